This is an optimization exercise on Yosys and OpenROAD, whose aim is small area and a short achievable clock period, not a production implementation. Where RTL was checked, it was by simulation tests only, not by an equivalence proof against the original. Order is by start time. A run may have started before the one above it ended, and the first run may already hold edits. Not every run is shown, and edits may drop behaviour that the tests do not exercise. No functional check of the RTL was part of runs 2, 5, 6, 11 and 12.

==> flow/design.v <==
package posit_pkg;
    localparam OP_SIZE = 2;
    typedef enum logic [OP_SIZE-1:0] {
        ADD = 2'd0,
        SUB = 2'd1,
        MUL = 2'd2,
        DIV = 2'd3
    } op_t;
endpackage
`timescale 1ns/1ps
module posit_decode #(
    parameter N  = 16,
    parameter ES = 1,
    localparam TE = $clog2(N) + ES + 3,
    localparam M  = N - ES - 2
) (
    input  logic [N-1:0]         word,
    output logic                 sign,
    output logic signed [TE-1:0] te,
    output logic [M-1:0]         mant,
    output logic                 is_zero,
    output logic                 is_nar
);
    logic [N-1:0]        neg_word;
    logic [N-2:0]        body;
    logic [N-2:0]        rest;
    logic [$clog2(N):0]  run;
    logic                run_done;
    logic signed [TE-1:0] regime;
    logic [ES-1:0]       exp_bits;
    assign is_zero  = (word == '0);
    assign is_nar   = (word == {1'b1, {(N-1){1'b0}}});
    assign sign     = word[N-1];
    assign neg_word = -word;
    assign body     = sign ? neg_word[N-2:0] : word[N-2:0];  
    always_comb begin
        run      = '0;
        run_done = 1'b0;
        for (int i = N - 2; i >= 0; i--) begin
            if (!run_done && body[i] == body[N-2]) begin
                run = run + 1'b1;
            end else begin
                run_done = 1'b1;
            end
        end
    end
    assign regime = body[N-2] ? TE'(run) - TE'(1) : -(TE'(run));
    assign rest     = body << (run + 1'b1);  
    assign exp_bits = rest[N-2 -: ES];
    assign te       = (regime <<< ES) + $signed(TE'(exp_bits));
    assign mant     = {1'b1, rest[N-2-ES -: M-1]};
endmodule
`timescale 1ns/1ps
module core_add_sub #(
    parameter N   = 16,
    parameter ES  = 1,
    localparam TE  = $clog2(N) + ES + 3,
    localparam M   = N - ES - 2,
    localparam R   = 2 * M,
    localparam LZW = $clog2(R + 1)
) (
    input  logic signed [TE-1:0] te1,
    input  logic signed [TE-1:0] te2,
    input  logic [M-1:0]         mant1,
    input  logic [M-1:0]         mant2,
    input  logic                 sign1,
    input  logic                 sign2,
    input  logic                 sub,
    output logic [R-1:0]         mant_out,
    output logic signed [TE-1:0] te_out,
    output logic                 sign_out,
    output logic                 frac_truncated
);
    logic                 sign2_eff;
    logic                 swap;
    logic                 eff_sub;
    logic signed [TE-1:0] te_big;
    logic [TE-1:0]        te_diff;
    logic [TE-1:0]        shamt;
    logic [R-1:0]         big_ext;
    logic [R-1:0]         small_ext;
    logic [2*R-1:0]       small_full;
    logic [R-1:0]         small_sh;
    logic                 sticky;
    logic [R-1:0]         sum;
    logic [LZW-1:0]       lz;
    assign sign2_eff = sign2 ^ sub;
    assign eff_sub   = sign1 ^ sign2_eff;
    assign swap      = (te2 > te1) || (te2 == te1 && mant2 > mant1);  
    assign te_big    = swap ? te2 : te1;
    assign te_diff   = swap ? te2 - te1 : te1 - te2;
    assign shamt     = (te_diff > TE'(R)) ? TE'(R) : te_diff;
    assign sign_out  = swap ? sign2_eff : sign1;
    assign big_ext   = {1'b0, swap ? mant2 : mant1, {(M-1){1'b0}}};
    assign small_ext = {1'b0, swap ? mant1 : mant2, {(M-1){1'b0}}};
    assign small_full = {small_ext, {R{1'b0}}} >> shamt;
    assign small_sh   = small_full[2*R-1:R];
    assign sticky     = |small_full[R-1:0];  
    assign sum = eff_sub ? big_ext - small_sh - R'(sticky) : big_ext + small_sh;
    always_comb begin
        lz = LZW'(R);
        for (int i = 0; i < R; i++) begin
            if (sum[i]) begin
                lz = LZW'(R - 1 - i);
            end
        end
    end
    always_comb begin
        if (sum[R-1]) begin  
            mant_out       = sum >> 1;
            te_out         = te_big + TE'(1);
            frac_truncated = sticky | sum[0];
        end else begin
            mant_out       = sum << (lz - 1'b1);
            te_out         = te_big - TE'(lz) + TE'(1);
            frac_truncated = sticky;
        end
    end
endmodule
`timescale 1ns/1ps
module core_mul #(
    parameter N  = 16,
    parameter ES = 1,
    localparam TE = $clog2(N) + ES + 3,
    localparam M  = N - ES - 2
) (
    input  logic signed [TE-1:0] te1,
    input  logic signed [TE-1:0] te2,
    input  logic [M-1:0]         mant1,
    input  logic [M-1:0]         mant2,
    output logic [2*M-1:0]       mant_out,
    output logic signed [TE-1:0] te_out,
    output logic                 frac_truncated
);
    logic [2*M-1:0] product;
    logic           ovf;
    assign product = mant1 * mant2;
    assign ovf     = product[2*M-1];  
    assign mant_out       = ovf ? product >> 1 : product;
    assign te_out         = te1 + te2 + TE'(ovf);
    assign frac_truncated = ovf & product[0];
endmodule
`timescale 1ns/1ps
module core_div #(
    parameter N  = 16,
    parameter ES = 1,
    localparam TE = $clog2(N) + ES + 3,
    localparam M  = N - ES - 2,
    localparam F  = 2 * (N - ES - 2),
    localparam Q  = F + 2
) (
    input  logic signed [TE-1:0] te1,
    input  logic signed [TE-1:0] te2,
    input  logic [M-1:0]         mant1,
    input  logic [M-1:0]         mant2,
    output logic [F-1:0]         mant_out,
    output logic signed [TE-1:0] te_out,
    output logic                 frac_truncated
);
    logic [Q-1:0] quot;  
    logic [M:0]   rem;
    always_comb begin
        rem = {1'b0, mant1};
        for (int i = Q - 1; i >= 0; i--) begin
            if (rem >= {1'b0, mant2}) begin
                quot[i] = 1'b1;
                rem     = rem - {1'b0, mant2};
            end else begin
                quot[i] = 1'b0;
            end
            rem = rem << 1;
        end
    end
    assign mant_out = quot[Q-1] ? quot[Q-2:1] : quot[Q-3:0];
    assign te_out   = te1 - te2 - TE'(!quot[Q-1]);
    assign frac_truncated = (rem != '0) | (quot[Q-1] & quot[0]);
endmodule
`timescale 1ns/1ps
module core_op #(
    parameter N  = 16,
    parameter ES = 1,
    localparam TE = $clog2(N) + ES + 3,
    localparam M  = N - ES - 2,
    localparam F  = 2 * (N - ES - 2)
) (
    input  posit_pkg::op_t       op,
    input  logic                 sign1,
    input  logic                 sign2,
    input  logic signed [TE-1:0] te1,
    input  logic signed [TE-1:0] te2,
    input  logic [M-1:0]         mant1,
    input  logic [M-1:0]         mant2,
    output logic signed [TE-1:0] te_out_core_op,
    output logic [F-1:0]         frac_out_core_op,
    output logic                 frac_truncated,
    output logic                 sign_out
);
    logic [2*M-1:0]       mant_add_sub;
    logic [2*M-1:0]       mant_mul;
    logic [F-1:0]         mant_div;
    logic signed [TE-1:0] te_add_sub;
    logic signed [TE-1:0] te_mul;
    logic signed [TE-1:0] te_div;
    logic                 trunc_add_sub;
    logic                 trunc_mul;
    logic                 trunc_div;
    logic [F-1:0]         frac_add_sub;
    logic [F-1:0]         frac_mul;
    core_add_sub #(.N(N), .ES(ES)) add_sub_i (
        .te1(te1), .te2(te2), .mant1(mant1), .mant2(mant2),
        .sign1(sign1), .sign2(sign2), .sub(op == posit_pkg::SUB),
        .mant_out(mant_add_sub), .te_out(te_add_sub),
        .sign_out(sign_out), .frac_truncated(trunc_add_sub)
    );
    core_mul #(.N(N), .ES(ES)) mul_i (
        .te1(te1), .te2(te2), .mant1(mant1), .mant2(mant2),
        .mant_out(mant_mul), .te_out(te_mul), .frac_truncated(trunc_mul)
    );
    core_div #(.N(N), .ES(ES)) div_i (
        .te1(te1), .te2(te2), .mant1(mant1), .mant2(mant2),
        .mant_out(mant_div), .te_out(te_div), .frac_truncated(trunc_div)
    );
    assign frac_add_sub = (F'(mant_add_sub) << (F - 2 * M)) << 2;
    assign frac_mul     = (F'(mant_mul) << (F - 2 * M)) << 2;
    always_comb begin
        case (op)
            posit_pkg::MUL: begin
                te_out_core_op   = te_mul;
                frac_out_core_op = frac_mul;
                frac_truncated   = trunc_mul;
            end
            posit_pkg::DIV: begin
                te_out_core_op   = te_div;
                frac_out_core_op = mant_div;  
                frac_truncated   = trunc_div;
            end
            default: begin
                te_out_core_op   = te_add_sub;
                frac_out_core_op = frac_add_sub;
                frac_truncated   = trunc_add_sub;
            end
        endcase
    end
endmodule
`timescale 1ns/1ps
module posit_encode #(
    parameter N  = 16,
    parameter ES = 1,
    localparam TE = $clog2(N) + ES + 3,
    localparam F  = 2 * (N - ES - 2),
    localparam W  = 2 + ES + F + N
) (
    input  logic                 sign,
    input  logic signed [TE-1:0] te,
    input  logic [F-1:0]         frac,
    input  logic                 frac_truncated,
    output logic [N-1:0]         word
);
    logic signed [TE-1:0] k;
    logic [TE-1:0]        shamt;
    logic [W-1:0]         seed;
    logic [W-1:0]         body;
    logic [N-2:0]         trunc_mag;
    logic                 guard;
    logic                 sticky;
    logic                 round_up;
    logic [N-1:0]         rounded;
    logic [N-2:0]         mag;
    assign k = te >>> ES;  
    assign shamt = k[TE-1] ? ~k : k;
    assign seed  = {~k[TE-1], k[TE-1], te[ES-1:0], frac, {N{1'b0}}};
    always_comb begin
        if (k[TE-1]) begin
            body = seed >> shamt;
        end else begin
            body = $signed(seed) >>> shamt;
        end
    end
    assign trunc_mag = body[W-1 -: N-1];
    assign guard     = body[W-N];
    assign sticky    = |body[W-N-1:0] | frac_truncated;
    assign round_up  = guard & (sticky | trunc_mag[0]);  
    assign rounded   = {1'b0, trunc_mag} + N'(round_up);
    always_comb begin
        if (k > N - 2 || rounded[N-1]) begin
            mag = {(N-1){1'b1}};
        end else if (k < 2 - N) begin
            mag = {{(N-2){1'b0}}, 1'b1};
        end else begin
            mag = rounded[N-2:0];
        end
    end
    assign word = sign ? -{1'b0, mag} : {1'b0, mag};
endmodule
`timescale 1ns/1ps
module posit_unit #(
    parameter N  = 16,
    parameter ES = 1,
    localparam TE = $clog2(N) + ES + 3,
    localparam M  = N - ES - 2,
    localparam F  = 2 * (N - ES - 2)
) (
    input  logic           clk,
    input  logic           rst_n,
    input  logic           in_valid,
    input  logic [1:0]     op,
    input  logic [N-1:0]   a,
    input  logic [N-1:0]   b,
    output logic           out_valid,
    output logic [N-1:0]   result
);
    localparam logic [N-1:0] NAR = {1'b1, {(N-1){1'b0}}};
    logic [N-1:0]         opnd [2];
    logic                 d_sign [2];
    logic signed [TE-1:0] d_te [2];
    logic [M-1:0]         d_mant [2];
    logic                 d_zero [2];
    logic                 d_nar [2];
    logic                 valid_q;
    posit_pkg::op_t       op_q;
    logic [N-1:0]         opnd_q [2];
    logic                 sign_q [2];
    logic signed [TE-1:0] te_q [2];
    logic [M-1:0]         mant_q [2];
    logic                 zero_q [2];
    logic                 nar_q [2];
    logic signed [TE-1:0] te_core;
    logic [F-1:0]         frac_core;
    logic                 trunc_core;
    logic                 sign_add_sub;
    logic                 is_add_sub;
    logic                 res_sign;
    logic                 cancel;
    logic [N-1:0]         enc_word;
    logic [N-1:0]         final_word;
    assign opnd[0] = a;
    assign opnd[1] = b;
    for (genvar g = 0; g < 2; g++) begin : g_dec
        posit_decode #(.N(N), .ES(ES)) dec_i (
            .word(opnd[g]), .sign(d_sign[g]), .te(d_te[g]), .mant(d_mant[g]),
            .is_zero(d_zero[g]), .is_nar(d_nar[g])
        );
    end
    always_ff @(posedge clk) begin
        if (!rst_n) begin
            valid_q <= 1'b0;
        end else begin
            valid_q <= in_valid;
        end
    end
    always_ff @(posedge clk) begin
        if (in_valid) begin
            op_q <= posit_pkg::op_t'(op);
            for (int i = 0; i < 2; i++) begin
                opnd_q[i] <= opnd[i];
                sign_q[i] <= d_sign[i];
                te_q[i]   <= d_te[i];
                mant_q[i] <= d_mant[i];
                zero_q[i] <= d_zero[i];
                nar_q[i]  <= d_nar[i];
            end
        end
    end
    core_op #(.N(N), .ES(ES)) core_op_i (
        .op(op_q), .sign1(sign_q[0]), .sign2(sign_q[1]),
        .te1(te_q[0]), .te2(te_q[1]), .mant1(mant_q[0]), .mant2(mant_q[1]),
        .te_out_core_op(te_core), .frac_out_core_op(frac_core),
        .frac_truncated(trunc_core), .sign_out(sign_add_sub)
    );
    assign is_add_sub = (op_q == posit_pkg::ADD) || (op_q == posit_pkg::SUB);
    assign res_sign   = is_add_sub ? sign_add_sub : sign_q[0] ^ sign_q[1];
    assign cancel = is_add_sub && te_q[0] == te_q[1] && mant_q[0] == mant_q[1]
                    && (sign_q[0] ^ sign_q[1] ^ (op_q == posit_pkg::SUB));
    posit_encode #(.N(N), .ES(ES)) enc_i (
        .sign(res_sign), .te(te_core), .frac(frac_core),
        .frac_truncated(trunc_core), .word(enc_word)
    );
    always_comb begin
        final_word = enc_word;
        if (nar_q[0] || nar_q[1] || (op_q == posit_pkg::DIV && zero_q[1])) begin
            final_word = NAR;
        end else if (op_q == posit_pkg::MUL && (zero_q[0] || zero_q[1])) begin
            final_word = '0;
        end else if (op_q == posit_pkg::DIV && zero_q[0]) begin
            final_word = '0;
        end else if (zero_q[1]) begin
            final_word = opnd_q[0];  
        end else if (zero_q[0]) begin
            final_word = (op_q == posit_pkg::SUB) ? -opnd_q[1] : opnd_q[1];
        end else if (cancel) begin
            final_word = '0;
        end
    end
    always_ff @(posedge clk) begin
        if (!rst_n) begin
            out_valid <= 1'b0;
            result    <= '0;
        end else begin
            out_valid <= valid_q;
            if (valid_q) begin
                result <= final_word;
            end
        end
    end
endmodule
==> flow/run.sh <==
#!/bin/bash
# synth_recipe.tcl (not shown) runs the flow's synth.tcl, then flattens the netlist and writes it again
# the make line also repeats each setting of config.mk as NAME=value (left out here)
make -C /OpenROAD-flow-scripts/flow DESIGN_CONFIG=/design/flow/config.mk WORK_HOME=/design/flow/orfs CLKGATE_MAP_FILE= SYNTH_SCRIPT=/design/flow/synth_recipe.tcl finish
==> flow/config.mk <==
export PLATFORM = sky130hd
export DESIGN_NAME = posit_unit
export DESIGN_NICKNAME = posit_unit
export VERILOG_FILES = /design/flow/design.v
export SDC_FILE = /design/flow/constraint.sdc
export NUM_CORES = 4
export LEC_CHECK = 0
export CAP_MARGIN = 20
export CORE_MARGIN = 2
export CORE_UTILIZATION = 40
export SLEW_MARGIN = 20
==> flow/constraint.sdc <==
create_clock -name core_clock -period 80.0 [get_ports {clk}]
set_input_delay 16.0000 -clock core_clock [delete_from_list [all_inputs] [get_ports {clk}]]
set_output_delay 16.0000 -clock core_clock [all_outputs]
set_load 0.01 [all_outputs]
==> results of run 1 <==
-- through the flow --
stage               worst slack [ps]  hold WS [ps]  instances  setup TNS (ps)   util
detailed placement             -1010           469       7220          -11420  0.436
floorplan                       12.1           479       5759               0      -
finish                          3930           474       7340               0  0.457
global placement                 222           456       7219               0  0.436
CTS                             23.5           479       7243               0  0.440
global route                    -683           500       7340           -7670  0.457
-- sequential cells by signal, indices dropped and copies added, names as in the netlist, 2 cells and up --
| signal | count |
|---|---|
| op_q | 2 |
| opnd_q | 32 |
| result | 16 |
| zero_q | 2 |
| nar_q | 2 |
| te_q | 16 |
| mant_q | 24 |
-- cell type report --
class                      instances  share of cell area
clock buffer                      10             0.00475
clock inverter                     6             0.00150
inverter                         368              0.0289
multi-input combinational       5062               0.805
sequential                        96              0.0560
tap                             1391              0.0361
timing repair buffer             407              0.0674
-- worst min-delay path, cell delays in order, from the launching register on --
cell and delay, ps:
dfxtp_1 320, nand2_1 60, o31ai_1 60
-- cells by family after synthesis --
group | share of synthesized area
mux | 0.0962
flops | 0.0634
fa+ha+maj | 0.215
simple gates | 0.199
compound gates | 0.283
buf+inv | 0.0546
xor+xnor | 0.0876
-- placed cells by master (no fill, tap or decap), types with 28 or more instances in the layout --
master and count:
a31oi_1 51, o21ai_1 49, o211ai_1 68, a21oi_2 43
a21o_1 265, o22ai_1 28, nor2b_1 61, buf_4 341
nand4_1 31, mux2_2 135, edfxtp_1 78, nand2_1 537
o21ai_0 308, ha_1 492, clkdlybuf4s50_1 52, nand2b_1 95
or3_1 40, a21oi_1 344, nor2_1 533, o21bai_1 68
o31ai_1 41, inv_1 343, fa_1 129, and2_1 96
nand3_1 106, and3_1 36, o21a_1 121, a211oi_1 51
xor2_1 191, mux2i_1 185, xnor2_1 229, nor3_1 139
-- routing by layer --
metal	share of wire	wire [um]	up-vias
met3	0.057	8500	302
li1	-	-	21258
met2	0.47	69500	1415
met4	0.037	5490	2
met1	0.44	65100	20937
met5	0.000088	13	-
-- how the worst max path moves through the flow --
stage | from | endpoint | cells after the start
detailed placement | mant_q[1][8] | result[14] | 433
finish | mant_q[0][0] | result[6] | 448
floorplan | mant_q[1][1] | result[14] | 467
global placement | mant_q[1][8] | result[14] | 441
CTS | mant_q[1][10] | result[14] | 442
global route | mant_q[0][0] | result[8] | 452
-- what timing repair did --
item | in CTS | in global routing
gates resized for setup | 17 | 269
setup endpoints to repair | 16 | 16
pin swaps | 6 | 147
gates cloned | 0 | 2
setup buffers | 7 | 95
==> metrics.yaml, run 1 <==
yosys:
  synthesis.area_um2: 42600
  synthArstFlopShare: 0
  synth-edff-count: 78
  synth_top_area_frac: 0.153
  syn_nets: 6447
  synth-seq-area-share: 0.0634
  synth_cell_types: 122
  synth-seq-cells: 96
  ys.warnings.count: 25
  syn_inst: 5759
  yosysMostFrequentCell: "nor2_1"
  synthFlopType: "edfxtp_1"
  yosys-top-cells-count: "nor2_1, nand2_1, ha_1"
  synth.avg_cell_area_um2: 7.40
  synth_area_leaders: "ha_1, fa_1, edfxtp_1"
  synth_top_area_cell: "ha_1"
sta:
  setup_viol: 0
  fin_skew_ps: 12.4
  relSlewSlack: 0.284
  finalCriticalPeriod_ps: 76070
  hold_viol: 0
  fmax_ghz: 0.0131
  worst-slew-pin-transition_ps: 1070
  slew_viol_final: 0
  min_period_over_period: 0.951
place:
  dp_hpwl_mm: 116
  placed_area_um2: 46000
  place_congestion: 0.970
  portBuffers: 53
critical_path:
  cp-end-kind: "flip-flop"
  cp_max_fo: 13
  cp-start-kind: "flip-flop"
  crit_arrival_ps: 76310
  cp_top_family: "compound AO/OA/AOI/OAI gates"
  r2r_slack_ps: 3930
  slowest_stage: "or4_1"
  cp_slowest_stage_delay_ps: 560
  reg2reg_depth: 448
  cp_common_cell: "o21a_1"
  path_class: "reg -> reg"
  required_ps: 80230
  timing.rr.start: "mant_q[0][0]"
  critical_path_buf_inv_count: 19
  timing.rr.end: "result[6]"
clock_tree:
  cts_buffer_depth: 2
  cts.reportedPaths.clkPinSlew_ps: 70
  cts_root_buf: "clkbuf_16"
  cts-htree-levels: 3
  insertion_delay_ps: 360
  numCtsBuffers: 9
  cts_tree: "built"
  cts_sinks: 96
  hold_buffers: 0
global_routing:
  met3_usage: 0.0186
  grt_pass1_vias: 41362
  gr-usage-met1: 0.350
  antenna_found_initial: 3
  globalRouteMet2Util: 0.445
  top_usage_layer: "met2"
  grt_max_degree: 80
  grt-ovfl-total: 0
  grt_pass1_wl_mm: 230
  gr-usage-all-layers: 0.261
job:
  drv_cap: 0
worst_hold_path:
  min_path_cells: 2
  min_to: "result[4]"
  min-delay-start: "result[4]"
  hold_path_class: "reg -> reg"
floorplan:
  coreArea_um2: 105000
  io_pins: 54
  die_h_um: 330
  row_count: 119
  die_area_um2: 109000
  die_width_um: 330
  floorplan.initialDensity: 0.404
drt:
  firstDrtPassIters: 6
  drc: 0
  via_count: 43914
  ant_nets: 0
  first_iter_violations: 3748
  vias_per_cell: 5.98
  wl_per_cell_um: 20.2
  routed_wl_mm: 149
finish:
  drive_gt1_frac: 0.140
  final_cell_area_um2: 48200
  syn2layout_area_growth_pct: 13.2
  register_area_um2: 2700
  nFillCells: 10769
  n_antenna_cell: 0
  nets: 6632
  multi_input_area_um2: 38800
outcome:
  outcome: "complete, no violations"
Power of run 1 is left out: the tool's default activity adds up to more than one toggle a clock period on the data nets, which glitch-free logic cannot reach.
==> run 2, diff against run 1 <==
==> flow/design.v (replaced) <==
package posit_pkg;
    localparam OP_SIZE = 2;
    typedef enum logic [OP_SIZE-1:0] {
        ADD = 2'd0,
        SUB = 2'd1,
        MUL = 2'd2,
        DIV = 2'd3
    } op_t;
endpackage
`timescale 1ns/1ps
module posit_decode (
    input  logic [14:0]       mag,
    output logic signed [5:0] te,
    output logic [11:0]       frac,
    output logic              hid
);
    logic        first;
    logic [13:0] x;
    logic [3:0]  lz;
    logic [13:0] y;
    assign first = mag[14];
    assign x     = mag[13:0] ^ {14{first}};
    assign hid   = |mag;
    always_comb begin
        lz = 4'd14;
        for (int i = 0; i < 14; i++) begin
            if (x[i]) lz = 4'(13 - i);
        end
    end
    assign y    = {mag[12:0], 1'b0} << lz;
    assign te   = {first ? {1'b0, lz} : ~{1'b0, lz}, y[13]};
    assign frac = y[12:1];
endmodule
`timescale 1ns/1ps
module core_add_sub (
    input  logic signed [5:0] te1,
    input  logic signed [5:0] te2,
    input  logic [12:0]       mant1,
    input  logic [12:0]       mant2,
    input  logic              eff_sub,
    output logic signed [6:0] te_out,
    output logic [11:0]       frac,
    output logic              guard,
    output logic              sticky,
    output logic              is_zero
);
    logic [6:0]  d;
    logic [3:0]  dsat;
    logic [14:0] bg, sml, small_sh, lowmask;
    logic        stk;
    logic [15:0] r;
    logic [4:0]  lz;
    logic [15:0] n;
    assign d    = 7'(te1) - 7'(te2);
    assign dsat = (d > 7'd15) ? 4'd15 : d[3:0];
    assign bg      = {mant1, 2'b00};
    assign sml    = {mant2, 2'b00};
    assign small_sh = sml >> dsat;
    assign lowmask  = ~(15'h7fff << dsat);
    assign stk      = |(sml & lowmask);
    assign r = eff_sub ? {1'b0, bg - small_sh - 15'(stk)} : {1'b0, bg} + {1'b0, small_sh};
    always_comb begin
        lz = 5'd16;
        for (int i = 0; i < 16; i++) begin
            if (r[i]) lz = 5'(15 - i);
        end
    end
    assign n       = r << lz;
    assign frac    = n[14:3];
    assign guard   = n[2];
    assign sticky  = n[1] | n[0] | stk;
    assign te_out  = 7'(te1) + 7'sd1 - 7'(lz);
    assign is_zero = (r == 16'd0);
endmodule
`timescale 1ns/1ps
module core_mul (
    input  logic signed [5:0] te1,
    input  logic signed [5:0] te2,
    input  logic [12:0]       mant1,
    input  logic [12:0]       mant2,
    output logic signed [6:0] te_out,
    output logic [11:0]       frac,
    output logic              guard,
    output logic              sticky
);
    logic [25:0] p;
    logic        ovf;
    assign p      = mant1 * mant2;
    assign ovf    = p[25];
    assign frac   = ovf ? p[24:13] : p[23:12];
    assign guard  = ovf ? p[12] : p[11];
    assign sticky = (|p[10:0]) | (ovf & p[11]);
    assign te_out = 7'(te1) + 7'(te2) + 7'(ovf);
endmodule
`timescale 1ns/1ps
module core_div (
    input  logic signed [5:0] te1,
    input  logic signed [5:0] te2,
    input  logic [12:0]       mant1,
    input  logic [12:0]       mant2,
    output logic signed [6:0] te_out,
    output logic [11:0]       frac,
    output logic              guard,
    output logic              sticky
);
    localparam NIT = 15;
    logic [15:0] s [NIT+1];
    logic [15:0] c [NIT+1];
    logic [NIT-1:0] qp, qn;
    logic [15:0] dpos, dneg;
    assign dpos = {3'b000, mant2};
    assign dneg = ~dpos;
    assign s[0] = {3'b000, mant1};
    assign c[0] = '0;
    for (genvar j = 0; j < NIT; j++) begin : g_it
        logic [15:0] ys, yc, x;
        logic [3:0]  est;
        logic        pos, neg;
        assign ys  = s[j];
        assign yc  = c[j];
        assign est = ys[15:12] + yc[15:12];
        assign pos = !est[3];
        assign neg = est[3] && (est != 4'b1111);
        assign x   = pos ? dneg : (neg ? dpos : 16'd0);
        assign qp[NIT-1-j] = pos;
        assign qn[NIT-1-j] = neg;
        logic [15:0] ns, nc;
        assign ns = ys ^ yc ^ x;
        assign nc = {((ys & yc) | (ys & x) | (yc & x)), 1'b0} | {15'b0, pos};
        assign s[j+1] = {ns[14:0], 1'b0};
        assign c[j+1] = {nc[14:0], 1'b0};
        if (j == NIT - 1) begin : g_last
            logic [15:0] wlast;
            assign wlast = ns + nc;
        end
    end
    logic [15:0] w;
    logic        wneg, wzero, wmd;
    logic [NIT-1:0] qm, qt;
    assign w     = g_it[NIT-1].g_last.wlast;
    assign wneg  = w[15];
    assign wzero = (w == 16'd0);
    assign wmd   = (w == (dneg + 16'd1));
    assign qm    = qp + ~qn;
    assign qt    = qm + NIT'(!wneg);
    assign frac   = qt[14] ? qt[13:2] : qt[12:1];
    assign guard  = qt[14] ? qt[1] : qt[0];
    assign sticky = (qt[14] & qt[0]) | !(wzero | wmd);
    assign te_out = 7'(te1) - 7'(te2) - 7'(!qt[14]);
endmodule
`timescale 1ns/1ps
module core_op (
    input  logic              is_mul,
    input  logic              is_div,
    input  logic              eff_sub,
    input  logic signed [5:0] te1,
    input  logic signed [5:0] te2,
    input  logic [12:0]       mant1,
    input  logic [12:0]       mant2,
    output logic signed [6:0] te_out,
    output logic [11:0]       frac,
    output logic              guard,
    output logic              sticky,
    output logic              add_zero
);
    logic signed [6:0] te_a, te_m, te_d;
    logic [11:0]       f_a, f_m, f_d;
    logic              g_a, g_m, g_d;
    logic              s_a, s_m, s_d;
    core_add_sub add_sub_i (
        .te1(te1), .te2(te2), .mant1(mant1), .mant2(mant2), .eff_sub(eff_sub),
        .te_out(te_a), .frac(f_a), .guard(g_a), .sticky(s_a), .is_zero(add_zero)
    );
    core_mul mul_i (
        .te1(te1), .te2(te2), .mant1(mant1), .mant2(mant2),
        .te_out(te_m), .frac(f_m), .guard(g_m), .sticky(s_m)
    );
    core_div div_i (
        .te1(te1), .te2(te2), .mant1(mant1), .mant2(mant2),
        .te_out(te_d), .frac(f_d), .guard(g_d), .sticky(s_d)
    );
    always_comb begin
        if (is_div) begin
            te_out = te_d; frac = f_d; guard = g_d; sticky = s_d;
        end else if (is_mul) begin
            te_out = te_m; frac = f_m; guard = g_m; sticky = s_m;
        end else begin
            te_out = te_a; frac = f_a; guard = g_a; sticky = s_a;
        end
    end
endmodule
`timescale 1ns/1ps
module posit_encode (
    input  logic              sign,
    input  logic signed [6:0] te,
    input  logic [11:0]       frac,
    input  logic              guard,
    input  logic              sticky,
    input  logic              force_zero,
    input  logic              force_nar,
    output logic [15:0]       word
);
    logic signed [5:0] k;
    logic              kneg;
    logic [3:0]        sh;
    logic [15:0]       seed;
    logic [30:0]       body;
    logic [14:0]       t;
    logic              g, st, ru;
    logic              hi, lo;
    logic [14:0]       tm;
    logic              rm, sm;
    assign k    = te[6:1];
    assign kneg = k[5];
    assign hi   = !kneg && (k > 6'sd13);
    assign lo   = kneg && (k < -6'sd14);
    assign sh   = kneg ? ~k[3:0] : k[3:0];
    assign seed = {~kneg, kneg, te[0], frac, guard};
    assign body = $signed({seed, 15'b0}) >>> sh;
    logic [30:0] body_u;
    assign body_u = kneg ? ({seed, 15'b0} >> sh) : body;
    assign t  = body_u[30:16];
    assign g  = body_u[15];
    assign st = (|body_u[14:0]) | sticky;
    assign ru = g & (st | t[0]);
    always_comb begin
        tm = t;
        rm = ru;
        sm = sign;
        if (force_nar) begin
            tm = 15'h7fff; rm = 1'b1; sm = 1'b1;
        end else if (force_zero) begin
            tm = 15'h0000; rm = 1'b0; sm = 1'b0;
        end else if (hi) begin
            tm = 15'h7fff; rm = 1'b0;
        end else if (lo) begin
            tm = 15'h0001; rm = 1'b0;
        end
    end
    assign word = {sm, tm ^ {15{sm}}} + {15'b0, sm ^ rm};
endmodule
`timescale 1ns/1ps
module posit_unit (
    input  logic        clk,
    input  logic        rst_n,
    input  logic        in_valid,
    input  logic [1:0]  op,
    input  logic [15:0] a,
    input  logic [15:0] b,
    output logic        out_valid,
    output logic [15:0] result
);
    logic        sa, sb, sb_eff;
    logic [14:0] ma, mb;
    logic        is_as, swap;
    logic        s1, s2;
    logic [14:0] m1, m2;
    logic signed [5:0] te1, te2;
    logic [11:0] f1, f2;
    logic        h1, h2;
    logic        a_zero, b_zero, a_nar, b_nar;
    logic        nar_res, zero_res;
    assign sa = a[15];
    assign sb = b[15];
    assign ma = (a[14:0] ^ {15{sa}}) + 15'(sa);
    assign mb = (b[14:0] ^ {15{sb}}) + 15'(sb);
    assign is_as  = !op[1];
    assign sb_eff = sb ^ (op == 2'd1);
    assign swap   = is_as && (mb > ma);  
    assign s1 = swap ? sb_eff : sa;
    assign s2 = swap ? sa : sb_eff;
    assign m1 = swap ? mb : ma;
    assign m2 = swap ? ma : mb;
    posit_decode dec1_i (.mag(m1), .te(te1), .frac(f1), .hid(h1));
    posit_decode dec2_i (.mag(m2), .te(te2), .frac(f2), .hid(h2));
    assign a_zero = (a == 16'h0000);
    assign b_zero = (b == 16'h0000);
    assign a_nar  = (a == 16'h8000);
    assign b_nar  = (b == 16'h8000);
    assign nar_res  = a_nar || b_nar || (op == 2'd3 && b_zero);
    assign zero_res = op[1] && (a_zero || (!op[0] && b_zero));
    logic        valid_q;
    logic        mul_q, div_q;
    logic        s1_q, s2_q;
    logic signed [5:0] te1_q, te2_q;
    logic [11:0] f1_q, f2_q;
    logic        h1_q, h2_q;
    logic        nar_q, zero_q;
    always_ff @(posedge clk) begin
        if (!rst_n) valid_q <= 1'b0;
        else        valid_q <= in_valid;
    end
    always_ff @(posedge clk) begin
        mul_q  <= (op == 2'd2);
        div_q  <= (op == 2'd3);
        s1_q   <= s1;
        s2_q   <= s2;
        te1_q  <= te1;
        te2_q  <= te2;
        f1_q   <= f1;
        f2_q   <= f2;
        h1_q   <= h1;
        h2_q   <= h2;
        nar_q  <= nar_res;
        zero_q <= zero_res;
    end
    logic signed [6:0] te_c;
    logic [11:0]       frac_c;
    logic              g_c, st_c, add_zero;
    logic              res_sign;
    logic [15:0]       word;
    core_op core_op_i (
        .is_mul(mul_q), .is_div(div_q), .eff_sub(s1_q ^ s2_q),
        .te1(te1_q), .te2(te2_q), .mant1({h1_q, f1_q}), .mant2({h2_q, f2_q}),
        .te_out(te_c), .frac(frac_c), .guard(g_c), .sticky(st_c), .add_zero(add_zero)
    );
    assign res_sign = (mul_q || div_q) ? (s1_q ^ s2_q) : s1_q;
    posit_encode enc_i (
        .sign(res_sign), .te(te_c), .frac(frac_c), .guard(g_c), .sticky(st_c),
        .force_zero(zero_q || (!mul_q && !div_q && add_zero)), .force_nar(nar_q),
        .word(word)
    );
    always_ff @(posedge clk) begin
        if (!rst_n) out_valid <= 1'b0;
        else        out_valid <= valid_q;
        result <= word;
    end
endmodule
--- a/flow/config.mk
+++ b/flow/config.mk
@@ -5,6 +5,7 @@
 export SDC_FILE = /design/flow/constraint.sdc
 export NUM_CORES = 4
 export LEC_CHECK = 0
+export ABC_AREA = 1
 export CAP_MARGIN = 20
 export CORE_MARGIN = 2
 export CORE_UTILIZATION = 40
==> metrics.yaml, run 2 <==
outcome:
  outcome: "complete, no violations"
global_routing:
  grt_pass1_wl_mm: 126
  grt-ovfl-total: 0
  antenna_found_initial: 0
  grt_pass1_vias: 24119
  gr-usage-all-layers: 0.231
  grt_max_degree: 42
yosys:
  ys.warnings.count: 8
  synthesis.area_um2: 26400
  synthArstFlopShare: 0
  synth-edff-count: 0
  synth_top_area_cell: "fa_1"
  synth-seq-cells: 62
  synth_area_leaders: "fa_1, nand2_1, ha_1"
  syn_nets: 4678
  synth.avg_cell_area_um2: 6.47
  yosys-top-cells-count: "nand2_1, inv_1, o21ai_0"
  synth-seq-area-share: 0.0470
  synth_cell_types: 56
  yosysMostFrequentCell: "nand2_1"
  synth_top_area_frac: 0.227
  syn_inst: 4078
  synthFlopType: "dfxtp_1"
clock_tree:
  insertion_delay_ps: 330
  post_cts_buffers: 0
  ctsResizeCount: 0
  cts_sinks: 62
  cts_root_buf: "clkbuf_16"
  cts.reportedPaths.clkPinSlew_ps: 60
  cts-htree-levels: 3
  numCtsBuffers: 9
  cts_buffer_depth: 2
  hold_buffers: 0
  cts_tree: "built"
finish:
  final_common_cell: "nand2_1"
  final_cell_area_um2: 27900
  layout_common_cells: "nand2_1, inv_1, o21ai_0, fa_1, nand3_1"
  n_antenna_cell: 0
  nets: 4617
  syn2layout_area_growth_pct: 5.85
  largestRegisters: "result (16), f1_q (12), f2_q (12)"
  largest_register_ffs: 16
  top_register: "result"
  drive_gt1_frac: 0.0333
drt:
  vias_per_cell: 5.10
  firstDrtPassIters: 8
  drc: 0
  ant_nets: 0
  wl_per_cell_um: 16.0
  routed_wl_mm: 78.0
  first_iter_violations: 1655
  via_count: 24905
floorplan:
  die_h_um: 261
  row_count: 94
  die_width_um: 261
  floorplan.initialDensity: 0.403
  die_area_um2: 68000
  coreArea_um2: 65500
  io_pins: 54
sta:
  fmax_ghz: 0.0220
  setup_viol: 0
  relSlewSlack: 0.369
  fin_skew_ps: 9.24
  min_period_over_period: 0.569
  slew_viol_final: 0
  setup_tns_ps: 0
  worst-slew-pin-transition_ps: 947
  hold_viol: 0
  finalCriticalPeriod_ps: 45510
  rsz0062_at_grt: "false"
place:
  portBuffers: 53
  dp_hpwl_mm: 63.6
  place_congestion: 0.903
  placed_area_um2: 27600
critical_path:
  cp-start-kind: "flip-flop"
  crit_arrival_ps: 45730
  cp_common_cell: "inv_1"
  slowest_stage: "nor4_1"
  path_class: "reg -> reg"
  required_ps: 80220
  cp_max_fo: 21
  r2r_slack_ps: 34490
  cp-end-kind: "flip-flop"
  cp_slowest_stage_delay_ps: 730
worst_hold_path:
  hold_path_class: "reg -> reg"
job:
  drv_cap: 0
run 2: worst paths after layout:
path	cells after the start	end	startpoint
worst max-delay path	214	result[15]	h2_q
worst min-delay path	2	out_valid	valid_q
worst max register to register	214	result[15]	h2_q
worst min register to register	2	out_valid	valid_q
run 2: cells by family (layout without fill, tap and decap cells):
group                    count (synthesis)  in the layout  synth area share
AO/OA/AOI/OAI                          591            591             0.122
XOR/XNOR                               172            172            0.0571
adder cells (fa/ha/maj)                563            563             0.352
buffers and inverters                  920            864             0.133
flip-flops                              62             62            0.0470
multiplexers                             5              5           0.00190
AND/OR/NAND/NOR                       1765           1765             0.287
run 2: layout make-up:
cell class / instances / area [um^2]
fillers: 6951 / 37600
multi-input cells: 3096 / 21600
inverters: 755 / 2830
flip-flops and latches: 62 / 1240
well taps: 864 / 1080
repair buffers: 93 / 831
clock buffers: 12 / 256
clock inverters: 4 / 45.0
run 2: worst max-delay path, delay by kind of cell (launching register included):
kind,cells,cell delay (ps)
buffers and inverters,40,4840
flip-flops,1,680
XOR/XNOR,11,2060
AO/OA/AOI/OAI,36,6290
AND/OR/NAND/NOR,90,17540
adder cells (fa/ha/maj),37,13870
run 2: per-stage QoR:
step / hold slack (ps) / utilization / instances / worst slack (ps)
detailed placement: 398 / 0.422 / 4870 / 34750
finish: 406 / 0.426 / 4886 / 34490
floorplan: 386 / - / 4078 / 41860
global placement: 394 / 0.422 / 4870 / 36050
CTS: 410 / 0.426 / 4886 / 34680
global route: 442 / 0.426 / 4886 / 29050
run 2: per-layer routing:
metal / share of wire / vias to the layer above / track usage
met5: 0 / - / 0
met4: 0.030 / 0 / 0.0679
met3: 0.055 / 105 / 0.0240
met2: 0.46 / 658 / 0.390
met1: 0.45 / 11422 / 0.313
li1: - / 12720 / -
Power of run 2 is left out for the same reason.
==> run 3, diff against run 2 <==
--- a/flow/design.v
+++ b/flow/design.v
@@ -94,59 +94,103 @@
 endmodule
 `timescale 1ns/1ps
 module core_div (
-    input  logic signed [5:0] te1,
-    input  logic signed [5:0] te2,
     input  logic [12:0]       mant1,
     input  logic [12:0]       mant2,
-    output logic signed [6:0] te_out,
-    output logic [11:0]       frac,
-    output logic              guard,
-    output logic              sticky
+    output logic [14:0]       qm,       
+    output logic              wneg,
+    output logic              rem_nz
 );
-    localparam NIT = 15;
+    localparam NIT = 8;
     logic [15:0] s [NIT+1];
     logic [15:0] c [NIT+1];
-    logic [NIT-1:0] qp, qn;
-    logic [15:0] dpos, dneg;
-    assign dpos = {3'b000, mant2};
-    assign dneg = ~dpos;
+    logic [15:0] d1, d2;
+    logic [15:0] qp, qn;
+    logic signed [6:0] m2, m1;
+    assign d1 = {3'b000, mant2};
+    assign d2 = {2'b00, mant2, 1'b0};
+    div_thresh thr_i (.dtop(mant2[11:9]), .m2(m2), .m1(m1));
     assign s[0] = {3'b000, mant1};
     assign c[0] = '0;
+    logic [15:0] ns_last, nc_last;
     for (genvar j = 0; j < NIT; j++) begin : g_it
-        logic [15:0] ys, yc, x;
-        logic [3:0]  est;
-        logic        pos, neg;
-        assign ys  = s[j];
-        assign yc  = c[j];
-        assign est = ys[15:12] + yc[15:12];
-        assign pos = !est[3];
-        assign neg = est[3] && (est != 4'b1111);
-        assign x   = pos ? dneg : (neg ? dpos : 16'd0);
-        assign qp[NIT-1-j] = pos;
-        assign qn[NIT-1-j] = neg;
-        logic [15:0] ns, nc;
-        assign ns = ys ^ yc ^ x;
-        assign nc = {((ys & yc) | (ys & x) | (yc & x)), 1'b0} | {15'b0, pos};
-        assign s[j+1] = {ns[14:0], 1'b0};
-        assign c[j+1] = {nc[14:0], 1'b0};
+        logic signed [6:0] est;
+        logic        sub, two, one, ge2, ltm2;
+        logic [15:0] mag, x, ns, nc;
+        if (j == 0) begin : g_first
+            assign sub  = 1'b1;
+            assign two  = $signed({3'b000, mant1[12:9]}) >= m2;
+            assign one  = !two;
+            assign ge2  = two;
+            assign ltm2 = 1'b0;
+        end else begin : g_sel
+            logic ge1, ltm1;
+            assign est  = s[j][15:9] + c[j][15:9];
+            assign ge2  = est >= m2;
+            assign ge1  = est >= m1;
+            assign ltm2 = est < ~m2;
+            assign ltm1 = est < ~m1;
+            assign sub  = ge1;
+            assign two  = ge2 | ltm2;
+            assign one  = (ge1 | ltm1) & !two;
+        end
+        assign mag  = two ? d2 : (one ? d1 : 16'd0);
+        assign x    = mag ^ {16{sub}};
+        assign ns   = s[j] ^ c[j] ^ x;
+        assign nc   = {((s[j] & c[j]) | (s[j] & x) | (c[j] & x)), sub};
+        assign s[j+1] = {ns[13:0], 2'b00};
+        assign c[j+1] = {nc[13:0], 2'b00};
+        assign qp[2*(NIT-1-j) +: 2] = {ge2, sub & !two};
+        assign qn[2*(NIT-1-j) +: 2] = {ltm2, !sub & one};
         if (j == NIT - 1) begin : g_last
-            logic [15:0] wlast;
-            assign wlast = ns + nc;
+            assign ns_last = ns;
+            assign nc_last = nc;
         end
     end
-    logic [15:0] w;
-    logic        wneg, wzero, wmd;
-    logic [NIT-1:0] qm, qt;
-    assign w     = g_it[NIT-1].g_last.wlast;
-    assign wneg  = w[15];
-    assign wzero = (w == 16'd0);
-    assign wmd   = (w == (dneg + 16'd1));
-    assign qm    = qp + ~qn;
-    assign qt    = qm + NIT'(!wneg);
+    logic [15:0] w, qm16;
+    logic        wzero, wmd;
+    assign w      = ns_last + nc_last;
+    assign wneg   = w[15];
+    assign wzero  = (w == 16'd0);
+    assign wmd    = (w == (~d1 + 16'd1));
+    assign rem_nz = !(wzero | wmd);
+    assign qm16   = qp + ~qn;
+    assign qm     = qm16[14:0];
+endmodule
+module div_thresh (
+    input  logic [2:0]        dtop,
+    output logic signed [6:0] m2,
+    output logic signed [6:0] m1
+);
+    always_comb begin
+        case (dtop)
+            3'd0:    m2 = 7'sd12;
+            3'd1:    m2 = 7'sd14;
+            3'd2:    m2 = 7'sd15;
+            3'd3:    m2 = 7'sd16;
+            3'd4:    m2 = 7'sd18;
+            3'd5:    m2 = 7'sd20;
+            3'd6:    m2 = 7'sd20;
+            default: m2 = 7'sd24;
+        endcase
+        m1 = dtop[2] ? 7'sd6 : 7'sd4;
+    end
+endmodule
+module div_finish (
+    input  logic signed [6:0] te_in,    
+    input  logic [14:0]       qm,
+    input  logic              wneg,
+    input  logic              rem_nz,
+    output logic signed [6:0] te_out,
+    output logic [11:0]       frac,
+    output logic              guard,
+    output logic              sticky
+);
+    logic [14:0] qt;
+    assign qt     = qm + 15'(!wneg);
     assign frac   = qt[14] ? qt[13:2] : qt[12:1];
     assign guard  = qt[14] ? qt[1] : qt[0];
-    assign sticky = (qt[14] & qt[0]) | !(wzero | wmd);
-    assign te_out = 7'(te1) - 7'(te2) - 7'(!qt[14]);
+    assign sticky = (qt[14] & qt[0]) | rem_nz;
+    assign te_out = te_in - 7'(!qt[14]);
 endmodule
 `timescale 1ns/1ps
 module core_op (
@@ -158,15 +202,16 @@
     input  logic [12:0]       mant1,
     input  logic [12:0]       mant2,
     output logic signed [6:0] te_out,
-    output logic [11:0]       frac,
-    output logic              guard,
-    output logic              sticky,
+    output logic [14:0]       val,
+    output logic              wneg,
+    output logic              rem_nz,
     output logic              add_zero
 );
-    logic signed [6:0] te_a, te_m, te_d;
-    logic [11:0]       f_a, f_m, f_d;
-    logic              g_a, g_m, g_d;
-    logic              s_a, s_m, s_d;
+    logic signed [6:0] te_a, te_m;
+    logic [11:0]       f_a, f_m;
+    logic              g_a, g_m;
+    logic              s_a, s_m;
+    logic [14:0]       qm;
     core_add_sub add_sub_i (
         .te1(te1), .te2(te2), .mant1(mant1), .mant2(mant2), .eff_sub(eff_sub),
         .te_out(te_a), .frac(f_a), .guard(g_a), .sticky(s_a), .is_zero(add_zero)
@@ -176,16 +221,18 @@
         .te_out(te_m), .frac(f_m), .guard(g_m), .sticky(s_m)
     );
     core_div div_i (
-        .te1(te1), .te2(te2), .mant1(mant1), .mant2(mant2),
-        .te_out(te_d), .frac(f_d), .guard(g_d), .sticky(s_d)
+        .mant1(mant1), .mant2(mant2), .qm(qm), .wneg(wneg), .rem_nz(rem_nz)
     );
     always_comb begin
         if (is_div) begin
-            te_out = te_d; frac = f_d; guard = g_d; sticky = s_d;
+            te_out = 7'(te1) - 7'(te2);
+            val    = qm;
         end else if (is_mul) begin
-            te_out = te_m; frac = f_m; guard = g_m; sticky = s_m;
+            te_out = te_m;
+            val    = {f_m, g_m, s_m, 1'b0};
         end else begin
-            te_out = te_a; frac = f_a; guard = g_a; sticky = s_a;
+            te_out = te_a;
+            val    = {f_a, g_a, s_a, 1'b0};
         end
     end
 endmodule
@@ -305,24 +352,43 @@
         zero_q <= zero_res;
     end
     logic signed [6:0] te_c;
-    logic [11:0]       frac_c;
-    logic              g_c, st_c, add_zero;
+    logic [14:0]       val_c;
+    logic              wneg_c, rnz_c, add_zero;
     logic              res_sign;
-    logic [15:0]       word;
     core_op core_op_i (
         .is_mul(mul_q), .is_div(div_q), .eff_sub(s1_q ^ s2_q),
         .te1(te1_q), .te2(te2_q), .mant1({h1_q, f1_q}), .mant2({h2_q, f2_q}),
-        .te_out(te_c), .frac(frac_c), .guard(g_c), .sticky(st_c), .add_zero(add_zero)
+        .te_out(te_c), .val(val_c), .wneg(wneg_c), .rem_nz(rnz_c), .add_zero(add_zero)
     );
     assign res_sign = (mul_q || div_q) ? (s1_q ^ s2_q) : s1_q;
-    posit_encode enc_i (
-        .sign(res_sign), .te(te_c), .frac(frac_c), .guard(g_c), .sticky(st_c),
-        .force_zero(zero_q || (!mul_q && !div_q && add_zero)), .force_nar(nar_q),
-        .word(word)
-    );
+    logic              sign_r, div_r, wneg_r, rnz_r, fz_r, fn_r;
+    logic signed [6:0] te_r;
+    logic [14:0]       val_r;
     always_ff @(posedge clk) begin
         if (!rst_n) out_valid <= 1'b0;
         else        out_valid <= valid_q;
-        result <= word;
+        sign_r <= res_sign;
+        div_r  <= div_q;
+        te_r   <= te_c;
+        val_r  <= val_c;
+        wneg_r <= wneg_c;
+        rnz_r  <= rnz_c;
+        fz_r   <= zero_q || (!mul_q && !div_q && add_zero);
+        fn_r   <= nar_q;
     end
+    logic signed [6:0] te_d, te_o;
+    logic [11:0]       frac_d, frac_o;
+    logic              g_d, st_d, g_o, st_o;
+    div_finish div_fin_i (
+        .te_in(te_r), .qm(val_r), .wneg(wneg_r), .rem_nz(rnz_r),
+        .te_out(te_d), .frac(frac_d), .guard(g_d), .sticky(st_d)
+    );
+    assign te_o   = div_r ? te_d : te_r;
+    assign frac_o = div_r ? frac_d : val_r[14:3];
+    assign g_o    = div_r ? g_d : val_r[2];
+    assign st_o   = div_r ? st_d : val_r[1];
+    posit_encode enc_i (
+        .sign(sign_r), .te(te_o), .frac(frac_o), .guard(g_o), .sticky(st_o),
+        .force_zero(fz_r), .force_nar(fn_r), .word(result)
+    );
 endmodule
==> metrics.yaml, run 3 <==
clock_tree:
  numCtsBuffers: 9
  hold_buffers: 0
  cts_tree: "built"
  insertion_delay_ps: 380
  post_cts_buffers: 0
  cts_root_buf: "clkbuf_16"
  ctsResizeCount: 0
  cts_sinks: 74
  cts_buffer_depth: 2
  cts-htree-levels: 3
  cts.reportedPaths.clkPinSlew_ps: 80
finish:
  multi_input_area_um2: 21000
  register_area_um2: 1480
  nFillCells: 6882
  drive_gt1_frac: 0.0358
  final_common_cell: "nand2_1"
  final_cell_area_um2: 27700
  largest_register_ffs: 15
  syn2layout_area_growth_pct: 6.78
  top_register: "val_r"
  fin_util: 0.431
  n_antenna_cell: 0
  nets: 4533
  layout_common_cells: "nand2_1, inv_1, ha_1, o21ai_0, nor2_1"
  largestRegisters: "val_r (15), f1_q (12), f2_q (12)"
sta:
  finalCriticalPeriod_ps: 36140
  setup_tns_ps: 0
  fmax_ghz: 0.0277
  hold_viol: 0
  fin_skew_ps: 19.4
  relSlewSlack: 0.322
  worst_slack_ps: 43860
  slew_viol_final: 0
  setup_viol: 0
  rsz0062_at_grt: "false"
  worst-slew-pin-transition_ps: 1020
  min_period_over_period: 0.452
drt:
  routed_wl_mm: 76.9
  drc: 0
  wl_per_cell_um: 16.0
  via_count: 24887
  ant_nets: 0
  firstDrtPassIters: 6
  first_iter_violations: 1950
  vias_per_cell: 5.17
critical_path:
  path_class: "reg -> reg"
  slowest_stage: "inv_1"
  cp-end-kind: "flip-flop"
  cp_common_cell: "inv_1"
  cp_top_family: "adder cells"
  required_ps: 80260
  crit_arrival_ps: 36410
  cp_max_fo: 23
  critical_path_buf_inv_count: 33
  cp-start-kind: "flip-flop"
  cp_slowest_stage_delay_ps: 650
yosys:
  synthFlopType: "dfxtp_1"
  syn_nets: 4555
  yosysMostFrequentCell: "nand2_1"
  synth-seq-area-share: 0.0571
  synth-edff-count: 0
  synth_top_area_frac: 0.167
  ys.warnings.count: 9
  synthArstFlopShare: 0
  syn_inst: 3978
  synthesis.area_um2: 25900
  synth_area_leaders: "ha_1, fa_1, nand2_1"
  synth.avg_cell_area_um2: 6.52
  synth-seq-cells: 74
  synth_top_area_cell: "ha_1"
  yosys-top-cells-count: "nand2_1, inv_1, ha_1"
  synth_cell_types: 64
global_routing:
  grt-ovfl-total: 0
  gr-usage-all-layers: 0.233
  grt_pass1_wl_mm: 126
  grt_pass1_vias: 24211
  grt_max_degree: 49
  antenna_found_initial: 2
floorplan:
  coreArea_um2: 64300
  die_width_um: 259
  die_h_um: 259
  die_area_um2: 66900
  row_count: 93
  io_pins: 54
  floorplan.initialDensity: 0.403
place:
  place_congestion: 0.952
  portBuffers: 53
  placed_area_um2: 27400
  place_ws_ps: 44390
  dp_hpwl_mm: 63.3
worst_hold_path:
  hold_path_class: "reg -> reg"
job:
  drv_cap: 0
outcome:
  outcome: "complete, no violations"
[run 3: changes by cell type in the layout (fill, tap and decap cells not counted), sizes merged, moves of 10 or more]
cell,before,now
dfxtp,62,74
fa,299,194
inv,745,758
nand4,57,36
nand2,1043,831
o22ai,12,92
xor2,100,201
a21oi,128,209
ha,264,346
buf,40,51
o211ai,16,30
or2,20,30
nand3,307,145
[run 3: routing by layer]
| layer | up-vias | GRT usage | share of wire |
|---|---|---|---|
| met5 | - | 0 | 0.00018 |
| met4 | 2 | 0.0575 | 0.023 |
| met3 | 91 | 0.0252 | 0.053 |
| met2 | 632 | 0.390 | 0.45 |
| met1 | 11470 | 0.319 | 0.47 |
| li1 | 12692 | - | - |
[run 3: per-stage QoR]
step | instances | hold slack [ps]
after floorplan | 3978 | 310
final | 4816 | 417
after detailed placement | 4800 | 417
after global placement | 4800 | 413
after global routing | 4816 | 445
after CTS | 4816 | 429
[run 3: tightest hold or removal path, delay by kind of cell, from the launching register on]
kind / cells / cell delay (ps)
flip-flops: 1 / 300
AND/OR/NAND/NOR: 1 / 50
buffers and inverters: 1 / 30
[run 3: worst paths after layout]
kind	startpoint	endpoint	slack (ps)	cells after the start
worst min-delay path	valid_q	out_valid	420	2
worst max-delay path	f2_q[10]	rnz_r	43860	171
worst max register to register	f2_q[10]	rnz_r	43860	171
worst min register to register	valid_q	out_valid	420	2
[run 3: layout make-up]
cell class | count | area share
Clock buffer | 9 | 0.00813
Sequential cell | 74 | 0.0535
Tap cell | 855 | 0.0386
Inverter | 769 | 0.104
Clock inverter | 7 | 0.00312
Timing Repair Buffer | 104 | 0.0330
Multi-Input combinational cell | 2998 | 0.760
[run 3: cell families (layout without fill, tap and decap cells)]
logic type | after synthesis | in the layout | share of synthesized area
AO/OA/AOI/OAI | 793 | 793 | 0.175
AND/OR/NAND/NOR | 1382 | 1382 | 0.222
multiplexers | 6 | 6 | 0.00231
flip-flops | 74 | 74 | 0.0571
adder cells (fa/ha/maj) | 540 | 540 | 0.317
XOR/XNOR | 277 | 277 | 0.0944
buffers and inverters | 906 | 889 | 0.132
Power of run 3 is left out for the same reason.
==> run 4, diff against run 3 <==
--- a/flow/config.mk
+++ b/flow/config.mk
@@ -6,7 +6,8 @@
 export NUM_CORES = 4
 export LEC_CHECK = 0
 export ABC_AREA = 1
-export CAP_MARGIN = 20
+export CAP_MARGIN = 50
 export CORE_MARGIN = 2
-export CORE_UTILIZATION = 40
-export SLEW_MARGIN = 20
+export CORE_UTILIZATION = 60
+export GPL_TIMING_DRIVEN = 1
+export SLEW_MARGIN = 70
==> metrics.yaml, run 4 <==
outcome:
  outcome: "complete, no violations"
floorplan:
  die_width_um: 212
  die_area_um2: 44900
  io_pins: 54
  coreArea_um2: 42900
  die_h_um: 212
  row_count: 76
  floorplan.initialDensity: 0.605
clock_tree:
  cts-htree-levels: 3
  cts_buffer_depth: 2
  cts.reportedPaths.clkPinSlew_ps: 80
  ctsResizeCount: 0
  hold_buffers: 0
  insertion_delay_ps: 380
  cts_tree: "built"
  cts_sinks: 74
  cts_root_buf: "clkbuf_16"
  post_cts_buffers: 0
  numCtsBuffers: 9
finish:
  drive_gt1_frac: 0.0610
  n_antenna_cell: 0
  register_area_um2: 1490
  fin_cells: 4554
  nFillCells: 3931
  syn2layout_area_growth_pct: 6.98
  largest_register_ffs: 15
  final_common_cell: "nand2_1"
  nets: 4541
  multi_input_area_um2: 21400
  layout_common_cells: "nand2_1, inv_1, ha_1, o21ai_0, nor2_1"
  top_register: "val_r"
  final_cell_area_um2: 27800
  largestRegisters: "val_r (15), f1_q (12), f2_q (12)"
sta:
  finalCriticalPeriod_ps: 33910
  fin_skew_ps: 26.6
  fmax_ghz: 0.0295
  slew_viol_final: 0
  min_period_over_period: 0.424
  hold_viol: 0
  worst-slew-pin-transition_ps: 458
  setup_tns_ps: 0
  worst_slack_ps: 46090
  rsz0062_at_grt: "false"
  relSlewSlack: 0.692
  setup_viol: 0
yosys:
  ys.warnings.count: 9
  synthFlopType: "dfxtp_1"
  yosys-top-cells-count: "nand2_1, inv_1, ha_1"
  synth_area_leaders: "ha_1, fa_1, nand2_1"
  synth-edff-count: 0
  synth_top_area_cell: "ha_1"
  syn_inst: 3978
  synth_top_area_frac: 0.167
  synth_cell_types: 64
  synth-seq-cells: 74
  synth-seq-area-share: 0.0571
  synthArstFlopShare: 0
  synth.avg_cell_area_um2: 6.52
  syn_nets: 4555
  yosysMostFrequentCell: "nand2_1"
  synthesis.area_um2: 25900
drt:
  via_count: 26269
  ant_nets: 0
  drc: 0
  first_iter_violations: 2115
  firstDrtPassIters: 8
  routed_wl_mm: 81.9
  vias_per_cell: 5.77
  wl_per_cell_um: 18.0
global_routing:
  antenna_found_initial: 2
  grt-ovfl-total: 0
  grt_max_degree: 49
  gr-usage-all-layers: 0.370
  grt_pass1_wl_mm: 131
  grt_pass1_vias: 25513
critical_path:
  cp-start-kind: "flip-flop"
  cp_max_fo: 23
  cp-end-kind: "flip-flop"
  cp_common_cell: "inv_1"
  crit_arrival_ps: 34200
  cp_slowest_stage_delay_ps: 590
  slowest_stage: "fa_1"
  path_class: "reg -> reg"
  required_ps: 80280
place:
  place_congestion: 1.03
  dp_hpwl_mm: 66.8
  post-place-cells: 4538
  place_ws_ps: 45640
  portBuffers: 53
  placed_area_um2: 27300
job:
  drv_cap: 0
worst_hold_path:
  hold_path_class: "reg -> reg"
[run 4: cell types whose count changed in the layout (fill, tap and decap cells not counted), sizes merged]
| cell | previous run | this run |
|---|---|---|
| clkinv | 16 | 19 |
| clkdlybuf4s50 | 53 | 51 |
| buf | 51 | 61 |
| inv | 758 | 755 |
[run 4: metal layers]
layer  up-vias  GRT usage  wire length (um)
met3       230     0.0590              6490
met5         -          0                27
met4         4      0.162              3910
li1      12708          -                 -
met2      1110      0.619             37500
met1     12217      0.471             33900
[run 4: cell families (layout without fill, tap and decap cells)]
kind of cell / Yosys count / count (layout) / share of synthesized area
DFF: 74 / 74 / 0.0571
xor gates and xnor gates: 277 / 277 / 0.0944
AOI/OAI and AO/OA: 793 / 793 / 0.175
buffers and inverters: 906 / 897 / 0.132
adders and majority gates: 540 / 540 / 0.317
and+or+nand+nor: 1382 / 1382 / 0.222
muxes: 6 / 6 / 0.00231
[run 4: cell type report]
cell class              instances  share of cell area
multi-input cells            2998               0.770
inverters                     769               0.104
flip-flops and latches         74              0.0537
repair buffers                112              0.0343
well taps                     585              0.0264
clock buffers                   9             0.00811
clock inverters                 7             0.00279
[run 4: metrics by stage]
stage	hold WS (ps)	util
floorplan	310	-
global placement	397	0.630
detailed placement	416	0.636
CTS	434	0.643
global route	455	0.647
finish	429	0.647
[run 4: critical path, delay by kind of cell, from the launching register on]
| kind | cells | cell delay (ps) |
|---|---|---|
| AO/OA/AOI/OAI | 45 | 8220 |
| XOR/XNOR | 13 | 2310 |
| adder cells (fa/ha/maj) | 34 | 13370 |
| buffers and inverters | 35 | 4480 |
| flip-flops | 1 | 290 |
| AND/OR/NAND/NOR | 46 | 5050 |
[run 4: final timing paths]
path	end	slack (ps)	depth (start not counted)	from
min	out_valid	430	2	valid_q
max reg2reg	rnz_r	46090	173	f2_q[9]
min reg2reg	out_valid	430	2	valid_q
max	rnz_r	46090	173	f2_q[9]
Power of run 4 is left out for the same reason.
==> run 5, diff against run 4 <==
--- a/flow/design.v
+++ b/flow/design.v
@@ -76,8 +76,8 @@
 module core_mul (
     input  logic signed [5:0] te1,
     input  logic signed [5:0] te2,
-    input  logic [12:0]       mant1,
-    input  logic [12:0]       mant2,
+    input  logic [11:0]       f1,
+    input  logic [11:0]       f2,
     output logic signed [6:0] te_out,
     output logic [11:0]       frac,
     output logic              guard,
@@ -85,7 +85,491 @@
 );
     logic [25:0] p;
     logic        ovf;
-    assign p      = mant1 * mant2;
+    logic t1, t2, t3, t4, t5, t6, t7, t8, t9, t10, t11, t12, t13, t14, t15, t16, t17, t18, t19, t20, t21, t22, t23, t24, t25, t26, t27, t28, t29, t30, t31, t32, t33, t34, t35, t36, t37, t38, t39, t40, t41, t42, t43, t44, t45, t46, t47, t48, t49, t50, t51, t52, t53, t54, t55, t56, t57, t58, t59, t60, t61, t62, t63, t64, t65, t66, t67, t68, t69, t70, t71, t72, t73, t74, t75, t76, t77, t78, t79, t80, t81, t82, t83, t84, t85, t86, t87, t88, t89, t90, t91, t92, t93, t94, t95, t96, t97, t98, t99, t100, t101, t102, t103, t104, t105, t106, t107, t108, t109, t110, t111, t112, t113, t114, t115, t116, t117, t118, t119, t120, t121, t122, t123, t124, t125, t126, t127, t128, t129, t130, t131, t132, t133, t134, t135, t136, t137, t138, t139, t140, t141, t142, t143, t144, t145, t146, t147, t148, t149, t150, t151, t152, t153, t154, t155, t156, t157, t158, t159, t160, t161, t162, t163, t164, t165, t166, t167, t168, t169, t170, t171, t172, t173, t174, t175, t176, t177, t178, t179, t180, t181, t182, t183, t184, t185, t186, t187, t188, t189, t190, t191, t192, t193, t194, t195, t196, t197, t198, t199, t200, t201, t202, t203, t204, t205, t206, t207, t208, t209, t210, t211, t212, t213, t214, t215, t216, t217, t218, t219, t220, t221, t222, t223, t224, t225, t226, t227, t228, t229, t230, t231, t232, t233, t234, t235, t236, t237, t238, t239, t240, t241, t242, t243, t244, t245, t246, t247, t248, t249, t250, t251, t252, t253, t254, t255, t256, t257, t258, t259, t260, t261, t262, t263, t264, t265, t266, t267, t268, t269, t270, t271, t272, t273, t274, t275, t276, t277, t278, t279, t280, t281, t282, t283, t284, t285, t286, t287, t288, t289, t290, t291, t292, t293, t294, t295, t296, t297, t298, t299, t300, t301, t302, t303, t304, t305, t306, t307, t308, t309, t310, t311, t312, t313, t314, t315, t316, t317, t318, t319, t320, t321, t322, t323, t324, t325, t326, t327, t328, t329, t330, t331, t332, t333, t334, t335, t336, t337, t338, t339, t340, t341, t342, t343, t344, t345, t346, t347, t348, t349, t350, t351, t352, t353, t354, t355, t356, t357, t358, t359, t360, t361, t362, t363, t364, t365, t366, t367, t368, t369, t370, t371, t372, t373, t374, t375, t376, t377, t378, t379, t380, t381, t382, t383, t384, t385, t386, t387, t388, t389, t390, t391, t392, t393, t394, t395, t396, t397, t398, t399, t400, t401, t402, t403, t404, t405, t406, t407, t408, t409, t410, t411, t412, t413, t414, t415, t416, t417, t418, t419, t420, t421, t422, t423, t424, t425, t426, t427, t428, t429, t430, t431, t432, t433, t434, t435, t436, t437, t438, t439, t440, t441, t442, t443, t444, t445, t446, t447, t448, t449, t450, t451, t452, t453, t454, t455, t456, t457, t458;
+    assign t1 = (f1[0] & f2[0]);
+    assign t2 = (f1[0] & f2[1]);
+    assign t3 = (f1[1] & f2[0]);
+    assign t4 = (f1[0] & f2[2]);
+    assign t5 = (f1[1] & f2[1]);
+    assign t6 = (f1[2] & f2[0]);
+    assign t7 = (f1[0] & f2[3]);
+    assign t8 = (f1[1] & f2[2]);
+    assign t9 = (f1[2] & f2[1]);
+    assign t10 = (f1[3] & f2[0]);
+    assign t11 = (f1[0] & f2[4]);
+    assign t12 = (f1[1] & f2[3]);
+    assign t13 = (f1[2] & f2[2]);
+    assign t14 = (f1[3] & f2[1]);
+    assign t15 = (f1[4] & f2[0]);
+    assign t16 = (f1[0] & f2[5]);
+    assign t17 = (f1[1] & f2[4]);
+    assign t18 = (f1[2] & f2[3]);
+    assign t19 = (f1[3] & f2[2]);
+    assign t20 = (f1[4] & f2[1]);
+    assign t21 = (f1[5] & f2[0]);
+    assign t22 = (f1[0] & f2[6]);
+    assign t23 = (f1[1] & f2[5]);
+    assign t24 = (f1[2] & f2[4]);
+    assign t25 = (f1[3] & f2[3]);
+    assign t26 = (f1[4] & f2[2]);
+    assign t27 = (f1[5] & f2[1]);
+    assign t28 = (f1[6] & f2[0]);
+    assign t29 = (f1[0] & f2[7]);
+    assign t30 = (f1[1] & f2[6]);
+    assign t31 = (f1[2] & f2[5]);
+    assign t32 = (f1[3] & f2[4]);
+    assign t33 = (f1[4] & f2[3]);
+    assign t34 = (f1[5] & f2[2]);
+    assign t35 = (f1[6] & f2[1]);
+    assign t36 = (f1[7] & f2[0]);
+    assign t37 = (f1[0] & f2[8]);
+    assign t38 = (f1[1] & f2[7]);
+    assign t39 = (f1[2] & f2[6]);
+    assign t40 = (f1[3] & f2[5]);
+    assign t41 = (f1[4] & f2[4]);
+    assign t42 = (f1[5] & f2[3]);
+    assign t43 = (f1[6] & f2[2]);
+    assign t44 = (f1[7] & f2[1]);
+    assign t45 = (f1[8] & f2[0]);
+    assign t46 = (f1[0] & f2[9]);
+    assign t47 = (f1[1] & f2[8]);
+    assign t48 = (f1[2] & f2[7]);
+    assign t49 = (f1[3] & f2[6]);
+    assign t50 = (f1[4] & f2[5]);
+    assign t51 = (f1[5] & f2[4]);
+    assign t52 = (f1[6] & f2[3]);
+    assign t53 = (f1[7] & f2[2]);
+    assign t54 = (f1[8] & f2[1]);
+    assign t55 = (f1[9] & f2[0]);
+    assign t56 = (f1[0] & f2[10]);
+    assign t57 = (f1[1] & f2[9]);
+    assign t58 = (f1[2] & f2[8]);
+    assign t59 = (f1[3] & f2[7]);
+    assign t60 = (f1[4] & f2[6]);
+    assign t61 = (f1[5] & f2[5]);
+    assign t62 = (f1[6] & f2[4]);
+    assign t63 = (f1[7] & f2[3]);
+    assign t64 = (f1[8] & f2[2]);
+    assign t65 = (f1[9] & f2[1]);
+    assign t66 = (f1[10] & f2[0]);
+    assign t67 = (f1[0] & f2[11]);
+    assign t68 = (f1[1] & f2[10]);
+    assign t69 = (f1[2] & f2[9]);
+    assign t70 = (f1[3] & f2[8]);
+    assign t71 = (f1[4] & f2[7]);
+    assign t72 = (f1[5] & f2[6]);
+    assign t73 = (f1[6] & f2[5]);
+    assign t74 = (f1[7] & f2[4]);
+    assign t75 = (f1[8] & f2[3]);
+    assign t76 = (f1[9] & f2[2]);
+    assign t77 = (f1[10] & f2[1]);
+    assign t78 = (f1[11] & f2[0]);
+    assign t79 = (f1[1] & f2[11]);
+    assign t80 = (f1[2] & f2[10]);
+    assign t81 = (f1[3] & f2[9]);
+    assign t82 = (f1[4] & f2[8]);
+    assign t83 = (f1[5] & f2[7]);
+    assign t84 = (f1[6] & f2[6]);
+    assign t85 = (f1[7] & f2[5]);
+    assign t86 = (f1[8] & f2[4]);
+    assign t87 = (f1[9] & f2[3]);
+    assign t88 = (f1[10] & f2[2]);
+    assign t89 = (f1[11] & f2[1]);
+    assign t90 = (f1[2] & f2[11]);
+    assign t91 = (f1[3] & f2[10]);
+    assign t92 = (f1[4] & f2[9]);
+    assign t93 = (f1[5] & f2[8]);
+    assign t94 = (f1[6] & f2[7]);
+    assign t95 = (f1[7] & f2[6]);
+    assign t96 = (f1[8] & f2[5]);
+    assign t97 = (f1[9] & f2[4]);
+    assign t98 = (f1[10] & f2[3]);
+    assign t99 = (f1[11] & f2[2]);
+    assign t100 = (f1[3] & f2[11]);
+    assign t101 = (f1[4] & f2[10]);
+    assign t102 = (f1[5] & f2[9]);
+    assign t103 = (f1[6] & f2[8]);
+    assign t104 = (f1[7] & f2[7]);
+    assign t105 = (f1[8] & f2[6]);
+    assign t106 = (f1[9] & f2[5]);
+    assign t107 = (f1[10] & f2[4]);
+    assign t108 = (f1[11] & f2[3]);
+    assign t109 = (f1[4] & f2[11]);
+    assign t110 = (f1[5] & f2[10]);
+    assign t111 = (f1[6] & f2[9]);
+    assign t112 = (f1[7] & f2[8]);
+    assign t113 = (f1[8] & f2[7]);
+    assign t114 = (f1[9] & f2[6]);
+    assign t115 = (f1[10] & f2[5]);
+    assign t116 = (f1[11] & f2[4]);
+    assign t117 = (f1[5] & f2[11]);
+    assign t118 = (f1[6] & f2[10]);
+    assign t119 = (f1[7] & f2[9]);
+    assign t120 = (f1[8] & f2[8]);
+    assign t121 = (f1[9] & f2[7]);
+    assign t122 = (f1[10] & f2[6]);
+    assign t123 = (f1[11] & f2[5]);
+    assign t124 = (f1[6] & f2[11]);
+    assign t125 = (f1[7] & f2[10]);
+    assign t126 = (f1[8] & f2[9]);
+    assign t127 = (f1[9] & f2[8]);
+    assign t128 = (f1[10] & f2[7]);
+    assign t129 = (f1[11] & f2[6]);
+    assign t130 = (f1[7] & f2[11]);
+    assign t131 = (f1[8] & f2[10]);
+    assign t132 = (f1[9] & f2[9]);
+    assign t133 = (f1[10] & f2[8]);
+    assign t134 = (f1[11] & f2[7]);
+    assign t135 = (f1[8] & f2[11]);
+    assign t136 = (f1[9] & f2[10]);
+    assign t137 = (f1[10] & f2[9]);
+    assign t138 = (f1[11] & f2[8]);
+    assign t139 = (f1[9] & f2[11]);
+    assign t140 = (f1[10] & f2[10]);
+    assign t141 = (f1[11] & f2[9]);
+    assign t142 = (f1[10] & f2[11]);
+    assign t143 = (f1[11] & f2[10]);
+    assign t144 = (f1[11] & f2[11]);
+    assign t145 = t46 ^ t47;
+    assign t146 = t46 & t47;
+    assign t147 = t56 ^ t57 ^ t58;
+    assign t148 = (t56 & t57) | (t56 & t58) | (t57 & t58);
+    assign t149 = t59 ^ t60;
+    assign t150 = t59 & t60;
+    assign t151 = t67 ^ t68 ^ t69;
+    assign t152 = (t67 & t68) | (t67 & t69) | (t68 & t69);
+    assign t153 = t70 ^ t71 ^ t72;
+    assign t154 = (t70 & t71) | (t70 & t72) | (t71 & t72);
+    assign t155 = t73 ^ t74;
+    assign t156 = t73 & t74;
+    assign t157 = t79 ^ t80 ^ t81;
+    assign t158 = (t79 & t80) | (t79 & t81) | (t80 & t81);
+    assign t159 = t82 ^ t83 ^ t84;
+    assign t160 = (t82 & t83) | (t82 & t84) | (t83 & t84);
+    assign t161 = t85 ^ t86 ^ t87;
+    assign t162 = (t85 & t86) | (t85 & t87) | (t86 & t87);
+    assign t163 = t88 ^ t89;
+    assign t164 = t88 & t89;
+    assign t165 = t90 ^ t91 ^ t92;
+    assign t166 = (t90 & t91) | (t90 & t92) | (t91 & t92);
+    assign t167 = t93 ^ t94 ^ t95;
+    assign t168 = (t93 & t94) | (t93 & t95) | (t94 & t95);
+    assign t169 = t96 ^ t97 ^ t98;
+    assign t170 = (t96 & t97) | (t96 & t98) | (t97 & t98);
+    assign t171 = t99 ^ f1[1];
+    assign t172 = t99 & f1[1];
+    assign t173 = t100 ^ t101 ^ t102;
+    assign t174 = (t100 & t101) | (t100 & t102) | (t101 & t102);
+    assign t175 = t103 ^ t104 ^ t105;
+    assign t176 = (t103 & t104) | (t103 & t105) | (t104 & t105);
+    assign t177 = t106 ^ t107 ^ t108;
+    assign t178 = (t106 & t107) | (t106 & t108) | (t107 & t108);
+    assign t179 = t109 ^ t110 ^ t111;
+    assign t180 = (t109 & t110) | (t109 & t111) | (t110 & t111);
+    assign t181 = t112 ^ t113 ^ t114;
+    assign t182 = (t112 & t113) | (t112 & t114) | (t113 & t114);
+    assign t183 = t117 ^ t118 ^ t119;
+    assign t184 = (t117 & t118) | (t117 & t119) | (t118 & t119);
+    assign t185 = t22 ^ t23;
+    assign t186 = t22 & t23;
+    assign t187 = t29 ^ t30 ^ t31;
+    assign t188 = (t29 & t30) | (t29 & t31) | (t30 & t31);
+    assign t189 = t32 ^ t33;
+    assign t190 = t32 & t33;
+    assign t191 = t37 ^ t38 ^ t39;
+    assign t192 = (t37 & t38) | (t37 & t39) | (t38 & t39);
+    assign t193 = t40 ^ t41 ^ t42;
+    assign t194 = (t40 & t41) | (t40 & t42) | (t41 & t42);
+    assign t195 = t43 ^ t44;
+    assign t196 = t43 & t44;
+    assign t197 = t48 ^ t49 ^ t50;
+    assign t198 = (t48 & t49) | (t48 & t50) | (t49 & t50);
+    assign t199 = t51 ^ t52 ^ t53;
+    assign t200 = (t51 & t52) | (t51 & t53) | (t52 & t53);
+    assign t201 = t54 ^ t55 ^ t145;
+    assign t202 = (t54 & t55) | (t54 & t145) | (t55 & t145);
+    assign t203 = t61 ^ t62 ^ t63;
+    assign t204 = (t61 & t62) | (t61 & t63) | (t62 & t63);
+    assign t205 = t64 ^ t65 ^ t66;
+    assign t206 = (t64 & t65) | (t64 & t66) | (t65 & t66);
+    assign t207 = t146 ^ t147 ^ t149;
+    assign t208 = (t146 & t147) | (t146 & t149) | (t147 & t149);
+    assign t209 = t75 ^ t76 ^ t77;
+    assign t210 = (t75 & t76) | (t75 & t77) | (t76 & t77);
+    assign t211 = t78 ^ t148 ^ t150;
+    assign t212 = (t78 & t148) | (t78 & t150) | (t148 & t150);
+    assign t213 = t151 ^ t153 ^ t155;
+    assign t214 = (t151 & t153) | (t151 & t155) | (t153 & t155);
+    assign t215 = f1[0] ^ f2[0] ^ t152;
+    assign t216 = (f1[0] & f2[0]) | (f1[0] & t152) | (f2[0] & t152);
+    assign t217 = t154 ^ t156 ^ t157;
+    assign t218 = (t154 & t156) | (t154 & t157) | (t156 & t157);
+    assign t219 = t159 ^ t161 ^ t163;
+    assign t220 = (t159 & t161) | (t159 & t163) | (t161 & t163);
+    assign t221 = f2[1] ^ t158 ^ t160;
+    assign t222 = (f2[1] & t158) | (f2[1] & t160) | (t158 & t160);
+    assign t223 = t162 ^ t164 ^ t165;
+    assign t224 = (t162 & t164) | (t162 & t165) | (t164 & t165);
+    assign t225 = t167 ^ t169 ^ t171;
+    assign t226 = (t167 & t169) | (t167 & t171) | (t169 & t171);
+    assign t227 = f1[2] ^ f2[2] ^ t166;
+    assign t228 = (f1[2] & f2[2]) | (f1[2] & t166) | (f2[2] & t166);
+    assign t229 = t168 ^ t170 ^ t172;
+    assign t230 = (t168 & t170) | (t168 & t172) | (t170 & t172);
+    assign t231 = t173 ^ t175 ^ t177;
+    assign t232 = (t173 & t175) | (t173 & t177) | (t175 & t177);
+    assign t233 = t115 ^ t116 ^ f1[3];
+    assign t234 = (t115 & t116) | (t115 & f1[3]) | (t116 & f1[3]);
+    assign t235 = f2[3] ^ t174 ^ t176;
+    assign t236 = (f2[3] & t174) | (f2[3] & t176) | (t174 & t176);
+    assign t237 = t178 ^ t179 ^ t181;
+    assign t238 = (t178 & t179) | (t178 & t181) | (t179 & t181);
+    assign t239 = t120 ^ t121 ^ t122;
+    assign t240 = (t120 & t121) | (t120 & t122) | (t121 & t122);
+    assign t241 = t123 ^ f1[4] ^ f2[4];
+    assign t242 = (t123 & f1[4]) | (t123 & f2[4]) | (f1[4] & f2[4]);
+    assign t243 = t180 ^ t182 ^ t183;
+    assign t244 = (t180 & t182) | (t180 & t183) | (t182 & t183);
+    assign t245 = t124 ^ t125 ^ t126;
+    assign t246 = (t124 & t125) | (t124 & t126) | (t125 & t126);
+    assign t247 = t127 ^ t128 ^ t129;
+    assign t248 = (t127 & t128) | (t127 & t129) | (t128 & t129);
+    assign t249 = f1[5] ^ f2[5] ^ t184;
+    assign t250 = (f1[5] & f2[5]) | (f1[5] & t184) | (f2[5] & t184);
+    assign t251 = t130 ^ t131 ^ t132;
+    assign t252 = (t130 & t131) | (t130 & t132) | (t131 & t132);
+    assign t253 = t133 ^ t134 ^ f1[6];
+    assign t254 = (t133 & t134) | (t133 & f1[6]) | (t134 & f1[6]);
+    assign t255 = t135 ^ t136 ^ t137;
+    assign t256 = (t135 & t136) | (t135 & t137) | (t136 & t137);
+    assign t257 = t11 ^ t12;
+    assign t258 = t11 & t12;
+    assign t259 = t16 ^ t17 ^ t18;
+    assign t260 = (t16 & t17) | (t16 & t18) | (t17 & t18);
+    assign t261 = t19 ^ t20;
+    assign t262 = t19 & t20;
+    assign t263 = t24 ^ t25 ^ t26;
+    assign t264 = (t24 & t25) | (t24 & t26) | (t25 & t26);
+    assign t265 = t27 ^ t28 ^ t185;
+    assign t266 = (t27 & t28) | (t27 & t185) | (t28 & t185);
+    assign t267 = t34 ^ t35 ^ t36;
+    assign t268 = (t34 & t35) | (t34 & t36) | (t35 & t36);
+    assign t269 = t186 ^ t187 ^ t189;
+    assign t270 = (t186 & t187) | (t186 & t189) | (t187 & t189);
+    assign t271 = t45 ^ t188 ^ t190;
+    assign t272 = (t45 & t188) | (t45 & t190) | (t188 & t190);
+    assign t273 = t191 ^ t193 ^ t195;
+    assign t274 = (t191 & t193) | (t191 & t195) | (t193 & t195);
+    assign t275 = t192 ^ t194 ^ t196;
+    assign t276 = (t192 & t194) | (t192 & t196) | (t194 & t196);
+    assign t277 = t197 ^ t199 ^ t201;
+    assign t278 = (t197 & t199) | (t197 & t201) | (t199 & t201);
+    assign t279 = t198 ^ t200 ^ t202;
+    assign t280 = (t198 & t200) | (t198 & t202) | (t200 & t202);
+    assign t281 = t203 ^ t205 ^ t207;
+    assign t282 = (t203 & t205) | (t203 & t207) | (t205 & t207);
+    assign t283 = t204 ^ t206 ^ t208;
+    assign t284 = (t204 & t206) | (t204 & t208) | (t206 & t208);
+    assign t285 = t209 ^ t211 ^ t213;
+    assign t286 = (t209 & t211) | (t209 & t213) | (t211 & t213);
+    assign t287 = t210 ^ t212 ^ t214;
+    assign t288 = (t210 & t212) | (t210 & t214) | (t212 & t214);
+    assign t289 = t215 ^ t217 ^ t219;
+    assign t290 = (t215 & t217) | (t215 & t219) | (t217 & t219);
+    assign t291 = t216 ^ t218 ^ t220;
+    assign t292 = (t216 & t218) | (t216 & t220) | (t218 & t220);
+    assign t293 = t221 ^ t223 ^ t225;
+    assign t294 = (t221 & t223) | (t221 & t225) | (t223 & t225);
+    assign t295 = t222 ^ t224 ^ t226;
+    assign t296 = (t222 & t224) | (t222 & t226) | (t224 & t226);
+    assign t297 = t227 ^ t229 ^ t231;
+    assign t298 = (t227 & t229) | (t227 & t231) | (t229 & t231);
+    assign t299 = t228 ^ t230 ^ t232;
+    assign t300 = (t228 & t230) | (t228 & t232) | (t230 & t232);
+    assign t301 = t233 ^ t235 ^ t237;
+    assign t302 = (t233 & t235) | (t233 & t237) | (t235 & t237);
+    assign t303 = t234 ^ t236 ^ t238;
+    assign t304 = (t234 & t236) | (t234 & t238) | (t236 & t238);
+    assign t305 = t239 ^ t241 ^ t243;
+    assign t306 = (t239 & t241) | (t239 & t243) | (t241 & t243);
+    assign t307 = t240 ^ t242 ^ t244;
+    assign t308 = (t240 & t242) | (t240 & t244) | (t242 & t244);
+    assign t309 = t245 ^ t247 ^ t249;
+    assign t310 = (t245 & t247) | (t245 & t249) | (t247 & t249);
+    assign t311 = f2[6] ^ t246 ^ t248;
+    assign t312 = (f2[6] & t246) | (f2[6] & t248) | (t246 & t248);
+    assign t313 = t250 ^ t251 ^ t253;
+    assign t314 = (t250 & t251) | (t250 & t253) | (t251 & t253);
+    assign t315 = t138 ^ f1[7] ^ f2[7];
+    assign t316 = (t138 & f1[7]) | (t138 & f2[7]) | (f1[7] & f2[7]);
+    assign t317 = t252 ^ t254 ^ t255;
+    assign t318 = (t252 & t254) | (t252 & t255) | (t254 & t255);
+    assign t319 = t139 ^ t140 ^ t141;
+    assign t320 = (t139 & t140) | (t139 & t141) | (t140 & t141);
+    assign t321 = f1[8] ^ f2[8] ^ t256;
+    assign t322 = (f1[8] & f2[8]) | (f1[8] & t256) | (f2[8] & t256);
+    assign t323 = t142 ^ t143 ^ f1[9];
+    assign t324 = (t142 & t143) | (t142 & f1[9]) | (t143 & f1[9]);
+    assign t325 = t7 ^ t8;
+    assign t326 = t7 & t8;
+    assign t327 = t13 ^ t14 ^ t15;
+    assign t328 = (t13 & t14) | (t13 & t15) | (t14 & t15);
+    assign t329 = t21 ^ t258 ^ t259;
+    assign t330 = (t21 & t258) | (t21 & t259) | (t258 & t259);
+    assign t331 = t260 ^ t262 ^ t263;
+    assign t332 = (t260 & t262) | (t260 & t263) | (t262 & t263);
+    assign t333 = t264 ^ t266 ^ t267;
+    assign t334 = (t264 & t266) | (t264 & t267) | (t266 & t267);
+    assign t335 = t268 ^ t270 ^ t271;
+    assign t336 = (t268 & t270) | (t268 & t271) | (t270 & t271);
+    assign t337 = t272 ^ t274 ^ t275;
+    assign t338 = (t272 & t274) | (t272 & t275) | (t274 & t275);
+    assign t339 = t276 ^ t278 ^ t279;
+    assign t340 = (t276 & t278) | (t276 & t279) | (t278 & t279);
+    assign t341 = t280 ^ t282 ^ t283;
+    assign t342 = (t280 & t282) | (t280 & t283) | (t282 & t283);
+    assign t343 = t284 ^ t286 ^ t287;
+    assign t344 = (t284 & t286) | (t284 & t287) | (t286 & t287);
+    assign t345 = t288 ^ t290 ^ t291;
+    assign t346 = (t288 & t290) | (t288 & t291) | (t290 & t291);
+    assign t347 = t292 ^ t294 ^ t295;
+    assign t348 = (t292 & t294) | (t292 & t295) | (t294 & t295);
+    assign t349 = t296 ^ t298 ^ t299;
+    assign t350 = (t296 & t298) | (t296 & t299) | (t298 & t299);
+    assign t351 = t300 ^ t302 ^ t303;
+    assign t352 = (t300 & t302) | (t300 & t303) | (t302 & t303);
+    assign t353 = t304 ^ t306 ^ t307;
+    assign t354 = (t304 & t306) | (t304 & t307) | (t306 & t307);
+    assign t355 = t308 ^ t310 ^ t311;
+    assign t356 = (t308 & t310) | (t308 & t311) | (t310 & t311);
+    assign t357 = t312 ^ t314 ^ t315;
+    assign t358 = (t312 & t314) | (t312 & t315) | (t314 & t315);
+    assign t359 = t316 ^ t318 ^ t319;
+    assign t360 = (t316 & t318) | (t316 & t319) | (t318 & t319);
+    assign t361 = f2[9] ^ t320 ^ t322;
+    assign t362 = (f2[9] & t320) | (f2[9] & t322) | (t320 & t322);
+    assign t363 = t144 ^ f1[10] ^ f2[10];
+    assign t364 = (t144 & f1[10]) | (t144 & f2[10]) | (f1[10] & f2[10]);
+    assign t365 = t4 ^ t5;
+    assign t366 = t4 & t5;
+    assign t367 = t9 ^ t10 ^ t325;
+    assign t368 = (t9 & t10) | (t9 & t325) | (t10 & t325);
+    assign t369 = t257 ^ t326 ^ t327;
+    assign t370 = (t257 & t326) | (t257 & t327) | (t326 & t327);
+    assign t371 = t261 ^ t328 ^ t329;
+    assign t372 = (t261 & t328) | (t261 & t329) | (t328 & t329);
+    assign t373 = t265 ^ t330 ^ t331;
+    assign t374 = (t265 & t330) | (t265 & t331) | (t330 & t331);
+    assign t375 = t269 ^ t332 ^ t333;
+    assign t376 = (t269 & t332) | (t269 & t333) | (t332 & t333);
+    assign t377 = t273 ^ t334 ^ t335;
+    assign t378 = (t273 & t334) | (t273 & t335) | (t334 & t335);
+    assign t379 = t277 ^ t336 ^ t337;
+    assign t380 = (t277 & t336) | (t277 & t337) | (t336 & t337);
+    assign t381 = t281 ^ t338 ^ t339;
+    assign t382 = (t281 & t338) | (t281 & t339) | (t338 & t339);
+    assign t383 = t285 ^ t340 ^ t341;
+    assign t384 = (t285 & t340) | (t285 & t341) | (t340 & t341);
+    assign t385 = t289 ^ t342 ^ t343;
+    assign t386 = (t289 & t342) | (t289 & t343) | (t342 & t343);
+    assign t387 = t293 ^ t344 ^ t345;
+    assign t388 = (t293 & t344) | (t293 & t345) | (t344 & t345);
+    assign t389 = t297 ^ t346 ^ t347;
+    assign t390 = (t297 & t346) | (t297 & t347) | (t346 & t347);
+    assign t391 = t301 ^ t348 ^ t349;
+    assign t392 = (t301 & t348) | (t301 & t349) | (t348 & t349);
+    assign t393 = t305 ^ t350 ^ t351;
+    assign t394 = (t305 & t350) | (t305 & t351) | (t350 & t351);
+    assign t395 = t309 ^ t352 ^ t353;
+    assign t396 = (t309 & t352) | (t309 & t353) | (t352 & t353);
+    assign t397 = t313 ^ t354 ^ t355;
+    assign t398 = (t313 & t354) | (t313 & t355) | (t354 & t355);
+    assign t399 = t317 ^ t356 ^ t357;
+    assign t400 = (t317 & t356) | (t317 & t357) | (t356 & t357);
+    assign t401 = t321 ^ t358 ^ t359;
+    assign t402 = (t321 & t358) | (t321 & t359) | (t358 & t359);
+    assign t403 = t323 ^ t360 ^ t361;
+    assign t404 = (t323 & t360) | (t323 & t361) | (t360 & t361);
+    assign t405 = t324 ^ t362 ^ t363;
+    assign t406 = (t324 & t362) | (t324 & t363) | (t362 & t363);
+    assign t407 = f1[11] ^ f2[11] ^ t364;
+    assign t408 = (f1[11] & f2[11]) | (f1[11] & t364) | (f2[11] & t364);
+    assign p[0] = t1;
+    assign t409 = t2 ^ t3;
+    assign t410 = t2 & t3;
+    assign p[1] = t409;
+    assign t411 = t6 ^ t365 ^ t410;
+    assign t412 = (t6 & t365) | (t6 & t410) | (t365 & t410);
+    assign p[2] = t411;
+    assign t413 = t366 ^ t367 ^ t412;
+    assign t414 = (t366 & t367) | (t366 & t412) | (t367 & t412);
+    assign p[3] = t413;
+    assign t415 = t368 ^ t369 ^ t414;
+    assign t416 = (t368 & t369) | (t368 & t414) | (t369 & t414);
+    assign p[4] = t415;
+    assign t417 = t370 ^ t371 ^ t416;
+    assign t418 = (t370 & t371) | (t370 & t416) | (t371 & t416);
+    assign p[5] = t417;
+    assign t419 = t372 ^ t373 ^ t418;
+    assign t420 = (t372 & t373) | (t372 & t418) | (t373 & t418);
+    assign p[6] = t419;
+    assign t421 = t374 ^ t375 ^ t420;
+    assign t422 = (t374 & t375) | (t374 & t420) | (t375 & t420);
+    assign p[7] = t421;
+    assign t423 = t376 ^ t377 ^ t422;
+    assign t424 = (t376 & t377) | (t376 & t422) | (t377 & t422);
+    assign p[8] = t423;
+    assign t425 = t378 ^ t379 ^ t424;
+    assign t426 = (t378 & t379) | (t378 & t424) | (t379 & t424);
+    assign p[9] = t425;
+    assign t427 = t380 ^ t381 ^ t426;
+    assign t428 = (t380 & t381) | (t380 & t426) | (t381 & t426);
+    assign p[10] = t427;
+    assign t429 = t382 ^ t383 ^ t428;
+    assign t430 = (t382 & t383) | (t382 & t428) | (t383 & t428);
+    assign p[11] = t429;
+    assign t431 = t384 ^ t385 ^ t430;
+    assign t432 = (t384 & t385) | (t384 & t430) | (t385 & t430);
+    assign p[12] = t431;
+    assign t433 = t386 ^ t387 ^ t432;
+    assign t434 = (t386 & t387) | (t386 & t432) | (t387 & t432);
+    assign p[13] = t433;
+    assign t435 = t388 ^ t389 ^ t434;
+    assign t436 = (t388 & t389) | (t388 & t434) | (t389 & t434);
+    assign p[14] = t435;
+    assign t437 = t390 ^ t391 ^ t436;
+    assign t438 = (t390 & t391) | (t390 & t436) | (t391 & t436);
+    assign p[15] = t437;
+    assign t439 = t392 ^ t393 ^ t438;
+    assign t440 = (t392 & t393) | (t392 & t438) | (t393 & t438);
+    assign p[16] = t439;
+    assign t441 = t394 ^ t395 ^ t440;
+    assign t442 = (t394 & t395) | (t394 & t440) | (t395 & t440);
+    assign p[17] = t441;
+    assign t443 = t396 ^ t397 ^ t442;
+    assign t444 = (t396 & t397) | (t396 & t442) | (t397 & t442);
+    assign p[18] = t443;
+    assign t445 = t398 ^ t399 ^ t444;
+    assign t446 = (t398 & t399) | (t398 & t444) | (t399 & t444);
+    assign p[19] = t445;
+    assign t447 = t400 ^ t401 ^ t446;
+    assign t448 = (t400 & t401) | (t400 & t446) | (t401 & t446);
+    assign p[20] = t447;
+    assign t449 = t402 ^ t403 ^ t448;
+    assign t450 = (t402 & t403) | (t402 & t448) | (t403 & t448);
+    assign p[21] = t449;
+    assign t451 = t404 ^ t405 ^ t450;
+    assign t452 = (t404 & t405) | (t404 & t450) | (t405 & t450);
+    assign p[22] = t451;
+    assign t453 = t406 ^ t407 ^ t452;
+    assign t454 = (t406 & t407) | (t406 & t452) | (t407 & t452);
+    assign p[23] = t453;
+    assign t455 = 1'b1 ^ t408 ^ t454;
+    assign t456 = (1'b1 & t408) | (1'b1 & t454) | (t408 & t454);
+    assign p[24] = t455;
+    assign t457 = 1'b0 ^ t456;
+    assign t458 = 1'b0 & t456;
+    assign p[25] = t457;
     assign ovf    = p[25];
     assign frac   = ovf ? p[24:13] : p[23:12];
     assign guard  = ovf ? p[12] : p[11];
@@ -96,9 +580,10 @@
 module core_div (
     input  logic [12:0]       mant1,
     input  logic [12:0]       mant2,
-    output logic [14:0]       qm,       
-    output logic              wneg,
-    output logic              rem_nz
+    output logic [15:0]       rem_s,    
+    output logic [15:0]       rem_c,
+    output logic [15:0]       qpos,     
+    output logic [15:0]       qneg      
 );
     localparam NIT = 8;
     logic [15:0] s [NIT+1];
@@ -146,15 +631,10 @@
             assign nc_last = nc;
         end
     end
-    logic [15:0] w, qm16;
-    logic        wzero, wmd;
-    assign w      = ns_last + nc_last;
-    assign wneg   = w[15];
-    assign wzero  = (w == 16'd0);
-    assign wmd    = (w == (~d1 + 16'd1));
-    assign rem_nz = !(wzero | wmd);
-    assign qm16   = qp + ~qn;
-    assign qm     = qm16[14:0];
+    assign rem_s = ns_last;
+    assign rem_c = nc_last;
+    assign qpos  = qp;
+    assign qneg  = qn;
 endmodule
 module div_thresh (
     input  logic [2:0]        dtop,
@@ -177,16 +657,24 @@
 endmodule
 module div_finish (
     input  logic signed [6:0] te_in,    
-    input  logic [14:0]       qm,
-    input  logic              wneg,
-    input  logic              rem_nz,
+    input  logic [15:0]       qpos,
+    input  logic [15:0]       qneg,
+    input  logic [15:0]       rem_s,
+    input  logic [15:0]       rem_c,
+    input  logic [11:0]       dfrac,    
     output logic signed [6:0] te_out,
     output logic [11:0]       frac,
     output logic              guard,
     output logic              sticky
 );
-    logic [14:0] qt;
-    assign qt     = qm + 15'(!wneg);
+    logic [15:0] w, qt;
+    logic        wneg, wzero, wmd, rem_nz;
+    assign w      = rem_s + rem_c;
+    assign wneg   = w[15];
+    assign wzero  = (w == 16'd0);
+    assign wmd    = (w == (~{4'b0001, dfrac} + 16'd1));
+    assign rem_nz = !(wzero | wmd);
+    assign qt     = qpos + ~qneg + 16'(!wneg);
     assign frac   = qt[14] ? qt[13:2] : qt[12:1];
     assign guard  = qt[14] ? qt[1] : qt[0];
     assign sticky = (qt[14] & qt[0]) | rem_nz;
@@ -196,43 +684,54 @@
 module core_op (
     input  logic              is_mul,
     input  logic              is_div,
+    input  logic              swap,      
     input  logic              eff_sub,
-    input  logic signed [5:0] te1,
-    input  logic signed [5:0] te2,
-    input  logic [12:0]       mant1,
-    input  logic [12:0]       mant2,
+    input  logic signed [5:0] te_a,
+    input  logic signed [5:0] te_b,
+    input  logic [11:0]       f_a,
+    input  logic [11:0]       f_b,
+    input  logic              h_a,
+    input  logic              h_b,
     output logic signed [6:0] te_out,
-    output logic [14:0]       val,
-    output logic              wneg,
-    output logic              rem_nz,
+    output logic [15:0]       val,       
+    output logic [15:0]       qneg,
+    output logic [15:0]       rem_s,
+    output logic [15:0]       rem_c,
     output logic              add_zero
 );
-    logic signed [6:0] te_a, te_m;
-    logic [11:0]       f_a, f_m;
-    logic              g_a, g_m;
-    logic              s_a, s_m;
-    logic [14:0]       qm;
+    logic signed [5:0] te1, te2;
+    logic [12:0]       mant1, mant2;
+    logic signed [6:0] te_as, te_m;
+    logic [11:0]       f_as, f_m;
+    logic              g_as, g_m;
+    logic              s_as, s_m;
+    logic [15:0]       qpos;
+    assign te1   = swap ? te_b : te_a;
+    assign te2   = swap ? te_a : te_b;
+    assign mant1 = swap ? {h_b, f_b} : {h_a, f_a};
+    assign mant2 = swap ? {h_a, f_a} : {h_b, f_b};
     core_add_sub add_sub_i (
         .te1(te1), .te2(te2), .mant1(mant1), .mant2(mant2), .eff_sub(eff_sub),
-        .te_out(te_a), .frac(f_a), .guard(g_a), .sticky(s_a), .is_zero(add_zero)
+        .te_out(te_as), .frac(f_as), .guard(g_as), .sticky(s_as), .is_zero(add_zero)
     );
     core_mul mul_i (
-        .te1(te1), .te2(te2), .mant1(mant1), .mant2(mant2),
+        .te1(te_a), .te2(te_b), .f1(f_a), .f2(f_b),
         .te_out(te_m), .frac(f_m), .guard(g_m), .sticky(s_m)
     );
     core_div div_i (
-        .mant1(mant1), .mant2(mant2), .qm(qm), .wneg(wneg), .rem_nz(rem_nz)
+        .mant1({1'b1, f_a}), .mant2({1'b1, f_b}),
+        .rem_s(rem_s), .rem_c(rem_c), .qpos(qpos), .qneg(qneg)
     );
     always_comb begin
         if (is_div) begin
-            te_out = 7'(te1) - 7'(te2);
-            val    = qm;
+            te_out = 7'(te_a) - 7'(te_b);
+            val    = qpos;
         end else if (is_mul) begin
             te_out = te_m;
-            val    = {f_m, g_m, s_m, 1'b0};
+            val    = {f_m, g_m, s_m, 2'b00};
         end else begin
-            te_out = te_a;
-            val    = {f_a, g_a, s_a, 1'b0};
+            te_out = te_as;
+            val    = {f_as, g_as, s_as, 2'b00};
         end
     end
 endmodule
@@ -299,27 +798,18 @@
 );
     logic        sa, sb, sb_eff;
     logic [14:0] ma, mb;
-    logic        is_as, swap;
-    logic        s1, s2;
-    logic [14:0] m1, m2;
-    logic signed [5:0] te1, te2;
-    logic [11:0] f1, f2;
-    logic        h1, h2;
+    logic signed [5:0] ta, tb;
+    logic [11:0] fa, fb;
+    logic        ha, hb;
     logic        a_zero, b_zero, a_nar, b_nar;
     logic        nar_res, zero_res;
     assign sa = a[15];
     assign sb = b[15];
     assign ma = (a[14:0] ^ {15{sa}}) + 15'(sa);
     assign mb = (b[14:0] ^ {15{sb}}) + 15'(sb);
-    assign is_as  = !op[1];
     assign sb_eff = sb ^ (op == 2'd1);
-    assign swap   = is_as && (mb > ma);  
-    assign s1 = swap ? sb_eff : sa;
-    assign s2 = swap ? sa : sb_eff;
-    assign m1 = swap ? mb : ma;
-    assign m2 = swap ? ma : mb;
-    posit_decode dec1_i (.mag(m1), .te(te1), .frac(f1), .hid(h1));
-    posit_decode dec2_i (.mag(m2), .te(te2), .frac(f2), .hid(h2));
+    posit_decode deca_i (.mag(ma), .te(ta), .frac(fa), .hid(ha));
+    posit_decode decb_i (.mag(mb), .te(tb), .frac(fb), .hid(hb));
     assign a_zero = (a == 16'h0000);
     assign b_zero = (b == 16'h0000);
     assign a_nar  = (a == 16'h8000);
@@ -327,11 +817,11 @@
     assign nar_res  = a_nar || b_nar || (op == 2'd3 && b_zero);
     assign zero_res = op[1] && (a_zero || (!op[0] && b_zero));
     logic        valid_q;
-    logic        mul_q, div_q;
-    logic        s1_q, s2_q;
-    logic signed [5:0] te1_q, te2_q;
-    logic [11:0] f1_q, f2_q;
-    logic        h1_q, h2_q;
+    logic        mul_q, div_q, swap_q;
+    logic        sa_q, sb_q;
+    logic signed [5:0] ta_q, tb_q;
+    logic [11:0] fa_q, fb_q;
+    logic        ha_q, hb_q;
     logic        nar_q, zero_q;
     always_ff @(posedge clk) begin
         if (!rst_n) valid_q <= 1'b0;
@@ -340,30 +830,36 @@
     always_ff @(posedge clk) begin
         mul_q  <= (op == 2'd2);
         div_q  <= (op == 2'd3);
-        s1_q   <= s1;
-        s2_q   <= s2;
-        te1_q  <= te1;
-        te2_q  <= te2;
-        f1_q   <= f1;
-        f2_q   <= f2;
-        h1_q   <= h1;
-        h2_q   <= h2;
+        swap_q <= (mb > ma);
+        sa_q   <= sa;
+        sb_q   <= sb_eff;
+        ta_q   <= ta;
+        tb_q   <= tb;
+        fa_q   <= fa;
+        fb_q   <= fb;
+        ha_q   <= ha;
+        hb_q   <= hb;
         nar_q  <= nar_res;
         zero_q <= zero_res;
     end
     logic signed [6:0] te_c;
-    logic [14:0]       val_c;
-    logic              wneg_c, rnz_c, add_zero;
+    logic [15:0]       val_c, qn_c, rs_c, rc_c;
+    logic              add_zero;
     logic              res_sign;
     core_op core_op_i (
-        .is_mul(mul_q), .is_div(div_q), .eff_sub(s1_q ^ s2_q),
-        .te1(te1_q), .te2(te2_q), .mant1({h1_q, f1_q}), .mant2({h2_q, f2_q}),
-        .te_out(te_c), .val(val_c), .wneg(wneg_c), .rem_nz(rnz_c), .add_zero(add_zero)
+        .is_mul(mul_q), .is_div(div_q), .swap(swap_q), .eff_sub(sa_q ^ sb_q),
+        .te_a(ta_q), .te_b(tb_q), .f_a(fa_q), .f_b(fb_q), .h_a(ha_q), .h_b(hb_q),
+        .te_out(te_c), .val(val_c), .qneg(qn_c), .rem_s(rs_c), .rem_c(rc_c),
+        .add_zero(add_zero)
     );
-    assign res_sign = (mul_q || div_q) ? (s1_q ^ s2_q) : s1_q;
-    logic              sign_r, div_r, wneg_r, rnz_r, fz_r, fn_r;
+    always_comb begin
+        if (mul_q || div_q) res_sign = sa_q ^ sb_q;
+        else                res_sign = swap_q ? sb_q : sa_q;
+    end
+    logic              sign_r, div_r, fz_r, fn_r;
     logic signed [6:0] te_r;
-    logic [14:0]       val_r;
+    logic [15:0]       val_r, qn_r, rs_r, rc_r;
+    logic [11:0]       df_r;
     always_ff @(posedge clk) begin
         if (!rst_n) out_valid <= 1'b0;
         else        out_valid <= valid_q;
@@ -371,8 +867,10 @@
         div_r  <= div_q;
         te_r   <= te_c;
         val_r  <= val_c;
-        wneg_r <= wneg_c;
-        rnz_r  <= rnz_c;
+        qn_r   <= qn_c;
+        rs_r   <= rs_c;
+        rc_r   <= rc_c;
+        df_r   <= fb_q;
         fz_r   <= zero_q || (!mul_q && !div_q && add_zero);
         fn_r   <= nar_q;
     end
@@ -380,13 +878,13 @@
     logic [11:0]       frac_d, frac_o;
     logic              g_d, st_d, g_o, st_o;
     div_finish div_fin_i (
-        .te_in(te_r), .qm(val_r), .wneg(wneg_r), .rem_nz(rnz_r),
-        .te_out(te_d), .frac(frac_d), .guard(g_d), .sticky(st_d)
+        .te_in(te_r), .qpos(val_r), .qneg(qn_r), .rem_s(rs_r), .rem_c(rc_r),
+        .dfrac(df_r), .te_out(te_d), .frac(frac_d), .guard(g_d), .sticky(st_d)
     );
     assign te_o   = div_r ? te_d : te_r;
-    assign frac_o = div_r ? frac_d : val_r[14:3];
-    assign g_o    = div_r ? g_d : val_r[2];
-    assign st_o   = div_r ? st_d : val_r[1];
+    assign frac_o = div_r ? frac_d : val_r[15:4];
+    assign g_o    = div_r ? g_d : val_r[3];
+    assign st_o   = div_r ? st_d : val_r[2];
     posit_encode enc_i (
         .sign(sign_r), .te(te_o), .frac(frac_o), .guard(g_o), .sticky(st_o),
         .force_zero(fz_r), .force_nar(fn_r), .word(result)
==> metrics.yaml, run 5 <==
global_routing:
  antenna_found_initial: 2
  met3_usage: 0.0458
  grt_pass1_wl_mm: 124
  grt_pass1_vias: 24338
  gr-usage-all-layers: 0.345
  grt-ovfl-total: 0
  globalRouteMet2Util: 0.588
  gr-usage-met1: 0.445
  grt_max_degree: 66
  top_usage_layer: "met2"
drt:
  ant_nets: 0
  routed_wl_mm: 77.3
  first_iter_violations: 2113
  wl_per_cell_um: 17.3
  firstDrtPassIters: 8
  via_count: 25182
  drc: 0
  vias_per_cell: 5.65
finish:
  drive_gt1_frac: 0.0643
  final_common_cell: "nand2_1"
  largestRegisters: "rs_r (16), val_r (16)"
  nets: 4412
  layout_common_cells: "nand2_1, inv_1, ha_1, nor2_1, fa_1"
  n_antenna_cell: 0
  syn2layout_area_growth_pct: 7.55
yosys:
  synthArstFlopShare: 0
  synth_cell_types: 67
  yosysMostFrequentCell: "nand2_1"
  synth_adder_area_share: 0.306
  synth_top_area_frac: 0.164
  synth.avg_cell_area_um2: 6.77
  synth_compound_gate_area_share: 0.149
  synth-seq-cells: 130
  synth_comb_area_leader: "adder cells"
  yosys.area_share.simple: 0.225
  synth.area.mux_share: 0.00152
  synth_area_leaders: "fa_1, ha_1, nand2_1"
  syn_nets: 4433
  ys.warnings.count: 9
  synth_top_area_cell: "fa_1"
  syn_inst: 3883
  synthFlopType: "dfxtp_1"
  synth-seq-area-share: 0.0990
  synth-xor-area-share: 0.0884
  synth-edff-count: 0
  yosys-top-cells-count: "nand2_1, inv_1, ha_1"
  synthesis.area_um2: 26300
sta:
  min_period_over_period: 0.348
  fin_skew_ps: 19.9
  slew_viol_final: 0
  setup_tns_ps: 0
  finalCriticalPeriod_ps: 27830
  relSlewSlack: 0.690
  hold_viol: 0
  worst-slew-pin-transition_ps: 460
  fmax_ghz: 0.0359
  setup_viol: 0
  rsz0062_at_grt: "false"
floorplan:
  floorplan.initialDensity: 0.609
  io_pins: 54
  die_h_um: 213
  row_count: 76
  die_area_um2: 45500
  coreArea_um2: 43200
  die_width_um: 213
clock_tree:
  hold_buffers: 0
  cts.reportedPaths.clkPinSlew_ps: 70
  cts_root_buf: "clkbuf_16"
  insertion_delay_ps: 470
  cts-htree-levels: 4
  numCtsBuffers: 17
  cts_buffer_depth: 2
  cts_sinks: 130
  cts_tree: "built"
  post_cts_buffers: 0
  ctsResizeCount: 0
critical_path:
  cp_top_family: "adder cells"
  cp-start-kind: "flip-flop"
  required_ps: 80340
  path_class: "reg -> reg"
  cp-end-kind: "flip-flop"
  crit_arrival_ps: 28180
  critical_path_buf_inv_count: 23
  cp_slowest_stage_delay_ps: 560
  slowest_stage: "fa_1"
  cp_max_fo: 38
place:
  dp_hpwl_mm: 61.9
  place_congestion: 0.973
  portBuffers: 53
job:
  drv_cap: 0
worst_hold_path:
  hold_path_class: "reg -> reg"
outcome:
  outcome: "complete, no violations"
-- run 5: metal layers --
layer	routed length [um]	part of all wire	vias to the layer above
met5	14	0.00018	-
met4	2760	0.036	2
met3	5170	0.067	150
met2	36500	0.47	866
met1	32900	0.43	11865
li1	-	-	12299
-- run 5: kinds of logic after synthesis --
logic type | after synthesis
AO/OA/AOI/OAI | 685
buffers and inverters | 889
multiplexers | 4
XOR/XNOR | 263
AND/OR/NAND/NOR | 1399
flip-flops | 130
adder cells (fa/ha/maj) | 513
-- run 5: area by class of cell --
type	instances	area [um^2]
clock buffers	17	425
multi-input cells	2864	20700
clock inverters	15	184
repair buffers	91	816
well taps	585	732
fillers	3917	14900
inverters	758	2850
flip-flops and latches	130	2620
-- run 5: metrics by stage --
step	instance area, um^2	hold slack (ps)	utilization	setup WS (ps)	instances
after CTS	28200	390	0.652	52130	4460
after global routing	28300	390	0.655	50380	4460
final	28300	397	0.655	52170	4460
after floorplan	26300	310	-	54630	3883
after global placement	27200	384	0.630	48790	4426
after detailed placement	27600	385	0.638	52220	4428
-- run 5: worst paths after layout --
check / endpoint / cells past startpoint / slack (ps) / start
worst max register to register: rs_r[7] / 134 / 52170 / fb_q[11]
worst min register to register: fn_r / 0 / 400 / nar_q
worst min-delay path: fn_r / 0 / 400 / nar_q
worst max-delay path: rs_r[7] / 134 / 52170 / fb_q[11]
Power of run 5 is left out for the same reason.
==> run 6, diff against run 5 <==
--- a/flow/design.v
+++ b/flow/design.v
@@ -577,104 +577,157 @@
     assign te_out = 7'(te1) + 7'(te2) + 7'(ovf);
 endmodule
 `timescale 1ns/1ps
-module core_div (
-    input  logic [12:0]       mant1,
-    input  logic [12:0]       mant2,
-    output logic [15:0]       rem_s,    
-    output logic [15:0]       rem_c,
-    output logic [15:0]       qpos,     
-    output logic [15:0]       qneg      
+module div_row #(
+    parameter FIRST = 0         
+) (
+    input  logic [15:0] s,
+    input  logic [15:0] c,
+    input  logic [15:0] d1,     
+    input  logic [15:0] d2,     
+    input  logic [5:0]  m2,     
+    input  logic [5:0]  m1,
+    output logic [15:0] ns,     
+    output logic [15:0] nc,
+    output logic [1:0]  qpos,   
+    output logic [1:0]  qneg    
 );
-    localparam NIT = 8;
-    logic [15:0] s [NIT+1];
-    logic [15:0] c [NIT+1];
-    logic [15:0] d1, d2;
-    logic [15:0] qp, qn;
-    logic signed [6:0] m2, m1;
-    assign d1 = {3'b000, mant2};
-    assign d2 = {2'b00, mant2, 1'b0};
-    div_thresh thr_i (.dtop(mant2[11:9]), .m2(m2), .m1(m1));
-    assign s[0] = {3'b000, mant1};
-    assign c[0] = '0;
-    logic [15:0] ns_last, nc_last;
-    for (genvar j = 0; j < NIT; j++) begin : g_it
+    logic        sub, two, one, ge2, ltm2;
+    logic [15:0] mag, x;
+    if (FIRST) begin : g_first
+        assign sub  = 1'b1;
+        assign two  = s[15:9] >= {1'b0, m2};
+        assign one  = !two;
+        assign ge2  = two;
+        assign ltm2 = 1'b0;
+    end else begin : g_sel
         logic signed [6:0] est;
-        logic        sub, two, one, ge2, ltm2;
-        logic [15:0] mag, x, ns, nc;
-        if (j == 0) begin : g_first
-            assign sub  = 1'b1;
-            assign two  = $signed({3'b000, mant1[12:9]}) >= m2;
-            assign one  = !two;
-            assign ge2  = two;
-            assign ltm2 = 1'b0;
-        end else begin : g_sel
-            logic ge1, ltm1;
-            assign est  = s[j][15:9] + c[j][15:9];
-            assign ge2  = est >= m2;
-            assign ge1  = est >= m1;
-            assign ltm2 = est < ~m2;
-            assign ltm1 = est < ~m1;
-            assign sub  = ge1;
-            assign two  = ge2 | ltm2;
-            assign one  = (ge1 | ltm1) & !two;
-        end
-        assign mag  = two ? d2 : (one ? d1 : 16'd0);
-        assign x    = mag ^ {16{sub}};
-        assign ns   = s[j] ^ c[j] ^ x;
-        assign nc   = {((s[j] & c[j]) | (s[j] & x) | (c[j] & x)), sub};
-        assign s[j+1] = {ns[13:0], 2'b00};
-        assign c[j+1] = {nc[13:0], 2'b00};
-        assign qp[2*(NIT-1-j) +: 2] = {ge2, sub & !two};
-        assign qn[2*(NIT-1-j) +: 2] = {ltm2, !sub & one};
-        if (j == NIT - 1) begin : g_last
-            assign ns_last = ns;
-            assign nc_last = nc;
-        end
+        logic              ge1, ltm1;
+        assign est  = s[15:9] + c[15:9];
+        assign ge2  = est >= $signed({1'b0, m2});
+        assign ge1  = est >= $signed({1'b0, m1});
+        assign ltm2 = est < $signed(~{1'b0, m2});
+        assign ltm1 = est < $signed(~{1'b0, m1});
+        assign sub  = ge1;
+        assign two  = ge2 | ltm2;
+        assign one  = (ge1 | ltm1) & !two;
     end
-    assign rem_s = ns_last;
-    assign rem_c = nc_last;
-    assign qpos  = qp;
-    assign qneg  = qn;
+    assign mag  = two ? d2 : (one ? d1 : 16'd0);
+    assign x    = mag ^ {16{sub}};
+    assign ns   = s ^ c ^ x;
+    assign nc   = {((s & c) | (s & x) | (c & x)), sub};
+    assign qpos = {ge2, sub & !two};
+    assign qneg = {ltm2, !sub & one};
 endmodule
 module div_thresh (
-    input  logic [2:0]        dtop,
-    output logic signed [6:0] m2,
-    output logic signed [6:0] m1
+    input  logic [2:0] dtop,
+    output logic [5:0] m2,
+    output logic [5:0] m1
 );
     always_comb begin
         case (dtop)
-            3'd0:    m2 = 7'sd12;
-            3'd1:    m2 = 7'sd14;
-            3'd2:    m2 = 7'sd15;
-            3'd3:    m2 = 7'sd16;
-            3'd4:    m2 = 7'sd18;
-            3'd5:    m2 = 7'sd20;
-            3'd6:    m2 = 7'sd20;
-            default: m2 = 7'sd24;
+            3'd0:    m2 = 6'd12;
+            3'd1:    m2 = 6'd14;
+            3'd2:    m2 = 6'd15;
+            3'd3:    m2 = 6'd16;
+            3'd4:    m2 = 6'd18;
+            3'd5:    m2 = 6'd20;
+            3'd6:    m2 = 6'd20;
+            default: m2 = 6'd24;
         endcase
-        m1 = dtop[2] ? 7'sd6 : 7'sd4;
+        m1 = dtop[2] ? 6'd6 : 6'd4;
+    end
+endmodule
+module div_head #(
+    parameter K = 2
+) (
+    input  logic [11:0]    f1,
+    input  logic [11:0]    f2,
+    output logic [15:0]    s_out,    
+    output logic [15:0]    c_out,
+    output logic [2*K-1:0] qpos,
+    output logic [2*K-1:0] qneg
+);
+    logic [15:0] s [K+1];
+    logic [15:0] c [K+1];
+    logic [15:0] d1, d2;
+    logic [5:0]  m2, m1;
+    assign d1 = {4'b0001, f2};
+    assign d2 = {3'b001, f2, 1'b0};
+    div_thresh thr_i (.dtop(f2[11:9]), .m2(m2), .m1(m1));
+    assign s[0] = {4'b0001, f1};
+    assign c[0] = '0;
+    for (genvar j = 0; j < K; j++) begin : g_it
+        logic [15:0] ns, nc;
+        div_row #(.FIRST(j == 0)) row_i (
+            .s(s[j]), .c(c[j]), .d1(d1), .d2(d2), .m2(m2), .m1(m1),
+            .ns(ns), .nc(nc), .qpos(qpos[2*(K-1-j) +: 2]), .qneg(qneg[2*(K-1-j) +: 2])
+        );
+        assign s[j+1] = {ns[13:0], 2'b00};
+        assign c[j+1] = {nc[13:0], 2'b00};
     end
+    assign s_out = s[K];
+    assign c_out = c[K];
+endmodule
+module div_tail #(
+    parameter K = 2,           
+    parameter N = 8            
+) (
+    input  logic [15:0]    s_in,
+    input  logic [15:0]    c_in,
+    input  logic [2*K-1:0] qpos_in,
+    input  logic [2*K-1:0] qneg_in,
+    input  logic [11:0]    f2,
+    output logic [14:0]    qm,        
+    output logic           wneg,
+    output logic           rem_nz
+);
+    localparam T = N - K;
+    logic [15:0]    s [T+1];
+    logic [15:0]    c [T+1];
+    logic [15:0]    d1, d2;
+    logic [5:0]     m2, m1;
+    logic [2*T-1:0] qp, qn;
+    logic [15:0]    ns_last, nc_last;
+    assign d1 = {4'b0001, f2};
+    assign d2 = {3'b001, f2, 1'b0};
+    div_thresh thr_i (.dtop(f2[11:9]), .m2(m2), .m1(m1));
+    assign s[0] = s_in;
+    assign c[0] = c_in;
+    for (genvar j = 0; j < T; j++) begin : g_it
+        logic [15:0] ns, nc;
+        div_row #(.FIRST(0)) row_i (
+            .s(s[j]), .c(c[j]), .d1(d1), .d2(d2), .m2(m2), .m1(m1),
+            .ns(ns), .nc(nc), .qpos(qp[2*(T-1-j) +: 2]), .qneg(qn[2*(T-1-j) +: 2])
+        );
+        assign s[j+1] = {ns[13:0], 2'b00};
+        assign c[j+1] = {nc[13:0], 2'b00};
+        if (j == T - 1) begin : g_last
+            assign ns_last = ns;
+            assign nc_last = nc;
+        end
+    end
+    logic [15:0] w, qm16;
+    logic        wzero, wmd;
+    assign w      = ns_last + nc_last;
+    assign wneg   = w[15];
+    assign wzero  = (w == 16'd0);
+    assign wmd    = (w == (~d1 + 16'd1));
+    assign rem_nz = !(wzero | wmd);
+    assign qm16   = {qpos_in, qp} + ~{qneg_in, qn};
+    assign qm     = qm16[14:0];
 endmodule
 module div_finish (
     input  logic signed [6:0] te_in,    
-    input  logic [15:0]       qpos,
-    input  logic [15:0]       qneg,
-    input  logic [15:0]       rem_s,
-    input  logic [15:0]       rem_c,
-    input  logic [11:0]       dfrac,    
+    input  logic [14:0]       qm,
+    input  logic              wneg,
+    input  logic              rem_nz,
     output logic signed [6:0] te_out,
     output logic [11:0]       frac,
     output logic              guard,
     output logic              sticky
 );
-    logic [15:0] w, qt;
-    logic        wneg, wzero, wmd, rem_nz;
-    assign w      = rem_s + rem_c;
-    assign wneg   = w[15];
-    assign wzero  = (w == 16'd0);
-    assign wmd    = (w == (~{4'b0001, dfrac} + 16'd1));
-    assign rem_nz = !(wzero | wmd);
-    assign qt     = qpos + ~qneg + 16'(!wneg);
+    logic [14:0] qt;
+    assign qt     = qm + 15'(!wneg);
     assign frac   = qt[14] ? qt[13:2] : qt[12:1];
     assign guard  = qt[14] ? qt[1] : qt[0];
     assign sticky = (qt[14] & qt[0]) | rem_nz;
@@ -693,10 +746,13 @@
     input  logic              h_a,
     input  logic              h_b,
     output logic signed [6:0] te_out,
-    output logic [15:0]       val,       
-    output logic [15:0]       qneg,
-    output logic [15:0]       rem_s,
-    output logic [15:0]       rem_c,
+    input  logic [15:0]       div_s,     
+    input  logic [15:0]       div_c,
+    input  logic [3:0]        div_qp,
+    input  logic [3:0]        div_qn,
+    output logic [14:0]       val,       
+    output logic              wneg,
+    output logic              rem_nz,
     output logic              add_zero
 );
     logic signed [5:0] te1, te2;
@@ -705,7 +761,7 @@
     logic [11:0]       f_as, f_m;
     logic              g_as, g_m;
     logic              s_as, s_m;
-    logic [15:0]       qpos;
+    logic [14:0]       qm;
     assign te1   = swap ? te_b : te_a;
     assign te2   = swap ? te_a : te_b;
     assign mant1 = swap ? {h_b, f_b} : {h_a, f_a};
@@ -718,20 +774,20 @@
         .te1(te_a), .te2(te_b), .f1(f_a), .f2(f_b),
         .te_out(te_m), .frac(f_m), .guard(g_m), .sticky(s_m)
     );
-    core_div div_i (
-        .mant1({1'b1, f_a}), .mant2({1'b1, f_b}),
-        .rem_s(rem_s), .rem_c(rem_c), .qpos(qpos), .qneg(qneg)
+    div_tail #(.K(2), .N(8)) div_i (
+        .s_in(div_s), .c_in(div_c), .qpos_in(div_qp), .qneg_in(div_qn), .f2(f_b),
+        .qm(qm), .wneg(wneg), .rem_nz(rem_nz)
     );
     always_comb begin
         if (is_div) begin
             te_out = 7'(te_a) - 7'(te_b);
-            val    = qpos;
+            val    = qm;
         end else if (is_mul) begin
             te_out = te_m;
-            val    = {f_m, g_m, s_m, 2'b00};
+            val    = {f_m, g_m, s_m, 1'b0};
         end else begin
             te_out = te_as;
-            val    = {f_as, g_as, s_as, 2'b00};
+            val    = {f_as, g_as, s_as, 1'b0};
         end
     end
 endmodule
@@ -747,27 +803,22 @@
     output logic [15:0]       word
 );
     logic signed [5:0] k;
-    logic              kneg;
+    logic              kneg, hi, lo;
     logic [3:0]        sh;
-    logic [15:0]       seed;
-    logic [30:0]       body;
-    logic [14:0]       t;
-    logic              g, st, ru;
-    logic              hi, lo;
-    logic [14:0]       tm;
-    logic              rm, sm;
+    logic [15:0]       seed, body, lowmask;
+    logic [14:0]       t, tm;
+    logic              g, st, ru, rm, sm;
     assign k    = te[6:1];
     assign kneg = k[5];
     assign hi   = !kneg && (k > 6'sd13);
     assign lo   = kneg && (k < -6'sd14);
-    assign sh   = kneg ? ~k[3:0] : k[3:0];
-    assign seed = {~kneg, kneg, te[0], frac, guard};
-    assign body = $signed({seed, 15'b0}) >>> sh;
-    logic [30:0] body_u;
-    assign body_u = kneg ? ({seed, 15'b0} >> sh) : body;
-    assign t  = body_u[30:16];
-    assign g  = body_u[15];
-    assign st = (|body_u[14:0]) | sticky;
+    assign sh   = k[3:0] ^ {4{kneg}};
+    assign seed    = {~kneg, kneg, te[0], frac, guard};
+    assign body    = $signed(seed) >>> sh;
+    assign lowmask = ~(16'hffff << sh);
+    assign t  = body[15:1];
+    assign g  = body[0];
+    assign st = (|(seed & lowmask)) | sticky;
     assign ru = g & (st | t[0]);
     always_comb begin
         tm = t;
@@ -810,6 +861,11 @@
     assign sb_eff = sb ^ (op == 2'd1);
     posit_decode deca_i (.mag(ma), .te(ta), .frac(fa), .hid(ha));
     posit_decode decb_i (.mag(mb), .te(tb), .frac(fb), .hid(hb));
+    logic [15:0] ds, dc;
+    logic [3:0]  dqp, dqn;
+    div_head #(.K(2)) div_head_i (
+        .f1(fa), .f2(fb), .s_out(ds), .c_out(dc), .qpos(dqp), .qneg(dqn)
+    );
     assign a_zero = (a == 16'h0000);
     assign b_zero = (b == 16'h0000);
     assign a_nar  = (a == 16'h8000);
@@ -823,6 +879,8 @@
     logic [11:0] fa_q, fb_q;
     logic        ha_q, hb_q;
     logic        nar_q, zero_q;
+    logic [15:0] ds_q, dc_q;
+    logic [3:0]  dqp_q, dqn_q;
     always_ff @(posedge clk) begin
         if (!rst_n) valid_q <= 1'b0;
         else        valid_q <= in_valid;
@@ -841,25 +899,28 @@
         hb_q   <= hb;
         nar_q  <= nar_res;
         zero_q <= zero_res;
+        ds_q   <= ds;
+        dc_q   <= dc;
+        dqp_q  <= dqp;
+        dqn_q  <= dqn;
     end
     logic signed [6:0] te_c;
-    logic [15:0]       val_c, qn_c, rs_c, rc_c;
-    logic              add_zero;
+    logic [14:0]       val_c;
+    logic              wneg_c, rnz_c, add_zero;
     logic              res_sign;
     core_op core_op_i (
         .is_mul(mul_q), .is_div(div_q), .swap(swap_q), .eff_sub(sa_q ^ sb_q),
         .te_a(ta_q), .te_b(tb_q), .f_a(fa_q), .f_b(fb_q), .h_a(ha_q), .h_b(hb_q),
-        .te_out(te_c), .val(val_c), .qneg(qn_c), .rem_s(rs_c), .rem_c(rc_c),
-        .add_zero(add_zero)
+        .div_s(ds_q), .div_c(dc_q), .div_qp(dqp_q), .div_qn(dqn_q),
+        .te_out(te_c), .val(val_c), .wneg(wneg_c), .rem_nz(rnz_c), .add_zero(add_zero)
     );
     always_comb begin
         if (mul_q || div_q) res_sign = sa_q ^ sb_q;
         else                res_sign = swap_q ? sb_q : sa_q;
     end
-    logic              sign_r, div_r, fz_r, fn_r;
+    logic              sign_r, div_r, wneg_r, rnz_r, fz_r, fn_r;
     logic signed [6:0] te_r;
-    logic [15:0]       val_r, qn_r, rs_r, rc_r;
-    logic [11:0]       df_r;
+    logic [14:0]       val_r;
     always_ff @(posedge clk) begin
         if (!rst_n) out_valid <= 1'b0;
         else        out_valid <= valid_q;
@@ -867,10 +928,8 @@
         div_r  <= div_q;
         te_r   <= te_c;
         val_r  <= val_c;
-        qn_r   <= qn_c;
-        rs_r   <= rs_c;
-        rc_r   <= rc_c;
-        df_r   <= fb_q;
+        wneg_r <= wneg_c;
+        rnz_r  <= rnz_c;
         fz_r   <= zero_q || (!mul_q && !div_q && add_zero);
         fn_r   <= nar_q;
     end
@@ -878,13 +937,13 @@
     logic [11:0]       frac_d, frac_o;
     logic              g_d, st_d, g_o, st_o;
     div_finish div_fin_i (
-        .te_in(te_r), .qpos(val_r), .qneg(qn_r), .rem_s(rs_r), .rem_c(rc_r),
-        .dfrac(df_r), .te_out(te_d), .frac(frac_d), .guard(g_d), .sticky(st_d)
+        .te_in(te_r), .qm(val_r), .wneg(wneg_r), .rem_nz(rnz_r),
+        .te_out(te_d), .frac(frac_d), .guard(g_d), .sticky(st_d)
     );
     assign te_o   = div_r ? te_d : te_r;
-    assign frac_o = div_r ? frac_d : val_r[15:4];
-    assign g_o    = div_r ? g_d : val_r[3];
-    assign st_o   = div_r ? st_d : val_r[2];
+    assign frac_o = div_r ? frac_d : val_r[14:3];
+    assign g_o    = div_r ? g_d : val_r[2];
+    assign st_o   = div_r ? st_d : val_r[1];
     posit_encode enc_i (
         .sign(sign_r), .te(te_o), .frac(frac_o), .guard(g_o), .sticky(st_o),
         .force_zero(fz_r), .force_nar(fn_r), .word(result)
==> metrics.yaml, run 6 <==
outcome:
  outcome: "complete, no violations"
sta:
  setup_viol: 0
  setup_tns_ps: 0
  fin_skew_ps: 14.5
  fmax_ghz: 0.0385
  min_period_over_period: 0.325
  worst_slack_ps: 54030
  finalCriticalPeriod_ps: 25970
  rsz0062_at_grt: "false"
  relSlewSlack: 0.630
  worst-slew-pin-transition_ps: 549
  hold_viol: 0
  slew_viol_final: 0
yosys:
  synth_area_leaders: "fa_1, ha_1, nand2_1"
  synth-seq-area-share: 0.0811
  synth-edff-count: 0
  synthesis.area_um2: 26200
  synthFlopType: "dfxtp_1"
  syn_nets: 4464
  synth.avg_cell_area_um2: 6.69
  synth_top_area_cell: "fa_1"
  synthArstFlopShare: 0
  ys.warnings.count: 16
  yosysMostFrequentCell: "nand2_1"
  syn_inst: 3913
  yosys-top-cells-count: "nand2_1, inv_1, ha_1"
  synth_top_area_frac: 0.165
  synth-seq-cells: 106
  synth_cell_types: 69
floorplan:
  die_width_um: 213
  coreArea_um2: 43100
  io_pins: 54
  row_count: 76
  die_h_um: 213
  floorplan.initialDensity: 0.607
  die_area_um2: 45300
place:
  place_congestion: 0.995
  placed_area_um2: 27500
  post-place-cells: 4448
  place_ws_ps: 53760
  portBuffers: 53
  dp_hpwl_mm: 65.1
drt:
  via_count: 25677
  firstDrtPassIters: 8
  ant_nets: 0
  first_iter_violations: 2360
  vias_per_cell: 5.75
  wl_per_cell_um: 17.9
  routed_wl_mm: 80.1
  drc: 0
finish:
  drive_gt1_frac: 0.0673
  largest_register_ffs: 15
  layout_common_cells: "nand2_1, inv_1, ha_1, nor2_1, fa_1"
  top_register: "val_r"
  fin_cells: 4467
  largestRegisters: "val_r (15), ds_q (14)"
  syn2layout_area_growth_pct: 7.09
  final_common_cell: "nand2_1"
  final_cell_area_um2: 28000
  nets: 4427
job:
  drv_cap: 0
clock_tree:
  cts_root_buf: "clkbuf_16"
  ctsResizeCount: 0
  numCtsBuffers: 9
  hold_buffers: 0
  cts_tree: "built"
  cts_sinks: 106
  cts_buffer_depth: 2
  cts-htree-levels: 3
  cts.reportedPaths.clkPinSlew_ps: 90
  insertion_delay_ps: 380
  post_cts_buffers: 0
critical_path:
  cp_common_cell: "nand2_1"
  crit_arrival_ps: 26230
  startpoint: "b[1]"
  timing.rr.start: "fb_q[10]"
  cp_slowest_stage_delay_ps: 490
  r2r_slack_ps: 55150
  slowest_stage: "clkdlybuf4s50_1"
  timing.rr.end: "rnz_r"
  cp_max_fo: 20
  required_ps: 80260
  reg2reg_depth: 120
  cp-end-kind: "flip-flop"
  path_class: "in -> reg"
  cp-start-kind: "primary input"
worst_hold_path:
  min-delay-start: "valid_q"
  hold_path_class: "reg -> reg"
  min_path_cells: 2
  min_to: "out_valid"
global_routing:
  gr-usage-all-layers: 0.361
  antenna_found_initial: 3
  grt_pass1_wl_mm: 130
  grt-ovfl-total: 0
  grt_max_degree: 66
  grt_pass1_vias: 25311
[run 6: cell count changes in the layout (fill, tap and decap cells not counted), moves of 10 or more]
cell,change
nand4_1,+11
nand2_1,+49
o22ai_1,-16
buf_4,-12
o21ai_1,-13
nand3_1,+10
dfxtp_1,-31
nor2_1,-16
xor2_2,+12
a21oi_1,+13
[run 6: worst max-delay path, delay by kind of cell]
family                     cells  cell delay (ps)
xor gates and xnor gates       4             1070
AOI/OAI and AO/OA             10             1550
and+or+nand+nor               29             3840
buffers and inverters          8             1530
adders and majority gates      7             2180
[run 6: cell families after synthesis]
kind of cell	Yosys count	share of synthesized area
AO/OA/AOI/OAI	677	0.148
flip-flops	106	0.0811
multiplexers	5	0.00191
buffers and inverters	872	0.129
AND/OR/NAND/NOR	1465	0.237
adder cells (fa/ha/maj)	514	0.308
XOR/XNOR	274	0.0947
[run 6: worst max path at each step]
| stage | to |
|---|---|
| 6_report | ds_q[5] |
| 2_1_floorplan | ds_q[5] |
| 3_5_place_dp | ds_q[5] |
| 5_1_grt | ds_q[5] |
| 4_1_cts | ds_q[5] |
| 3_3_place_gp | ds_q[5] |
[run 6: cell type report]
class	count	area [um^2]
Tap cell	585	732
Multi-Input combinational cell	2935	21300
Clock inverter	4	56.3
Fill cell	4007	15100
Timing Repair Buffer	79	728
Antenna cell	1	2.50
Inverter	745	2810
Clock buffer	12	267
Sequential cell	106	2140
[run 6: per-stage QoR]
stage / utilization / hold WS [ps]
after global placement: 0.627 / 394
after global routing: 0.650 / 449
final: 0.650 / 414
after CTS: 0.645 / 421
after floorplan: - / 310
after detailed placement: 0.638 / 404
[run 6: metal layers]
layer | routed length, um | track usage | up-vias | share of wire
li1 | - | - | 12375 | -
met5 | 24 | 0 | - | 0.00030
met4 | 4070 | 0.174 | 4 | 0.051
met2 | 36800 | 0.601 | 1032 | 0.46
met1 | 33100 | 0.452 | 12024 | 0.41
met3 | 6150 | 0.0663 | 242 | 0.077
Power of run 6 is left out for the same reason.
==> run 7, diff against run 6 <==
--- a/flow/design.v
+++ b/flow/design.v
@@ -58,7 +58,11 @@
     assign small_sh = sml >> dsat;
     assign lowmask  = ~(15'h7fff << dsat);
     assign stk      = |(sml & lowmask);
-    assign r = eff_sub ? {1'b0, bg - small_sh - 15'(stk)} : {1'b0, bg} + {1'b0, small_sh};
+    logic [15:0] sum;
+    rca #(.W(15)) add_i (
+        .a(bg), .b(small_sh ^ {15{eff_sub}}), .cin(eff_sub & !stk), .s(sum)
+    );
+    assign r = {sum[15] & !eff_sub, sum[14:0]};
     always_comb begin
         lz = 5'd16;
         for (int i = 0; i < 16; i++) begin
@@ -72,6 +76,22 @@
     assign te_out  = 7'(te1) + 7'sd1 - 7'(lz);
     assign is_zero = (r == 16'd0);
 endmodule
+module rca #(
+    parameter W = 16
+) (
+    input  logic [W-1:0] a,
+    input  logic [W-1:0] b,
+    input  logic         cin,
+    output logic [W:0]   s
+);
+    logic [W:0] cy;
+    assign cy[0] = cin;
+    for (genvar i = 0; i < W; i++) begin : g_bit
+        assign s[i]    = a[i] ^ b[i] ^ cy[i];
+        assign cy[i+1] = (a[i] & b[i]) | (a[i] & cy[i]) | (b[i] & cy[i]);
+    end
+    assign s[W] = cy[W];
+endmodule
 `timescale 1ns/1ps
 module core_mul (
     input  logic signed [5:0] te1,
@@ -84,8 +104,9 @@
     output logic              sticky
 );
     logic [25:0] p;
-    logic        ovf;
+    logic        ovf, kc;
     logic t1, t2, t3, t4, t5, t6, t7, t8, t9, t10, t11, t12, t13, t14, t15, t16, t17, t18, t19, t20, t21, t22, t23, t24, t25, t26, t27, t28, t29, t30, t31, t32, t33, t34, t35, t36, t37, t38, t39, t40, t41, t42, t43, t44, t45, t46, t47, t48, t49, t50, t51, t52, t53, t54, t55, t56, t57, t58, t59, t60, t61, t62, t63, t64, t65, t66, t67, t68, t69, t70, t71, t72, t73, t74, t75, t76, t77, t78, t79, t80, t81, t82, t83, t84, t85, t86, t87, t88, t89, t90, t91, t92, t93, t94, t95, t96, t97, t98, t99, t100, t101, t102, t103, t104, t105, t106, t107, t108, t109, t110, t111, t112, t113, t114, t115, t116, t117, t118, t119, t120, t121, t122, t123, t124, t125, t126, t127, t128, t129, t130, t131, t132, t133, t134, t135, t136, t137, t138, t139, t140, t141, t142, t143, t144, t145, t146, t147, t148, t149, t150, t151, t152, t153, t154, t155, t156, t157, t158, t159, t160, t161, t162, t163, t164, t165, t166, t167, t168, t169, t170, t171, t172, t173, t174, t175, t176, t177, t178, t179, t180, t181, t182, t183, t184, t185, t186, t187, t188, t189, t190, t191, t192, t193, t194, t195, t196, t197, t198, t199, t200, t201, t202, t203, t204, t205, t206, t207, t208, t209, t210, t211, t212, t213, t214, t215, t216, t217, t218, t219, t220, t221, t222, t223, t224, t225, t226, t227, t228, t229, t230, t231, t232, t233, t234, t235, t236, t237, t238, t239, t240, t241, t242, t243, t244, t245, t246, t247, t248, t249, t250, t251, t252, t253, t254, t255, t256, t257, t258, t259, t260, t261, t262, t263, t264, t265, t266, t267, t268, t269, t270, t271, t272, t273, t274, t275, t276, t277, t278, t279, t280, t281, t282, t283, t284, t285, t286, t287, t288, t289, t290, t291, t292, t293, t294, t295, t296, t297, t298, t299, t300, t301, t302, t303, t304, t305, t306, t307, t308, t309, t310, t311, t312, t313, t314, t315, t316, t317, t318, t319, t320, t321, t322, t323, t324, t325, t326, t327, t328, t329, t330, t331, t332, t333, t334, t335, t336, t337, t338, t339, t340, t341, t342, t343, t344, t345, t346, t347, t348, t349, t350, t351, t352, t353, t354, t355, t356, t357, t358, t359, t360, t361, t362, t363, t364, t365, t366, t367, t368, t369, t370, t371, t372, t373, t374, t375, t376, t377, t378, t379, t380, t381, t382, t383, t384, t385, t386, t387, t388, t389, t390, t391, t392, t393, t394, t395, t396, t397, t398, t399, t400, t401, t402, t403, t404, t405, t406, t407, t408, t409, t410, t411, t412, t413, t414, t415, t416, t417, t418, t419, t420, t421, t422, t423, t424, t425, t426, t427, t428, t429, t430, t431, t432, t433, t434, t435, t436, t437, t438, t439, t440, t441, t442, t443, t444, t445, t446, t447, t448, t449, t450, t451, t452, t453, t454, t455, t456, t457, t458;
+    assign kc = 1'b1;
     assign t1 = (f1[0] & f2[0]);
     assign t2 = (f1[0] & f2[1]);
     assign t3 = (f1[1] & f2[0]);
@@ -564,8 +585,8 @@
     assign t453 = t406 ^ t407 ^ t452;
     assign t454 = (t406 & t407) | (t406 & t452) | (t407 & t452);
     assign p[23] = t453;
-    assign t455 = 1'b1 ^ t408 ^ t454;
-    assign t456 = (1'b1 & t408) | (1'b1 & t454) | (t408 & t454);
+    assign t455 = kc ^ t408 ^ t454;
+    assign t456 = (kc & t408) | (kc & t454) | (t408 & t454);
     assign p[24] = t455;
     assign t457 = 1'b0 ^ t456;
     assign t458 = 1'b0 & t456;
==> metrics.yaml, run 7 <==
finish:
  register_area_um2: 2130
  nFillCells: 3863
  drive_gt1_frac: 0.0579
  nets: 4355
  final_common_cell: "nand2_1"
  n_antenna_cell: 0
  top_register: "val_r"
  largest_register_ffs: 15
  multi_input_area_um2: 20600
  largestRegisters: "val_r (15), ds_q (14)"
  layout_common_cells: "nand2_1, inv_1, ha_1, nand3_1"
  syn2layout_area_growth_pct: 6.41
clock_tree:
  cts-htree-levels: 3
  post_cts_buffers: 0
  hold_buffers: 0
  cts_tree: "built"
  insertion_delay_ps: 380
  cts_root_buf: "clkbuf_16"
  cts.reportedPaths.clkPinSlew_ps: 70
  numCtsBuffers: 9
  cts_sinks: 106
  cts_buffer_depth: 2
  ctsResizeCount: 0
yosys:
  synth-seq-cells: 106
  syn_nets: 4383
  synth_top_area_cell: "fa_1"
  yosys-top-cells-count: "nand2_1, inv_1, ha_1"
  synthArstFlopShare: 0
  synth-seq-area-share: 0.0829
  synth.avg_cell_area_um2: 6.64
  synthesis.area_um2: 25600
  synthFlopType: "dfxtp_1"
  synth_cell_types: 65
  synth_area_leaders: "fa_1, nand2_1, ha_1"
  yosysMostFrequentCell: "nand2_1"
  ys.warnings.count: 16
  synth-edff-count: 0
  syn_inst: 3857
  synth_top_area_frac: 0.178
critical_path:
  reg2reg_depth: 116
  cp_common_cell: "nand2_1"
  cp_max_fo: 17
  cp-start-kind: "primary input"
  path_class: "in -> reg"
  timing.rr.start: "fb_q[10]"
  required_ps: 80270
  slowest_stage: "clkdlybuf4s50_1"
  timing.rr.end: "rnz_r"
  r2r_slack_ps: 55530
  cp-end-kind: "flip-flop"
  startpoint: "b[1]"
  cp_slowest_stage_delay_ps: 540
  crit_arrival_ps: 25610
place:
  place_congestion: 0.987
  portBuffers: 53
  dp_hpwl_mm: 62.2
worst_hold_path:
  min-delay-start: "nar_q"
  min_path_cells: 0
  hold_path_class: "reg -> reg"
  min_to: "fn_r"
sta:
  worst-slew-pin-transition_ps: 493
  fmax_ghz: 0.0395
  min_period_over_period: 0.317
  hold_viol: 0
  relSlewSlack: 0.669
  finalCriticalPeriod_ps: 25340
  slew_viol_final: 0
  fin_skew_ps: 18.4
  rsz0062_at_grt: "false"
  setup_viol: 0
  setup_tns_ps: 0
drt:
  wl_per_cell_um: 17.4
  vias_per_cell: 5.76
  drc: 0
  ant_nets: 0
  first_iter_violations: 2320
  routed_wl_mm: 76.0
  firstDrtPassIters: 8
  via_count: 25171
global_routing:
  antenna_found_initial: 0
  gr-usage-all-layers: 0.341
  grt_pass1_wl_mm: 122
  grt-ovfl-total: 0
  grt_pass1_vias: 24222
  grt_max_degree: 32
floorplan:
  floorplan.initialDensity: 0.609
  die_area_um2: 44300
  io_pins: 54
  die_width_um: 211
  coreArea_um2: 42000
  row_count: 75
  die_h_um: 211
outcome:
  outcome: "complete, no violations"
job:
  drv_cap: 0
## run 7: cell types whose count changed after synthesis, sizes merged, moves of 9 or more
| cell | delta |
|---|---|
| fa | +12 |
| nand2 | +40 |
| clkbuf | +9 |
| nand3 | +70 |
| ha | -37 |
| inv | -23 |
| a21oi | -44 |
| xnor2 | -30 |
| o21ai | -22 |
## run 7: worst max-delay path by stage
stage               cells after the start  slack [ps]        to
floorplan                              60       56510   ds_q[5]
global route                           60       53670  ds_q[10]
finish                                 60       54660  ds_q[10]
detailed placement                     47       54250  ds_q[10]
global placement                       49       52690  ds_q[10]
CTS                                    47       54590  ds_q[10]
## run 7: per-stage QoR
step / utilization / std cells / instance area [um^2] / hold slack [ps] / setup slack, ps
global placement: 0.630 / 4350 / 26500 / 310 / 52690
global route: 0.648 / 4373 / 27200 / 352 / 53670
detailed placement: 0.639 / 4355 / 26900 / 314 / 54250
floorplan: - / 3857 / 25600 / 310 / 56510
finish: 0.648 / 4373 / 27200 / 331 / 54660
CTS: 0.646 / 4371 / 27100 / 331 / 54590
## run 7: final cells by class
class	instances	share of cell area
Tap cell	539	0.0248
Clock inverter	4	0.00119
Timing Repair Buffer	90	0.0303
Clock buffer	12	0.00941
Multi-Input combinational cell	2893	0.755
Sequential cell	106	0.0782
Inverter	729	0.101
## run 7: cells by family (layout without fill, tap and decap cells)
logic type	count (synthesis)	in the layout	synth area share
adders and majority gates	489	489	0.306
AOI/OAI and AO/OA	609	609	0.136
buffers and inverters	858	835	0.129
and+or+nand+nor	1540	1540	0.256
xor gates and xnor gates	249	249	0.0873
muxes	6	6	0.00235
DFF	106	106	0.0829
## run 7: critical path, delay by kind of cell
kind,cells,cell delay [ps]
and+or+nand+nor,37,4060
AOI/OAI and AO/OA,9,1990
adders and majority gates,5,1640
buffers and inverters,7,1450
xor gates and xnor gates,2,460
## run 7: layer usage
| metal | track usage | wire length (um) |
|---|---|---|
| met3 | 0.0417 | 5780 |
| met1 | 0.461 | 32900 |
| met4 | 0.102 | 2070 |
| met2 | 0.573 | 35300 |
| met5 | 0 | 0 |
Power of run 7 is left out for the same reason.
==> run 8, diff against run 7 <==
--- a/flow/config.mk
+++ b/flow/config.mk
@@ -6,8 +6,9 @@
 export NUM_CORES = 4
 export LEC_CHECK = 0
 export ABC_AREA = 1
-export CAP_MARGIN = 50
+export CAP_MARGIN = 70
 export CORE_MARGIN = 2
-export CORE_UTILIZATION = 60
+export CORE_UTILIZATION = 70
 export GPL_TIMING_DRIVEN = 1
-export SLEW_MARGIN = 70
+export PLACE_DENSITY = 0.8
+export SLEW_MARGIN = 90
==> metrics.yaml, run 8 <==
floorplan:
  die_h_um: 195
  die_width_um: 195
  io_pins: 54
  row_count: 70
  floorplan.initialDensity: 0.705
outcome:
  haltStage: "detailed placement (3_5_place_dp)"
  stop_error: "[ERROR DPL-0038] Utilization greater than 100%, impossible to legalize"
  outcome: "stopped before the end"
place:
  place_congestion: 1.04
  portBuffers: 53
yosys:
  synth-xor-area-share: 0.0873
  synth_comb_area_leader: "adder cells"
  synth_adder_area_share: 0.306
  syn_inst: 3857
  synth-edff-count: 0
  synth-seq-cells: 106
  synthArstFlopShare: 0
  synth_area_leaders: "fa_1, nand2_1, ha_1"
  synth.avg_cell_area_um2: 6.64
  synth_cell_types: 65
  syn_nets: 4383
  synthesis.area_um2: 25600
  yosysMostFrequentCell: "nand2_1"
  synth_compound_gate_area_share: 0.136
  synth.area.mux_share: 0.00235
  yosys-top-cells-count: "nand2_1, inv_1, ha_1"
  yosys.area_share.simple: 0.256
  synth_top_area_cell: "fa_1"
  ys.warnings.count: 16
  synth_top_area_frac: 0.178
  synth-seq-area-share: 0.0829
  synthFlopType: "dfxtp_1"
-- run 8: cell counts after synthesis --
No cell type changed its count.
-- run 8: through the flow --
stage             std cells  worst slack [ps]  cell area [um^2]  hold slack, ps
floorplan              3857             56510             25600             310
global placement       4279             53090             26400             366
-- run 8: cell families after synthesis --
| family | Yosys count |
|---|---|
| xor+xnor | 249 |
| compound gates | 609 |
| buf+inv | 858 |
| simple gates | 1540 |
| flops | 106 |
| mux | 6 |
| fa+ha+maj | 489 |
-- run 8: how the worst min path moves through the flow --
stage | slack (ps) | cells after the start | end | from
3_3_place_gp | 370 | 0 | fn_r | nar_q
2_1_floorplan | 310 | 0 | fn_r | nar_q
==> run 9, diff against run 8 <==
--- a/flow/design.v
+++ b/flow/design.v
@@ -625,9 +625,9 @@
         logic              ge1, ltm1;
         assign est  = s[15:9] + c[15:9];
         assign ge2  = est >= $signed({1'b0, m2});
-        assign ge1  = est >= $signed({1'b0, m1});
+        assign ge1  = m1[1] ? (est >= 7'sd6) : (est >= 7'sd4);
         assign ltm2 = est < $signed(~{1'b0, m2});
-        assign ltm1 = est < $signed(~{1'b0, m1});
+        assign ltm1 = m1[1] ? (est < -7'sd7) : (est < -7'sd5);
         assign sub  = ge1;
         assign two  = ge2 | ltm2;
         assign one  = (ge1 | ltm1) & !two;
--- a/flow/config.mk
+++ b/flow/config.mk
@@ -6,9 +6,8 @@
 export NUM_CORES = 4
 export LEC_CHECK = 0
 export ABC_AREA = 1
-export CAP_MARGIN = 70
+export CAP_MARGIN = 50
 export CORE_MARGIN = 2
-export CORE_UTILIZATION = 70
+export CORE_UTILIZATION = 60
 export GPL_TIMING_DRIVEN = 1
-export PLACE_DENSITY = 0.8
-export SLEW_MARGIN = 90
+export SLEW_MARGIN = 70
==> metrics.yaml, run 9 <==
outcome:
  outcome: "complete, no violations"
floorplan:
  die_h_um: 208
  coreArea_um2: 41000
  io_pins: 54
  die_area_um2: 43400
  die_width_um: 208
  row_count: 74
  floorplan.initialDensity: 0.610
drt:
  routed_wl_mm: 73.8
  ant_nets: 0
  first_iter_violations: 2438
  wl_per_cell_um: 17.4
  via_count: 24262
  firstDrtPassIters: 6
  vias_per_cell: 5.72
  drc: 0
critical_path:
  cp-start-kind: "primary input"
  timing.rr.start: "fb_q[10]"
  cp_common_cell: "nand2_1"
  cp_slowest_stage_delay_ps: 540
  cp_max_fo: 20
  cp-end-kind: "flip-flop"
  required_ps: 80250
  startpoint: "b[1]"
  crit_arrival_ps: 25310
  slowest_stage: "clkdlybuf4s50_1"
  path_class: "in -> reg"
yosys:
  synth_top_area_frac: 0.182
  synth-seq-cells: 106
  synth_top_area_cell: "fa_1"
  syn_nets: 4249
  synth_cell_types: 74
  synthesis.area_um2: 25000
  ys.warnings.count: 16
  synth-edff-count: 0
  synth-seq-area-share: 0.0848
  yosysMostFrequentCell: "nand2_1"
  syn_inst: 3737
  synth.avg_cell_area_um2: 6.70
  synthFlopType: "dfxtp_1"
  synthArstFlopShare: 0
  yosys-top-cells-count: "nand2_1, inv_1, o21ai_0"
  synth_area_leaders: "fa_1, nand2_1, ha_1"
clock_tree:
  cts.reportedPaths.clkPinSlew_ps: 80
  cts-htree-levels: 3
  cts_sinks: 106
  hold_buffers: 0
  cts_root_buf: "clkbuf_16"
  numCtsBuffers: 9
  cts_tree: "built"
  ctsResizeCount: 0
  post_cts_buffers: 0
  cts_buffer_depth: 2
  insertion_delay_ps: 390
sta:
  finalCriticalPeriod_ps: 25050
  fin_skew_ps: 21.0
  rsz0062_at_grt: "false"
  setup_viol: 0
  slew_viol_final: 0
  min_period_over_period: 0.313
  fmax_ghz: 0.0399
  hold_viol: 0
  worst_slack_ps: 54950
  worst-slew-pin-transition_ps: 441
  setup_tns_ps: 0
  relSlewSlack: 0.703
finish:
  nets: 4216
  top_register: "val_r"
  syn2layout_area_growth_pct: 6.28
  largest_register_ffs: 15
  final_common_cell: "nand2_1"
  largestRegisters: "val_r (15), ds_q (14)"
  layout_common_cells: "nand2_1, inv_1, o21ai_0, ha_1, fa_1"
  final_cell_area_um2: 26600
  n_antenna_cell: 0
  drive_gt1_frac: 0.0601
place:
  place_congestion: 0.984
  portBuffers: 53
  place_ws_ps: 54410
  dp_hpwl_mm: 60.4
  placed_area_um2: 26100
global_routing:
  antenna_found_initial: 0
  grt_pass1_wl_mm: 119
  grt_max_degree: 65
  grt-ovfl-total: 0
  grt_pass1_vias: 23275
  gr-usage-all-layers: 0.340
worst_hold_path:
  min-delay-start: "nar_q"
  hold_path_class: "reg -> reg"
job:
  drv_cap: 0
==> run 9: cell types whose count changed after synthesis, moves of 5 or more <==
cell / delta
a211oi_1: -7
a31oi_1: +9
and2_1: +8
ha_1: -14
inv_1: -26
nand2_1: -53
nand3_1: -64
nand4_1: -16
nor2_1: +13
nor4_1: -5
o21ai_0: +7
o21bai_1: +5
xnor2_1: +8
==> run 9: per-layer routing <==
layer  routed length, um  GRT usage
met5                   0          0
met4                1750     0.0893
met3                6250     0.0468
met2               33900      0.558
met1               31900      0.470
==> run 9: area by class of cell <==
class                           count  area [um^2]
Fill cell                        3768        14400
Multi-Input combinational cell   2795        20100
Clock buffer                        9          225
Tap cell                          532          666
Clock inverter                      7         66.3
Timing Repair Buffer               89          795
Inverter                          703         2650
Sequential cell                   106         2140
==> run 9: critical path: cells and delay by family <==
family,cells,cell delay (ps)
buf+inv,3,780
compound gates,11,1930
simple gates,30,3880
fa+ha+maj,7,2220
xor+xnor,2,470
==> run 9: stage by stage <==
stage,hold WS [ps],cells,util
final,392,4241,0.649
after floorplan,310,3737,-
after CTS,391,4241,0.645
after detailed placement,370,4225,0.637
after global placement,375,4223,0.631
after global routing,401,4241,0.649
==> run 9: worst paths after layout <==
check / to / slack (ps) / cells past startpoint
min reg2reg: fn_r / 390 / 0
min: fn_r / 390 / 0
max reg2reg: rnz_r / 55790 / 115
max: ds_q[14] / 54950 / 53
==> run 9: cell families after synthesis <==
| logic type | Yosys count | share of synthesized area |
|---|---|---|
| buf+inv | 836 | 0.129 |
| simple gates | 1415 | 0.236 |
| xor+xnor | 255 | 0.0927 |
| compound gates | 644 | 0.149 |
| mux | 5 | 0.00200 |
| flops | 106 | 0.0848 |
| fa+ha+maj | 476 | 0.306 |
Power of run 9 is left out for the same reason.
==> run 10, diff against run 9 <==
--- a/flow/config.mk
+++ b/flow/config.mk
@@ -6,8 +6,8 @@
 export NUM_CORES = 4
 export LEC_CHECK = 0
 export ABC_AREA = 1
-export CAP_MARGIN = 50
+export CAP_MARGIN = 70
 export CORE_MARGIN = 2
-export CORE_UTILIZATION = 60
+export CORE_UTILIZATION = 55
 export GPL_TIMING_DRIVEN = 1
-export SLEW_MARGIN = 70
+export SLEW_MARGIN = 90
==> metrics.yaml, run 10 <==
yosys:
  synth_comb_area_leader: "adder cells"
  yosys-top-cells-count: "nand2_1, inv_1, o21ai_0"
  synth.area.mux_share: 0.00200
  synthFlopType: "dfxtp_1"
  syn_nets: 4249
  synth-xor-area-share: 0.0927
  synthArstFlopShare: 0
  synth.avg_cell_area_um2: 6.70
  synth_area_leaders: "fa_1, nand2_1, ha_1"
  synth_adder_area_share: 0.306
  synth-seq-area-share: 0.0848
  synth-edff-count: 0
  synth_top_area_frac: 0.182
  yosysMostFrequentCell: "nand2_1"
  ys.warnings.count: 16
  synth-seq-cells: 106
  synthesis.area_um2: 25000
  yosys.area_share.simple: 0.236
  synth_cell_types: 74
  synth_compound_gate_area_share: 0.149
  syn_inst: 3737
  synth_top_area_cell: "fa_1"
place:
  place_congestion: 1.03
  portBuffers: 53
floorplan:
  row_count: 78
  floorplan.initialDensity: 0.554
  io_pins: 54
  die_width_um: 217
  die_h_um: 217
outcome:
  stop_error: "[ERROR DPL-0038] Utilization greater than 100%, impossible to legalize"
  haltStage: "detailed placement (3_5_place_dp)"
  outcome: "stopped before the end"
## run 10: how the worst max path moves through the flow
stage | from | endpoint | slack, ps | depth (start not counted)
after floorplan | a[15] | ds_q[10] | 56440 | 56
after global placement | a[15] | ds_q[14] | 53140 | 51
## run 10: cell families after synthesis
family          count (synthesis)
flops                         106
buf+inv                       836
mux                             5
simple gates                 1415
compound gates                644
fa+ha+maj                     476
xor+xnor                      255
## run 10: metrics by stage
step              setup WS [ps]  hold WS [ps]
global placement          53140           313
floorplan                 56440           310
==> run 11, diff against run 10 <==
--- a/flow/design.v
+++ b/flow/design.v
@@ -598,22 +598,20 @@
     assign te_out = 7'(te1) + 7'(te2) + 7'(ovf);
 endmodule
 `timescale 1ns/1ps
-module div_row #(
+module div_sel #(
     parameter FIRST = 0         
 ) (
     input  logic [15:0] s,
     input  logic [15:0] c,
-    input  logic [15:0] d1,     
-    input  logic [15:0] d2,     
-    input  logic [5:0]  m2,     
-    input  logic [5:0]  m1,
-    output logic [15:0] ns,     
-    output logic [15:0] nc,
+    input  logic [5:0]  m2,
+    input  logic        wide,
+    output logic        sub,    
+    output logic        two,    
+    output logic        one,    
     output logic [1:0]  qpos,   
     output logic [1:0]  qneg    
 );
-    logic        sub, two, one, ge2, ltm2;
-    logic [15:0] mag, x;
+    logic ge2, ltm2;
     if (FIRST) begin : g_first
         assign sub  = 1'b1;
         assign two  = s[15:9] >= {1'b0, m2};
@@ -625,24 +623,40 @@
         logic              ge1, ltm1;
         assign est  = s[15:9] + c[15:9];
         assign ge2  = est >= $signed({1'b0, m2});
-        assign ge1  = m1[1] ? (est >= 7'sd6) : (est >= 7'sd4);
+        assign ge1  = wide ? (est >= 7'sd6) : (est >= 7'sd4);
         assign ltm2 = est < $signed(~{1'b0, m2});
-        assign ltm1 = m1[1] ? (est < -7'sd7) : (est < -7'sd5);
+        assign ltm1 = wide ? (est < -7'sd7) : (est < -7'sd5);
         assign sub  = ge1;
         assign two  = ge2 | ltm2;
         assign one  = (ge1 | ltm1) & !two;
     end
-    assign mag  = two ? d2 : (one ? d1 : 16'd0);
-    assign x    = mag ^ {16{sub}};
-    assign ns   = s ^ c ^ x;
-    assign nc   = {((s & c) | (s & x) | (c & x)), sub};
     assign qpos = {ge2, sub & !two};
     assign qneg = {ltm2, !sub & one};
 endmodule
+module div_csa (
+    input  logic [15:0] s,
+    input  logic [15:0] c,
+    input  logic [15:0] d1,     
+    input  logic [15:0] d2,     
+    input  logic        sub,
+    input  logic        two,
+    input  logic        one,
+    output logic [15:0] ns,     
+    output logic [15:0] nc,
+    output logic [15:0] s4,     
+    output logic [15:0] c4
+);
+    logic [15:0] mag, x;
+    assign mag = two ? d2 : (one ? d1 : 16'd0);
+    assign x   = mag ^ {16{sub}};
+    assign ns  = s ^ c ^ x;
+    assign nc  = {((s & c) | (s & x) | (c & x)), sub};
+    assign s4  = {ns[13:0], 2'b00};
+    assign c4  = {nc[13:0], 2'b00};
+endmodule
 module div_thresh (
     input  logic [2:0] dtop,
-    output logic [5:0] m2,
-    output logic [5:0] m1
+    output logic [5:0] m2
 );
     always_comb begin
         case (dtop)
@@ -655,73 +669,73 @@
             3'd6:    m2 = 6'd20;
             default: m2 = 6'd24;
         endcase
-        m1 = dtop[2] ? 6'd6 : 6'd4;
     end
 endmodule
-module div_head #(
-    parameter K = 2
-) (
-    input  logic [11:0]    f1,
-    input  logic [11:0]    f2,
-    output logic [15:0]    s_out,    
-    output logic [15:0]    c_out,
-    output logic [2*K-1:0] qpos,
-    output logic [2*K-1:0] qneg
+module div_head (
+    input  logic [11:0] f1,
+    input  logic [11:0] f2,
+    input  logic [5:0]  m2,
+    output logic [15:0] s_out,    
+    output logic [15:0] c_out,
+    output logic [2:0]  q2,       
+    output logic [3:0]  qpos,     
+    output logic [3:0]  qneg
 );
-    logic [15:0] s [K+1];
-    logic [15:0] c [K+1];
-    logic [15:0] d1, d2;
-    logic [5:0]  m2, m1;
+    logic [15:0] d1, d2, s1, c1, ns, nc;
+    logic        sub0, two0, one0;
     assign d1 = {4'b0001, f2};
     assign d2 = {3'b001, f2, 1'b0};
-    div_thresh thr_i (.dtop(f2[11:9]), .m2(m2), .m1(m1));
-    assign s[0] = {4'b0001, f1};
-    assign c[0] = '0;
-    for (genvar j = 0; j < K; j++) begin : g_it
-        logic [15:0] ns, nc;
-        div_row #(.FIRST(j == 0)) row_i (
-            .s(s[j]), .c(c[j]), .d1(d1), .d2(d2), .m2(m2), .m1(m1),
-            .ns(ns), .nc(nc), .qpos(qpos[2*(K-1-j) +: 2]), .qneg(qneg[2*(K-1-j) +: 2])
-        );
-        assign s[j+1] = {ns[13:0], 2'b00};
-        assign c[j+1] = {nc[13:0], 2'b00};
-    end
-    assign s_out = s[K];
-    assign c_out = c[K];
+    div_sel #(.FIRST(1)) sel0_i (
+        .s({4'b0001, f1}), .c(16'd0), .m2(m2), .wide(f2[11]),
+        .sub(sub0), .two(two0), .one(one0), .qpos(qpos[3:2]), .qneg(qneg[3:2])
+    );
+    div_csa csa0_i (
+        .s({4'b0001, f1}), .c(16'd0), .d1(d1), .d2(d2), .sub(sub0), .two(two0), .one(one0),
+        .ns(ns), .nc(nc), .s4(s1), .c4(c1)
+    );
+    div_sel #(.FIRST(0)) sel1_i (
+        .s(s1), .c(c1), .m2(m2), .wide(f2[11]),
+        .sub(q2[2]), .two(q2[1]), .one(q2[0]), .qpos(qpos[1:0]), .qneg(qneg[1:0])
+    );
+    assign s_out = s1;
+    assign c_out = c1;
 endmodule
-module div_tail #(
-    parameter K = 2,           
-    parameter N = 8            
-) (
-    input  logic [15:0]    s_in,
-    input  logic [15:0]    c_in,
-    input  logic [2*K-1:0] qpos_in,
-    input  logic [2*K-1:0] qneg_in,
-    input  logic [11:0]    f2,
-    output logic [14:0]    qm,        
-    output logic           wneg,
-    output logic           rem_nz
+module div_tail (
+    input  logic [15:0] s_in,
+    input  logic [15:0] c_in,
+    input  logic [2:0]  q2,
+    input  logic [3:0]  qpos_in,
+    input  logic [3:0]  qneg_in,
+    input  logic [11:0] f2,
+    input  logic [5:0]  m2,
+    output logic [14:0] qm,        
+    output logic        wneg,
+    output logic        rem_nz
 );
-    localparam T = N - K;
+    localparam T = 6;
     logic [15:0]    s [T+1];
     logic [15:0]    c [T+1];
     logic [15:0]    d1, d2;
-    logic [5:0]     m2, m1;
     logic [2*T-1:0] qp, qn;
-    logic [15:0]    ns_last, nc_last;
+    logic [15:0]    ns_last, nc_last, ns0, nc0;
     assign d1 = {4'b0001, f2};
     assign d2 = {3'b001, f2, 1'b0};
-    div_thresh thr_i (.dtop(f2[11:9]), .m2(m2), .m1(m1));
-    assign s[0] = s_in;
-    assign c[0] = c_in;
+    div_csa csa1_i (
+        .s(s_in), .c(c_in), .d1(d1), .d2(d2), .sub(q2[2]), .two(q2[1]), .one(q2[0]),
+        .ns(ns0), .nc(nc0), .s4(s[0]), .c4(c[0])
+    );
     for (genvar j = 0; j < T; j++) begin : g_it
+        logic        sub, two, one;
         logic [15:0] ns, nc;
-        div_row #(.FIRST(0)) row_i (
-            .s(s[j]), .c(c[j]), .d1(d1), .d2(d2), .m2(m2), .m1(m1),
-            .ns(ns), .nc(nc), .qpos(qp[2*(T-1-j) +: 2]), .qneg(qn[2*(T-1-j) +: 2])
+        div_sel #(.FIRST(0)) sel_i (
+            .s(s[j]), .c(c[j]), .m2(m2), .wide(f2[11]),
+            .sub(sub), .two(two), .one(one),
+            .qpos(qp[2*(T-1-j) +: 2]), .qneg(qn[2*(T-1-j) +: 2])
+        );
+        div_csa csa_i (
+            .s(s[j]), .c(c[j]), .d1(d1), .d2(d2), .sub(sub), .two(two), .one(one),
+            .ns(ns), .nc(nc), .s4(s[j+1]), .c4(c[j+1])
         );
-        assign s[j+1] = {ns[13:0], 2'b00};
-        assign c[j+1] = {nc[13:0], 2'b00};
         if (j == T - 1) begin : g_last
             assign ns_last = ns;
             assign nc_last = nc;
@@ -769,6 +783,8 @@
     output logic signed [6:0] te_out,
     input  logic [15:0]       div_s,     
     input  logic [15:0]       div_c,
+    input  logic [2:0]        div_q2,    
+    input  logic [5:0]        div_m2,    
     input  logic [3:0]        div_qp,
     input  logic [3:0]        div_qn,
     output logic [14:0]       val,       
@@ -795,8 +811,9 @@
         .te1(te_a), .te2(te_b), .f1(f_a), .f2(f_b),
         .te_out(te_m), .frac(f_m), .guard(g_m), .sticky(s_m)
     );
-    div_tail #(.K(2), .N(8)) div_i (
-        .s_in(div_s), .c_in(div_c), .qpos_in(div_qp), .qneg_in(div_qn), .f2(f_b),
+    div_tail div_i (
+        .s_in(div_s), .c_in(div_c), .q2(div_q2), .qpos_in(div_qp), .qneg_in(div_qn),
+        .f2(f_b), .m2(div_m2),
         .qm(qm), .wneg(wneg), .rem_nz(rem_nz)
     );
     always_comb begin
@@ -884,8 +901,11 @@
     posit_decode decb_i (.mag(mb), .te(tb), .frac(fb), .hid(hb));
     logic [15:0] ds, dc;
     logic [3:0]  dqp, dqn;
-    div_head #(.K(2)) div_head_i (
-        .f1(fa), .f2(fb), .s_out(ds), .c_out(dc), .qpos(dqp), .qneg(dqn)
+    logic [2:0]  dq2;
+    logic [5:0]  dm2;
+    div_thresh div_thresh_i (.dtop(fb[11:9]), .m2(dm2));
+    div_head div_head_i (
+        .f1(fa), .f2(fb), .m2(dm2), .s_out(ds), .c_out(dc), .q2(dq2), .qpos(dqp), .qneg(dqn)
     );
     assign a_zero = (a == 16'h0000);
     assign b_zero = (b == 16'h0000);
@@ -902,6 +922,8 @@
     logic        nar_q, zero_q;
     logic [15:0] ds_q, dc_q;
     logic [3:0]  dqp_q, dqn_q;
+    logic [2:0]  dq2_q;
+    logic [5:0]  dm2_q;
     always_ff @(posedge clk) begin
         if (!rst_n) valid_q <= 1'b0;
         else        valid_q <= in_valid;
@@ -924,6 +946,8 @@
         dc_q   <= dc;
         dqp_q  <= dqp;
         dqn_q  <= dqn;
+        dq2_q  <= dq2;
+        dm2_q  <= dm2;
     end
     logic signed [6:0] te_c;
     logic [14:0]       val_c;
@@ -932,7 +956,8 @@
     core_op core_op_i (
         .is_mul(mul_q), .is_div(div_q), .swap(swap_q), .eff_sub(sa_q ^ sb_q),
         .te_a(ta_q), .te_b(tb_q), .f_a(fa_q), .f_b(fb_q), .h_a(ha_q), .h_b(hb_q),
-        .div_s(ds_q), .div_c(dc_q), .div_qp(dqp_q), .div_qn(dqn_q),
+        .div_s(ds_q), .div_c(dc_q), .div_q2(dq2_q), .div_m2(dm2_q),
+        .div_qp(dqp_q), .div_qn(dqn_q),
         .te_out(te_c), .val(val_c), .wneg(wneg_c), .rem_nz(rnz_c), .add_zero(add_zero)
     );
     always_comb begin
--- a/flow/config.mk
+++ b/flow/config.mk
@@ -6,8 +6,8 @@
 export NUM_CORES = 4
 export LEC_CHECK = 0
 export ABC_AREA = 1
-export CAP_MARGIN = 70
+export CAP_MARGIN = 50
 export CORE_MARGIN = 2
-export CORE_UTILIZATION = 55
+export CORE_UTILIZATION = 60
 export GPL_TIMING_DRIVEN = 1
-export SLEW_MARGIN = 90
+export SLEW_MARGIN = 70
==> metrics.yaml, run 11 <==
critical_path:
  startpoint: "fb_q[6]"
  timing.rr.end: "rnz_r"
  required_ps: 80300
  timing.rr.start: "fb_q[6]"
  r2r_slack_ps: 54520
  cp_slowest_stage_delay_ps: 630
  crit_arrival_ps: 25780
  cp_common_cell: "nor2_1"
  cp-start-kind: "flip-flop"
  slowest_stage: "fa_1"
  path_class: "reg -> reg"
  reg2reg_depth: 121
  crit_path_end: "rnz_r"
  cp-end-kind: "flip-flop"
  cp_max_fo: 20
finish:
  final_common_cell: "nand2_1"
  syn2layout_area_growth_pct: 6.62
  fin_util: 0.645
  nets: 4272
  layout_common_cells: "nand2_1, inv_1, ha_1, nor2_1, nand3_1"
  drive_gt1_frac: 0.0571
  largest_register_ffs: 15
  top_register: "val_r"
  n_antenna_cell: 0
drt:
  first_iter_violations: 2151
  ant_nets: 0
  vias_per_cell: 5.73
  via_count: 24649
  drc: 0
  wl_per_cell_um: 17.2
  firstDrtPassIters: 6
  routed_wl_mm: 74.1
clock_tree:
  hold_buffers: 0
  ctsResizeCount: 0
  cts-htree-levels: 3
  cts_root_buf: "clkbuf_16"
  cts_sinks: 111
  insertion_delay_ps: 390
  cts.reportedPaths.clkPinSlew_ps: 90
  cts_tree: "built"
  cts_buffer_depth: 2
  numCtsBuffers: 9
  post_cts_buffers: 0
place:
  portBuffers: 53
  dp_hpwl_mm: 61.2
  place_congestion: 0.991
yosys:
  synth_top_area_cell: "fa_1"
  synth-seq-area-share: 0.0877
  yosys-top-cells-count: "nand2_1, inv_1, nor2_1"
  yosysMostFrequentCell: "nand2_1"
  synth-seq-cells: 111
  synth_area_leaders: "fa_1, nand2_1, ha_1"
  synth-edff-count: 0
  synthArstFlopShare: 0
  syn_nets: 4304
  synth_top_area_frac: 0.179
  synth.avg_cell_area_um2: 6.68
  synthesis.area_um2: 25300
  ys.warnings.count: 9
  synthFlopType: "dfxtp_1"
  syn_inst: 3793
  synth_cell_types: 62
global_routing:
  grt-ovfl-total: 0
  grt_pass1_vias: 24149
  grt_pass1_wl_mm: 121
  gr-usage-all-layers: 0.342
  antenna_found_initial: 1
  grt_max_degree: 30
sta:
  setup_tns_ps: 0
  fmax_ghz: 0.0392
  slew_viol_final: 0
  finalCriticalPeriod_ps: 25480
  fin_skew_ps: 16.2
  hold_viol: 0
  min_period_over_period: 0.319
  worst-slew-pin-transition_ps: 512
  rsz0062_at_grt: "false"
  setup_viol: 0
  relSlewSlack: 0.655
floorplan:
  floorplan.initialDensity: 0.605
  coreArea_um2: 41900
  io_pins: 54
  row_count: 75
  die_width_um: 209
  die_area_um2: 43900
  die_h_um: 209
outcome:
  outcome: "complete, no violations"
worst_hold_path:
  hold_path_class: "reg -> reg"
job:
  drv_cap: 0
[run 11: worst min path at each step]
stage / depth (start not counted) / slack [ps] / from / end
6_report: 0 / 390 / nar_q / fn_r
5_1_grt: 0 / 410 / nar_q / fn_r
4_1_cts: 0 / 390 / nar_q / fn_r
3_5_place_dp: 0 / 380 / nar_q / fn_r
3_3_place_gp: 0 / 380 / nar_q / fn_r
2_1_floorplan: 0 / 310 / nar_q / fn_r
[run 11: cell families after synthesis]
| kind of cell | after synthesis | synth area share |
|---|---|---|
| mux | 5 | 0.00198 |
| xor+xnor | 265 | 0.0940 |
| buf+inv | 843 | 0.128 |
| compound gates | 590 | 0.132 |
| simple gates | 1504 | 0.254 |
| fa+ha+maj | 475 | 0.302 |
| flops | 111 | 0.0877 |
[run 11: final cells by class]
type                       count  area, um^2
sequential                   111        2250
timing repair buffer          89         818
multi-input combinational   2839       20300
clock inverter                 6        83.8
clock buffer                  10         239
inverter                     711        2680
fill                        3891       14800
tap                          539         674
[run 11: critical path: cells and delay by family (launching register included)]
kind                       cells  cell delay (ps)
and+or+nand+nor               42             4770
adders and majority gates     31            11600
AOI/OAI and AO/OA             24             4200
DFF                            1              600
xor gates and xnor gates      13             2990
buffers and inverters         11             1220
[run 11: stage by stage]
step / hold WS (ps) / std cells / worst slack [ps] / instance area [um^2]
2_1_floorplan: 310 / 3793 / 56750 / 25300
3_3_place_gp: 377 / 4283 / 53360 / 26200
3_5_place_dp: 379 / 4287 / 53910 / 26600
4_1_cts: 393 / 4303 / 53940 / 26900
5_1_grt: 405 / 4305 / 52220 / 27000
6_report: 393 / 4305 / 54520 / 27000
[run 11: per-layer routing]
metal | wire length, um | global-route usage | vias to the layer above | share of wire
li1 | - | - | 11968 | -
met1 | 32600 | 0.462 | 11658 | 0.44
met2 | 34600 | 0.574 | 868 | 0.47
met3 | 4630 | 0.0382 | 153 | 0.063
met4 | 2280 | 0.116 | 2 | 0.031
met5 | 13 | 0 | - | 0.00018
Power of run 11 is left out for the same reason.
==> run 12, diff against run 11 <==
--- a/flow/config.mk
+++ b/flow/config.mk
@@ -6,8 +6,8 @@
 export NUM_CORES = 4
 export LEC_CHECK = 0
 export ABC_AREA = 1
-export CAP_MARGIN = 50
+export CAP_MARGIN = 60
 export CORE_MARGIN = 2
-export CORE_UTILIZATION = 60
+export CORE_UTILIZATION = 50
 export GPL_TIMING_DRIVEN = 1
-export SLEW_MARGIN = 70
+export SLEW_MARGIN = 80
==> metrics.yaml, run 12 <==
outcome:
  outcome: "complete, no violations"
clock_tree:
  numCtsBuffers: 9
  cts_sinks: 111
  cts_buffer_depth: 2
  post_cts_buffers: 0
  ctsResizeCount: 0
  cts_root_buf: "clkbuf_16"
  cts.reportedPaths.clkPinSlew_ps: 100
  cts-htree-levels: 3
  insertion_delay_ps: 400
  cts_tree: "built"
  hold_buffers: 0
place:
  place_ws_ps: 54550
  place_congestion: 0.933
  portBuffers: 53
  dp_hpwl_mm: 64.5
drt:
  via_count: 24575
  routed_wl_mm: 78.3
  firstDrtPassIters: 8
  first_iter_violations: 1744
  drc: 0
  vias_per_cell: 5.48
  wl_per_cell_um: 17.5
  ant_nets: 0
global_routing:
  antenna_found_initial: 1
  grt_pass1_vias: 24303
  gr-usage-all-layers: 0.299
  grt_pass1_wl_mm: 127
  grt_max_degree: 28
  grt-ovfl-total: 0
yosys:
  synth_cell_types: 62
  synthesis.area_um2: 25300
  synth-edff-count: 0
  synth_top_area_frac: 0.179
  synth.avg_cell_area_um2: 6.68
  syn_inst: 3793
  syn_nets: 4304
  synth-seq-area-share: 0.0877
  ys.warnings.count: 9
  yosys-top-cells-count: "nand2_1, inv_1, nor2_1"
  synth-seq-cells: 111
  synthArstFlopShare: 0
  synth_top_area_cell: "fa_1"
  yosysMostFrequentCell: "nand2_1"
  synth_area_leaders: "fa_1, nand2_1, ha_1"
  synthFlopType: "dfxtp_1"
sta:
  fin_hold_ws_ps: 402
  slew_viol_final: 0
  finalCriticalPeriod_ps: 25100
  worst-slew-pin-transition_ps: 329
  rsz0062_at_grt: "false"
  worst_slack_ps: 54900
  fin_skew_ps: 30.7
  min_period_over_period: 0.314
  relSlewSlack: 0.781
  setup_viol: 0
  setup_tns_ps: 0
  fmax_ghz: 0.0398
  hold_viol: 0
finish:
  syn2layout_area_growth_pct: 14.8
  largest_register_ffs: 15
  top_register: "val_r"
  final_common_cell: "nand2_1"
  layout_common_cells: "nand2_1, inv_1, ha_1, nand3_1, fa_1"
  n_antenna_cell: 0
  fin_util: 0.581
  nets: 4322
  drive_gt1_frac: 0.112
critical_path:
  cp_slowest_stage_delay_ps: 580
  cp-start-kind: "flip-flop"
  cp-end-kind: "flip-flop"
  cp_max_fo: 18
  cp_common_cell: "nand2_1"
  path_class: "reg -> reg"
  required_ps: 80320
  crit_arrival_ps: 25420
  slowest_stage: "clkdlybuf4s50_1"
  reg2reg_depth: 127
floorplan:
  die_h_um: 229
  row_count: 82
  die_area_um2: 52500
  coreArea_um2: 50100
  io_pins: 54
  die_width_um: 229
  floorplan.initialDensity: 0.506
job:
  drv_cap: 0
worst_hold_path:
  hold_path_class: "reg -> reg"
  min_path_cells: 0
run 12: path summary, 6_finish.rpt:
| path | from | endpoint | slack [ps] |
|---|---|---|---|
| max reg2reg | fb_q[8] | rnz_r | 54900 |
| max | fb_q[8] | rnz_r | 54900 |
| min | nar_q | fn_r | 400 |
| min reg2reg | nar_q | fn_r | 400 |
run 12: per-stage QoR:
step                      cells  cell area (um^2)
after floorplan            3793             25300
after global placement     4415             26300
after detailed placement   4463             28100
after CTS                  4479             28400
after global routing       4488             29100
final                      4488             29100
run 12: kinds of logic (layout without fill, tap and decap cells):
group                      Yosys count  after routing  share of synthesized area
and+or+nand+nor                   1504           1504                      0.254
xor gates and xnor gates           265            265                     0.0940
DFF                                111            111                     0.0877
muxes                                5              5                    0.00198
AOI/OAI and AO/OA                  590            590                      0.132
adders and majority gates          475            475                      0.302
buffers and inverters              843            866                      0.128
run 12: routing by layer:
metal / GRT usage / routed length [um] / vias to the layer above
li1: - / - / 12068
met1: 0.407 / 35600 / 11722
met2: 0.512 / 37300 / 692
met3: 0.0360 / 4060 / 91
met4: 0.0560 / 1400 / 2
met5: 0 / 7 / -
run 12: area by class of cell:
| cell class | count | area (um^2) |
|---|---|---|
| Clock buffer | 9 | 225 |
| Clock inverter | 7 | 71.3 |
| Fill cell | 4851 | 21000 |
| Inverter | 711 | 2710 |
| Multi-Input combinational cell | 2839 | 21700 |
| Sequential cell | 111 | 2270 |
| Tap cell | 672 | 841 |
| Timing Repair Buffer | 139 | 1240 |
run 12: worst max-delay path, delay by kind of cell, from the launching register on:
family,cells,cell delay [ps]
adder cells (fa/ha/maj),30,11110
AND/OR/NAND/NOR,46,4570
AO/OA/AOI/OAI,24,4020
buffers and inverters,16,2560
XOR/XNOR,11,2210
flip-flops,1,510
Power of run 12 is left out for the same reason.
==> run 13, diff against run 12 <==
==> flow/design.v: back to that of run 9 <==
--- a/flow/config.mk
+++ b/flow/config.mk
@@ -6,8 +6,8 @@
 export NUM_CORES = 4
 export LEC_CHECK = 0
 export ABC_AREA = 1
-export CAP_MARGIN = 60
+export CAP_MARGIN = 50
 export CORE_MARGIN = 2
-export CORE_UTILIZATION = 50
+export CORE_UTILIZATION = 70
 export GPL_TIMING_DRIVEN = 1
-export SLEW_MARGIN = 80
+export SLEW_MARGIN = 70
==> metrics.yaml, run 13 <==
outcome:
  outcome: "complete, no violations"
yosys:
  synth_cell_types: 74
  synth_comb_area_leader: "adder cells"
  synth_top_area_frac: 0.182
  synth.area.mux_share: 0.00200
  ys.warnings.count: 16
  synth_adder_area_share: 0.306
  synthArstFlopShare: 0
  synth-xor-area-share: 0.0927
  synthesis.area_um2: 25000
  yosysMostFrequentCell: "nand2_1"
  synth-seq-cells: 106
  yosys-top-cells-count: "nand2_1, inv_1, o21ai_0"
  synth_top_area_cell: "fa_1"
  synth_area_leaders: "fa_1, nand2_1, ha_1"
  yosys.area_share.simple: 0.236
  syn_nets: 4249
  synthFlopType: "dfxtp_1"
  syn_inst: 3737
  synth-seq-area-share: 0.0848
  synth.avg_cell_area_um2: 6.70
  synth_compound_gate_area_share: 0.149
  synth-edff-count: 0
sta:
  hold_viol: 0
  worst-slew-pin-transition_ps: 509
  relSlewSlack: 0.659
  slew_viol_final: 0
  setup_tns_ps: 0
  fin_skew_ps: 14.1
  setup_viol: 0
  fin_hold_ws_ps: 334
  fmax_ghz: 0.0399
  min_period_over_period: 0.313
  rsz0062_at_grt: "false"
  finalCriticalPeriod_ps: 25040
drt:
  firstDrtPassIters: 13
  vias_per_cell: 6.08
  routed_wl_mm: 78.5
  via_count: 25416
  ant_nets: 0
  wl_per_cell_um: 18.8
  first_iter_violations: 2812
  drc: 0
finish:
  syn2layout_area_growth_pct: 6.42
  nets: 4223
  largestRegisters: "val_r (15), ds_q (14)"
  drive_gt1_frac: 0.0616
  largest_register_ffs: 15
  top_register: "val_r"
  nFillCells: 2832
  final_cell_area_um2: 26600
  layout_common_cells: "nand2_1, inv_1, ha_1, o21ai_0, fa_1"
  final_common_cell: "nand2_1"
  n_antenna_cell: 0
clock_tree:
  ctsResizeCount: 0
  cts_root_buf: "clkbuf_16"
  hold_buffers: 0
  insertion_delay_ps: 370
  cts.reportedPaths.clkPinSlew_ps: 90
  numCtsBuffers: 9
  cts_tree: "built"
  cts_buffer_depth: 2
  cts_sinks: 106
  post_cts_buffers: 0
  cts-htree-levels: 3
floorplan:
  floorplan.initialDensity: 0.707
  row_count: 69
  coreArea_um2: 35400
  die_width_um: 193
  die_area_um2: 37300
  die_h_um: 193
  io_pins: 54
global_routing:
  antenna_found_initial: 0
  grt-ovfl-total: 0
  grt_pass1_wl_mm: 123
  grt_max_degree: 65
  grt_pass1_vias: 24432
  gr-usage-all-layers: 0.418
critical_path:
  timing.rr.start: "fb_q[10]"
  startpoint: "a[2]"
  crit_path_end: "ds_q[10]"
  cp-start-kind: "primary input"
  crit_arrival_ps: 25310
  cp-end-kind: "flip-flop"
  r2r_slack_ps: 55430
  cp_max_fo: 23
  cp_slowest_stage_delay_ps: 510
  timing.rr.end: "rnz_r"
  cp_common_cell: "nand2_1"
  reg2reg_depth: 110
  required_ps: 80270
  path_class: "in -> reg"
  slowest_stage: "clkdlybuf4s50_1"
place:
  dp_hpwl_mm: 63.2
  place_congestion: 1.06
  portBuffers: 53
  placed_area_um2: 26100
job:
  drv_cap: 0
worst_hold_path:
  hold_path_class: "reg -> reg"
-- run 13: cell count changes after synthesis, sizes merged, moves of 7 or more --
| cell | previous run | this run |
|---|---|---|
| o21ai | 241 | 271 |
| nand4 | 47 | 36 |
| and2 | 3 | 10 |
| nor2 | 256 | 238 |
| nand3b | 13 | 5 |
| xor2 | 223 | 207 |
| a21oi | 144 | 152 |
| o22ai | 86 | 78 |
| nand3 | 240 | 182 |
| nor4 | 19 | 12 |
-- run 13: per-layer routing --
metal | up-vias | track usage | routed length [um] | share of wire
li1 | 11807 | - | - | -
met1 | 11754 | 0.545 | 30500 | 0.39
met2 | 1549 | 0.664 | 34500 | 0.44
met3 | 306 | 0.0995 | 9670 | 0.12
met4 | 0 | 0.182 | 3880 | 0.049
met5 | - | 0 | 0 | 0
-- run 13: how the worst min path moves through the flow --
stage | start | end | cells past startpoint
2_1_floorplan | nar_q | fn_r | 0
3_3_place_gp | nar_q | fn_r | 0
3_5_place_dp | nar_q | fn_r | 0
4_1_cts | nar_q | fn_r | 0
5_1_grt | nar_q | fn_r | 0
6_report | nar_q | fn_r | 0
-- run 13: cell type report --
cell class	instances	area, um^2	area share
timing repair buffer	96	848	0.0319
clock inverter	7	86.3	0.00324
inverter	703	2640	0.0992
clock buffer	9	225	0.00846
tap	461	577	0.0217
sequential	106	2140	0.0802
multi-input combinational	2795	20100	0.755
-- run 13: worst max-delay path: cells and delay by family --
family	cells	cell delay [ps]
AO/OA/AOI/OAI	8	1340
XOR/XNOR	3	930
adder cells (fa/ha/maj)	6	2140
buffers and inverters	7	1180
AND/OR/NAND/NOR	23	3720
-- run 13: metrics by stage --
stage	instances	worst slack [ps]	utilization
after floorplan	3737	56440	-
after global placement	4158	53010	0.730
after detailed placement	4159	54490	0.738
after CTS	4175	54620	0.747
after global routing	4177	53860	0.752
final	4177	54960	0.752
-- run 13: logic make-up after synthesis --
family,count (synthesis)
multiplexers,5
buffers and inverters,836
flip-flops,106
XOR/XNOR,255
adder cells (fa/ha/maj),476
AO/OA/AOI/OAI,644
AND/OR/NAND/NOR,1415
Power of run 13 is left out for the same reason.
==> run 14, diff against run 13 <==
--- a/flow/config.mk
+++ b/flow/config.mk
@@ -8,6 +8,7 @@
 export ABC_AREA = 1
 export CAP_MARGIN = 50
 export CORE_MARGIN = 2
-export CORE_UTILIZATION = 70
+export CORE_UTILIZATION = 60
 export GPL_TIMING_DRIVEN = 1
+export PLACE_DENSITY = 0.75
 export SLEW_MARGIN = 70
==> metrics.yaml, run 14 <==
outcome:
  outcome: "complete, no violations"
yosys:
  ys.warnings.count: 16
  yosysMostFrequentCell: "nand2_1"
  synth-edff-count: 0
  synth_area_leaders: "fa_1, nand2_1, ha_1"
  synth-seq-cells: 106
  yosys-top-cells-count: "nand2_1, inv_1, o21ai_0"
  synth-seq-area-share: 0.0848
  synth_cell_types: 74
  synthArstFlopShare: 0
  synthesis.area_um2: 25000
  synth_top_area_cell: "fa_1"
  syn_nets: 4249
  synthFlopType: "dfxtp_1"
  syn_inst: 3737
  synth.avg_cell_area_um2: 6.70
  synth_top_area_frac: 0.182
critical_path:
  path_class: "in -> reg"
  cp_top_family: "simple AND/OR/NAND/NOR gates"
  cp_slowest_stage_delay_ps: 540
  cp-end-kind: "flip-flop"
  slowest_stage: "clkdlybuf4s50_1"
  critical_path_buf_inv_count: 4
  cp-start-kind: "primary input"
  cp_common_cell: "nand2_1"
  cp_max_fo: 20
  required_ps: 80260
  crit_arrival_ps: 25430
finish:
  top_register: "val_r"
  largest_register_ffs: 15
  drive_gt1_frac: 0.0602
  nets: 4227
  largestRegisters: "val_r (15), ds_q (14)"
  final_common_cell: "nand2_1"
  n_antenna_cell: 0
  nFillCells: 3750
  register_area_um2: 2140
  syn2layout_area_growth_pct: 6.70
  layout_common_cells: "nand2_1, inv_1, ha_1, o21ai_0, fa_1"
  multi_input_area_um2: 20000
drt:
  drc: 0
  via_count: 24647
  routed_wl_mm: 78.4
  ant_nets: 0
  first_iter_violations: 2156
  wl_per_cell_um: 18.4
  vias_per_cell: 5.80
  firstDrtPassIters: 5
worst_hold_path:
  hold_path_class: "reg -> reg"
place:
  place_congestion: 1.05
  dp_hpwl_mm: 64.1
  portBuffers: 53
sta:
  min_period_over_period: 0.315
  fmax_ghz: 0.0397
  setup_viol: 0
  slew_viol_final: 0
  fin_skew_ps: 14.3
  rsz0062_at_grt: "false"
  worst-slew-pin-transition_ps: 468
  hold_viol: 0
  setup_tns_ps: 0
  finalCriticalPeriod_ps: 25170
  relSlewSlack: 0.687
global_routing:
  top_usage_layer: "met2"
  grt-ovfl-total: 0
  grt_pass1_wl_mm: 126
  grt_max_degree: 41
  gr-usage-met1: 0.457
  grt_pass1_vias: 24471
  met3_usage: 0.0652
  gr-usage-all-layers: 0.362
  globalRouteMet2Util: 0.596
  antenna_found_initial: 0
clock_tree:
  cts_tree: "built"
  cts.reportedPaths.clkPinSlew_ps: 90
  hold_buffers: 0
  cts_root_buf: "clkbuf_16"
  cts_sinks: 106
  cts_buffer_depth: 2
  ctsResizeCount: 0
  numCtsBuffers: 9
  cts-htree-levels: 3
  post_cts_buffers: 0
  insertion_delay_ps: 400
job:
  drv_cap: 0
floorplan:
  io_pins: 54
  die_area_um2: 43400
  coreArea_um2: 41000
  die_h_um: 208
  die_width_um: 208
  row_count: 74
  floorplan.initialDensity: 0.610
[run 14: path summary, 6_finish.rpt]
path / startpoint / end / slack [ps] / depth (start not counted)
setup / recovery: b[1] / ds_q[14] / 54830 / 53
hold / removal: nar_q / fn_r / 330 / 0
setup reg to reg: fb_q[9] / rnz_r / 55460 / 120
hold reg to reg: nar_q / fn_r / 330 / 0
[run 14: cell type report]
type	instances	share of cell area
clock buffers	10	0.00895
clock inverters	6	0.00258
inverters	703	0.0990
multi-input cells	2795	0.750
flip-flops and latches	106	0.0800
well taps	532	0.0249
repair buffers	100	0.0342
[run 14: cell families after synthesis]
family	after synthesis	share of synthesized area
mux	5	0.00200
compound gates	644	0.149
fa+ha+maj	476	0.306
flops	106	0.0848
buf+inv	836	0.129
simple gates	1415	0.236
xor+xnor	255	0.0927
[run 14: layer usage]
metal | routed length, um | vias to the layer above
li1 | - | 11800
met1 | 31300 | 11468
met2 | 35700 | 1131
met3 | 7040 | 248
met4 | 4410 | 0
met5 | 0 | -
[run 14: stage by stage]
step / util / hold slack, ps / cell area [um^2] / std cells / setup WS, ps
2_1_floorplan: - / 310 / 25000 / 3737 / 56440
3_3_place_gp: 0.633 / 312 / 26000 / 4231 / 52930
3_5_place_dp: 0.640 / 313 / 26300 / 4236 / 54330
4_1_cts: 0.648 / 334 / 26600 / 4252 / 54720
5_1_grt: 0.651 / 336 / 26700 / 4252 / 53730
6_report: 0.651 / 333 / 26700 / 4252 / 54830
Power of run 14 is left out for the same reason.
==> run 15, diff against run 14 <==
--- a/flow/config.mk
+++ b/flow/config.mk
@@ -6,9 +6,8 @@
 export NUM_CORES = 4
 export LEC_CHECK = 0
 export ABC_AREA = 1
-export CAP_MARGIN = 50
+export CAP_MARGIN = 30
 export CORE_MARGIN = 2
 export CORE_UTILIZATION = 60
 export GPL_TIMING_DRIVEN = 1
-export PLACE_DENSITY = 0.75
-export SLEW_MARGIN = 70
+export SLEW_MARGIN = 50
==> metrics.yaml, run 15 <==
outcome:
  outcome: "complete, no violations"
floorplan:
  die_h_um: 208
  row_count: 74
  floorplan.initialDensity: 0.610
  die_area_um2: 43400
  die_width_um: 208
  io_pins: 54
  coreArea_um2: 41000
global_routing:
  grt_pass1_wl_mm: 120
  gr-usage-all-layers: 0.340
  grt_max_degree: 65
  antenna_found_initial: 0
  grt-ovfl-total: 0
  grt_pass1_vias: 23351
yosys:
  synth_cell_types: 74
  synth-seq-cells: 106
  synth_area_leaders: "fa_1, nand2_1, ha_1"
  yosys-top-cells-count: "nand2_1, inv_1, o21ai_0"
  synth-edff-count: 0
  synthesis.area_um2: 25000
  synthFlopType: "dfxtp_1"
  synth-seq-area-share: 0.0848
  synth.avg_cell_area_um2: 6.70
  syn_inst: 3737
  synth_top_area_frac: 0.182
  synth_top_area_cell: "fa_1"
  ys.warnings.count: 16
  syn_nets: 4249
  yosysMostFrequentCell: "nand2_1"
  synthArstFlopShare: 0
place:
  placed_area_um2: 25900
  dp_hpwl_mm: 60.4
  place_congestion: 0.984
  portBuffers: 53
finish:
  syn2layout_area_growth_pct: 4.81
  drive_gt1_frac: 0.0378
  layout_common_cells: "nand2_1, inv_1, o21ai_0, ha_1"
  largest_register_ffs: 15
  n_antenna_cell: 0
  largestRegisters: "val_r (15), ds_q (14)"
  final_cell_area_um2: 26200
  nets: 4214
  top_register: "val_r"
  final_common_cell: "nand2_1"
  nFillCells: 3752
sta:
  finalCriticalPeriod_ps: 26590
  hold_viol: 0
  relSlewSlack: 0.499
  fmax_ghz: 0.0376
  rsz0062_at_grt: "false"
  fin_skew_ps: 15.2
  slew_viol_final: 0
  fin_hold_ws_ps: 389
  min_period_over_period: 0.332
  worst-slew-pin-transition_ps: 750
  setup_viol: 0
  setup_tns_ps: 0
clock_tree:
  numCtsBuffers: 9
  hold_buffers: 0
  post_cts_buffers: 0
  cts_buffer_depth: 2
  cts_tree: "built"
  cts_root_buf: "clkbuf_16"
  cts-htree-levels: 3
  cts_sinks: 106
  insertion_delay_ps: 390
  ctsResizeCount: 0
  cts.reportedPaths.clkPinSlew_ps: 80
worst_hold_path:
  hold_path_class: "reg -> reg"
  min_path_cells: 0
drt:
  via_count: 24272
  vias_per_cell: 5.73
  first_iter_violations: 2451
  ant_nets: 0
  firstDrtPassIters: 6
  wl_per_cell_um: 17.3
  drc: 0
  routed_wl_mm: 73.5
critical_path:
  required_ps: 80290
  cp_slowest_stage_delay_ps: 530
  reg2reg_depth: 111
  cp-start-kind: "flip-flop"
  slowest_stage: "fa_1"
  path_class: "reg -> reg"
  cp_common_cell: "nand2_1"
  cp_max_fo: 19
  r2r_slack_ps: 53410
  crit_arrival_ps: 26880
  cp-end-kind: "flip-flop"
job:
  drv_cap: 0
## run 15: cell counts after synthesis
No cell type changed its count.
## run 15: layer usage
metal,vias up,GRT usage,share of wire
met1,11327,0.462,0.43
met4,0,0.113,0.032
met5,-,0,0
met3,158,0.0513,0.080
li1,11786,-,-
met2,1001,0.553,0.45
## run 15: worst max-delay path: cells and delay by family, from the launching register on
kind                       cells  cell delay (ps)
and+or+nand+nor               33             6100
adders and majority gates     29            11260
buffers and inverters         12             1760
DFF                            1              310
AOI/OAI and AO/OA             25             4110
xor gates and xnor gates      12             2960
## run 15: worst paths after layout
check            from     to
max          fb_q[10]  rnz_r
min             nar_q   fn_r
max reg2reg  fb_q[10]  rnz_r
min reg2reg     nar_q   fn_r
## run 15: logic make-up (layout without fill, tap and decap cells)
logic type / count (synthesis) / after routing / share of synthesized area
muxes: 5 / 5 / 0.00200
xor gates and xnor gates: 255 / 255 / 0.0927
and+or+nand+nor: 1415 / 1415 / 0.236
adders and majority gates: 476 / 476 / 0.306
DFF: 106 / 106 / 0.0848
buffers and inverters: 836 / 806 / 0.129
AOI/OAI and AO/OA: 644 / 644 / 0.149
## run 15: final cells by class
cell class / instances / area, um^2 / area share
clock inverters: 6 / 71.3 / 0.00272
flip-flops and latches: 106 / 2130 / 0.0811
inverters: 703 / 2640 / 0.101
repair buffers: 87 / 776 / 0.0296
well taps: 532 / 666 / 0.0254
multi-input cells: 2795 / 19700 / 0.751
clock buffers: 10 / 239 / 0.00911
## run 15: metrics by stage
step,std cells,util,setup WS [ps]
after floorplan,3737,-,56440
after global placement,4223,0.631,52780
after detailed placement,4223,0.632,53350
after CTS,4239,0.639,53730
after global routing,4239,0.640,51340
final,4239,0.640,53410
Power of run 15 is left out for the same reason.
==> run 16, diff against run 15 <==
--- a/flow/config.mk
+++ b/flow/config.mk
@@ -5,9 +5,9 @@
 export SDC_FILE = /design/flow/constraint.sdc
 export NUM_CORES = 4
 export LEC_CHECK = 0
-export ABC_AREA = 1
-export CAP_MARGIN = 30
+export ABC_AREA = 0
+export CAP_MARGIN = 50
 export CORE_MARGIN = 2
 export CORE_UTILIZATION = 60
 export GPL_TIMING_DRIVEN = 1
-export SLEW_MARGIN = 50
+export SLEW_MARGIN = 70
==> metrics.yaml, run 16 <==
yosys:
  synthesis.area_um2: 26500
  synth-seq-cells: 106
  syn_nets: 3846
  yosys-top-cells-count: "inv_1, nor2_1, ha_1"
  synth-edff-count: 0
  synth_top_area_cell: "fa_1"
  ys.warnings.count: 16
  synth_cell_types: 117
  synth-seq-area-share: 0.0802
  synth.avg_cell_area_um2: 7.94
  synthFlopType: "dfxtp_1"
  synth_top_area_frac: 0.172
  synthArstFlopShare: 0
  syn_inst: 3334
  yosysMostFrequentCell: "inv_1"
  synth_area_leaders: "fa_1, ha_1, dfxtp_1"
clock_tree:
  cts_tree: "built"
  numCtsBuffers: 9
  cts-htree-levels: 3
  cts_buffer_depth: 2
  ctsResizeCount: 0
  cts_sinks: 106
  post_cts_buffers: 0
  insertion_delay_ps: 400
  hold_buffers: 0
  cts.reportedPaths.clkPinSlew_ps: 80
  cts_root_buf: "clkbuf_16"
global_routing:
  grt_pass1_vias: 24240
  grt-ovfl-total: 0
  grt_pass1_wl_mm: 127
  grt_max_degree: 51
  gr-usage-all-layers: 0.335
  antenna_found_initial: 0
floorplan:
  io_pins: 54
  floorplan.initialDensity: 0.611
  row_count: 76
  die_h_um: 214
  coreArea_um2: 43400
  die_area_um2: 45800
  die_width_um: 214
finish:
  n_antenna_cell: 0
  largestRegisters: "val_r (15), ds_q (14)"
  final_common_cell: "inv_1"
  drive_gt1_frac: 0.102
  syn2layout_area_growth_pct: 9.46
  largest_register_ffs: 15
  layout_common_cells: "inv_1, ha_1, nor2_1, fa_1, nand2_1"
  top_register: "val_r"
  nets: 3812
critical_path:
  cp_slowest_stage_delay_ps: 510
  crit_arrival_ps: 26500
  cp_max_fo: 34
  cp-start-kind: "primary input"
  cp-end-kind: "flip-flop"
  slowest_stage: "fa_1"
  required_ps: 80290
  path_class: "in -> reg"
drt:
  wl_per_cell_um: 20.0
  via_count: 24740
  drc: 0
  vias_per_cell: 6.36
  ant_nets: 0
  first_iter_violations: 2746
  firstDrtPassIters: 6
  routed_wl_mm: 77.8
sta:
  relSlewSlack: 0.683
  rsz0062_at_grt: "false"
  fmax_ghz: 0.0382
  hold_viol: 0
  setup_viol: 0
  worst-slew-pin-transition_ps: 471
  min_period_over_period: 0.328
  finalCriticalPeriod_ps: 26210
  slew_viol_final: 0
  fin_skew_ps: 24.7
  setup_tns_ps: 0
outcome:
  outcome: "complete, no violations"
worst_hold_path:
  hold_path_class: "reg -> reg"
place:
  dp_hpwl_mm: 61.2
  portBuffers: 53
  place_congestion: 0.987
job:
  drv_cap: 0
## run 16: kinds of logic after synthesis
kind of cell,after synthesis,synth area share
DFF,106,0.0802
AOI/OAI and AO/OA,814,0.209
and+or+nand+nor,982,0.187
adders and majority gates,476,0.290
muxes,162,0.0653
xor gates and xnor gates,277,0.0944
buffers and inverters,517,0.0752
## run 16: layer usage
metal	GRT usage	up-vias	part of all wire
li1	-	11557	-
met1	0.469	12019	0.43
met2	0.543	1023	0.46
met3	0.0521	141	0.082
met4	0.0819	0	0.021
met5	0	-	0
## run 16: worst paths after layout
check	slack [ps]	startpoint	endpoint	depth (start not counted)
setup / recovery	53790	b[15]	ds_q[10]	41
hold / removal	330	nar_q	fn_r	0
setup reg to reg	54670	fb_q[11]	rnz_r	100
hold reg to reg	330	nar_q	fn_r	0
## run 16: layout make-up
type / instances / area, um^2
Clock inverter: 6 / 50.0
Sequential cell: 106 / 2130
Multi-Input combinational cell: 2711 / 23500
Fill cell: 3645 / 14400
Tap cell: 585 / 732
Timing Repair Buffer: 123 / 1060
Clock buffer: 10 / 239
Inverter: 349 / 1310
## run 16: per-stage QoR
stage	worst slack, ps	util	instances	hold WS [ps]	area [um^2]
global placement	52600	0.632	3849	313	27400
CTS	53830	0.658	3882	336	28500
floorplan	55310	-	3334	310	26500
finish	53790	0.668	3890	332	29000
global route	52800	0.668	3890	339	29000
detailed placement	53440	0.651	3866	320	28200
## run 16: worst max-delay path, delay by kind of cell
| kind | cells | cell delay (ps) |
|---|---|---|
| AO/OA/AOI/OAI | 10 | 2310 |
| XOR/XNOR | 1 | 240 |
| adder cells (fa/ha/maj) | 8 | 2860 |
| buffers and inverters | 6 | 1560 |
| multiplexers | 3 | 840 |
| AND/OR/NAND/NOR | 13 | 2670 |
Power of run 16 is left out for the same reason.

## what the ideal ports hide
In the flow no input, the clock included, has a driving cell. The finished layouts below were timed again as built, in two steps.
Step 1 sets driving cells, clkbuf_16 on the clock port and buf_2 on the other inputs (assumed; they add their load-dependent delay and slew).
Step 2 times the ports against the registers' clock, not the clock port: input delays grow and output delays shrink by t, the midpoint of the rising clock arrivals with the driver on.
Three values: ideal ports, drivers, drivers and shift; two values: the first two.
run	t (ns)	setup slack, ns	worst setup path at the end
run 1	0.408	3.926 / 3.926 / 3.926	register to register
run 2	0.361	34.486 / 34.486 / 34.486	register to register
run 3	0.425	43.855 / 43.855 / 43.855	register to register
run 4	0.421	46.085 / 46.085 / 46.085	register to register
run 5	0.512	52.166 / 52.166 / 52.166	register to register
run 6	0.439	54.033 / 54.070 / 53.631	input to register
run 7	0.425	54.662 / 54.690 / 54.264	input to register
run 9	0.436	54.947 / 54.970 / 54.533	input to register
run 11	0.435	54.518 / 54.518 / 54.518	register to register
run 12	0.449	54.901 / 54.901 / 54.901	register to register
run 13	0.413	54.963 / 54.981 / 54.568	input to register
run 14	0.443	54.827 / 54.845 / 54.402	input to register
run 15	0.430	53.411 / 53.411 / 53.411	register to register
run 16	0.430	53.791 / 53.814 / 53.384	input to register
After both steps setup and hold are still met in every run listed. The setup slack of run 14, which loses most, moves by +0.018 ns with the drivers and by -0.425 ns with both steps.
